This design comes from an exercise in tuning for small area and a short achievable clock period on the open sky130 flow, not from production work. RTL that was checked went through simulation tests only; none was proved equivalent to the original. The runs stand in the order in which they began. Some may have run side by side, so a run need not build on the results above it, and the first need not be the original design. Some runs may be left out. An edit can pass the tests and still lose a function that they never use. The RTL of runs 2 to 9, 15, 16, 18 to 24 and 27 to 29 was laid out without a check of its function. No driver is modelled on the clock port, so clocking that relies on it looks cheaper here than on a real chip. Power figures rest on the tool's default switching activity, not on a simulated workload.

File: flow/design.v
module portalChannelFifo #(
    parameter int WIDTH = 32,
    parameter int DEPTH = 8
) (
    input  logic             CLK,
    input  logic             RST_N,
    input  logic [WIDTH-1:0] enqData,
    input  logic             enq,
    input  logic             deq,
    output logic [WIDTH-1:0] first,
    output logic             notEmpty,
    output logic             notFull
);
    localparam int AW = $clog2(DEPTH);
    localparam logic [AW:0] FULL = (AW+1)'(DEPTH);
    logic [WIDTH-1:0] mem [DEPTH];
    logic [AW-1:0]    rdPtr, wrPtr;
    logic [AW:0]      count;
    logic             doEnq, doDeq;
    assign notFull  = (count != FULL);
    assign notEmpty = (count != '0);
    assign doEnq    = enq && notFull;
    assign doDeq    = deq && notEmpty;
    assign first    = mem[rdPtr];
    always_ff @(posedge CLK) begin
        if (doEnq) mem[wrPtr] <= enqData;
    end
    always_ff @(posedge CLK or negedge RST_N) begin
        if (!RST_N) begin
            rdPtr <= '0;
            wrPtr <= '0;
            count <= '0;
        end else begin
            if (doEnq) wrPtr <= wrPtr + 1'b1;
            if (doDeq) rdPtr <= rdPtr + 1'b1;
            case ({doEnq, doDeq})
                2'b10:   count <= count + 1'b1;
                2'b01:   count <= count - 1'b1;
                default: count <= count;
            endcase
        end
    end
endmodule
module portal_channel_mux #(
    parameter int WIDTH = 32,
    parameter int NREQ  = 3,
    parameter int NIND  = 2,
    parameter int DEPTH = 8,
    parameter int SELW  = 2
) (
    input  logic                  CLK,
    input  logic                  RST_N,
    input  logic [WIDTH-1:0]      request_v,
    input  logic                  EN_request,
    input  logic [SELW-1:0]       select_request,
    output logic                  RDY_request,
    output logic                  request_not_full,
    output logic [WIDTH-1:0]      indication_data,
    input  logic                  EN_indication,
    input  logic [SELW-1:0]       select_indication,
    output logic                  RDY_indication,
    output logic                  indication_not_empty,
    input  logic [NIND-1:0]       ind_intr_mask,
    output logic [31:0]           ind_intr_channel,
    output logic [15:0]           drop_count,
    output logic [NREQ*WIDTH-1:0] req_first,
    output logic [NREQ-1:0]       req_valid,
    input  logic [NREQ-1:0]       req_deq,
    input  logic [NIND*WIDTH-1:0] ind_enq_v,
    input  logic [NIND-1:0]       ind_enq,
    output logic [NIND-1:0]       ind_not_full
);
    logic [NREQ-1:0][WIDTH-1:0] reqFirst;
    logic [NREQ-1:0]            reqNotEmpty, reqNotFull, reqEnq;
    logic [NIND-1:0][WIDTH-1:0] indFirst;
    logic [NIND-1:0]            indNotEmpty, indNotFull, indDeq;
    logic             reqSelHit, reqSelNotFull, reqDrop;
    logic             indSelNotEmpty, indDrop;
    logic [WIDTH-1:0] indSelData;
    logic [15:0]      dropCount;
    logic [31:0]      intrChannel, intrNext;
    for (genvar i = 0; i < NREQ; i++) begin : gReq
        portalChannelFifo #(.WIDTH(WIDTH), .DEPTH(DEPTH)) uFifo (
            .CLK      (CLK),
            .RST_N    (RST_N),
            .enqData  (request_v),
            .enq      (reqEnq[i]),
            .deq      (req_deq[i]),
            .first    (reqFirst[i]),
            .notEmpty (reqNotEmpty[i]),
            .notFull  (reqNotFull[i])
        );
    end
    for (genvar i = 0; i < NIND; i++) begin : gInd
        portalChannelFifo #(.WIDTH(WIDTH), .DEPTH(DEPTH)) uFifo (
            .CLK      (CLK),
            .RST_N    (RST_N),
            .enqData  (ind_enq_v[i*WIDTH +: WIDTH]),
            .enq      (ind_enq[i]),
            .deq      (indDeq[i]),
            .first    (indFirst[i]),
            .notEmpty (indNotEmpty[i]),
            .notFull  (indNotFull[i])
        );
    end
    assign req_first    = reqFirst;
    assign req_valid    = reqNotEmpty;
    assign ind_not_full = indNotFull;
    always_comb begin
        reqSelHit     = 1'b0;
        reqSelNotFull = 1'b0;
        reqEnq        = '0;
        for (int i = 0; i < NREQ; i++) begin
            if (select_request == SELW'(i)) begin
                reqSelHit     = 1'b1;
                reqSelNotFull = reqNotFull[i];
                reqEnq[i]     = EN_request;
            end
        end
    end
    assign RDY_request      = reqSelHit ? reqSelNotFull : 1'b1;
    assign request_not_full = reqSelHit && reqSelNotFull;
    assign reqDrop          = EN_request && !(reqSelHit && reqSelNotFull);
    always_comb begin
        indSelNotEmpty = 1'b0;
        indSelData     = '0;
        indDeq         = '0;
        for (int i = 0; i < NIND; i++) begin
            if (select_indication == SELW'(i)) begin
                indSelNotEmpty = indNotEmpty[i];
                indSelData     = indFirst[i];
                indDeq[i]      = EN_indication;
            end
        end
    end
    assign indication_data      = indSelData;
    assign RDY_indication       = indSelNotEmpty;
    assign indication_not_empty = indSelNotEmpty;
    assign indDrop              = EN_indication && !indSelNotEmpty;
    always_ff @(posedge CLK or negedge RST_N) begin
        if (!RST_N)
            dropCount <= '0;
        else if ((reqDrop || indDrop) && (dropCount != 16'hFFFF))
            dropCount <= dropCount + 16'd1;
    end
    assign drop_count = dropCount;
    always_comb begin
        intrNext = '0;
        for (int i = NIND - 1; i >= 0; i--) begin
            if (indNotEmpty[i] && ind_intr_mask[i]) intrNext = 32'(i + 1);
        end
    end
    always_ff @(posedge CLK or negedge RST_N) begin
        if (!RST_N) intrChannel <= '0;
        else        intrChannel <= intrNext;
    end
    assign ind_intr_channel = intrChannel;
endmodule
File: flow/run.sh
#!/bin/bash
# synth_recipe.tcl (not shown) runs the flow's synth.tcl, then flattens the netlist and writes it again
# the make line also repeats each setting of config.mk as NAME=value (left out here)
make -C /OpenROAD-flow-scripts/flow DESIGN_CONFIG=/design/flow/config.mk WORK_HOME=/design/flow/orfs CLKGATE_MAP_FILE= SYNTH_SCRIPT=/design/flow/synth_recipe.tcl finish
File: flow/config.mk
export PLATFORM = sky130hd
export DESIGN_NAME = portal_channel_mux
export DESIGN_NICKNAME = portal_channel_mux
export VERILOG_FILES = /design/flow/design.v
export SDC_FILE = /design/flow/constraint.sdc
export NUM_CORES = 4
export LEC_CHECK = 0
export CAP_MARGIN = 20
export CORE_MARGIN = 2
export CORE_UTILIZATION = 40
export PLACE_DENSITY = 0.6
export SETUP_SLACK_MARGIN = 1.0
export SLEW_MARGIN = 20
File: flow/constraint.sdc
create_clock -name core_clock -period 4.2 [get_ports {CLK}]
set_input_delay 0.8400 -clock core_clock [delete_from_list [all_inputs] [get_ports {CLK}]]
set_output_delay 0.8400 -clock core_clock [all_outputs]
set_load 0.01 [all_outputs]
==> results of run 1 <==
synthesized netlist by cell type, drive strengths merged (2+ instances only):
master  count
edfxtp   1280
mux4      320
mux2      109
buf        76
clkbuf     69
dfrtp      68
a211oi     64
nand2      50
nor2b      35
mux2i      34
nor2       34
xor2       30
ha         26
xnor2      25
nor3       20
inv        17
nand2b     13
nor4        9
a21oi       8
nand4       8
nand3       6
nor4b       5
or4         5
a21o        4
and3        4
and2        3
nor3b       3
fa          2
o211ai      2
o21ai       2
o22ai       2
o31ai       2
or2         2
state kept, by name, indices dropped and copies added (netlist names):
| register | flops |
|---|---|
| gReq.uFifo.mem | 768 |
| gInd.uFifo.mem | 512 |
| dropCount | 16 |
| gReq.uFifo.count | 12 |
| gReq.uFifo.rdPtr | 9 |
| gReq.uFifo.wrPtr | 9 |
| gInd.uFifo.count | 8 |
| gInd.uFifo.rdPtr | 6 |
| gInd.uFifo.wrPtr | 6 |
| intrChannel | 2 |
kinds of logic after synthesis:
logic type,after synthesis,share of synthesized area
multiplexers,463,0.1678
buffers and inverters,162,0.01505
XOR/XNOR,55,0.009212
AND/OR/NAND/NOR,200,0.02020
other,1,0.00007172
AO/OA/AOI/OAI,89,0.01306
adder cells (fa/ha/maj),28,0.006987
flip-flops,1348,0.7676
where the power goes:
part           total, mW  internal, mW  switching (mW)
Clock               12.4          7.25            5.17
Sequential          17.1          16.1           0.962
Combinational       16.9          9.36            7.54
Total               46.4          32.8            13.7
repair_timing:
| item | in CTS | in global routing |
|---|---|---|
| setup buffers | 89 | 59 |
| cloned | 19 | 7 |
| gates resized for setup | 662 | 305 |
| pin swaps | 48 | 32 |
| endpoints found under the setup margin | 135 | 135 |
how the worst max path moves through the flow:
stage	slack, ps	from	cells past startpoint	end
detailed placement	380	gInd[0].uFifo.rdPtr[0]$_DFFE_PN0P_	7	indication_data[8]
finish	570	gInd[0].uFifo.rdPtr[0]$_DFFE_PN0P_	8	indication_data[25]
floorplan	950	select_request[0]	5	gReq[2].uFifo.mem[6][0]$_DFFE_PP_
global placement	370	gInd[0].uFifo.rdPtr[0]$_DFFE_PN0P_	7	indication_data[8]
CTS	530	gInd[0].uFifo.rdPtr[0]$_DFFE_PN0P_	8	indication_data[19]
global route	470	gInd[0].uFifo.rdPtr[0]$_DFFE_PN0P_	8	indication_data[24]
layout make-up:
type                       count  area, um2  area share
antenna                        8      20.02   0.0003027
clock buffer                 182       3787     0.05727
clock inverter                78      884.6     0.01338
inverter                      17      63.81   0.0009648
multi-input combinational    865      12940      0.1956
sequential                  1348      40190      0.6076
tap                         1742       2180     0.03296
timing repair buffer         525       6078     0.09191
metal layers:
metal / up-vias / share of wire
met3: 172 / 0.063
met4: 10 / 0.023
met2: 667 / 0.52
met5: - / 0.00054
met1: 13540 / 0.40
li1: 10860 / -
metrics by stage:
step           area, um2  hold slack, ps  total power, mW  std cells
6_report           66140           214.8            46.43       4765
5_1_grt            66120           265.2            48.36       4760
4_1_cts            64960           228.2            45.56       4691
3_5_place_dp       57870           471.4            30.22       4323
3_3_place_gp       57870           461.6            29.98       4323
2_1_floorplan      52530           446.8            24.66       2375
==> flow_summary.json, run 1 <==
{
  "grt_pass1_wl_um": 177900,
  "fin_crit_sh": 0.8651,
  "setup_ws_ps": 566.5,
  "avgSynthCellArea_um2": 22.29,
  "outcome": "finished clean",
  "synth_edf_count": 1280,
  "clk_path_buf_depth": 3,
  "htreeDepth": 4,
  "power.leakage_nw": 21.96,
  "grt_util_met2": 0.3189,
  "fmax_mhz": 275.2,
  "grt_max_degree": 69,
  "finClkSkew_ps": 29.99,
  "routedWlPerCell_um": 26.11,
  "cpPeakStageDelay_ps": 480,
  "setup_tns_ps": 0,
  "hpwlAfterDp_um": 70440,
  "grt_pass1_vias": 26190,
  "clk_latency_ps": 770,
  "ys_top_cells_by_area": "edfxtp_1 74%, mux4_2 14%, dfrtp_1 3.3%",
  "gp_congestion": 0.7567,
  "cts.sinks": 1348,
  "nNetsFinal": 3039,
  "root_buffer": "clkbuf_16",
  "crit_type": "reg -> out",
  "synth.cell_area_um2": 52290,
  "peakVddDrop_uv": 452.3,
  "port_buffers": 265,
  "reg2reg_slack_ps": 1390,
  "yosys.area.top_type": "edfxtp_1",
  "power.density_nw_per_um2": 702.1,
  "hold_buffers": 0,
  "die_h_um": 365.6,
  "maxSlewHeadroom": 0.2624,
  "crit_chain": "buf_12 > buf_16 > buf_12 > mux4_2 > nor2b_1 > a211oi_2 > a211oi_2 > buf_2",
  "arrival_ps": 2790,
  "drtIter0Drc": 2367,
  "reg2reg_depth": 10,
  "synth_ff_type": "edfxtp_1",
  "timing.critical_path.to_type": "output pin",
  "critPathSlowestCell": "mux4_2",
  "ios": 296,
  "met3_usage": 0.04181,
  "syn_inst": 2346,
  "die_w_um": 365.6,
  "fin_crit_ps": 3633,
  "critPathBufInv": 4,
  "synth-seq-cells": 1348,
  "worstMarginPinSlew_ps": 1103,
  "fp.coreArea_um2": 129600,
  "place_worst_setup_slack_ps": 382.5,
  "overflow": 0,
  "fillers": 10080,
  "grt.total_usage": 0.1853,
  "final_cell_mix": "1280 x edfxtp_1, 320 x mux4_2, 152 x clkbuf_16",
  "drc": 0,
  "async_flop_share": 0.05045,
  "yosysSeqAreaShare": 0.7676,
  "cap_violations": 0,
  "yosys.area.top_type_share": 0.7351,
  "antenna_left": 0,
  "postLayoutCoreUtil": 0.5101,
  "crit_fanout": 7,
  "syn2layout_area_growth_pct": 26.48,
  "synth.distinct_cells": 47,
  "final_common_cell": "edfxtp_1",
  "hp-class": "in -> async",
  "rsz0062_at_grt": "yes",
  "reg2reg_from": "gReq[0].uFifo.count[2]$_DFFE_PN0P_",
  "yosys_warnings": 2,
  "path_delay_family": "buffers and inverters",
  "vias_per_cell": 5.300,
  "path_clk_slew_ps": 60,
  "cts_inserted_buffers": 143,
  "vias": 25250,
  "start_kind": "register",
  "grt_use_met1": 0.2341,
  "setup_viol": 0,
  "grt-busiest-layer": "met2",
  "antenna_found_initial": 17,
  "maxSlewViolCount": 0,
  "dr.pass1.iters": 5,
  "required_ps": 3360,
  "num_rows": 132,
  "hold_violations": 0,
  "start_util": 0.4033,
  "r2r_end": "gReq[0].uFifo.count[3]$_DFFE_PN0P_",
  "wl_um": 124400,
  "drive_above_1_share": 0.3937,
  "dieArea_um2": 133600,
  "tritoncts": "done"
}
==> run 2, diff against run 1 <==
==> flow/design.v (replaced) <==
module portalChannelFifo #(
    parameter int WIDTH = 32
) (
    input  logic             CLK,
    input  logic             RST_N,
    input  logic [WIDTH-1:0] enqData,
    input  logic             enq,
    input  logic             deq,
    output logic [WIDTH-1:0] first,
    output logic             notEmpty,
    output logic             notFull
);
    logic [WIDTH-1:0] head;
    logic [WIDTH-1:0] buffer [7];
    logic [6:0]       occ;       
    logic             nf;        
    logic             doEnq, doDeq, up, dn;
    logic             headLoad, headFromIn, bufShift;
    logic [6:0]       rdSel;
    logic [WIDTH-1:0] headNext;
    assign notEmpty = occ[0];
    assign notFull  = nf;
    assign first    = head;
    assign doEnq = enq && nf;
    assign doDeq = deq && occ[0];
    assign up    = doEnq && !doDeq;
    assign dn    = doDeq && !doEnq;
    assign headFromIn = !occ[1] && (!occ[0] || deq);
    assign headLoad   = (doEnq && headFromIn) || (doDeq && occ[1]);
    assign bufShift   = doEnq && !headFromIn;
    for (genvar k = 0; k < 5; k++) begin : gSel
        assign rdSel[k] = occ[k+1] && !occ[k+2];
    end
    assign rdSel[5] = occ[6] && nf;
    assign rdSel[6] = !nf;
    always_comb begin
        headNext = occ[1] ? '0 : enqData;
        for (int k = 0; k < 7; k++)
            headNext = headNext | (buffer[k] & {WIDTH{rdSel[k]}});
    end
    always_ff @(posedge CLK) begin
        if (headLoad) head <= headNext;
        if (bufShift) begin
            buffer[0] <= enqData;
            for (int k = 1; k < 7; k++) buffer[k] <= buffer[k-1];
        end
    end
    always_ff @(posedge CLK or negedge RST_N) begin
        if (!RST_N) begin
            occ <= '0;
            nf  <= 1'b1;
        end else if (up) begin
            occ <= {occ[5:0], 1'b1};
            nf  <= !occ[6];
        end else if (dn) begin
            occ <= {!nf, occ[6:1]};
            nf  <= 1'b1;
        end
    end
endmodule
module portal_channel_mux #(
    parameter int WIDTH = 32,
    parameter int NREQ  = 3,
    parameter int NIND  = 2,
    parameter int DEPTH = 8,
    parameter int SELW  = 2
) (
    input  logic                  CLK,
    input  logic                  RST_N,
    input  logic [WIDTH-1:0]      request_v,
    input  logic                  EN_request,
    input  logic [SELW-1:0]       select_request,
    output logic                  RDY_request,
    output logic                  request_not_full,
    output logic [WIDTH-1:0]      indication_data,
    input  logic                  EN_indication,
    input  logic [SELW-1:0]       select_indication,
    output logic                  RDY_indication,
    output logic                  indication_not_empty,
    input  logic [NIND-1:0]       ind_intr_mask,
    output logic [31:0]           ind_intr_channel,
    output logic [15:0]           drop_count,
    output logic [NREQ*WIDTH-1:0] req_first,
    output logic [NREQ-1:0]       req_valid,
    input  logic [NREQ-1:0]       req_deq,
    input  logic [NIND*WIDTH-1:0] ind_enq_v,
    input  logic [NIND-1:0]       ind_enq,
    output logic [NIND-1:0]       ind_not_full
);
    logic [NREQ-1:0][WIDTH-1:0] reqFirst;
    logic [NREQ-1:0]            reqNotEmpty, reqNotFull, reqEnq;
    logic [NIND-1:0][WIDTH-1:0] indFirst;
    logic [NIND-1:0]            indNotEmpty, indNotFull, indDeq;
    logic        reqSelHit, reqSelNotFull, reqDrop;
    logic        indSelHit, indSelNotEmpty, indDrop;
    logic [15:0] dropCount;
    logic [1:0]  intrChannel;
    for (genvar i = 0; i < NREQ; i++) begin : gReq
        portalChannelFifo #(.WIDTH(WIDTH)) uFifo (
            .CLK      (CLK),
            .RST_N    (RST_N),
            .enqData  (request_v),
            .enq      (reqEnq[i]),
            .deq      (req_deq[i]),
            .first    (reqFirst[i]),
            .notEmpty (reqNotEmpty[i]),
            .notFull  (reqNotFull[i])
        );
        assign reqEnq[i] = EN_request && (select_request == SELW'(i));
    end
    for (genvar i = 0; i < NIND; i++) begin : gInd
        portalChannelFifo #(.WIDTH(WIDTH)) uFifo (
            .CLK      (CLK),
            .RST_N    (RST_N),
            .enqData  (ind_enq_v[i*WIDTH +: WIDTH]),
            .enq      (ind_enq[i]),
            .deq      (indDeq[i]),
            .first    (indFirst[i]),
            .notEmpty (indNotEmpty[i]),
            .notFull  (indNotFull[i])
        );
        assign indDeq[i] = EN_indication && (select_indication == SELW'(i));
    end
    assign req_first    = reqFirst;
    assign req_valid    = reqNotEmpty;
    assign ind_not_full = indNotFull;
    assign reqSelHit        = (select_request != 2'd3);
    assign reqSelNotFull    = select_request[1] ? reqNotFull[2]
                                                : (select_request[0] ? reqNotFull[1] : reqNotFull[0]);
    assign RDY_request      = !reqSelHit || reqSelNotFull;
    assign request_not_full = reqSelHit && reqSelNotFull;
    assign reqDrop          = EN_request && !request_not_full;
    assign indSelHit            = !select_indication[1];
    assign indSelNotEmpty       = indSelHit && (select_indication[0] ? indNotEmpty[1] : indNotEmpty[0]);
    assign indication_data      = select_indication[0] ? indFirst[1] : indFirst[0];
    assign RDY_indication       = indSelNotEmpty;
    assign indication_not_empty = indSelNotEmpty;
    assign indDrop              = EN_indication && !indSelNotEmpty;
    always_ff @(posedge CLK or negedge RST_N) begin
        if (!RST_N)
            dropCount <= '0;
        else if ((reqDrop || indDrop) && (dropCount != 16'hFFFF))
            dropCount <= dropCount + 16'd1;
    end
    assign drop_count = dropCount;
    always_ff @(posedge CLK or negedge RST_N) begin
        if (!RST_N) begin
            intrChannel <= '0;
        end else begin
            intrChannel[0] <= indNotEmpty[0] && ind_intr_mask[0];
            intrChannel[1] <= !(indNotEmpty[0] && ind_intr_mask[0]) &&
                              indNotEmpty[1] && ind_intr_mask[1];
        end
    end
    assign ind_intr_channel = {30'd0, intrChannel};
endmodule
==> run 2 against run 1 <==
- area after synthesis decreased by 7.9%
- count of clock-buffer cells in the layout is 2 higher
- synthesized cell count up 7.6%
- highest routed layer unchanged
- still clean on timing, DRC and antenna
- critical path type is now in -> out
- largest power group unchanged
==> flow_summary.json, run 2 <==
{
  "finClkSkew_ps": 28.63,
  "vias_per_cell": 5.867,
  "power_switching_mw": 9.126,
  "synth_common_cells": "1280 x edfxtp_1, 260 x a222oi_1, 164 x nand3_1",
  "clock_power_share": 0.347,
  "rsz0062_at_grt": "no",
  "ios": 296,
  "critPathSlowestCell": "clkdlybuf4s50_1",
  "grt-busiest-layer": "met2",
  "dieArea_um2": 123200,
  "synth.cell_area_um2": 48170,
  "hp-class": "in -> async",
  "required_ps": 3360,
  "power.density_nw_per_um2": 610.0,
  "drc": 0,
  "port_buffers": 265,
  "cpPeakStageDelay_ps": 490,
  "grt_pass1_vias": 26850,
  "whs_ps": 191.8,
  "share_comb_of_total_power": 0.134,
  "swShare": 0.2602,
  "largest_reg_flops": 672,
  "crit_fanout": 36,
  "synth_edf_count": 1280,
  "synth-seq-cells": 1338,
  "wl_um": 121400,
  "hpwlAfterDp_um": 71650,
  "path_clk_slew_ps": 60,
  "grt.total_usage": 0.1933,
  "fp.coreArea_um2": 119700,
  "yosysSeqAreaShare": 0.8283,
  "die_h_um": 351.0,
  "start_kind": "input port",
  "fillers": 9703,
  "p_int_mw": 25.94,
  "drive_above_1_share": 0.1203,
  "maxSlewHeadroom": 0.2282,
  "grt_util_met2": 0.2988,
  "yosys.area.top_type_share": 0.7980,
  "arrival_ps": 2190,
  "hold_violations": 0,
  "drtIter0Drc": 4526,
  "ys_top_cells_by_area": "edfxtp_1 80%, a222oi_1 5.4%, dfrtp_1 2.8%",
  "synth_ff_type": "edfxtp_1",
  "cts.sinks": 1338,
  "nNetsFinal": 2954,
  "grt_use_met1": 0.2665,
  "tritoncts": "done",
  "worstMarginPinSlew_ps": 1155,
  "yosysMostFrequentCell": "edfxtp_1",
  "met3_usage": 0.05182,
  "crit_type": "in -> out",
  "syn_inst": 2525,
  "start_util": 0.4025,
  "reg2reg_slack_ps": 1470,
  "grt_max_degree": 148,
  "crit_chain": "buf_4 > mux2_2 > clkdlybuf4s50_1",
  "htreeDepth": 4,
  "antenna_left": 0,
  "antenna_found_initial": 12,
  "path_delay_family": "buffers and inverters",
  "root_buffer": "clkbuf_16",
  "postLayoutCoreUtil": 0.4805,
  "cap_violations": 0,
  "top_register": "gReq.uFifo.buffer",
  "yosys_warnings": 3,
  "largestRegisters": "gReq.uFifo.buffer: 672 flops, gInd.uFifo.buffer: 448 flops, gReq.uFifo.head: 96 flops",
  "peakVddDrop_uv": 402.7,
  "fin_crit_sh": 0.7216,
  "grt_pass1_wl_um": 177500,
  "synth.distinct_cells": 40,
  "avgSynthCellArea_um2": 19.08,
  "outcome": "finished clean",
  "dr.pass1.iters": 10,
  "num_rows": 127,
  "maxSlewViolCount": 0,
  "syn2layout_area_growth_pct": 19.36,
  "cts_inserted_buffers": 138,
  "timing.critical_path.to_type": "output pin",
  "die_w_um": 351.0,
  "vias": 26780,
  "overflow": 0,
  "fin_crit_ps": 3031,
  "hold_buffers": 0,
  "setup_tns_ps": 0,
  "final_cell_mix": "1280 x edfxtp_1, 260 x a222oi_1, 260 x clkdlybuf4s50_1",
  "critPathBufInv": 2,
  "fmax_mhz": 330.0,
  "gp_congestion": 0.8113,
  "clk_path_buf_depth": 3,
  "routedWlPerCell_um": 26.59,
  "async_flop_share": 0.04335,
  "yosys.area.top_type": "edfxtp_1",
  "power_frac_seq": 0.518,
  "power.leakage_nw": 18.34,
  "setup_viol": 0,
  "clk_latency_ps": 750,
  "final_common_cell": "edfxtp_1"
}
run 2: changes by cell type in the layout (fill, tap and decap cells not counted), moves of 33 or more:
cell,change
mux4_2,-320
a211oi_2,-46
a222oi_1,+260
a22o_1,+60
o21ai_0,+35
a22oi_1,+160
nand3_1,+158
buf_6,-116
buf_12,-33
a21oi_1,+61
clkdlybuf4s50_1,+131
mux2_4,-69
buf_4,-70
run 2: power by group through the flow:
stage               clock [mW]  sequential, mW  combinational, mW
floorplan                    0            18.0               2.68
global placement             0            18.3               4.61
detailed placement           0            18.4               4.73
CTS                       12.4            18.2               4.74
global route              13.0            18.3               5.09
finish                    12.2            18.2               4.72
run 2: worst paths after layout:
check,start,to,cells past startpoint
setup / recovery,select_indication[0],indication_data[6],3
hold / removal,RST_N,gReq[2].uFifo.occ[0]$_DFFE_PN0P_,1
setup reg to reg,gInd[1].uFifo.occ[1]$_DFFE_PN0P_,gInd[1].uFifo.head[0]$_DFFE_PP_,5
hold reg to reg,gInd[1].uFifo.buffer[0][17]$_DFFE_PP_,gInd[1].uFifo.buffer[1][17]$_DFFE_PP_,0
max in group asynchronous,RST_N,dropCount[14]$_DFFE_PN0P_,1
min in group core_clock,gInd[1].uFifo.buffer[0][17]$_DFFE_PP_,gInd[1].uFifo.buffer[1][17]$_DFFE_PP_,0
run 2: cells by family (layout without fill, tap and decap cells):
logic type,count (synthesis),after routing,synth area share
other,1,33,0.00007786
AOI/OAI and AO/OA,595,595,0.1031
muxes,67,67,0.01486
buffers and inverters,197,593,0.01852
adders and majority gates,6,6,0.001559
DFF,1338,1338,0.8283
and+or+nand+nor,306,306,0.03086
xor gates and xnor gates,15,15,0.002727
run 2: area by class of cell:
cell class              count  area [um2]  area share
diodes                      3       7.507   0.0001306
clock buffers             184        3771     0.06560
clock inverters            69       743.2     0.01293
inverters                  13       48.80   0.0008488
multi-input cells        1019        7720      0.1343
flip-flops and latches   1338       39890      0.6939
well taps                1612        2017     0.03508
repair buffers            327        3288     0.05720
run 2: routing by layer:
layer / up-vias / share of wire / routed length (um)
li1: 11310 / - / -
met1: 13640 / 0.39 / 47850
met4: 12 / 0.023 / 2775
met5: - / 0.00072 / 88
met2: 1638 / 0.47 / 57090
met3: 177 / 0.11 / 13580
run 2: what timing repair did:
action	4_1_cts	5_1_grt
setup buffers	1	0
resized for setup	3	1
setup endpoints to repair	36	1
gates cloned	0	0
run 2: per-stage QoR:
| step | instance area [um2] | setup WS, ps | total power, mW | std cells |
|---|---|---|---|---|
| final | 57490 | 1169 | 35.07 | 4565 |
| after global routing | 57490 | 1071 | 36.39 | 4564 |
| after CTS | 57480 | 931.1 | 35.37 | 4562 |
| after detailed placement | 52960 | 750.3 | 23.15 | 4308 |
| after global placement | 52960 | 708.6 | 22.94 | 4308 |
| after floorplan | 48400 | -827.6 | 20.71 | 2554 |
==> run 3, diff against run 2 <==
--- a/flow/config.mk
+++ b/flow/config.mk
@@ -11,3 +11,3 @@
 export PLACE_DENSITY = 0.6
-export SETUP_SLACK_MARGIN = 1.0
+export SETUP_SLACK_MARGIN = 2.6
 export SLEW_MARGIN = 20
==> run 3 against run 2 <==
- still clean
- combinational power increased by 82%
- via count increased by 16%
- worst setup slack improved by 290 ps
- count of clock-buffer cells in the layout increased by 4
- synthesized cell count unchanged
- final cell count increased by 12%
- critical path type is now reg -> out
- largest power group unchanged
==> flow_summary.json, run 3 <==
{
  "fin_crit_sh": 0.6536,
  "path_clk_slew_ps": 60,
  "gp_congestion": 0.8154,
  "clk_path_buf_depth": 3,
  "grt_max_degree": 59,
  "hold_buffers": 0,
  "outcome": "finished clean",
  "synth_common_cells": "1280 x edfxtp_1, 260 x a222oi_1, 164 x nand3_1",
  "wl_um": 152300,
  "whs_ps": 192.1,
  "finClkSkew_ps": 40.65,
  "fin_crit_ps": 2745,
  "yosysSeqAreaShare": 0.8283,
  "yosys.area.top_type_share": 0.7980,
  "power.density_nw_per_um2": 576.5,
  "clock_power_share": 0.314,
  "grt_pass1_vias": 30480,
  "path_delay_family": "flip-flops",
  "start_kind": "register",
  "ios": 296,
  "fp.coreArea_um2": 119700,
  "yosysMostFrequentCell": "edfxtp_1",
  "largest_reg_flops": 672,
  "routedWlPerCell_um": 29.88,
  "setup_viol": 0,
  "yosys_warnings": 3,
  "crit_fanout": 2,
  "synth_edf_count": 1280,
  "synth.distinct_cells": 40,
  "num_rows": 127,
  "drc": 0,
  "synth-seq-cells": 1338,
  "hold_violations": 0,
  "crit_chain": "buf_12 > mux2_4 > nor2_2 > a21oi_2 > buf_2",
  "peakVddDrop_uv": 480.6,
  "worstMarginPinSlew_ps": 941.7,
  "final_cell_mix": "1280 x edfxtp_1, 260 x a222oi_1, 190 x buf_6",
  "critPathBufInv": 2,
  "cts_inserted_buffers": 138,
  "cpPeakStageDelay_ps": 560,
  "crit_type": "reg -> out",
  "port_buffers": 265,
  "root_buffer": "clkbuf_16",
  "synth_ff_type": "edfxtp_1",
  "fmax_mhz": 364.3,
  "syn2layout_area_growth_pct": 40.90,
  "arrival_ps": 1910,
  "hpwlAfterDp_um": 70370,
  "p_int_mw": 28.47,
  "place_worst_setup_slack_ps": 697.3,
  "tritoncts": "done",
  "power_switching_mw": 10.65,
  "yosys.area.top_type": "edfxtp_1",
  "maxSlewHeadroom": 0.3722,
  "hp-class": "in -> async",
  "cts.sinks": 1338,
  "antenna_found_initial": 21,
  "swShare": 0.2723,
  "nNetsFinal": 3485,
  "die_w_um": 351.0,
  "clk_latency_ps": 760,
  "power.leakage_nw": 23.24,
  "largestRegisters": "gReq.uFifo.buffer: 672 flops, gInd.uFifo.buffer: 448 flops, gReq.uFifo.head: 96 flops",
  "synth.cell_area_um2": 48170,
  "power_frac_seq": 0.467,
  "final_common_cell": "edfxtp_1",
  "async_flop_share": 0.04335,
  "htreeDepth": 4,
  "critPathSlowestCell": "dfstp_2",
  "dieArea_um2": 123200,
  "die_h_um": 351.0,
  "overflow": 0,
  "timing.critical_path.to_type": "output pin",
  "rsz0062_at_grt": "yes",
  "syn_inst": 2525,
  "maxSlewViolCount": 0,
  "vias_per_cell": 6.076,
  "antenna_left": 0,
  "grt_pass1_wl_um": 212000,
  "dr.pass1.iters": 10,
  "drtIter0Drc": 5297,
  "setup_ws_ps": 1455,
  "required_ps": 3360,
  "avgSynthCellArea_um2": 19.08,
  "cap_violations": 0,
  "vias": 30980,
  "ys_top_cells_by_area": "edfxtp_1 80%, a222oi_1 5.4%, dfrtp_1 2.8%",
  "start_util": 0.4025,
  "top_register": "gReq.uFifo.buffer",
  "grt.total_usage": 0.2363,
  "share_comb_of_total_power": 0.219,
  "drive_above_1_share": 0.3261
}
-- run 3: cell counts after synthesis --
Identical to the previous run, type by type.
-- run 3: kinds of logic after synthesis --
logic type	Yosys count	share of synthesized area
AND/OR/NAND/NOR	306	0.03086
multiplexers	67	0.01486
flip-flops	1338	0.8283
XOR/XNOR	15	0.002727
AO/OA/AOI/OAI	595	0.1031
buffers and inverters	197	0.01852
other	1	0.00007786
adder cells (fa/ha/maj)	6	0.001559
-- run 3: final cells by class --
| cell class | instances | area (um2) |
|---|---|---|
| fill | 8559 | 51790 |
| sequential | 1338 | 39920 |
| timing repair buffer | 829 | 12610 |
| multi-input combinational | 1044 | 8567 |
| clock buffer | 188 | 3797 |
| tap | 1612 | 2017 |
| clock inverter | 61 | 690.7 |
| inverter | 13 | 202.7 |
| timing repair inverter | 4 | 35.03 |
| antenna | 10 | 25.02 |
-- run 3: power by group through the flow --
stage | clock, mW | combinational [mW] | sequential, mW
final | 12.3 | 8.57 | 18.3
after global routing | 12.9 | 8.91 | 18.4
after CTS | 12.4 | 7.77 | 18.2
after detailed placement | 0 | 4.70 | 18.4
after global placement | 0 | 4.59 | 18.3
after floorplan | 0 | 2.68 | 18.0
-- run 3: repair_timing --
action,CTS,global route
gates resized for setup,1281,132
pin swaps,241,114
setup buffers,268,62
hold endpoints to repair,0,0
endpoints found under the setup margin,1651,1648
gates cloned,171,40
-- run 3: routing by layer --
| layer | track usage | vias up | part of all wire |
|---|---|---|---|
| met4 | 0.1072 | 16 | 0.044 |
| li1 | - | 12500 | - |
| met5 | 0 | - | 0.00074 |
| met1 | 0.3192 | 15890 | 0.37 |
| met3 | 0.05796 | 330 | 0.12 |
| met2 | 0.3626 | 2250 | 0.47 |
-- run 3: worst paths after layout --
path                                                       startpoint                                     to  slack (ps)  depth (start not counted)
max in group asynchronous                                       RST_N       gInd[0].uFifo.occ[1]$_DFFE_PN0P_        3280                          1
worst max register to register           gReq[2].uFifo.nf$_DFFE_PN1P_  gReq[2].uFifo.buffer[2][19]$_DFFE_PP_        1490                         17
worst min register to register  gInd[1].uFifo.buffer[3][14]$_DFFE_PP_  gInd[1].uFifo.buffer[4][14]$_DFFE_PP_         430                          0
worst max-delay path                     gReq[2].uFifo.nf$_DFFE_PN1P_                       request_not_full        1450                          5
min in group core_clock         gInd[1].uFifo.buffer[3][14]$_DFFE_PP_  gInd[1].uFifo.buffer[4][14]$_DFFE_PP_         430                          0
worst min-delay path                                            RST_N       gReq[2].uFifo.occ[2]$_DFFE_PN0P_         190                          1
-- run 3: metrics by stage --
stage,power (mW),instance area [um2],setup TNS [ps],util,cells
after floorplan,20.71,48410,-357390,-,2554
after global placement,22.91,52900,0,0.4421,4299
after detailed placement,23.13,52900,0,0.4421,4299
after CTS,38.38,65930,0,0.5510,4987
after global routing,40.24,67860,0,0.5671,5095
final,39.12,67870,0,0.5672,5099
==> run 4, diff against run 3 <==
--- a/flow/config.mk
+++ b/flow/config.mk
@@ -11,3 +11,3 @@
 export PLACE_DENSITY = 0.6
-export SETUP_SLACK_MARGIN = 2.6
+export SETUP_SLACK_MARGIN = 2.0
 export SLEW_MARGIN = 20
==> run 4 against run 3 <==
- clock skew down 4.7 ps
- sequential share of layout area up 8.2 points
- wire length down 15%
- synthesized cell count stayed put
- area after synthesis unchanged
- utilization fell by 6.9 points
- via count shrank 10%
- critical path type is now reg -> reg
==> flow_summary.json, run 4 <==
{
  "clk_path_buf_depth": 3,
  "die_w_um": 351.0,
  "num_rows": 127,
  "antenna_found_initial": 19,
  "antenna_left": 0,
  "postLayoutCoreUtil": 0.4977,
  "root_buffer": "clkbuf_16",
  "setup_viol": 0,
  "fp.coreArea_um2": 119700,
  "grt.total_usage": 0.1997,
  "grt_pass1_wl_um": 182100,
  "top_register": "gReq.uFifo.buffer",
  "largestRegisters": "gReq.uFifo.buffer: 672 flops, gInd.uFifo.buffer: 448 flops, gReq.uFifo.head: 96 flops",
  "dieArea_um2": 123200,
  "synth_ff_type": "edfxtp_1",
  "yosys_warnings": 3,
  "final_common_cell": "edfxtp_1",
  "final_cells": 4690,
  "power_mw": 35.60,
  "dr.pass1.iters": 10,
  "cts_inserted_buffers": 138,
  "grt_max_degree": 78,
  "drive_above_1_share": 0.2150,
  "synth-seq-cells": 1338,
  "power.leakage_nw": 19.67,
  "yosysMostFrequentCell": "edfxtp_1",
  "startpoint": "gReq[2].uFifo.nf$_DFFE_PN1P_",
  "timing.critical_path.to_type": "register",
  "grt_pass1_vias": 27350,
  "routedWlPerCell_um": 27.48,
  "port_buffers": 265,
  "vias": 27860,
  "yosys.area.top_type": "edfxtp_1",
  "ys_top_cells_by_area": "edfxtp_1 80%, a222oi_1 5.4%, dfrtp_1 2.8%",
  "seq_area_um2": 39900,
  "nNetsFinal": 3082,
  "htreeDepth": 4,
  "setup_ws_ps": 1416,
  "setup_tns_ps": 0,
  "syn_inst": 2525,
  "ios": 296,
  "vias_per_cell": 5.941,
  "required_ps": 4680,
  "worstMarginPinSlew_ps": 1194,
  "multi_input_area_um2": 8019,
  "swShare": 0.2641,
  "path_clk_slew_ps": 60,
  "gp_congestion": 0.8154,
  "dp_cells": 4299,
  "wl_um": 128900,
  "hp-class": "in -> async",
  "synth.distinct_cells": 40,
  "clock_power_share": 0.342,
  "place_worst_setup_slack_ps": 697.3,
  "p_int_mw": 26.20,
  "power_switching_mw": 9.404,
  "yosysSeqAreaShare": 0.8283,
  "clk_latency_ps": 760,
  "arrival_ps": 3260,
  "die_h_um": 351.0,
  "hold_violations": 0,
  "synth_common_cells": "1280 x edfxtp_1, 260 x a222oi_1, 164 x nand3_1",
  "largest_reg_flops": 672,
  "fin_crit_sh": 0.6628,
  "maxSlewViolCount": 0,
  "rsz0062_at_grt": "yes",
  "drtIter0Drc": 4573,
  "power_frac_seq": 0.510,
  "reg2reg_from": "gReq[2].uFifo.nf$_DFFE_PN1P_",
  "share_comb_of_total_power": 0.148,
  "avgSynthCellArea_um2": 19.08,
  "crit_fanout": 7,
  "finClkSkew_ps": 35.93,
  "syn2layout_area_growth_pct": 23.65,
  "start_kind": "register",
  "start_util": 0.4025,
  "fin_crit_ps": 2784,
  "crit_type": "reg -> reg",
  "hpwlAfterDp_um": 70370,
  "yosys.area.top_type_share": 0.7980,
  "synth_edf_count": 1280,
  "maxSlewHeadroom": 0.2022,
  "tritoncts": "done",
  "cts.sinks": 1338,
  "overflow": 0,
  "fmax_mhz": 359.2,
  "outcome": "finished clean",
  "fillers": 9566,
  "peakVddDrop_uv": 481.9,
  "synth.cell_area_um2": 48170,
  "power.density_nw_per_um2": 597.8,
  "async_flop_share": 0.04335,
  "cap_violations": 0,
  "final_cell_mix": "1280 x edfxtp_1, 260 x a222oi_1, 163 x nand3_1, 163 x clkbuf_16, 157 x a22oi_1",
  "drc": 0
}
==> run 4: routing by layer <==
layer  part of all wire  GRT usage  vias up
li1                   -          -    11590
met4              0.032    0.08461       10
met3               0.10    0.04447      207
met5            0.00054          0        -
met1               0.40     0.2753    14330
met2               0.47     0.3067     1724
==> run 4: critical path, cell delays in order (launching register included) <==
cell and delay (ps):
dfstp_2 560, buf_4 120, buf_6 80, buf_6 80, buf_6 80, buf_6 80, buf_6 80, buf_6 80
buf_6 90, buf_12 120, nand2_4 50, nor2_4 260, buf_6 150, o21a_4 180, buf_6 140, buf_16 170
clkbuf_16 170
==> run 4: worst paths after layout <==
path / endpoint / slack [ps] / cells after the start
max: gReq[2].uFifo.buffer[0][23]$_DFFE_PP_ / 1420 / 16
min: gReq[2].uFifo.occ[2]$_DFFE_PN0P_ / 190 / 1
max reg2reg: gReq[2].uFifo.buffer[0][23]$_DFFE_PP_ / 1420 / 16
min reg2reg: gInd[1].uFifo.buffer[4][14]$_DFFE_PP_ / 430 / 0
max in group asynchronous: dropCount[0]$_DFFE_PN0P_ / 3280 / 1
min in group core_clock: gInd[1].uFifo.buffer[4][14]$_DFFE_PP_ / 430 / 0
==> run 4: layout make-up <==
cell class / count / area share
antenna: 4 / 0.0001681
clock inverter: 61 / 0.01160
tap: 1612 / 0.03387
sequential: 1338 / 0.6700
multi-input combinational: 1026 / 0.1346
clock buffer: 188 / 0.06376
timing repair buffer: 448 / 0.08452
inverter: 13 / 0.001450
==> run 4: through the flow <==
step,area [um2],hold WS [ps]
floorplan,48410,425.2
global placement,52900,429.3
detailed placement,52900,432.0
CTS,58460,169.1
global route,59550,239.5
finish,59560,186.5
==> run 4: logic make-up after synthesis <==
logic type,share of synthesized area
other,0.00007786
multiplexers,0.01486
AO/OA/AOI/OAI,0.1031
buffers and inverters,0.01852
flip-flops,0.8283
XOR/XNOR,0.002727
adder cells (fa/ha/maj),0.001559
AND/OR/NAND/NOR,0.03086
==> run 4: power by group through the flow <==
stage / registers, mW / logic, mW / clock network (mW)
after global placement: 18.3 / 4.59 / 0
after floorplan: 18.0 / 2.68 / 0
after global routing: 18.3 / 5.61 / 12.9
after CTS: 18.2 / 5.10 / 12.4
final: 18.2 / 5.27 / 12.2
after detailed placement: 18.4 / 4.70 / 0
==> run 4: what timing repair did <==
item,in CTS,in global routing
setup buffers,51,36
hold buffers,0,0
pin swaps,27,61
gates resized for setup,788,65
cloned,29,22
endpoints found under the setup margin,1140,980
==> run 5, diff against run 4 <==
--- a/flow/design.v
+++ b/flow/design.v
@@ -14,4 +14,3 @@
     logic [WIDTH-1:0] buffer [7];
-    logic [6:0]       occ;       
-    logic             nf;        
+    logic [7:0]       occ;       
     logic             doEnq, doDeq, up, dn;
@@ -21,5 +20,5 @@
     assign notEmpty = occ[0];
-    assign notFull  = nf;
+    assign notFull  = !occ[7];
     assign first    = head;
-    assign doEnq = enq && nf;
+    assign doEnq = enq && !occ[7];
     assign doDeq = deq && occ[0];
@@ -30,7 +29,6 @@
     assign bufShift   = doEnq && !headFromIn;
-    for (genvar k = 0; k < 5; k++) begin : gSel
+    for (genvar k = 0; k < 6; k++) begin : gSel
         assign rdSel[k] = occ[k+1] && !occ[k+2];
     end
-    assign rdSel[5] = occ[6] && nf;
-    assign rdSel[6] = !nf;
+    assign rdSel[6] = occ[7];
     always_comb begin
@@ -48,12 +46,8 @@
     always_ff @(posedge CLK or negedge RST_N) begin
-        if (!RST_N) begin
+        if (!RST_N)
             occ <= '0;
-            nf  <= 1'b1;
-        end else if (up) begin
-            occ <= {occ[5:0], 1'b1};
-            nf  <= !occ[6];
-        end else if (dn) begin
-            occ <= {!nf, occ[6:1]};
-            nf  <= 1'b1;
-        end
+        else if (up)
+            occ <= {occ[6:0], 1'b1};
+        else if (dn)
+            occ <= {1'b0, occ[7:1]};
     end
==> run 5 against run 4 <==
- area after synthesis is the same
- final cell count shrank 1.7%
- via count shrank 2.8%
==> flow_summary.json, run 5 <==
{
  "syn2layout_area_growth_pct": 20.50,
  "required_ps": 3360,
  "synth_common_cells": "1280 x edfxtp_1, 258 x a222oi_1, 169 x nand3_1",
  "dieArea_um2": 123200,
  "cpPeakStageDelay_ps": 420,
  "antenna_found_initial": 16,
  "fin_crit_ps": 2799,
  "routedWlPerCell_um": 27.45,
  "htreeDepth": 4,
  "vias_per_cell": 5.877,
  "drive_above_1_share": 0.1939,
  "hpwlAfterDp_um": 72240,
  "outcome": "finished clean",
  "fmax_mhz": 357.3,
  "die_h_um": 351.0,
  "yosysMostFrequentCell": "edfxtp_1",
  "fin_crit_sh": 0.6664,
  "cap_violations": 0,
  "maxSlewViolCount": 0,
  "start_kind": "input port",
  "crit_chain": "dlygate4sd2_1 > buf_4 > or3b_1 > nand2_2 > buf_6",
  "ios": 296,
  "yosysSeqAreaShare": 0.8281,
  "nNetsFinal": 3004,
  "timing.critical_path.to_type": "output pin",
  "yosys_warnings": 3,
  "final_common_cell": "edfxtp_1",
  "async_flop_share": 0.04335,
  "yosys.area.top_type": "edfxtp_1",
  "overflow": 0,
  "ys_top_cells_by_area": "edfxtp_1 80%, a222oi_1 5.4%, dfrtp_1 3.0%",
  "synth.cell_area_um2": 48170,
  "finClkSkew_ps": 52.48,
  "yosys.area.top_type_share": 0.7980,
  "clk_latency_ps": 780,
  "die_w_um": 351.0,
  "largestRegisters": "gReq.uFifo.buffer: 672 flops, gInd.uFifo.buffer: 448 flops, gReq.uFifo.head: 96 flops",
  "hp-class": "in -> async",
  "synth.distinct_cells": 41,
  "hold_violations": 0,
  "largest_reg_flops": 672,
  "port_buffers": 265,
  "clk_path_buf_depth": 3,
  "cts.sinks": 1338,
  "grt_pass1_wl_um": 180100,
  "power.leakage_nw": 18.93,
  "grt.total_usage": 0.1980,
  "rsz0062_at_grt": "yes",
  "drc": 0,
  "top_register": "gReq.uFifo.buffer",
  "maxSlewHeadroom": 0.2145,
  "drtIter0Drc": 4509,
  "synth_ff_type": "edfxtp_1",
  "synth_edf_count": 1280,
  "grt_pass1_vias": 26490,
  "power.density_nw_per_um2": 610.7,
  "synth-seq-cells": 1338,
  "final_cell_mix": "1280 x edfxtp_1, 258 x a222oi_1, 168 x nand3_1",
  "power_mw": 35.45,
  "fp.coreArea_um2": 119700,
  "vias": 27090,
  "peakVddDrop_uv": 422.6,
  "crit_type": "in -> out",
  "critPathSlowestCell": "or3b_1",
  "grt_max_degree": 190,
  "tritoncts": "done",
  "crit_fanout": 5,
  "critPathBufInv": 3,
  "dr.pass1.iters": 7,
  "antenna_left": 0,
  "num_rows": 127,
  "cts_inserted_buffers": 140,
  "syn_inst": 2524,
  "worstMarginPinSlew_ps": 1176,
  "start_util": 0.4025,
  "path_clk_slew_ps": 60,
  "arrival_ps": 1960,
  "wl_um": 126500,
  "setup_viol": 0,
  "root_buffer": "clkbuf_16",
  "gp_congestion": 0.8524,
  "postLayoutCoreUtil": 0.4851,
  "avgSynthCellArea_um2": 19.08,
  "path_delay_family": "buffers and inverters"
}
## run 5: cell types whose count changed after synthesis, sizes merged, moves of 3 or more
cell    delta
nor2      -14
o21ai      +6
dfrtp      +5
dfstp      -5
nand3      +5
and2       -4
nor2b      +4
clkbuf     +3
nand2      +3
## run 5: cell type report
type                    instances  area [um2]
multi-input cells            1023        8026
clock buffers                 172        3665
fillers                      9625       61610
diodes                          5       12.51
repair buffers                374        3627
clock inverters                75       733.2
flip-flops and latches       1338       39910
well taps                    1612        2017
inverters                      10       52.55
## run 5: where the power goes
| part | internal [mW] | leakage (nW) | switching, mW |
|---|---|---|---|
| Sequential | 17.1 | 12.5 | 1.05 |
| Combinational | 2.02 | 4.26 | 3.40 |
| Clock | 6.71 | 2.15 | 5.18 |
| Total | 25.8 | 18.9 | 9.63 |
## run 5: stage by stage
step	hold WS (ps)	instances	area [um2]	worst slack, ps	setup TNS [ps]
finish	194.6	4609	58040	1401	0
global route	229.3	4607	58030	1335	0
CTS	190.3	4590	57660	1341	0
detailed placement	432.8	4308	53010	728.7	0
global placement	428.6	4308	53010	733.8	0
floorplan	425.2	2553	48420	-670.6	-293720
## run 5: final timing paths
check	from	to	slack [ps]	cells after the start
setup / recovery	select_request[1]	request_not_full	1400	5
hold / removal	RST_N	dropCount[7]$_DFFE_PN0P_	190	1
setup reg to reg	gReq[2].uFifo.occ[7]$_DFFE_PN0P_	gReq[2].uFifo.head[7]$_DFFE_PP_	1850	5
hold reg to reg	gInd[0].uFifo.buffer[3][2]$_DFFE_PP_	gInd[0].uFifo.buffer[4][2]$_DFFE_PP_	420	0
max in group asynchronous	RST_N	gInd[1].uFifo.occ[7]$_DFFE_PN0P_	3290	1
min in group core_clock	gInd[0].uFifo.buffer[3][2]$_DFFE_PP_	gInd[0].uFifo.buffer[4][2]$_DFFE_PP_	420	0
## run 5: routing by layer
layer / share of wire / GRT usage
met3: 0.11 / 0.05150
met5: 0.00061 / 0
met1: 0.41 / 0.2830
met4: 0.023 / 0.06236
met2: 0.46 / 0.2969
## run 5: kinds of logic after synthesis
kind of cell | share of synthesized area
flip-flops | 0.8281
AO/OA/AOI/OAI | 0.1030
AND/OR/NAND/NOR | 0.03141
multiplexers | 0.01457
other | 0.00007786
adder cells (fa/ha/maj) | 0.001559
XOR/XNOR | 0.002728
buffers and inverters | 0.01847
## run 5: worst reg2reg max path, cell delays in order, from the launching register on
cell      delay (ps)
dfrtp_2          450
buf_4            550
nor2b_2           90
buf_4            310
a222oi_1         440
nand3_1          220
## run 5: timing repair
item | CTS | global route
setup endpoints to repair | 1214 | 792
setup buffers | 28 | 4
cloned | 7 | 10
pin swaps | 4 | 5
resized for setup | 774 | 33
hold buffers | 0 | 0
==> run 6, diff against run 5 <==
==> flow/flow/run.sh (new file) <==
#!/bin/bash
# Standard ORFS layout (standard.sh) with two changes:
#  - port buffers are plain buf_2 cells instead of the resizer's default pick;
#  - CTS uses clkbuf_4/clkbuf_8 cells and no dummy balancing loads.
# Each ORFS step writes its full log under orfs/logs; make's own output goes to standard.log.
export BUFFER_PORTS_ARGS="-buffer_cell sky130_fd_sc_hd__buf_2"
export CTS_ARGS="-sink_clustering_enable -repair_clock_nets -dont_use_dummy_load -buf_list {sky130_fd_sc_hd__clkbuf_4 sky130_fd_sc_hd__clkbuf_8}"
bash standard.sh > standard.log 2>&1
==> flow/standard.sh (new file) <==
#!/bin/bash
# synth_recipe.tcl (not shown) runs the flow's synth.tcl, then flattens the netlist and writes it again
# the make line also repeats each setting of config.mk as NAME=value (left out here)
make -C /OpenROAD-flow-scripts/flow DESIGN_CONFIG=/design/flow/config.mk WORK_HOME=/design/flow/orfs CLKGATE_MAP_FILE= SYNTH_SCRIPT=/design/flow/synth_recipe.tcl "${@:-finish}"
removed: flow/run.sh
==> run 6 against run 5 <==
- register-to-register slack gained 220 ps
- clock power shrank 25%
- largest power group unchanged
- utilization shrank 1.9 points
- flip-flop and latch count is the same
- first-iteration DRC count grew 2.2%
- area after synthesis is the same
- hold slack lost 150 ps
- still clean on timing, DRC and antenna
- non-clock buffer count shrank 4
- die area is the same
- combinational power shrank 5.0%
- sequential power is essentially flat
==> flow_summary.json, run 6 <==
{
  "r2r_end": "gReq[0].uFifo.buffer[6][0]$_DFFE_PP_",
  "dp_cells": 4296,
  "top_register": "gReq.uFifo.buffer",
  "critPathBufInv": 1,
  "arrival_ps": 2110,
  "port_buffers": 265,
  "tritoncts": "done",
  "critPathSlowestCell": "dfrtp_2",
  "share_comb_of_total_power": 0.159,
  "synth.distinct_cells": 41,
  "dr.pass1.iters": 9,
  "final_cells": 4576,
  "drive_above_1_share": 0.2356,
  "clk_latency_ps": 910,
  "final_common_cell": "edfxtp_1",
  "cts.sinks": 1338,
  "yosysSeqAreaShare": 0.8281,
  "fp.coreArea_um2": 119700,
  "antenna_left": 0,
  "syn2layout_area_growth_pct": 15.70,
  "antenna_found_initial": 22,
  "outcome": "finished clean",
  "crit_chain": "and2_4 > or3_4 > nand2_1 > buf_2",
  "grt_pass1_vias": 27150,
  "fmax_mhz": 339.3,
  "dpl_cell_area_um2": 51620,
  "drtIter0Drc": 4608,
  "cap_violations": 0,
  "final_cell_mix": "1280 x edfxtp_1, 258 x a222oi_1, 213 x clkbuf_8",
  "largest_reg_flops": 672,
  "overflow": 0,
  "grt_max_degree": 100,
  "ios": 296,
  "fin_crit_ps": 2948,
  "hold_buffers": 0,
  "required_ps": 3360,
  "setup_tns_ps": 0,
  "synth.cell_area_um2": 48170,
  "power_switching_mw": 8.915,
  "cpPeakStageDelay_ps": 470,
  "yosys.area.top_type": "edfxtp_1",
  "reg2reg_depth": 6,
  "hp-class": "in -> async",
  "dieArea_um2": 123200,
  "power.leakage_nw": 18.19,
  "synth-seq-cells": 1338,
  "fillers": 9906,
  "die_w_um": 351.0,
  "crit_type": "reg -> out",
  "design_area_um2": 55730,
  "syn_inst": 2524,
  "fin_crit_sh": 0.7018,
  "clock_power_share": 0.277,
  "reg2reg_from": "gReq[0].uFifo.occ[7]$_DFFE_PN0P_",
  "finClkSkew_ps": 99.90,
  "grt.total_usage": 0.1971,
  "maxSlewHeadroom": 0.2141,
  "start_kind": "register",
  "avgSynthCellArea_um2": 19.08,
  "drc": 0,
  "synth_common_cells": "1280 x edfxtp_1, 258 x a222oi_1, 169 x nand3_1",
  "crit_fanout": 2,
  "hpwlAfterDp_um": 71000,
  "vias": 27420,
  "root_buffer": "clkbuf_8",
  "nNetsFinal": 3073,
  "cts_inserted_buffers": 213,
  "setup_viol": 0,
  "power_frac_seq": 0.564,
  "num_rows": 127,
  "maxSlewViolCount": 0,
  "hold_violations": 0,
  "timing.critical_path.to_type": "output pin",
  "power.density_nw_per_um2": 580.2,
  "clk_path_buf_depth": 3,
  "start_util": 0.4025,
  "worstMarginPinSlew_ps": 1176,
  "wl_um": 125000,
  "multi_input_area_um2": 7973,
  "synth_ff_type": "edfxtp_1",
  "peakVddDrop_uv": 347.0,
  "p_int_mw": 23.42,
  "swShare": 0.2757,
  "path_delay_family": "simple AND/OR/NAND/NOR gates",
  "yosysMostFrequentCell": "edfxtp_1",
  "vias_per_cell": 5.991,
  "async_flop_share": 0.04335,
  "routedWlPerCell_um": 27.33,
  "postLayoutCoreUtil": 0.4658,
  "seq_area_um2": 39910,
  "path_clk_slew_ps": 60,
  "setup_ws_ps": 1252,
  "rsz0062_at_grt": "yes",
  "whs_ps": 41.61,
  "yosys_warnings": 3,
  "htreeDepth": 4,
  "gp_congestion": 0.8481,
  "largestRegisters": "gReq.uFifo.buffer: 672 flops, gInd.uFifo.buffer: 448 flops, gReq.uFifo.head: 96 flops",
  "power_mw": 32.34,
  "reg2reg_slack_ps": 2070,
  "ys_top_cells_by_area": "edfxtp_1 80%, a222oi_1 5.4%, dfrtp_1 3.0%",
  "die_h_um": 351.0,
  "place_worst_setup_slack_ps": 1143,
  "yosys.area.top_type_share": 0.7980,
  "synth_edf_count": 1280,
  "grt_pass1_wl_um": 180000
}
run 6: cell counts after synthesis:
Identical to the previous run, type by type.
run 6: timing repair:
action / 4_1_cts / 5_1_grt
pin swaps: 2 / 4
cloned: 4 / 3
setup endpoints to repair: 662 / 282
setup buffers: 36 / 12
resized for setup: 118 / 24
hold endpoints to repair: 0 / 0
run 6: worst max path at each step:
| stage | start | end | slack, ps | depth (start not counted) |
|---|---|---|---|---|
| after global routing | gReq[2].uFifo.occ[7]$_DFFE_PN0P_ | RDY_request | 1160 | 4 |
| final | gReq[2].uFifo.occ[7]$_DFFE_PN0P_ | RDY_request | 1250 | 4 |
| after detailed placement | select_indication[0] | dropCount[1]$_DFFE_PN0P_ | 1140 | 5 |
| after floorplan | select_indication[0] | gInd[0].uFifo.buffer[0][0]$_DFFE_PP_ | -670 | 4 |
| after global placement | select_indication[0] | dropCount[1]$_DFFE_PN0P_ | 1220 | 5 |
| after CTS | gReq[2].uFifo.occ[7]$_DFFE_PN0P_ | request_not_full | 1160 | 4 |
run 6: worst reg2reg max path, delay by kind of cell (launching register included):
kind	cells	cell delay, ps
AO/OA/AOI/OAI	1	260
buffers and inverters	4	840
flip-flops	1	460
AND/OR/NAND/NOR	1	260
run 6: final cells by class:
type / count / share of cell area
Multi-Input combinational cell: 1023 / 0.1431
Clock buffer: 213 / 0.05260
Tap cell: 1612 / 0.03619
Antenna cell: 10 / 0.0004490
Sequential cell: 1338 / 0.7161
Timing Repair Buffer: 370 / 0.05085
Inverter: 10 / 0.0007633
run 6: routing by layer:
| metal | GRT usage | share of wire | vias up |
|---|---|---|---|
| met5 | 0 | 0.00044 | - |
| met4 | 0.06981 | 0.028 | 10 |
| met3 | 0.05658 | 0.11 | 212 |
| met2 | 0.2894 | 0.45 | 1754 |
| met1 | 0.2805 | 0.41 | 14010 |
| li1 | - | - | 11430 |
run 6: logic make-up after synthesis:
kind of cell,count (synthesis),share of synthesized area
compound gates,597,0.1030
xor+xnor,15,0.002728
fa+ha+maj,6,0.001559
buf+inv,196,0.01847
flops,1338,0.8281
mux,66,0.01457
other cells,1,0.00007786
simple gates,305,0.03141
run 6: power by group through the flow:
stage | Combinational [mW] | Sequential, mW | Clock [mW]
2_1_floorplan | 2.74 | 18.0 | 0
3_3_place_gp | 4.43 | 18.4 | 0
3_5_place_dp | 4.52 | 18.4 | 0
4_1_cts | 5.02 | 18.2 | 9.24
5_1_grt | 5.50 | 18.4 | 9.75
6_report | 5.15 | 18.2 | 8.96
==> run 7, diff against run 6 <==
==> flow/flow/run.sh (replaced) <==
#!/bin/bash
# Standard ORFS layout (standard.sh) with plain buf_2 cells as the port buffers.
# Each ORFS step writes its full log under orfs/logs; make's own output goes to standard.log.
export BUFFER_PORTS_ARGS="-buffer_cell sky130_fd_sc_hd__buf_2"
bash standard.sh > standard.log 2>&1
--- a/flow/config.mk
+++ b/flow/config.mk
@@ -9,4 +9,4 @@
 export CORE_MARGIN = 2
-export CORE_UTILIZATION = 40
-export PLACE_DENSITY = 0.6
+export CORE_UTILIZATION = 65
+export PLACE_DENSITY = 0.72
 export SETUP_SLACK_MARGIN = 2.0
==> run 7 against run 6 <==
- worst setup slack better by 160 ps
- wire length down 7.0%
- sequential power is essentially flat
- total power increased by 8.1%
- flip-flop and latch count stayed put
- critical path depth is 1 higher
- critical endpoint is now request_not_full
- highest routed layer unchanged
==> flow_summary.json, run 7 <==
{
  "outcome": "finished clean",
  "crit_fanout": 2,
  "synth_simple_gate_area_share": 0.03141,
  "cap_violations": 0,
  "synth_ff_type": "edfxtp_1",
  "async_flop_share": 0.04335,
  "fin_crit_sh": 0.6648,
  "synth-seq-cells": 1338,
  "finClkSkew_ps": 22.81,
  "root_buffer": "clkbuf_16",
  "arrival_ps": 1950,
  "die_h_um": 276.2,
  "path_clk_slew_ps": 60,
  "hpwlAfterDp_um": 65060,
  "start_kind": "register",
  "die_w_um": 276.2,
  "drive_above_1_share": 0.2230,
  "final_cells": 3944,
  "reg2reg_slack_ps": 2030,
  "grt.total_usage": 0.3004,
  "syn2layout_area_growth_pct": 16.76,
  "syn_inst": 2524,
  "num_rows": 99,
  "antenna_found_initial": 16,
  "nNetsFinal": 2991,
  "synth_xor_area_frac": 0.002728,
  "synth.cell_area_um2": 48170,
  "top_register": "gReq.uFifo.buffer",
  "cts.sinks": 1338,
  "multi_input_area_um2": 8031,
  "maxSlewHeadroom": 0.2515,
  "start_util": 0.6580,
  "power.leakage_nw": 18.71,
  "clk_latency_ps": 720,
  "wl_um": 116300,
  "yosys_warnings": 3,
  "grt_max_degree": 84,
  "yosys.area.top_type": "edfxtp_1",
  "reg2reg_depth": 7,
  "maxSlewViolCount": 0,
  "required_ps": 3360,
  "fin_crit_ps": 2792,
  "reg2reg_from": "gReq[0].uFifo.occ[7]$_DFFE_PN0P_",
  "timing.critical_path.to_type": "output pin",
  "clk_path_buf_depth": 3,
  "fp.coreArea_um2": 73210,
  "hp-class": "in -> async",
  "dieArea_um2": 76290,
  "grt_pass1_wl_um": 171200,
  "hold_violations": 0,
  "critPathBufInv": 2,
  "ios": 296,
  "hold_buffers": 0,
  "cts_inserted_buffers": 134,
  "place_worst_setup_slack_ps": 953.8,
  "rsz0062_at_grt": "yes",
  "crit_type": "reg -> out",
  "r2r_end": "gReq[0].uFifo.head[20]$_DFFE_PP_",
  "dp_cells": 3653,
  "dr.pass1.iters": 10,
  "setup_ws_ps": 1408,
  "seq_area_um2": 39910,
  "cpPeakStageDelay_ps": 420,
  "worstMarginPinSlew_ps": 1120,
  "fillers": 3990,
  "synthAdderAreaFrac": 0.001559,
  "peakVddDrop_uv": 440.4,
  "power.density_nw_per_um2": 621.5,
  "synth_compound_gate_area_share": 0.1030,
  "yosys.area.top_type_share": 0.7980,
  "largestRegisters": "gReq.uFifo.buffer: 672 flops, gInd.uFifo.buffer: 448 flops, gReq.uFifo.head: 96 flops",
  "setup_viol": 0,
  "final_cell_mix": "1280 x edfxtp_1, 258 x a222oi_1, 232 x buf_2",
  "synth.distinct_cells": 41,
  "drtIter0Drc": 4990,
  "path_delay_family": "simple AND/OR/NAND/NOR gates",
  "vias": 27550,
  "routedWlPerCell_um": 29.50,
  "antenna_left": 0,
  "synth_comb_area_leader": "compound AO/OA/AOI/OAI gates",
  "ys_top_cells_by_area": "edfxtp_1 80%, a222oi_1 5.4%, dfrtp_1 3.0%",
  "htreeDepth": 4,
  "final_common_cell": "edfxtp_1",
  "dpl_cell_area_um2": 50890,
  "grt_pass1_vias": 26800,
  "tritoncts": "done",
  "largest_reg_flops": 672,
  "port_buffers": 265,
  "vias_per_cell": 6.986,
  "critPathSlowestCell": "dfrtp_2",
  "synthMuxAreaShare": 0.01457,
  "synth_common_cells": "1280 x edfxtp_1, 258 x a222oi_1, 169 x nand3_1",
  "avgSynthCellArea_um2": 19.08,
  "drc": 0,
  "gp_congestion": 0.8599,
  "fmax_mhz": 358.1,
  "overflow": 0,
  "yosysSeqAreaShare": 0.8281,
  "design_area_um2": 56240,
  "yosysMostFrequentCell": "edfxtp_1",
  "crit_chain": "buf_12 > and2b_1 > or3_4 > nand2_1 > buf_2",
  "synth_edf_count": 1280
}
## run 7: cell count changes in the layout (fill, tap and decap cells not counted), sizes merged, moves of 3 or more
| cell | before | now |
|---|---|---|
| clkinv | 2 | 49 |
| clkbuf | 214 | 172 |
| bufinv | 0 | 11 |
| bufbuf | 1 | 4 |
| buf | 368 | 357 |
| inv | 8 | 13 |
## run 7: cell families (layout without fill, tap and decap cells)
| group | count (synthesis) | in the layout |
|---|---|---|
| DFF | 1338 | 1338 |
| AOI/OAI and AO/OA | 597 | 602 |
| and+or+nand+nor | 305 | 309 |
| buffers and inverters | 196 | 607 |
| muxes | 66 | 66 |
| xor gates and xnor gates | 15 | 15 |
| adders and majority gates | 6 | 6 |
| other | 1 | 42 |
## run 7: how the worst max path moves through the flow
stage / from / to / slack, ps / cells past startpoint
floorplan: select_indication[0] / gInd[0].uFifo.buffer[0][0]$_DFFE_PP_ / -670 / 4
global placement: select_indication[0] / gInd[0].uFifo.buffer[4][21]$_DFFE_PP_ / 1040 / 5
detailed placement: select_indication[0] / gInd[0].uFifo.buffer[4][21]$_DFFE_PP_ / 950 / 5
CTS: gReq[0].uFifo.occ[7]$_DFFE_PN0P_ / request_not_full / 1390 / 5
global route: gReq[0].uFifo.occ[7]$_DFFE_PN0P_ / RDY_request / 1340 / 5
finish: gReq[0].uFifo.occ[7]$_DFFE_PN0P_ / request_not_full / 1410 / 5
## run 7: final cells by class
type	count	area share
Tap cell	959	0.02134
Timing Repair Buffer	362	0.04921
Multi-Input combinational cell	1028	0.1428
Antenna cell	12	0.0005339
Sequential cell	1338	0.7097
Inverter	10	0.0007564
Clock inverter	64	0.01117
Clock buffer	171	0.06452
## run 7: layer usage
layer	vias up	share of wire	track usage
met2	2007	0.45	0.4373
met3	206	0.13	0.07969
li1	11400	-	-
met1	13930	0.39	0.4461
met4	2	0.029	0.1097
met5	-	0.00011	0
## run 7: what timing repair did
action / CTS / global route
pin swaps: 4 / 1
resized for setup: 91 / 37
endpoints found under the setup margin: 1089 / 432
cloned: 12 / 4
setup buffers: 24 / 4
## run 7: power breakdown
group          internal [mW]  switching, mW
Sequential              17.1           1.12
Combinational           1.85           3.22
Clock                   6.79           4.89
## run 7: through the flow
stage | hold WS (ps) | TNS [ps] | util | power (mW)
after floorplan | 425.2 | -293720 | - | 20.73
after global placement | 428.2 | 0 | 0.6952 | 22.65
after detailed placement | 432.4 | 0 | 0.6952 | 22.84
after CTS | 238.8 | 0 | 0.7651 | 34.87
after global routing | 294.3 | 0 | 0.7682 | 36.07
final | 243.0 | 0 | 0.7682 | 34.96
==> run 8, diff against run 7 <==
--- a/flow/design.v
+++ b/flow/design.v
@@ -1,3 +1,28 @@
+module pcmAoi222 (
+    input  logic a1, a2, b1, b2, c1, c2,
+    output logic y
+);
+    assign y = !((a1 && a2) || (b1 && b2) || (c1 && c2));
+endmodule
+module pcmAo22 (
+    input  logic a1, a2, b1, b2,
+    output logic y
+);
+    assign y = (a1 && a2) || (b1 && b2);
+endmodule
+module pcmAnd2 (
+    input  logic a, b,
+    output logic y
+);
+    assign y = a && b;
+endmodule
+module pcmMux2i (
+    input  logic a0, a1, s,
+    output logic y
+);
+    assign y = !(s ? a1 : a0);
+endmodule
 module portalChannelFifo #(
-    parameter int WIDTH = 32
+    parameter int WIDTH = 32,
+    parameter bit INV   = 1'b0    
 ) (
@@ -10,3 +35,4 @@
     output logic             notEmpty,
-    output logic             notFull
+    output logic             notFull,
+    output logic             full
 );
@@ -18,6 +44,8 @@
     logic [6:0]       rdSel;
-    logic [WIDTH-1:0] headNext;
+    logic [WIDTH-1:0] headNext, inData;
     assign notEmpty = occ[0];
     assign notFull  = !occ[7];
+    assign full     = occ[7];
     assign first    = head;
+    assign inData   = INV ? ~enqData : enqData;
     assign doEnq = enq && !occ[7];
@@ -34,3 +62,3 @@
     always_comb begin
-        headNext = occ[1] ? '0 : enqData;
+        headNext = occ[1] ? '0 : inData;
         for (int k = 0; k < 7; k++)
@@ -41,3 +69,3 @@
         if (bufShift) begin
-            buffer[0] <= enqData;
+            buffer[0] <= inData;
             for (int k = 1; k < 7; k++) buffer[k] <= buffer[k-1];
@@ -84,7 +112,7 @@
     logic [NREQ-1:0][WIDTH-1:0] reqFirst;
-    logic [NREQ-1:0]            reqNotEmpty, reqNotFull, reqEnq;
+    logic [NREQ-1:0]            reqNotEmpty, reqNotFull, reqFull, reqEnq;
     logic [NIND-1:0][WIDTH-1:0] indFirst;
     logic [NIND-1:0]            indNotEmpty, indNotFull, indDeq;
-    logic        reqSelHit, reqSelNotFull, reqDrop;
-    logic        indSelHit, indSelNotEmpty, indDrop;
+    logic        reqDrop;
+    logic        indSelNotEmpty, indDrop;
     logic [15:0] dropCount;
@@ -100,3 +128,4 @@
             .notEmpty (reqNotEmpty[i]),
-            .notFull  (reqNotFull[i])
+            .notFull  (reqNotFull[i]),
+            .full     (reqFull[i])
         );
@@ -105,3 +134,3 @@
     for (genvar i = 0; i < NIND; i++) begin : gInd
-        portalChannelFifo #(.WIDTH(WIDTH)) uFifo (
+        portalChannelFifo #(.WIDTH(WIDTH), .INV(1'b1)) uFifo (
             .CLK      (CLK),
@@ -113,3 +142,4 @@
             .notEmpty (indNotEmpty[i]),
-            .notFull  (indNotFull[i])
+            .notFull  (indNotFull[i]),
+            .full     ()
         );
@@ -120,11 +150,30 @@
     assign ind_not_full = indNotFull;
-    assign reqSelHit        = (select_request != 2'd3);
-    assign reqSelNotFull    = select_request[1] ? reqNotFull[2]
-                                                : (select_request[0] ? reqNotFull[1] : reqNotFull[0]);
-    assign RDY_request      = !reqSelHit || reqSelNotFull;
-    assign request_not_full = reqSelHit && reqSelNotFull;
-    assign reqDrop          = EN_request && !request_not_full;
-    assign indSelHit            = !select_indication[1];
-    assign indSelNotEmpty       = indSelHit && (select_indication[0] ? indNotEmpty[1] : indNotEmpty[0]);
-    assign indication_data      = select_indication[0] ? indFirst[1] : indFirst[0];
+    logic [2:0] reqDec;
+    logic       reqNotSink;
+    assign reqDec[0]  = !select_request[1] && !select_request[0];
+    assign reqDec[1]  = !select_request[1] &&  select_request[0];
+    assign reqDec[2]  =  select_request[1] && !select_request[0];
+    assign reqNotSink = !(select_request[1] && select_request[0]);
+    pcmAoi222 uRdyReq (
+        .a1(reqDec[0]), .a2(reqFull[0]),
+        .b1(reqDec[1]), .b2(reqFull[1]),
+        .c1(reqDec[2]), .c2(reqFull[2]),
+        .y (RDY_request)
+    );
+    pcmAnd2 uReqNotFull (.a(RDY_request), .b(reqNotSink), .y(request_not_full));
+    assign reqDrop = EN_request && !request_not_full;
+    logic [1:0] indDec;
+    assign indDec[0] = !select_indication[1] && !select_indication[0];
+    assign indDec[1] = !select_indication[1] &&  select_indication[0];
+    pcmAo22 uRdyInd (
+        .a1(indDec[0]), .a2(indNotEmpty[0]),
+        .b1(indDec[1]), .b2(indNotEmpty[1]),
+        .y (indSelNotEmpty)
+    );
+    for (genvar b = 0; b < WIDTH; b++) begin : gIndData
+        pcmMux2i uMux (
+            .a0(indFirst[0][b]), .a1(indFirst[1][b]), .s(select_indication[0]),
+            .y (indication_data[b])
+        );
+    end
     assign RDY_indication       = indSelNotEmpty;
--- a/flow/config.mk
+++ b/flow/config.mk
@@ -9,5 +9,7 @@
 export CORE_MARGIN = 2
-export CORE_UTILIZATION = 65
-export PLACE_DENSITY = 0.72
+export CORE_UTILIZATION = 40
+export PLACE_DENSITY = 0.6
 export SETUP_SLACK_MARGIN = 2.0
 export SLEW_MARGIN = 20
+export SYNTH_HIERARCHICAL = 1
+export SYNTH_MINIMUM_KEEP_SIZE = 0
==> run 8 against run 7 <==
- sequential share of layout area is 2.6 points lower
- flip-flop and latch count is the same
- hold slack got worse by 77 ps
- count of clock-buffer cells in the layout is 1 higher
- final cell count rose by 22%
- clock power increased by 5%
- synthesized cell count is 5.9% higher
- wire length rose by 7.5%
- global-route usage shrank 11 points
- largest cell class unchanged
- highest routed layer unchanged
==> flow_summary.json, run 8 <==
{
  "outcome": "finished clean",
  "crit_chain": "a222oi_1 > and2_1 > buf_2",
  "largestRegisters": "gReq.uFifo.buffer: 672 flops, gInd.uFifo.buffer: 448 flops, gReq.uFifo.head: 96 flops",
  "routedWlPerCell_um": 26.05,
  "fmax_mhz": 357.2,
  "antenna_left": 0,
  "fillers": 10380,
  "gp_congestion": 0.7753,
  "timing.critical_path.to_type": "output pin",
  "drtIter0Drc": 4174,
  "syn2layout_area_growth_pct": 17.57,
  "critPathBufInv": 1,
  "maxSlewHeadroom": 0.2171,
  "tritoncts": "done",
  "die_h_um": 356.2,
  "start_kind": "register",
  "critPathSlowestCell": "dfrtp_2",
  "vias": 27510,
  "required_ps": 3360,
  "synth.cell_area_um2": 49630,
  "finClkSkew_ps": 26.80,
  "power.leakage_nw": 19.69,
  "hold_violations": 0,
  "arrival_ps": 1960,
  "postLayoutCoreUtil": 0.4726,
  "drive_above_1_share": 0.2346,
  "fp.coreArea_um2": 123500,
  "setup_ws_ps": 1401,
  "seq_area_um2": 39910,
  "maxSlewViolCount": 0,
  "vias_per_cell": 5.729,
  "final_common_cell": "edfxtp_1",
  "clk_path_buf_depth": 3,
  "grt.total_usage": 0.1916,
  "cap_violations": 0,
  "overflow": 0,
  "nNetsFinal": 3167,
  "crit_type": "reg -> out",
  "syn_inst": 2674,
  "fin_crit_sh": 0.6665,
  "hold_buffers": 0,
  "htreeDepth": 4,
  "peakVddDrop_uv": 600.8,
  "grt_max_degree": 99,
  "fin_crit_ps": 2799,
  "power.density_nw_per_um2": 609.2,
  "whs_ps": 166.1,
  "die_w_um": 356.2,
  "setup_tns_ps": 0,
  "ios": 296,
  "final_cells": 4801,
  "drc": 0,
  "place_worst_setup_slack_ps": 1045,
  "final_cell_mix": "1280 x edfxtp_1, 244 x buf_2, 177 x a222oi_1",
  "worstMarginPinSlew_ps": 1172,
  "grt_pass1_wl_um": 179900,
  "dp_cells": 4483,
  "wl_um": 125000,
  "cpPeakStageDelay_ps": 490,
  "grt_pass1_vias": 26460,
  "antenna_found_initial": 13,
  "largest_reg_flops": 672,
  "crit_fanout": 2,
  "hpwlAfterDp_um": 71060,
  "rsz0062_at_grt": "yes",
  "clk_latency_ps": 760,
  "dieArea_um2": 126900,
  "root_buffer": "clkbuf_16",
  "yosys_warnings": 11,
  "setup_viol": 0,
  "start_util": 0.4019,
  "path_delay_family": "flip-flops",
  "num_rows": 129,
  "hp-class": "in -> async",
  "dr.pass1.iters": 6,
  "multi_input_area_um2": 8690,
  "port_buffers": 265,
  "path_clk_slew_ps": 60,
  "top_register": "gReq.uFifo.buffer",
  "avgSynthCellArea_um2": 18.56,
  "cts_inserted_buffers": 141,
  "cts.sinks": 1338
}
[run 8: power by group]
| part | switching [mW] | internal (mW) |
|---|---|---|
| logic | 3.34 | 1.77 |
| clock network | 5.17 | 7.12 |
| registers | 1.09 | 17.1 |
[run 8: routing by layer]
metal  vias up  track usage  share of wire
li1      11870            -              -
met1     14000       0.2710           0.42
met2      1438       0.2796           0.44
met3       187      0.05688           0.11
met4        14      0.07291          0.032
met5         -            0        0.00066
[run 8: path summary, 6_finish.rpt]
check | slack [ps] | to | cells after the start | start
setup / recovery | 1400 | request_not_full | 3 | gReq[0].uFifo.occ[7]$_DFFE_PN0P_
setup reg to reg | 2040 | dropCount[15]$_DFFE_PN0P_ | 6 | gReq[0].uFifo.occ[7]$_DFFE_PN0P_
min in group core_clock | 330 | intrChannel[1]$_DFF_PN0_ | 3 | ind_intr_mask[1]
hold / removal | 170 | gReq[1].uFifo.occ[3]$_DFFE_PN0P_ | 1 | RST_N
max in group asynchronous | 3240 | gInd[0].uFifo.occ[1]$_DFFE_PN0P_ | 1 | RST_N
hold reg to reg | 430 | gInd[0].uFifo.buffer[1][29]$_DFFE_PP_ | 0 | gInd[0].uFifo.buffer[0][29]$_DFFE_PP_
[run 8: timing repair]
action | in CTS | in global routing
setup endpoints to repair | 767 | 595
resized for setup | 64 | 38
hold endpoints to repair | 0 | 0
gates cloned | 10 | 5
pin swaps | 3 | 2
setup buffers | 39 | 7
[run 8: worst reg2reg max path: stages (launching register included)]
cell and delay [ps]:
dfrtp_2 480, a222oi_1 160, and2_1 190, nand2b_2 370
a21o_1 330, nor4_1 350, xor2_1 190
[run 8: through the flow]
| stage | area [um2] | power [mW] |
|---|---|---|
| 6_report | 58350 | 35.54 |
| 4_1_cts | 58100 | 35.73 |
| 5_1_grt | 58340 | 36.91 |
| 2_1_floorplan | 49810 | 20.89 |
| 3_3_place_gp | 52800 | 23.08 |
| 3_5_place_dp | 52810 | 23.12 |
[run 8: layout make-up]
type | instances | area share
flip-flops and latches | 1338 | 0.6841
multi-input cells | 1111 | 0.1489
clock buffers | 172 | 0.06373
repair buffers | 388 | 0.04938
well taps | 1637 | 0.03510
clock inverters | 80 | 0.01390
inverters | 70 | 0.004675
diodes | 5 | 0.0002144
==> run 9, diff against run 8 <==
==> flow/design.v: back to that of run 5 <==
--- a/flow/config.mk
+++ b/flow/config.mk
@@ -10,2 +10,4 @@
 export CORE_UTILIZATION = 40
+export CTS_CLUSTER_DIAMETER = 80
+export CTS_CLUSTER_SIZE = 28
 export PLACE_DENSITY = 0.6
@@ -13,3 +15 @@
 export SLEW_MARGIN = 20
-export SYNTH_HIERARCHICAL = 1
-export SYNTH_MINIMUM_KEEP_SIZE = 0
==> run 9 against run 8 <==
- first-iteration DRC count up 9.9%
- global-route usage about the same
- die area down 2.9%
- total power down 13%
- worst setup slack better by 82 ps
- design area down 6.0%
- fmax up 3.0%
- non-clock buffer count down 32
- hold slack better by 88 ps
- critical path type unchanged
- largest cell class unchanged
- largest power group unchanged
- highest routed layer unchanged
==> flow_summary.json, run 9 <==
{
  "outcome": "finished clean",
  "avgSynthCellArea_um2": 19.08,
  "port_buffers": 265,
  "root_buffer": "clkbuf_16",
  "clk_latency_ps": 700,
  "grt_pass1_wl_um": 176400,
  "required_ps": 3360,
  "maxSlewHeadroom": 0.2120,
  "maxSlewViolCount": 0,
  "synth-seq-cells": 1338,
  "nNetsFinal": 2914,
  "crit_type": "reg -> out",
  "rsz0062_at_grt": "yes",
  "fin_crit_sh": 0.6470,
  "wl_um": 122500,
  "peakVddDrop_uv": 358.2,
  "num_rows": 127,
  "startpoint": "gReq[0].uFifo.occ[7]$_DFFE_PN0P_",
  "yosys.area.top_type_share": 0.7980,
  "finClkSkew_ps": 54.66,
  "ys_top_cells_by_area": "edfxtp_1 80%, a222oi_1 5.4%, dfrtp_1 3.0%",
  "setup_ws_ps": 1483,
  "grt.total_usage": 0.1919,
  "clk_path_buf_depth": 3,
  "timing.critical_path.to_type": "output pin",
  "routedWlPerCell_um": 27.48,
  "yosys_warnings": 3,
  "tritoncts": "done",
  "worstSetupEndpoint": "RDY_request",
  "postLayoutCoreUtil": 0.4584,
  "r2r_end": "dropCount[1]$_DFFE_PN0P_",
  "vias": 26720,
  "cts_inserted_buffers": 67,
  "path_clk_slew_ps": 110,
  "start_util": 0.4025,
  "syn2layout_area_growth_pct": 13.87,
  "synth.cell_area_um2": 48170,
  "grt_pass1_vias": 25790,
  "die_w_um": 351.0,
  "overflow": 0,
  "antenna_left": 0,
  "arrival_ps": 1880,
  "dieArea_um2": 123200,
  "fin_crit_ps": 2717,
  "synth_edf_count": 1280,
  "setup_viol": 0,
  "gp_congestion": 0.8481,
  "synth_ff_type": "edfxtp_1",
  "cap_violations": 0,
  "top_register": "gReq.uFifo.buffer",
  "setup_tns_ps": 0,
  "hold_buffers": 0,
  "fmax_mhz": 368.0,
  "largestRegisters": "gReq.uFifo.buffer: 672 flops, gInd.uFifo.buffer: 448 flops, gReq.uFifo.head: 96 flops",
  "synth_common_cells": "1280 x edfxtp_1, 258 x a222oi_1, 169 x nand3_1",
  "largest_reg_flops": 672,
  "power.density_nw_per_um2": 565.9,
  "final_cell_mix": "1280 x edfxtp_1, 258 x a222oi_1, 226 x buf_2",
  "dr.pass1.iters": 9,
  "reg2reg_from": "gReq[0].uFifo.occ[7]$_DFFE_PN0P_",
  "drive_above_1_share": 0.1989,
  "grt_max_degree": 100,
  "power.leakage_nw": 17.65,
  "cts.sinks": 1338,
  "synth.distinct_cells": 41,
  "async_flop_share": 0.04335,
  "fp.coreArea_um2": 119700,
  "reg2reg_slack_ps": 2020,
  "antenna_found_initial": 22,
  "place_worst_setup_slack_ps": 1143,
  "htreeDepth": 3,
  "worstMarginPinSlew_ps": 1180,
  "syn_inst": 2524,
  "design_area_um2": 54850,
  "drc": 0,
  "hp-class": "in -> async",
  "yosysMostFrequentCell": "edfxtp_1",
  "yosysSeqAreaShare": 0.8281,
  "hpwlAfterDp_um": 71000,
  "start_kind": "register",
  "final_common_cell": "edfxtp_1",
  "die_h_um": 351.0,
  "hold_violations": 0,
  "yosys.area.top_type": "edfxtp_1",
  "dpl_cell_area_um2": 51620,
  "vias_per_cell": 5.994,
  "drtIter0Drc": 4589,
  "crit_fanout": 2,
  "reg2reg_depth": 7,
  "ios": 296
}
run 9: changes by cell type in the layout (fill, tap and decap cells not counted), moves of 28 or more:
cell / delta
and3b_2: -39
a21oi_1: +60
a222oi_1: +81
clkbuf_16: -78
mux2i_1: -33
a22o_1: +61
and3b_1: -43
clkinv_1: -30
inv_1: -63
nor2_1: -64
a221oi_2: -36
mux2_4: +28
a221oi_1: -108
run 9: layout make-up:
| type | count | area, um2 |
|---|---|---|
| Sequential cell | 1338 | 39900 |
| Clock inverter | 29 | 500.5 |
| Antenna cell | 6 | 15.01 |
| Clock buffer | 83 | 1758 |
| Multi-Input combinational cell | 1024 | 7981 |
| Tap cell | 1612 | 2017 |
| Inverter | 10 | 42.54 |
| Fill cell | 9995 | 64810 |
| Timing Repair Buffer | 356 | 2628 |
run 9: kinds of logic after synthesis:
logic type      count (synthesis)  share of synthesized area
flops                        1338                     0.8281
compound gates                597                     0.1030
simple gates                  305                    0.03141
buf+inv                       196                    0.01847
mux                            66                    0.01457
xor+xnor                       15                   0.002728
fa+ha+maj                       6                   0.001559
other cells                     1                 0.00007786
run 9: routing by layer:
metal,vias up,track usage,part of all wire
li1,11170,-,-
met1,13670,0.2813,0.40
met2,1694,0.2851,0.45
met3,186,0.04188,0.11
met4,10,0.06254,0.030
met5,-,0,0.00042
run 9: through the flow:
step | power [mW] | instances | hold slack, ps
2_1_floorplan | 20.73 | 2553 | 425.2
3_5_place_dp | 22.97 | 4296 | 433.5
6_report | 31.04 | 4458 | 253.8
5_1_grt | 32.19 | 4457 | 301.5
3_3_place_gp | 22.80 | 4296 | 430.6
4_1_cts | 31.14 | 4433 | 274.0
run 9: worst min path at each step:
stage | from | to | slack (ps) | depth (start not counted)
CTS | RST_N | gReq[0].uFifo.occ[1]$_DFFE_PN0P_ | 270 | 1
finish | RST_N | gReq[1].uFifo.occ[5]$_DFFE_PN0P_ | 250 | 1
global route | RST_N | gReq[1].uFifo.occ[5]$_DFFE_PN0P_ | 300 | 1
global placement | gReq[1].uFifo.buffer[1][22]$_DFFE_PP_ | gReq[1].uFifo.buffer[2][22]$_DFFE_PP_ | 430 | 0
detailed placement | gInd[0].uFifo.buffer[4][30]$_DFFE_PP_ | gInd[0].uFifo.buffer[5][30]$_DFFE_PP_ | 430 | 0
floorplan | gInd[0].uFifo.buffer[3][10]$_DFFE_PP_ | gInd[0].uFifo.buffer[4][10]$_DFFE_PP_ | 430 | 0
run 9: where the power goes:
| part | internal (mW) | switching (mW) |
|---|---|---|
| sequential | 17.1 | 1.15 |
| clock | 3.35 | 4.48 |
| combinational | 1.83 | 3.18 |
run 9: worst max-delay path, stage by stage, from the launching register on:
cell	delay (ps)
dfrtp_2	470
and2b_1	210
or3_4	340
nand2_1	60
buf_2	120
run 9: timing repair:
item,4_1_cts,5_1_grt
gates resized for setup,89,23
gates cloned,7,1
pin swaps,2,2
setup buffers,18,16
endpoints found under the setup margin,712,193
hold endpoints to repair,0,0
==> run 10, diff against run 9 <==
--- a/flow/design.v
+++ b/flow/design.v
@@ -1,3 +1,34 @@
+module pcmNand2 (
+    input  logic a, b,
+    output logic y
+);
+    assign y = !(a && b);
+endmodule
+module pcmAnd3 (
+    input  logic a, b, c,
+    output logic y
+);
+    assign y = a && b && c;
+endmodule
+module pcmAnd4 (
+    input  logic a, b, c, d,
+    output logic y
+);
+    assign y = a && b && c && d;
+endmodule
+module pcmAo22 (
+    input  logic a1, a2, b1, b2,
+    output logic y
+);
+    assign y = (a1 && a2) || (b1 && b2);
+endmodule
+module pcmMux2i (
+    input  logic a0, a1, s,
+    output logic y
+);
+    assign y = !(s ? a1 : a0);
+endmodule
 module portalChannelFifo #(
-    parameter int WIDTH = 32
+    parameter int WIDTH = 32,
+    parameter bit INV   = 1'b0    
 ) (
@@ -10,3 +41,4 @@
     output logic             notEmpty,
-    output logic             notFull
+    output logic             notFull,
+    output logic             full
 );
@@ -18,6 +50,8 @@
     logic [6:0]       rdSel;
-    logic [WIDTH-1:0] headNext;
+    logic [WIDTH-1:0] headNext, inData;
     assign notEmpty = occ[0];
     assign notFull  = !occ[7];
+    assign full     = occ[7];
     assign first    = head;
+    assign inData   = INV ? ~enqData : enqData;
     assign doEnq = enq && !occ[7];
@@ -34,3 +68,3 @@
     always_comb begin
-        headNext = occ[1] ? '0 : enqData;
+        headNext = occ[1] ? '0 : inData;
         for (int k = 0; k < 7; k++)
@@ -41,3 +75,3 @@
         if (bufShift) begin
-            buffer[0] <= enqData;
+            buffer[0] <= inData;
             for (int k = 1; k < 7; k++) buffer[k] <= buffer[k-1];
@@ -84,7 +118,7 @@
     logic [NREQ-1:0][WIDTH-1:0] reqFirst;
-    logic [NREQ-1:0]            reqNotEmpty, reqNotFull, reqEnq;
+    logic [NREQ-1:0]            reqNotEmpty, reqNotFull, reqFull, reqEnq;
     logic [NIND-1:0][WIDTH-1:0] indFirst;
     logic [NIND-1:0]            indNotEmpty, indNotFull, indDeq;
-    logic        reqSelHit, reqSelNotFull, reqDrop;
-    logic        indSelHit, indSelNotEmpty, indDrop;
+    logic        reqDrop;
+    logic        indSelNotEmpty, indDrop;
     logic [15:0] dropCount;
@@ -100,3 +134,4 @@
             .notEmpty (reqNotEmpty[i]),
-            .notFull  (reqNotFull[i])
+            .notFull  (reqNotFull[i]),
+            .full     (reqFull[i])
         );
@@ -105,3 +140,3 @@
     for (genvar i = 0; i < NIND; i++) begin : gInd
-        portalChannelFifo #(.WIDTH(WIDTH)) uFifo (
+        portalChannelFifo #(.WIDTH(WIDTH), .INV(1'b1)) uFifo (
             .CLK      (CLK),
@@ -113,3 +148,4 @@
             .notEmpty (indNotEmpty[i]),
-            .notFull  (indNotFull[i])
+            .notFull  (indNotFull[i]),
+            .full     ()
         );
@@ -120,11 +156,32 @@
     assign ind_not_full = indNotFull;
-    assign reqSelHit        = (select_request != 2'd3);
-    assign reqSelNotFull    = select_request[1] ? reqNotFull[2]
-                                                : (select_request[0] ? reqNotFull[1] : reqNotFull[0]);
-    assign RDY_request      = !reqSelHit || reqSelNotFull;
-    assign request_not_full = reqSelHit && reqSelNotFull;
-    assign reqDrop          = EN_request && !request_not_full;
-    assign indSelHit            = !select_indication[1];
-    assign indSelNotEmpty       = indSelHit && (select_indication[0] ? indNotEmpty[1] : indNotEmpty[0]);
-    assign indication_data      = select_indication[0] ? indFirst[1] : indFirst[0];
+    logic [2:0] reqDec;
+    logic       reqNotSink;
+    assign reqDec[0]  = !select_request[1] && !select_request[0];
+    assign reqDec[1]  = !select_request[1] &&  select_request[0];
+    assign reqDec[2]  =  select_request[1] && !select_request[0];
+    assign reqNotSink = !(select_request[1] && select_request[0]);
+    logic [2:0] reqHold;
+    for (genvar i = 0; i < NREQ; i++) begin : gReqHold
+        pcmNand2 uHold (.a(reqDec[i]), .b(reqFull[i]), .y(reqHold[i]));
+    end
+    pcmAnd3 uRdyReq (.a(reqHold[0]), .b(reqHold[1]), .c(reqHold[2]), .y(RDY_request));
+    pcmAnd4 uReqNotFull (
+        .a(reqHold[0]), .b(reqHold[1]), .c(reqHold[2]), .d(reqNotSink),
+        .y(request_not_full)
+    );
+    assign reqDrop = EN_request && !request_not_full;
+    logic [1:0] indDec;
+    assign indDec[0] = !select_indication[1] && !select_indication[0];
+    assign indDec[1] = !select_indication[1] &&  select_indication[0];
+    pcmAo22 uRdyInd (
+        .a1(indDec[0]), .a2(indNotEmpty[0]),
+        .b1(indDec[1]), .b2(indNotEmpty[1]),
+        .y (indSelNotEmpty)
+    );
+    for (genvar b = 0; b < WIDTH; b++) begin : gIndData
+        pcmMux2i uMux (
+            .a0(indFirst[0][b]), .a1(indFirst[1][b]), .s(select_indication[0]),
+            .y (indication_data[b])
+        );
+    end
     assign RDY_indication       = indSelNotEmpty;
--- a/flow/config.mk
+++ b/flow/config.mk
@@ -15 +15,3 @@
 export SLEW_MARGIN = 20
+export SYNTH_HIERARCHICAL = 1
+export SYNTH_MINIMUM_KEEP_SIZE = 0
==> run 10 against run 9 <==
- final cell count grew 4.4%
- design area grew 2.1%
- area after synthesis grew 3.1%
- wire length shrank 2.9%
- highest routed layer unchanged
==> flow_summary.json, run 10 <==
{
  "fin_crit_sh": 0.5850,
  "grt_max_degree": 141,
  "fp.coreArea_um2": 123500,
  "cap_violations": 0,
  "power.leakage_nw": 18.50,
  "hold_buffers": 0,
  "port_buffers": 265,
  "synth.cell_area_um2": 49640,
  "crit_fanout": 2,
  "die_h_um": 356.3,
  "maxSlewHeadroom": 0.2771,
  "maxSlewViolCount": 0,
  "vias": 26870,
  "finClkSkew_ps": 52.20,
  "overflow": 0,
  "largestRegisters": "gReq.uFifo.buffer: 672 flops, gInd.uFifo.buffer: 448 flops, gReq.uFifo.head: 96 flops",
  "place_worst_setup_slack_ps": 1059,
  "fillers": 10620,
  "setup_viol": 0,
  "timing.critical_path.to_type": "output pin",
  "final_cells": 4656,
  "worstMarginPinSlew_ps": 1082,
  "setup_tns_ps": 0,
  "num_rows": 129,
  "grt_pass1_wl_um": 171800,
  "cpPeakStageDelay_ps": 540,
  "hold_violations": 0,
  "drc": 0,
  "hpwlAfterDp_um": 69150,
  "cts_inserted_buffers": 66,
  "avgSynthCellArea_um2": 18.54,
  "cts.sinks": 1338,
  "clk_path_buf_depth": 3,
  "root_buffer": "clkbuf_16",
  "drive_above_1_share": 0.2137,
  "nNetsFinal": 3088,
  "power.density_nw_per_um2": 553.0,
  "syn2layout_area_growth_pct": 12.76,
  "fmax_mhz": 407.0,
  "routedWlPerCell_um": 25.54,
  "start_util": 0.4020,
  "power_mw": 30.95,
  "fin_crit_ps": 2457,
  "antenna_found_initial": 20,
  "antenna_left": 0,
  "clk_latency_ps": 690,
  "grt.total_usage": 0.1809,
  "postLayoutCoreUtil": 0.4533,
  "crit_type": "reg -> out",
  "crit_chain": "nand2_2 > and4_4 > buf_6",
  "grt_pass1_vias": 25560,
  "htreeDepth": 3,
  "outcome": "finished clean",
  "die_w_um": 356.3,
  "final_cell_mix": "1280 x edfxtp_1, 256 x buf_2, 176 x a222oi_1",
  "drtIter0Drc": 4019,
  "ios": 296,
  "dp_cells": 4482,
  "top_register": "gReq.uFifo.buffer",
  "gp_congestion": 0.7817,
  "dieArea_um2": 126900,
  "yosys_warnings": 11,
  "start_kind": "register",
  "reg2reg_depth": 5,
  "wl_um": 118900,
  "setup_ws_ps": 1743,
  "rsz0062_at_grt": "yes",
  "critPathSlowestCell": "dfrtp_4",
  "tritoncts": "done",
  "path_clk_slew_ps": 100,
  "required_ps": 3360,
  "hp-class": "in -> async",
  "final_common_cell": "edfxtp_1",
  "peakVddDrop_uv": 390.2,
  "arrival_ps": 1620,
  "vias_per_cell": 5.771,
  "syn_inst": 2677,
  "largest_reg_flops": 672,
  "dr.pass1.iters": 10
}
[run 10: per-layer routing]
metal | track usage | part of all wire | vias up
met3 | 0.03913 | 0.093 | 167
met5 | 0 | 0.0012 | -
li1 | - | - | 11630
met4 | 0.06017 | 0.030 | 20
met1 | 0.2643 | 0.42 | 13790
met2 | 0.2694 | 0.45 | 1270
[run 10: final timing paths]
check | from | endpoint | slack (ps)
worst min register to register | gReq[1].uFifo.buffer[0][25]$_DFFE_PP_ | gReq[1].uFifo.buffer[1][25]$_DFFE_PP_ | 420
worst max-delay path | gReq[0].uFifo.occ[7]$_DFFE_PN0P_ | request_not_full | 1740
worst min-delay path | RST_N | intrChannel[0]$_DFF_PN0_ | 260
max in group asynchronous | RST_N | gReq[0].uFifo.occ[7]$_DFFE_PN0P_ | 3110
worst max register to register | gInd[1].uFifo.occ[7]$_DFFE_PN0P_ | gInd[1].uFifo.head[29]$_DFFE_PP_ | 2080
min in group core_clock | ind_intr_mask[1] | intrChannel[1]$_DFF_PN0_ | 370
[run 10: worst max-delay path, delay by kind of cell (launching register included)]
family                 cells  cell delay [ps]
DFF                        1              540
buffers and inverters      1              120
and+or+nand+nor            2              290
[run 10: report_power, final]
part / internal, mW / switching, mW
registers: 17.0 / 1.09
logic: 1.81 / 3.20
clock network: 3.41 / 4.43
total: 22.2 / 8.72
[run 10: layout make-up]
type                            count  area [um2]  share of cell area
Inverter                           70       276.5            0.004940
Clock buffer                       84        1793             0.03203
Antenna cell                        6       15.01           0.0002682
Multi-Input combinational cell   1115        8718              0.1558
Timing Repair Buffer              380        2755             0.04922
Tap cell                         1637        2048             0.03659
Sequential cell                  1338       39920              0.7133
Clock inverter                     26       444.2            0.007935
[run 10: what timing repair did]
| item | in CTS | in global routing |
|---|---|---|
| endpoints found under the setup margin | 1135 | 357 |
| gates resized for setup | 56 | 24 |
| setup buffers | 23 | 21 |
| gates cloned | 10 | 3 |
| pin swaps | 3 | 4 |
[run 10: stage by stage]
step	instance area (um2)	hold WS [ps]
3_3_place_gp	52800	421.2
3_5_place_dp	52800	427.6
2_1_floorplan	49820	418.4
5_1_grt	55970	308.3
4_1_cts	55630	300.8
6_report	55970	260.7
==> run 11, diff against run 10 <==
==> flow/flow/run.sh (replaced) <==
#!/bin/bash
# Standard ORFS layout (standard.sh) with two changes:
#  - port buffers are plain buf_2 cells instead of the resizer's default pick;
#  - CTS inserts no dummy balancing loads.
# Each ORFS step writes its full log under orfs/logs; make's own output goes to standard.log.
export BUFFER_PORTS_ARGS="-buffer_cell sky130_fd_sc_hd__buf_2"
export CTS_ARGS="-sink_clustering_enable -repair_clock_nets -sink_clustering_size 28 -sink_clustering_max_diameter 80 -dont_use_dummy_load"
bash standard.sh > standard.log 2>&1
==> run 11 against run 10 <==
- clock skew rose by 60 ps
- sequential power barely moved
- critical endpoint unchanged
- area after synthesis did not move
- largest power group unchanged
- count of clock-buffer cells in the layout fell by 18
- total power fell by 3.9%
- first-iteration DRC count rose by 2.9%
- worst setup slack improved by 27 ps
- non-clock buffer count fell by 15
- utilization fell by 0.59 points
- largest cell class unchanged
- synthesized cell count did not move
==> flow_summary.json, run 11 <==
{
  "hold_violations": 0,
  "rsz0062_at_grt": "yes",
  "overflow": 0,
  "outcome": "finished clean",
  "power_mw": 29.75,
  "tritoncts": "done",
  "cts_inserted_buffers": 66,
  "start_util": 0.4020,
  "vias_per_cell": 5.815,
  "reg2reg_slack_ps": 2040,
  "crit_fanout": 3,
  "crit_type": "reg -> out",
  "drc": 0,
  "clk_latency_ps": 690,
  "antenna_left": 0,
  "grt_pass1_vias": 25420,
  "drive_above_1_share": 0.2010,
  "syn_inst": 2677,
  "antenna_found_initial": 21,
  "dieArea_um2": 126900,
  "whs_ps": 295.3,
  "fin_crit_sh": 0.5785,
  "fp.coreArea_um2": 123500,
  "ios": 296,
  "final_cells": 4599,
  "die_h_um": 356.3,
  "routedWlPerCell_um": 25.70,
  "clk_path_buf_depth": 3,
  "drtIter0Drc": 4136,
  "start_kind": "register",
  "power.leakage_nw": 18.18,
  "gp_congestion": 0.7817,
  "grt_pass1_wl_um": 170500,
  "peakVddDrop_uv": 394.6,
  "avgSynthCellArea_um2": 18.54,
  "grt_max_degree": 141,
  "cap_violations": 0,
  "hold_buffers": 0,
  "setup_tns_ps": 0,
  "fmax_mhz": 411.6,
  "arrival_ps": 1590,
  "hpwlAfterDp_um": 69150,
  "setup_viol": 0,
  "vias": 26740,
  "required_ps": 3360,
  "grt.total_usage": 0.1797,
  "fin_crit_ps": 2430,
  "final_common_cell": "edfxtp_1",
  "hp-class": "in -> async",
  "largest_reg_flops": 672,
  "root_buffer": "clkbuf_16",
  "timing.critical_path.to_type": "output pin",
  "maxSlewHeadroom": 0.2618,
  "power.density_nw_per_um2": 538.5,
  "wl_um": 118200,
  "top_register": "gReq.uFifo.buffer",
  "dp_cells": 4482,
  "synth.cell_area_um2": 49640,
  "num_rows": 129,
  "worstMarginPinSlew_ps": 1107,
  "cts.sinks": 1338,
  "largestRegisters": "gReq.uFifo.buffer: 672 flops, gInd.uFifo.buffer: 448 flops, gReq.uFifo.head: 96 flops",
  "die_w_um": 356.3,
  "dr.pass1.iters": 10,
  "finClkSkew_ps": 112.4,
  "maxSlewViolCount": 0,
  "yosys_warnings": 11,
  "port_buffers": 265,
  "syn2layout_area_growth_pct": 11.30,
  "path_clk_slew_ps": 100,
  "htreeDepth": 3,
  "nNetsFinal": 3074,
  "final_cell_mix": "1280 x edfxtp_1, 256 x buf_2, 176 x a222oi_1"
}
-- run 11: cell type report --
class,instances,area [um2]
well taps,1637,2048
repair buffers,365,2615
clock buffers,66,1652
flip-flops and latches,1338,39920
inverters,70,276.5
fillers,10650,68220
diodes,7,17.52
multi-input cells,1116,8725
-- run 11: repair_timing --
action	4_1_cts	5_1_grt
pin swaps	4	2
setup endpoints to repair	1134	389
resized for setup	51	23
gates cloned	9	5
setup buffers	18	12
-- run 11: final timing paths --
path,start,end,cells past startpoint
max reg2reg,gReq[1].uFifo.occ[7]$_DFFE_PN0P_,gReq[1].uFifo.buffer[0][5]$_DFFE_PP_,5
min,RST_N,gInd[1].uFifo.occ[3]$_DFFE_PN0P_,1
min in group core_clock,ind_enq_v[7],gInd[0].uFifo.buffer[0][7]$_DFFE_PP_,2
max in group asynchronous,RST_N,gReq[0].uFifo.occ[7]$_DFFE_PN0P_,1
max,gReq[0].uFifo.occ[7]$_DFFE_PN0P_,request_not_full,3
min reg2reg,gInd[0].uFifo.buffer[5][2]$_DFFE_PP_,gInd[0].uFifo.buffer[6][2]$_DFFE_PP_,0
-- run 11: metal layers --
layer  routed length (um)  GRT usage  vias to the layer above
met4                 3582    0.05958                       20
met5                  140          0                        -
li1                     -          -                    11550
met2                53220     0.2662                     1298
met3                11390    0.04020                      175
met1                49860     0.2632                    13700
-- run 11: worst max-delay path, cell delays in order, from the launching register on --
cell and delay, ps:
dfrtp_4 550, nand2_2 80, and4_4 210, buf_6 120
-- run 11: per-stage QoR --
stage            util  worst slack (ps)  area [um2]
6_report       0.4475              1770       55250
3_5_place_dp   0.4277              1059       52800
5_1_grt        0.4474              1728       55240
2_1_floorplan       -             894.4       49820
4_1_cts        0.4451              1755       54960
3_3_place_gp   0.4277              1086       52800
-- run 11: power breakdown --
group          total, mW  switching, mW  internal [mW]  leakage (nW)
combinational       4.86           3.15           1.71          4.87
sequential          18.1           1.10           17.0          12.5
clock               6.78           3.96           2.82         0.813
total               29.8           8.20           21.6          18.2
==> run 12, diff against run 11 <==
--- a/flow/design.v
+++ b/flow/design.v
@@ -29,2 +29,20 @@
     assign y = !(s ? a1 : a0);
+endmodule
+module pcmAo22Hold (
+    input  logic a1, a2, b1, b2,
+    output logic y
+);
+    assign y = (a1 && a2) || (b1 && b2);
+endmodule
+module pcmAoi222 (
+    input  logic a1, a2, b1, b2, c1, c2,
+    output logic y
+);
+    assign y = !((a1 && a2) || (b1 && b2) || (c1 && c2));
+endmodule
+module pcmNand3 (
+    input  logic a, b, c,
+    output logic y
+);
+    assign y = !(a && b && c);
 endmodule
@@ -44,9 +62,10 @@
 );
-    logic [WIDTH-1:0] head;
-    logic [WIDTH-1:0] buffer [7];
-    logic [7:0]       occ;       
+    logic [WIDTH-1:0] head, headNext, inData;
+    logic [WIDTH-1:0] buffer  [7];
+    logic [WIDTH-1:0] bufNext [7];
+    logic [7:0]       occ;
     logic             doEnq, doDeq, up, dn;
-    logic             headLoad, headFromIn, bufShift;
+    logic             headLoad, headFromIn, bufShift, bufHold;
     logic [6:0]       rdSel;
-    logic [WIDTH-1:0] headNext, inData;
+    logic [8:0]       hSel;      
     assign notEmpty = occ[0];
@@ -63,2 +82,3 @@
     assign bufShift   = doEnq && !headFromIn;
+    assign bufHold    = !bufShift;
     for (genvar k = 0; k < 6; k++) begin : gSel
@@ -67,13 +87,33 @@
     assign rdSel[6] = occ[7];
-    always_comb begin
-        headNext = occ[1] ? '0 : inData;
-        for (int k = 0; k < 7; k++)
-            headNext = headNext | (buffer[k] & {WIDTH{rdSel[k]}});
+    for (genvar k = 0; k < 7; k++) begin : gHSel
+        assign hSel[k] = headLoad && rdSel[k];
+    end
+    assign hSel[7] = headLoad && !occ[1];
+    assign hSel[8] = !headLoad;
+    for (genvar b = 0; b < WIDTH; b++) begin : gBit
+        logic [2:0] t;
+        pcmAoi222 uT0 (
+            .a1(hSel[0]), .a2(buffer[0][b]), .b1(hSel[1]), .b2(buffer[1][b]),
+            .c1(hSel[2]), .c2(buffer[2][b]), .y(t[0])
+        );
+        pcmAoi222 uT1 (
+            .a1(hSel[3]), .a2(buffer[3][b]), .b1(hSel[4]), .b2(buffer[4][b]),
+            .c1(hSel[5]), .c2(buffer[5][b]), .y(t[1])
+        );
+        pcmAoi222 uT2 (
+            .a1(hSel[6]), .a2(buffer[6][b]), .b1(hSel[7]), .b2(inData[b]),
+            .c1(hSel[8]), .c2(head[b]), .y(t[2])
+        );
+        pcmNand3 uHead (.a(t[0]), .b(t[1]), .c(t[2]), .y(headNext[b]));
+        for (genvar k = 0; k < 7; k++) begin : gBuf
+            pcmAo22Hold uHold (
+                .a1(bufShift), .a2(k == 0 ? inData[b] : buffer[k-1][b]),
+                .b1(bufHold),  .b2(buffer[k][b]),
+                .y (bufNext[k][b])
+            );
+        end
     end
     always_ff @(posedge CLK) begin
-        if (headLoad) head <= headNext;
-        if (bufShift) begin
-            buffer[0] <= inData;
-            for (int k = 1; k < 7; k++) buffer[k] <= buffer[k-1];
-        end
+        head <= headNext;
+        for (int k = 0; k < 7; k++) buffer[k] <= bufNext[k];
     end
==> run 12 against run 11 <==
- flip-flop and latch count unchanged
- utilization up 2.6 points
- area after synthesis down 8.0%
- sequential share of layout area down 22 points
- highest routed layer unchanged
==> flow_summary.json, run 12 <==
{
  "outcome": "finished clean",
  "largestRegisters": "gReq.uFifo.buffer: 672 flops, gInd.uFifo.buffer: 448 flops, gReq.uFifo.head: 96 flops",
  "cts.sinks": 1338,
  "nNetsFinal": 4163,
  "highest_layer": "met5",
  "path_delay_family": "buffers and inverters",
  "cpPeakStageDelay_ps": 290,
  "hpwlAfterDp_um": 75510,
  "synth.distinct_cells": 43,
  "dieArea_um2": 116900,
  "num_rows": 123,
  "synth_common_cells": "1280 x dfxtp_1, 1121 x a22o_1, 480 x a222oi_1",
  "clk_latency_ps": 710,
  "die_h_um": 342.0,
  "hold_violations": 0,
  "path_clk_slew_ps": 80,
  "grt_max_degree": 225,
  "critPathBufInv": 3,
  "power_mw": 33.02,
  "synth_ff_type": "dfxtp_1",
  "fin_crit_ps": 2491,
  "syn2layout_area_growth_pct": 17.16,
  "tritoncts": "done",
  "arrival_ps": 1650,
  "start_kind": "input port",
  "wl_um": 144400,
  "multi_input_area_um2": 18800,
  "critPathSlowestCell": "mux2i_2",
  "vias_per_cell": 6.497,
  "die_w_um": 342.0,
  "grt_pass1_wl_um": 206600,
  "maxSlewViolCount": 0,
  "drive_above_1_share": 0.1583,
  "cp_common_cell": "buf_16",
  "hold_buffers": 0,
  "yosysMostFrequentCell": "dfxtp_1",
  "crit_fanout": 8,
  "htreeDepth": 2,
  "drtIter0Drc": 5676,
  "yosys_warnings": 15,
  "fillers": 10280,
  "port_buffers": 265,
  "dpl_cell_area_um2": 49950,
  "wl_met3_um": 13450,
  "syn_inst": 3565,
  "vias": 36040,
  "antenna_found_initial": 13,
  "async_flop_share": 0.04335,
  "routedWlPerCell_um": 26.03,
  "avgSynthCellArea_um2": 12.81,
  "hp-class": "in -> async",
  "synth.cell_area_um2": 45690,
  "gp_congestion": 0.7838,
  "synth-seq-cells": 1338,
  "fin_crit_sh": 0.5932,
  "largest_reg_flops": 672,
  "final_cell_mix": "1264 x dfxtp_1, 1120 x a22o_1, 480 x a222oi_1",
  "ios": 296,
  "fp.coreArea_um2": 113000,
  "design_area_um2": 53520,
  "start_util": 0.4044,
  "cts_inserted_buffers": 59,
  "wl_met1_um": 59900,
  "grt.total_usage": 0.2237,
  "yosysSeqAreaShare": 0.5927,
  "met2RoutedLength_um": 66280,
  "grt_pass1_vias": 33040,
  "dr.pass1.iters": 9,
  "rsz0062_at_grt": "yes",
  "whs_ps": 178.6,
  "setup_viol": 0,
  "required_ps": 3360,
  "timing.critical_path.to_type": "output pin",
  "drc": 0,
  "ys_top_cells_by_area": "dfxtp_1 56%, a22o_1 21%, a222oi_1 11%",
  "final_common_cell": "dfxtp_1",
  "fmax_mhz": 401.4,
  "power.density_nw_per_um2": 617.0,
  "yosys.area.top_type": "dfxtp_1",
  "maxSlewHeadroom": 0.3428,
  "cap_violations": 0,
  "antenna_left": 0,
  "overflow": 0,
  "crit_type": "in -> out",
  "top_register": "gReq.uFifo.buffer",
  "postLayoutCoreUtil": 0.4738,
  "finClkSkew_ps": 82.74,
  "peakVddDrop_uv": 358.3,
  "root_buffer": "clkbuf_16",
  "clk_path_buf_depth": 3,
  "seq_area_um2": 27120,
  "synth_edf_count": 0,
  "worstMarginPinSlew_ps": 985.8,
  "yosys.area.top_type_share": 0.5609,
  "power.leakage_nw": 20.99,
  "crit_chain": "buf_16 > buf_16 > mux2i_2 > buf_2"
}
## run 12: cell count changes in the layout (fill, tap and decap cells not counted), moves of 25 or more
cell       before   now
a2111oi_4       0    25
a221oi_1      108     0
a221oi_2       36     0
a222oi_1      176   480
a22o_1          1  1120
a22oi_1       160     0
and3b_1        43     2
and3b_2        39     0
dfxtp_1         0  1264
edfxtp_1     1280     0
inv_1          67    92
nor2_1         75    11
## run 12: path summary, 6_finish.rpt
kind                                               startpoint                                  to  slack [ps]  depth (start not counted)
setup / recovery                         select_indication[0]                 indication_data[24]        1710                          4
hold / removal                                          RST_N    gReq[1].uFifo.occ[3]$_DFFE_PN0P_         180                          1
setup reg to reg             gReq[2].uFifo.occ[7]$_DFFE_PN0P_       gReq[2].uFifo.head[3]$_DFF_P_        1810                         11
hold reg to reg            gReq[0].uFifo.buffer[5][3]$_DFF_P_  gReq[0].uFifo.buffer[6][3]$_DFF_P_         430                          1
max in group asynchronous                               RST_N    gReq[0].uFifo.occ[3]$_DFFE_PN0P_        3400                          2
min in group core_clock                      ind_intr_mask[1]            intrChannel[1]$_DFF_PN0_         410                          3
## run 12: cell type report
| cell class | count | share of cell area |
|---|---|---|
| sequential | 1338 | 0.5067 |
| multi-input combinational | 2120 | 0.3512 |
| timing repair buffer | 433 | 0.07275 |
| tap | 1500 | 0.03506 |
| clock buffer | 59 | 0.02758 |
| inverter | 94 | 0.006639 |
| antenna | 3 | 0.0001403 |
## run 12: report_power, final
group	leakage (nW)	internal, mW	switching [mW]	total [mW]
Clock	0.727	2.51	3.90	6.41
Sequential	11.3	16.1	2.81	18.9
Combinational	9.01	3.83	3.87	7.70
## run 12: per-module statistics from Yosys (local to each module, per instance), a selection
module              flops+latches  copies in the design  cells
portal_channel_mux             18                     1    123
pcmAoi222                       0                   480      1
pcmMux2i                        0                    32      1
pcmAnd4                         0                     1      1
pcmAo22Hold                     0                  1120      1
pcmAo22                         0                     1      1
pcmAnd3                         0                     1      1
pcmNand2                        0                     3      1
## run 12: kinds of logic after synthesis
kind of cell	after synthesis	synth area share
compound gates	1689	0.3363
flops	1338	0.5927
simple gates	303	0.03514
buf+inv	150	0.01734
mux	64	0.01416
xor+xnor	14	0.002684
fa+ha+maj	6	0.001643
other cells	1	0.00008208
## run 12: timing repair
item	4_1_cts	5_1_grt
gates cloned	20	20
resized for setup	159	103
setup buffers	33	29
pin swaps	19	68
endpoints found under the setup margin	943	520
## run 12: stage by stage
step                      TNS [ps]  setup WS [ps]  std cells
after floorplan            -101210         -229.5       3594
after global placement           0          765.0       5383
after detailed placement         0          701.0       5383
after CTS                        0           1728       5495
after global routing             0           1711       5544
final                            0           1709       5547
## run 12: metal layers
| layer | up-vias | track usage |
|---|---|---|
| li1 | 16270 | - |
| met1 | 17900 | 0.3014 |
| met2 | 1653 | 0.3626 |
| met3 | 207 | 0.03884 |
| met4 | 20 | 0.07602 |
| met5 | - | 0 |
==> run 13, diff against run 12 <==
--- a/flow/config.mk
+++ b/flow/config.mk
@@ -9,6 +9,6 @@
 export CORE_MARGIN = 2
-export CORE_UTILIZATION = 40
+export CORE_UTILIZATION = 60
 export CTS_CLUSTER_DIAMETER = 80
 export CTS_CLUSTER_SIZE = 28
-export PLACE_DENSITY = 0.6
+export PLACE_DENSITY = 0.7
 export SETUP_SLACK_MARGIN = 2.0
==> run 13 against run 12 <==
- utilization rose by 23 points
- total power barely moved
- design area shrank 0.42%
- clock power down 4.1%
==> flow_summary.json, run 13 <==
{
  "outcome": "finished clean",
  "port_buffers": 265,
  "die_h_um": 279.9,
  "hpwlAfterDp_um": 75060,
  "antenna_left": 0,
  "wl_um": 143100,
  "tritoncts": "done",
  "vias": 37270,
  "grt_pass1_wl_um": 204300,
  "largest_reg_flops": 672,
  "crit_fanout": 7,
  "dp_cells": 4848,
  "nNetsFinal": 4177,
  "peakVddDrop_uv": 443.8,
  "yosys.area.top_type_share": 0.5609,
  "clk_latency_ps": 660,
  "gp_congestion": 0.8500,
  "crit_cells": 4,
  "setup_viol": 0,
  "synth_common_cells": "1280 x dfxtp_1, 1121 x a22o_1, 480 x a222oi_1",
  "critPathSlowestCell": "mux2i_4",
  "ios": 296,
  "grt_util_met2": 0.5303,
  "grt_pass1_vias": 35090,
  "path_clk_slew_ps": 110,
  "vias_per_cell": 7.391,
  "root_buffer": "clkbuf_16",
  "ys_top_cells_by_area": "dfxtp_1 56%, a22o_1 21%, a222oi_1 11%",
  "final_cells": 5043,
  "yosysMostFrequentCell": "dfxtp_1",
  "synth_edf_count": 0,
  "startpoint": "select_indication[0]",
  "grt_max_degree": 225,
  "p_int_mw": 22.37,
  "top_register": "gReq.uFifo.buffer",
  "start_util": 0.6035,
  "met3_usage": 0.04779,
  "final_common_cell": "dfxtp_1",
  "swShare": 0.3230,
  "power.leakage_nw": 21.12,
  "arrival_ps": 1640,
  "yosys_warnings": 15,
  "crit_chain": "buf_16 > buf_12 > mux2i_4 > buf_2",
  "setup_tns_ps": 0,
  "routedWlPerCell_um": 28.38,
  "grt_use_met1": 0.4247,
  "hold_violations": 0,
  "avgSynthCellArea_um2": 12.81,
  "power.density_nw_per_um2": 619.8,
  "whs_ps": 160.5,
  "dieArea_um2": 78360,
  "maxSlewViolCount": 0,
  "async_flop_share": 0.04335,
  "synth.distinct_cells": 43,
  "synth_ff_type": "dfxtp_1",
  "rsz0062_at_grt": "yes",
  "power_switching_mw": 10.67,
  "cap_violations": 0,
  "fp.coreArea_um2": 75700,
  "hold_buffers": 0,
  "hp-class": "in -> async",
  "power_mw": 33.04,
  "cts_inserted_buffers": 55,
  "critPathBufInv": 3,
  "fin_crit_ps": 2481,
  "synth-seq-cells": 1338,
  "final_cell_mix": "1277 x dfxtp_1, 1121 x a22o_1, 480 x a222oi_1",
  "grt.total_usage": 0.3283,
  "htreeDepth": 2,
  "die_w_um": 279.9,
  "synth.cell_area_um2": 45690,
  "grt-busiest-layer": "met2",
  "path_delay_family": "buffers and inverters",
  "largestRegisters": "gReq.uFifo.buffer: 672 flops, gInd.uFifo.buffer: 448 flops, gReq.uFifo.head: 96 flops",
  "maxSlewHeadroom": 0.3380,
  "start_kind": "input port",
  "clock_power_share": 0.186,
  "num_rows": 101,
  "syn2layout_area_growth_pct": 16.67,
  "finClkSkew_ps": 51.89,
  "timing.critical_path.to_type": "output pin",
  "antenna_found_initial": 13,
  "required_ps": 3360,
  "drtIter0Drc": 6477,
  "reg2reg_depth": 10,
  "reg2reg_from": "gReq[2].uFifo.occ[7]$_DFFE_PN0P_",
  "drive_above_1_share": 0.1607,
  "fmax_mhz": 403.1,
  "power_frac_seq": 0.576,
  "share_comb_of_total_power": 0.238,
  "fin_crit_sh": 0.5907,
  "yosys.area.top_type": "dfxtp_1",
  "cts.sinks": 1338,
  "cpPeakStageDelay_ps": 310,
  "yosysSeqAreaShare": 0.5927,
  "overflow": 0,
  "crit_type": "in -> out",
  "syn_inst": 3565,
  "dr.pass1.iters": 9,
  "clk_path_buf_depth": 3,
  "drc": 0,
  "worstMarginPinSlew_ps": 993.0,
  "fillers": 5338
}
run 13: cell counts after synthesis:
Identical to the previous run, type by type.
run 13: worst paths after layout:
check / slack, ps / end
worst max register to register: 1820 / gReq[2].uFifo.head[29]$_DFF_P_
min in group core_clock: 400 / intrChannel[1]$_DFF_PN0_
worst max-delay path: 1720 / indication_data[5]
worst min-delay path: 160 / dropCount[15]$_DFFE_PN0P_
worst min register to register: 470 / gInd[0].uFifo.buffer[5][21]$_DFF_P_
max in group asynchronous: 3380 / gReq[2].uFifo.occ[7]$_DFFE_PN0P_
run 13: final cells by class:
type | instances | area, um2 | share of cell area
multi-input combinational | 2121 | 18880 | 0.3541
inverter | 94 | 352.8 | 0.006620
tap | 978 | 1224 | 0.02296
timing repair buffer | 450 | 4349 | 0.08160
antenna | 7 | 17.52 | 0.0003287
clock buffer | 55 | 1376 | 0.02582
sequential | 1338 | 27100 | 0.5085
run 13: routing by layer:
layer,vias up,part of all wire
met1,18590,0.37
met5,-,0.00034
met3,326,0.098
met2,2040,0.47
li1,16310,-
met4,8,0.054
run 13: what timing repair did:
item | 4_1_cts | 5_1_grt
setup buffers | 35 | 41
cloned | 26 | 31
endpoints found under the setup margin | 1101 | 743
pin swaps | 24 | 87
resized for setup | 173 | 123
run 13: cell families after synthesis:
family	share of synthesized area
AO/OA/AOI/OAI	0.3363
XOR/XNOR	0.002684
adder cells (fa/ha/maj)	0.001643
buffers and inverters	0.01734
flip-flops	0.5927
multiplexers	0.01416
other	0.00008208
AND/OR/NAND/NOR	0.03514
run 13: power groups by stage:
stage | registers [mW] | clock network [mW] | logic [mW]
CTS | 18.9 | 6.21 | 7.40
global route | 19.3 | 6.64 | 8.42
finish | 19.0 | 6.15 | 7.87
detailed placement | 19.1 | 0 | 7.07
floorplan | 18.2 | 0 | 4.94
global placement | 18.9 | 0 | 6.74
run 13: through the flow:
stage | util | setup WS [ps] | area [um2]
finish | 0.7041 | 1719 | 53300
global placement | 0.6496 | 775.8 | 49180
global route | 0.7040 | 1715 | 53290
floorplan | - | -229.5 | 45870
CTS | 0.6880 | 1735 | 52080
detailed placement | 0.6496 | 709.6 | 49180
run 13: modules after synthesis (local to each module, per instance), a selection:
module | area [um2] | copies in the design | cells
pcmAnd3 | 6.256 | 1 | 1
pcmAnd4 | 8.758 | 1 | 1
pcmAo22 | 8.758 | 1 | 1
pcmAo22Hold | 8.758 | 1120 | 1
pcmAoi222 | 10.01 | 480 | 1
pcmMux2i | 10.01 | 32 | 1
pcmNand2 | 3.754 | 3 | 1
pcmNand3 | 5.005 | 160 | 1
portal_channel_mux | 1220 | 1 | 123
==> run 14, diff against run 13 <==
--- a/flow/config.mk
+++ b/flow/config.mk
@@ -9,7 +9,7 @@
 export CORE_MARGIN = 2
-export CORE_UTILIZATION = 60
+export CORE_UTILIZATION = 40
 export CTS_CLUSTER_DIAMETER = 80
 export CTS_CLUSTER_SIZE = 28
-export PLACE_DENSITY = 0.7
-export SETUP_SLACK_MARGIN = 2.0
+export PLACE_DENSITY = 0.6
+export SETUP_SLACK_MARGIN = 1.35
 export SLEW_MARGIN = 20
==> run 14 against run 13 <==
- area after synthesis unchanged
- total power decreased by 2.0%
- hold slack improved by 11 ps
- design area decreased by 3.5%
- synthesized cell count unchanged
- wire length decreased by 7.9%
- clock skew increased by 28 ps
==> flow_summary.json, run 14 <==
{
  "final_common_cell": "dfxtp_1",
  "arrival_ps": 3420,
  "dieArea_um2": 116900,
  "hpwlAfterDp_um": 75510,
  "cts_inserted_buffers": 59,
  "tritoncts": "done",
  "async_flop_share": 0.04335,
  "fmax_mhz": 356.8,
  "reg2reg_from": "gReq[2].uFifo.occ[7]$_DFFE_PN0P_",
  "num_rows": 123,
  "start_util": 0.4044,
  "vias_per_cell": 6.418,
  "critPathSlowestCell": "or3b_1",
  "hold_violations": 0,
  "ios": 296,
  "gp_congestion": 0.7838,
  "die_w_um": 342.0,
  "yosysMostFrequentCell": "dfxtp_1",
  "synth_edf_count": 0,
  "synth.cell_area_um2": 45690,
  "peakVddDrop_uv": 356.0,
  "design_area_um2": 51460,
  "fin_crit_sh": 0.6674,
  "synth_common_cells": "1280 x dfxtp_1, 1121 x a22o_1, 480 x a222oi_1",
  "wl_um": 131900,
  "antenna_found_initial": 14,
  "dpl_cell_area_um2": 49950,
  "whs_ps": 171.2,
  "rsz0062_at_grt": "no",
  "clk_latency_ps": 700,
  "largestRegisters": "gReq.uFifo.buffer: 672 flops, gInd.uFifo.buffer: 448 flops, gReq.uFifo.head: 96 flops",
  "maxSlewHeadroom": 0.2591,
  "ys_top_cells_by_area": "dfxtp_1 56%, a22o_1 21%, a222oi_1 11%",
  "port_buffers": 265,
  "grt_pass1_wl_um": 198300,
  "syn2layout_area_growth_pct": 12.64,
  "top_register": "gReq.uFifo.buffer",
  "power.density_nw_per_um2": 629.3,
  "reg2reg_depth": 4,
  "power_mw": 32.38,
  "vias": 34930,
  "power.leakage_nw": 20.17,
  "post_cts_resized": 3,
  "synth.distinct_cells": 43,
  "fp.coreArea_um2": 113000,
  "grt.total_usage": 0.2133,
  "fin_crit_ps": 2803,
  "syn_inst": 3565,
  "drive_above_1_share": 0.1192,
  "final_cell_mix": "1280 x dfxtp_1, 1121 x a22o_1, 480 x a222oi_1",
  "outcome": "finished clean",
  "drtIter0Drc": 5021,
  "reg2reg_slack_ps": 1550,
  "antenna_left": 0,
  "overflow": 0,
  "nNetsFinal": 4061,
  "worstMarginPinSlew_ps": 1111,
  "start_kind": "input port",
  "yosysSeqAreaShare": 0.5927,
  "yosys.area.top_type": "dfxtp_1",
  "synth-seq-cells": 1338,
  "cap_violations": 0,
  "die_h_um": 342.0,
  "clk_path_buf_depth": 3,
  "cts.sinks": 1338,
  "grt_max_degree": 225,
  "largest_reg_flops": 672,
  "root_buffer": "clkbuf_16",
  "r2r_end": "gReq[2].uFifo.head[31]$_DFF_P_",
  "path_clk_slew_ps": 90,
  "crit_fanout": 32,
  "yosys_warnings": 15,
  "setup_tns_ps": 0,
  "cpPeakStageDelay_ps": 680,
  "htreeDepth": 2,
  "maxSlewViolCount": 0,
  "synth_ff_type": "dfxtp_1",
  "dr.pass1.iters": 10,
  "timing.critical_path.to_type": "register",
  "final_cells": 5443,
  "avgSynthCellArea_um2": 12.81,
  "grt_pass1_vias": 32390,
  "dp_cells": 5383,
  "required_ps": 4820,
  "setup_viol": 0,
  "crit_chain": "buf_2 > nor3b_1 > or3b_1 > a2111oi_4 > buf_4 > a222oi_1 > nand3_1",
  "post-cts-setup-buffers": 0,
  "drc": 0,
  "hp-class": "in -> async",
  "finClkSkew_ps": 79.80,
  "routedWlPerCell_um": 24.23,
  "crit_type": "in -> reg",
  "hold_buffers": 0,
  "yosys.area.top_type_share": 0.5609
}
-- run 14: cell types whose count changed in the layout (fill, tap and decap cells not counted), moves of 9 or more --
| cell | change |
|---|---|
| a21o_4 | -10 |
| buf_12 | -25 |
| buf_16 | -22 |
| buf_2 | +15 |
| buf_4 | -15 |
| buf_6 | -31 |
| clkbuf_16 | -16 |
| dfrtp_1 | +19 |
| dfrtp_2 | -19 |
| mux2i_1 | +14 |
| mux2i_4 | -9 |
| nor2b_1 | +9 |
-- run 14: per-module statistics from Yosys, one instance, submodules excluded, excerpt --
module	cell area [um2]	cells	flops+latches	times used
portal_channel_mux	1220	123	18	1
pcmAoi222	10.01	1	0	480
pcmMux2i	10.01	1	0	32
pcmAnd4	8.758	1	0	1
pcmAo22	8.758	1	0	1
pcmAo22Hold	8.758	1	0	1120
pcmAnd3	6.256	1	0	1
pcmNand3	5.005	1	0	160
pcmNand2	3.754	1	0	3
-- run 14: cell type report --
type | count | area (um2)
Fill cell | 10480 | 61500
Sequential cell | 1338 | 27080
Multi-Input combinational cell | 2106 | 18440
Tap cell | 1500 | 1877
Timing Repair Buffer | 345 | 2233
Antenna cell | 1 | 2.502
Clock buffer | 59 | 1476
Inverter | 94 | 352.8
-- run 14: worst max-delay path by stage --
stage / start / end / cells after the start
2_1_floorplan: select_indication[1] / gInd[1].uFifo.buffer[0][0]$_DFF_P_ / 5
3_3_place_gp: select_request[1] / gReq[0].uFifo.head[9]$_DFF_P_ / 6
3_5_place_dp: select_request[1] / gReq[0].uFifo.head[30]$_DFF_P_ / 6
4_1_cts: select_indication[0] / indication_data[17] / 4
5_1_grt: gReq[2].uFifo.occ[7]$_DFFE_PN0P_ / request_not_full / 3
6_report: select_request[1] / gReq[0].uFifo.head[31]$_DFF_P_ / 7
-- run 14: worst max-delay path: cells and delay by family --
family	cells	cell delay, ps
simple gates	3	1300
buf+inv	2	630
compound gates	2	620
-- run 14: power breakdown --
part / internal [mW] / switching [mW] / leakage, nW
logic: 3.53 / 3.61 / 8.16
registers: 16.1 / 2.76 / 11.3
clock network: 2.51 / 3.88 / 0.727
-- run 14: cells by family after synthesis --
logic type | count (synthesis) | share of synthesized area
other | 1 | 0.00008208
AOI/OAI and AO/OA | 1689 | 0.3363
adders and majority gates | 6 | 0.001643
and+or+nand+nor | 303 | 0.03514
buffers and inverters | 150 | 0.01734
muxes | 64 | 0.01416
xor gates and xnor gates | 14 | 0.002684
DFF | 1338 | 0.5927
-- run 14: metrics by stage --
step	util	setup slack [ps]
floorplan	-	-229.5
global placement	0.4422	765.0
detailed placement	0.4422	701.0
CTS	0.4554	1409
global route	0.4555	1356
finish	0.4556	1397
-- run 14: metal layers --
metal | wire length [um] | global-route usage | vias up
met1 | 56780 | 0.2937 | 17420
met5 | 137 | 0 | -
li1 | - | - | 15990
met4 | 4918 | 0.08333 | 20
met2 | 59390 | 0.3321 | 1318
met3 | 10660 | 0.03862 | 185
==> run 15, diff against run 14 <==
--- a/flow/design.v
+++ b/flow/design.v
@@ -24,7 +24,7 @@
 endmodule
-module pcmMux2i (
-    input  logic a0, a1, s,
-    output logic y
-);
-    assign y = !(s ? a1 : a0);
+module pcmAoi22 (
+    input  logic a1, a2, b1, b2,
+    output logic y
+);
+    assign y = !((a1 && a2) || (b1 && b2));
 endmodule
@@ -220,5 +220,9 @@
     );
+    logic [1:0] indPick;     
+    assign indPick[0] = !select_indication[0];
+    assign indPick[1] =  select_indication[0];
     for (genvar b = 0; b < WIDTH; b++) begin : gIndData
-        pcmMux2i uMux (
-            .a0(indFirst[0][b]), .a1(indFirst[1][b]), .s(select_indication[0]),
+        pcmAoi22 uData (
+            .a1(indPick[0]), .a2(indFirst[0][b]),
+            .b1(indPick[1]), .b2(indFirst[1][b]),
             .y (indication_data[b])
--- a/flow/config.mk
+++ b/flow/config.mk
@@ -13,3 +13,3 @@
 export PLACE_DENSITY = 0.6
-export SETUP_SLACK_MARGIN = 1.35
+export SETUP_SLACK_MARGIN = 1.7
 export SLEW_MARGIN = 20
==> run 15 against run 14 <==
- first-iteration DRC count is 7.9% higher
- count of clock-buffer cells in the layout grew 1
- synthesized cell count hardly changed
- hold slack gained 65 ps
- combinational power is 2% higher
- area after synthesis about the same
- flip-flop and latch count did not move
- final cell count grew 0.51%
- worst setup slack improved by 150 ps
- critical path depth fell by 1
==> flow_summary.json, run 15 <==
{
  "setup_ws_ps": 1544,
  "finClkSkew_ps": 145.3,
  "port_buffers": 265,
  "gp_congestion": 0.7900,
  "synth_simple_gate_area_share": 0.03401,
  "cp_common_cell": "buf_12",
  "highest_layer": "met5",
  "root_buffer": "clkbuf_16",
  "p_int_mw": 22.25,
  "postLayoutCoreUtil": 0.4564,
  "syn2layout_area_growth_pct": 13.67,
  "yosysMostFrequentCell": "dfxtp_1",
  "place_worst_setup_slack_ps": 824.7,
  "final_cells": 5471,
  "fillers": 10540,
  "swShare": 0.3168,
  "top_register": "gReq.uFifo.buffer",
  "wl_met3_um": 11410,
  "reg2reg_from": "gInd[1].uFifo.occ[1]$_DFFE_PN0P_",
  "hold_buffers": 0,
  "start_kind": "input port",
  "grt_pass1_wl_um": 199800,
  "yosys_warnings": 15,
  "synthMuxAreaShare": 0.006896,
  "cap_violations": 0,
  "largestRegisters": "gReq.uFifo.buffer: 672 flops, gInd.uFifo.buffer: 448 flops, gReq.uFifo.head: 96 flops",
  "synth_comb_area_leader": "compound AO/OA/AOI/OAI gates",
  "whs_ps": 236.3,
  "num_rows": 124,
  "clk_latency_ps": 740,
  "synth_ff_type": "dfxtp_1",
  "clock_power_share": 0.198,
  "synth.cell_area_um2": 45730,
  "cts_inserted_buffers": 60,
  "power_mw": 32.57,
  "r2r_end": "gInd[1].uFifo.head[29]$_DFF_P_",
  "nNetsFinal": 4077,
  "wl_met1_um": 60970,
  "yosys.area.top_type": "dfxtp_1",
  "hold_violations": 0,
  "largest_reg_flops": 672,
  "power_switching_mw": 10.32,
  "power_frac_seq": 0.579,
  "cpPeakStageDelay_ps": 300,
  "timing.critical_path.to_type": "output pin",
  "start_util": 0.4015,
  "power.leakage_nw": 20.20,
  "final_cell_mix": "1280 x dfxtp_1, 1121 x a22o_1, 480 x a222oi_1",
  "die_h_um": 342.1,
  "fin_crit_sh": 0.6325,
  "async_flop_share": 0.04335,
  "synth_compound_gate_area_share": 0.3451,
  "worstMarginPinSlew_ps": 1059,
  "antenna_left": 0,
  "synth_common_cells": "1280 x dfxtp_1, 1121 x a22o_1, 480 x a222oi_1",
  "share_comb_of_total_power": 0.223,
  "reg2reg_slack_ps": 1740,
  "fmax_mhz": 376.4,
  "synthAdderAreaFrac": 0.001642,
  "synth.distinct_cells": 43,
  "dp_cells": 5385,
  "crit_fanout": 5,
  "clk_path_buf_depth": 3,
  "rsz0062_at_grt": "yes",
  "drc": 0,
  "power.density_nw_per_um2": 626.7,
  "grt.total_usage": 0.2148,
  "tritoncts": "done",
  "reg2reg_depth": 5,
  "drive_above_1_share": 0.1352,
  "wl_um": 133300,
  "antenna_found_initial": 9,
  "grt_pass1_vias": 32240,
  "hp-class": "in -> async",
  "crit_type": "in -> out",
  "crit_chain": "buf_12 > clkinvlp_4 > buf_6 > buf_12 > a22oi_2 > buf_2",
  "synth_xor_area_frac": 0.002682,
  "dieArea_um2": 117000,
  "ys_top_cells_by_area": "dfxtp_1 56%, a22o_1 21%, a222oi_1 11%",
  "hpwlAfterDp_um": 74700,
  "critPathSlowestCell": "a22oi_2",
  "die_w_um": 342.1,
  "cts.sinks": 1338,
  "outcome": "finished clean",
  "setup_viol": 0,
  "met2RoutedLength_um": 57700,
  "avgSynthCellArea_um2": 12.83,
  "drtIter0Drc": 5416,
  "path_clk_slew_ps": 90,
  "vias_per_cell": 6.440,
  "peakVddDrop_uv": 406.9,
  "synth-seq-cells": 1338,
  "maxSlewViolCount": 0,
  "syn_inst": 3563,
  "maxSlewHeadroom": 0.2938,
  "arrival_ps": 1820,
  "overflow": 0,
  "required_ps": 3360,
  "fin_crit_ps": 2656,
  "synth_edf_count": 0,
  "fp.coreArea_um2": 113900,
  "grt_max_degree": 225,
  "final_common_cell": "dfxtp_1",
  "yosysSeqAreaShare": 0.5921,
  "routedWlPerCell_um": 24.37,
  "vias": 35230,
  "htreeDepth": 2,
  "ios": 296,
  "dr.pass1.iters": 7,
  "yosys.area.top_type_share": 0.5604
}
==> run 15: cell types whose count changed after synthesis, moves of 2 or more <==
cell,change
nand2_1,-2
mux2i_1,-32
a22oi_2,+32
nand3_1,+2
o21ai_0,+2
nand4_4,-2
nor3_1,-5
nor3b_1,+3
==> run 15: per-stage QoR <==
step,setup TNS [ps],instance area (um2)
final,0,51980
after floorplan,-270250,45920
after detailed placement,0,49930
after global routing,0,51970
after CTS,0,51830
after global placement,0,49930
==> run 15: how the worst max path moves through the flow <==
stage	startpoint	end	slack, ps	depth (start not counted)
finish	select_indication[0]	indication_data[20]	1540	6
global placement	EN_request	gReq[0].uFifo.head[23]$_DFF_P_	840	6
detailed placement	EN_request	gReq[0].uFifo.head[15]$_DFF_P_	820	7
CTS	select_indication[0]	indication_data[20]	1560	6
global route	select_indication[0]	indication_data[7]	1540	6
floorplan	select_indication[0]	gInd[1].uFifo.buffer[0][0]$_DFF_P_	-930	6
==> run 15: timing repair <==
| item | 4_1_cts | 5_1_grt |
|---|---|---|
| setup buffers | 11 | 6 |
| pin swaps | 40 | 7 |
| endpoints found under the hold margin | 0 | 0 |
| setup endpoints to repair | 288 | 435 |
| gates cloned | 6 | 2 |
| gates resized for setup | 44 | 23 |
==> run 15: critical path, delay by kind of cell <==
kind | cells | cell delay (ps)
AO/OA/AOI/OAI | 1 | 300
buffers and inverters | 5 | 670
==> run 15: kinds of logic after synthesis <==
family	count (synthesis)
AOI/OAI and AO/OA	1724
xor gates and xnor gates	14
adders and majority gates	6
buffers and inverters	151
DFF	1338
muxes	31
other	1
and+or+nand+nor	298
==> run 15: final cells by class <==
type | instances | area, um2 | area share
repair buffers | 359 | 2585 | 0.04973
multi-input cells | 2106 | 18560 | 0.3570
clock buffers | 60 | 1501 | 0.02889
diodes | 1 | 2.502 | 0.00004814
flip-flops and latches | 1338 | 27080 | 0.5210
well taps | 1512 | 1892 | 0.03640
inverters | 95 | 360.3 | 0.006933
==> run 15: per-module statistics from Yosys, one instance, submodules excluded, a selection <==
module              cells inside  flops+latches
pcmAnd3                        1              0
pcmAnd4                        1              0
pcmAo22                        1              0
pcmAo22Hold                    1              0
pcmAoi22                       1              0
pcmAoi222                      1              0
pcmNand2                       1              0
pcmNand3                       1              0
portal_channel_mux           121             18
==> run 15: power groups by stage <==
stage               registers, mW  clock network, mW  logic [mW]
finish                       18.9               6.44        7.26
global route                 19.3               7.06        7.91
CTS                          18.8               6.66        7.21
detailed placement           19.0                  0        7.11
global placement             19.0                  0        6.96
floorplan                    18.3                  0        4.99
==> run 15: routing by layer <==
layer  vias to the layer above  global-route usage
met1                     17700              0.3164
met4                        14             0.06149
li1                      16110                   -
met3                       149             0.04278
met5                         -                   0
met2                      1268              0.3167
==> run 16, diff against run 15 <==
--- a/flow/design.v
+++ b/flow/design.v
@@ -24,7 +24,7 @@
 endmodule
-module pcmAoi22 (
-    input  logic a1, a2, b1, b2,
-    output logic y
-);
-    assign y = !((a1 && a2) || (b1 && b2));
+module pcmMux2i (
+    input  logic a0, a1, s,
+    output logic y
+);
+    assign y = !(s ? a1 : a0);
 endmodule
@@ -88,5 +88,5 @@
     for (genvar k = 0; k < 7; k++) begin : gHSel
-        assign hSel[k] = headLoad && rdSel[k];
-    end
-    assign hSel[7] = headLoad && !occ[1];
+        assign hSel[k] = deq && rdSel[k];
+    end
+    assign hSel[7] = enq && !occ[1] && (!occ[0] || deq);
     assign hSel[8] = !headLoad;
@@ -220,9 +220,5 @@
     );
-    logic [1:0] indPick;     
-    assign indPick[0] = !select_indication[0];
-    assign indPick[1] =  select_indication[0];
     for (genvar b = 0; b < WIDTH; b++) begin : gIndData
-        pcmAoi22 uData (
-            .a1(indPick[0]), .a2(indFirst[0][b]),
-            .b1(indPick[1]), .b2(indFirst[1][b]),
+        pcmMux2i uMux (
+            .a0(indFirst[0][b]), .a1(indFirst[1][b]), .s(select_indication[0]),
             .y (indication_data[b])
==> run 16 against run 15 <==
- utilization decreased by 0.13 points
- clock power rose by 5.4%
- critical path depth is the same
- sequential share of layout area up 0.71 points
- fmax increased by 5.8%
- sequential power rose by 7%
- worst setup slack better by 150 ps
- combinational power is 18% higher
- global-route usage rose by 0.074 points
- hold slack worse by 75 ps
- via count fell by 0.51%
- non-clock buffer count shrank 12
- highest routed layer unchanged
==> flow_summary.json, run 16 <==
{
  "fin_crit_ps": 2511,
  "die_h_um": 341.3,
  "start_kind": "input port",
  "yosys.area.top_type_share": 0.5630,
  "syn2layout_area_growth_pct": 12.66,
  "critPathSlowestCell": "nor3b_4",
  "top_register": "gReq.uFifo.buffer",
  "reg2reg_from": "gReq[0].uFifo.occ[1]$_DFFE_PN0P_",
  "power.density_nw_per_um2": 693.7,
  "synth_common_cells": "1280 x dfxtp_1, 1121 x a22o_1, 480 x a222oi_1",
  "fp.coreArea_um2": 112700,
  "finClkSkew_ps": 100.2,
  "num_rows": 123,
  "dieArea_um2": 116500,
  "nNetsFinal": 4087,
  "vias_per_cell": 6.403,
  "ys_top_cells_by_area": "dfxtp_1 56%, a22o_1 22%, a222oi_1 11%",
  "multi_input_area_um2": 18040,
  "routedWlPerCell_um": 24.15,
  "maxSlewViolCount": 0,
  "fillers": 10450,
  "tritoncts": "done",
  "reg2reg_slack_ps": 1890,
  "largest_reg_flops": 672,
  "syn_inst": 3580,
  "cts.sinks": 1338,
  "vias": 35050,
  "power_mw": 35.57,
  "clk_latency_ps": 670,
  "timing.critical_path.to_type": "register",
  "yosysMostFrequentCell": "dfxtp_1",
  "yosysSeqAreaShare": 0.5949,
  "cap_violations": 0,
  "synth_edf_count": 0,
  "final_cell_mix": "1280 x dfxtp_1, 1120 x a22o_1, 480 x a222oi_1",
  "async_flop_share": 0.04335,
  "ios": 296,
  "r2r_end": "gReq[0].uFifo.buffer[5][20]$_DFF_P_",
  "yosys.area.top_type": "dfxtp_1",
  "power.leakage_nw": 20.90,
  "drc": 0,
  "setup_ws_ps": 1689,
  "dr.pass1.iters": 11,
  "dpl_cell_area_um2": 49300,
  "reg2reg_depth": 3,
  "grt_pass1_wl_um": 199500,
  "cpPeakStageDelay_ps": 470,
  "avgSynthCellArea_um2": 12.71,
  "hp-class": "in -> async",
  "path_clk_slew_ps": 100,
  "seq_area_um2": 27080,
  "required_ps": 4770,
  "start_util": 0.4040,
  "clk_path_buf_depth": 3,
  "outcome": "finished clean",
  "hold_violations": 0,
  "fmax_mhz": 398.2,
  "antenna_left": 0,
  "path_delay_family": "buffers and inverters",
  "port_buffers": 265,
  "maxSlewHeadroom": 0.1217,
  "overflow": 0,
  "drtIter0Drc": 5560,
  "crit_chain": "buf_2 > nor3b_4 > nor2b_2 > o21ai_4 > buf_12 > a22o_1",
  "critPathBufInv": 2,
  "synth.distinct_cells": 45,
  "cts_inserted_buffers": 66,
  "hpwlAfterDp_um": 73350,
  "die_w_um": 341.3,
  "design_area_um2": 51280,
  "setup_viol": 0,
  "gp_congestion": 0.7879,
  "place_worst_setup_slack_ps": 834.4,
  "synth-seq-cells": 1338,
  "crit_type": "in -> reg",
  "synth.cell_area_um2": 45510,
  "crit_fanout": 224,
  "rsz0062_at_grt": "yes",
  "fin_crit_sh": 0.5979,
  "antenna_found_initial": 7,
  "arrival_ps": 3080,
  "htreeDepth": 3,
  "peakVddDrop_uv": 476.3,
  "grt_pass1_vias": 32140,
  "grt_max_degree": 225,
  "yosys_warnings": 15,
  "drive_above_1_share": 0.1203,
  "synth_ff_type": "dfxtp_1",
  "hold_buffers": 0,
  "final_common_cell": "dfxtp_1",
  "worstMarginPinSlew_ps": 1317,
  "wl_um": 132200,
  "largestRegisters": "gReq.uFifo.buffer: 672 flops, gInd.uFifo.buffer: 448 flops, gReq.uFifo.head: 96 flops",
  "root_buffer": "clkbuf_16",
  "grt.total_usage": 0.2155
}
[run 16: cell types whose count changed after synthesis, sizes merged, moves of 11 or more]
| cell | previous run | this run |
|---|---|---|
| a2111oi | 26 | 0 |
| a21oi | 0 | 15 |
| a22oi | 32 | 0 |
| and2 | 2 | 17 |
| and3 | 5 | 33 |
| nand2 | 66 | 23 |
| nor2b | 9 | 20 |
| nor3 | 4 | 49 |
| o21ai | 48 | 21 |
| xnor2 | 0 | 15 |
[run 16: worst max-delay path by stage]
stage                                                     end                 start  cells after the start
final                     gInd[0].uFifo.buffer[2][26]$_DFF_P_         EN_indication                      6
after global routing                      indication_data[26]  select_indication[0]                      4
after CTS                                 indication_data[26]  select_indication[0]                      4
after detailed placement   gReq[0].uFifo.buffer[6][0]$_DFF_P_     select_request[1]                      7
after global placement     gReq[2].uFifo.buffer[4][5]$_DFF_P_     select_request[1]                      8
after floorplan            gInd[0].uFifo.buffer[0][0]$_DFF_P_  select_indication[0]                      5
[run 16: repair_timing]
item / in CTS / in global routing
gates cloned: 4 / 0
resized for setup: 31 / 9
pin swaps: 2 / 1
endpoints found under the hold margin: 0 / 0
setup endpoints to repair: 432 / 271
setup buffers: 3 / 7
[run 16: kinds of logic after synthesis]
| group | share of synthesized area |
|---|---|
| other | 0.00008239 |
| AOI/OAI and AO/OA | 0.3314 |
| muxes | 0.007615 |
| DFF | 0.5949 |
| and+or+nand+nor | 0.04264 |
| xor gates and xnor gates | 0.006405 |
| adders and majority gates | 0.0002749 |
| buffers and inverters | 0.01671 |
[run 16: through the flow]
stage / hold WS [ps] / std cells / TNS [ps] / util
2_1_floorplan: 438.1 / 3609 / -4864990 / -
3_5_place_dp: 453.4 / 5393 / 0 / 0.4376
3_3_place_gp: 451.1 / 5393 / 0 / 0.4376
4_1_cts: 328.1 / 5466 / 0 / 0.4544
5_1_grt: 158.9 / 5474 / 0 / 0.4552
6_report: 160.8 / 5474 / 0 / 0.4552
[run 16: area by class of cell]
| class | count | area share |
|---|---|---|
| sequential | 1338 | 0.5281 |
| multi-input combinational | 2118 | 0.3518 |
| timing repair buffer | 347 | 0.04278 |
| tap | 1500 | 0.03660 |
| clock buffer | 66 | 0.03221 |
| inverter | 104 | 0.008394 |
| antenna | 1 | 0.00004880 |
[run 16: layer usage]
metal  GRT usage  vias to the layer above  wire length [um]
met2      0.3459                     1265             61170
met3     0.04028                      189             10150
li1            -                    16090                 -
met4     0.06718                       12              4061
met5           0                        -                81
met1      0.2936                    17500             56750
[run 16: Yosys stat by module (local to each module, per instance), a selection]
module       cells inside  flip-flops and latches  times used
pcmAnd4                 1                       0           1
pcmAo22Hold             1                       0        1120
pcmNand2                1                       0           3
pcmNand3                1                       0         160
pcmAnd3                 1                       0           1
pcmAo22                 1                       0           1
[run 16: worst reg2reg max path, delay by kind of cell (launching register included)]
kind | cells | cell delay [ps]
buffers and inverters | 1 | 670
AO/OA/AOI/OAI | 2 | 990
flip-flops | 1 | 580
[run 16: power breakdown]
| group | switching [mW] | total (mW) | internal, mW | leakage (nW) |
|---|---|---|---|---|
| logic | 4.45 | 8.60 | 4.16 | 8.90 |
| registers | 3.34 | 20.2 | 16.8 | 11.2 |
| clock network | 3.96 | 6.79 | 2.83 | 0.813 |
==> run 17, diff against run 16 <==
--- a/flow/design.v
+++ b/flow/design.v
@@ -88,5 +88,5 @@
     for (genvar k = 0; k < 7; k++) begin : gHSel
-        assign hSel[k] = deq && rdSel[k];
-    end
-    assign hSel[7] = enq && !occ[1] && (!occ[0] || deq);
+        assign hSel[k] = headLoad && rdSel[k];
+    end
+    assign hSel[7] = headLoad && !occ[1];
     assign hSel[8] = !headLoad;
==> run 17 against run 16 <==
- critical path type is now in -> out
- non-clock buffer count is 3 higher
- area after synthesis is 0.38% higher
- hold slack improved by 11 ps
==> flow_summary.json, run 17 <==
{
  "outcome": "finished clean",
  "power.density_nw_per_um2": 627.7,
  "timing.critical_path.to_type": "output pin",
  "final_cell_mix": "1280 x dfxtp_1, 1120 x a22o_1, 480 x a222oi_1",
  "clk_latency_ps": 700,
  "place_worst_setup_slack_ps": 701.0,
  "maxSlewHeadroom": 0.2954,
  "vias": 35010,
  "final_common_cell": "dfxtp_1",
  "port_buffers": 265,
  "peakVddDrop_uv": 354.8,
  "worstSetupEndpoint": "indication_data[0]",
  "yosysSeqAreaShare": 0.5927,
  "cap_violations": 0,
  "r2r_end": "gReq[1].uFifo.head[22]$_DFF_P_",
  "ys_top_cells_by_area": "dfxtp_1 56%, a22o_1 21%, a222oi_1 11%",
  "hp-class": "in -> async",
  "drc": 0,
  "crit_fanout": 8,
  "antenna_left": 0,
  "ios": 296,
  "reg2reg_from": "gReq[1].uFifo.occ[7]$_DFFE_PN0P_",
  "power.leakage_nw": 20.25,
  "largestRegisters": "gReq.uFifo.buffer: 672 flops, gInd.uFifo.buffer: 448 flops, gReq.uFifo.head: 96 flops",
  "synth_common_cells": "1280 x dfxtp_1, 1121 x a22o_1, 480 x a222oi_1",
  "fmax_mhz": 396.7,
  "cp_common_cell": "buf_12",
  "setup_tns_ps": 0,
  "root_buffer": "clkbuf_16",
  "largest_reg_flops": 672,
  "reg2reg_depth": 5,
  "synth_edf_count": 0,
  "grt_pass1_wl_um": 199400,
  "num_rows": 123,
  "fin_crit_sh": 0.6002,
  "die_h_um": 342.0,
  "grt_pass1_vias": 32530,
  "reg2reg_slack_ps": 1800,
  "power_mw": 32.49,
  "overflow": 0,
  "top_register": "gReq.uFifo.buffer",
  "gp_congestion": 0.7838,
  "hold_violations": 0,
  "crit_chain": "buf_12 > buf_12 > mux2i_2 > buf_2",
  "fin_crit_ps": 2521,
  "syn_inst": 3565,
  "die_w_um": 342.0,
  "startpoint": "select_indication[0]",
  "path_clk_slew_ps": 80,
  "synth_ff_type": "dfxtp_1",
  "routedWlPerCell_um": 24.41,
  "tritoncts": "done",
  "dr.pass1.iters": 8,
  "avgSynthCellArea_um2": 12.81,
  "antenna_found_initial": 14,
  "grt-busiest-layer": "met2",
  "start_util": 0.4044,
  "syn2layout_area_growth_pct": 13.32,
  "cts.sinks": 1338,
  "required_ps": 3360,
  "grt_max_degree": 225,
  "arrival_ps": 1680,
  "dpl_cell_area_um2": 49950,
  "nNetsFinal": 4068,
  "grt.total_usage": 0.2149,
  "hold_buffers": 0,
  "worstMarginPinSlew_ps": 1057,
  "grt_use_met1": 0.2945,
  "finClkSkew_ps": 81.85,
  "clk_path_buf_depth": 3,
  "dieArea_um2": 116900,
  "design_area_um2": 51770,
  "fillers": 10440,
  "htreeDepth": 2,
  "async_flop_share": 0.04335,
  "met3_usage": 0.03856,
  "yosys_warnings": 15,
  "dp_cells": 5383,
  "yosys.area.top_type_share": 0.5609,
  "maxSlewViolCount": 0,
  "synth.cell_area_um2": 45690,
  "start_kind": "input port",
  "drtIter0Drc": 5213,
  "yosys.area.top_type": "dfxtp_1",
  "drive_above_1_share": 0.1251,
  "whs_ps": 171.5,
  "cts_inserted_buffers": 59,
  "fp.coreArea_um2": 113000,
  "yosysMostFrequentCell": "dfxtp_1",
  "wl_um": 133000,
  "hpwlAfterDp_um": 75510,
  "vias_per_cell": 6.424,
  "final_cells": 5450,
  "crit_type": "in -> out",
  "setup_viol": 0,
  "critPathSlowestCell": "mux2i_2",
  "rsz0062_at_grt": "yes",
  "synth-seq-cells": 1338,
  "cpPeakStageDelay_ps": 310,
  "synth.distinct_cells": 43,
  "setup_ws_ps": 1679,
  "postLayoutCoreUtil": 0.4583,
  "grt_util_met2": 0.3354
}
## run 17: worst min path at each step
stage                                   startpoint                                   to  slack [ps]  depth (start not counted)
3_5_place_dp   gReq[1].uFifo.buffer[6][23]$_DFF_P_  gReq[1].uFifo.buffer[6][23]$_DFF_P_         450                          1
5_1_grt                                      RST_N     gReq[1].uFifo.occ[0]$_DFFE_PN0P_         200                          1
2_1_floorplan   gInd[0].uFifo.buffer[6][0]$_DFF_P_   gInd[0].uFifo.buffer[6][0]$_DFF_P_         440                          1
3_3_place_gp    gInd[1].uFifo.buffer[6][2]$_DFF_P_   gInd[1].uFifo.buffer[6][2]$_DFF_P_         450                          1
4_1_cts                                      RST_N     gReq[1].uFifo.occ[3]$_DFFE_PN0P_         350                          1
6_report                                     RST_N     gReq[1].uFifo.occ[3]$_DFFE_PN0P_         170                          1
## run 17: timing repair
item	in CTS	in global routing
pin swaps	0	1
setup buffers	3	0
endpoints found under the setup margin	134	233
gates cloned	3	1
gates resized for setup	43	22
## run 17: Yosys stat by module, one instance, submodules excluded, a selection
module / cells inside / flops+latches / cell area [um2]
portal_channel_mux: 123 / 18 / 1220
pcmAoi222: 1 / 0 / 10.01
pcmNand3: 1 / 0 / 5.005
pcmAnd4: 1 / 0 / 8.758
pcmMux2i: 1 / 0 / 10.01
pcmAo22Hold: 1 / 0 / 8.758
pcmAnd3: 1 / 0 / 6.256
pcmAo22: 1 / 0 / 8.758
pcmNand2: 1 / 0 / 3.754
## run 17: power by group
| part | internal [mW] | leakage [nW] | switching (mW) | total (mW) |
|---|---|---|---|---|
| clock | 2.51 | 0.727 | 3.88 | 6.39 |
| sequential | 16.1 | 11.3 | 2.78 | 18.9 |
| combinational | 3.60 | 8.25 | 3.64 | 7.24 |
## run 17: kinds of logic after synthesis
| family | after synthesis | share of synthesized area |
|---|---|---|
| AOI/OAI and AO/OA | 1689 | 0.3363 |
| DFF | 1338 | 0.5927 |
| and+or+nand+nor | 303 | 0.03514 |
| buffers and inverters | 150 | 0.01734 |
| muxes | 64 | 0.01416 |
| xor gates and xnor gates | 14 | 0.002684 |
| adders and majority gates | 6 | 0.001643 |
| other | 1 | 0.00008208 |
## run 17: layer usage
layer / vias up / share of wire / routed length, um
li1: 16020 / - / -
met1: 17430 / 0.43 / 56970
met2: 1357 / 0.45 / 59880
met3: 188 / 0.083 / 11050
met4: 20 / 0.038 / 5013
met5: - / 0.0010 / 138
## run 17: worst max-delay path: cells and delay by family
family,cells,cell delay [ps]
mux,1,310
buf+inv,3,490
## run 17: layout make-up
| class | count | area (um2) | share of cell area |
|---|---|---|---|
| inverters | 94 | 352.8 | 0.006816 |
| clock buffers | 59 | 1476 | 0.02852 |
| diodes | 1 | 2.502 | 0.00004834 |
| multi-input cells | 2108 | 18550 | 0.3584 |
| repair buffers | 350 | 2429 | 0.04691 |
| flip-flops and latches | 1338 | 27080 | 0.5231 |
| well taps | 1500 | 1877 | 0.03625 |
==> run 18, diff against run 17 <==
--- a/flow/design.v
+++ b/flow/design.v
@@ -24,7 +24,7 @@
 endmodule
-module pcmMux2i (
-    input  logic a0, a1, s,
-    output logic y
-);
-    assign y = !(s ? a1 : a0);
+module pcmNand2b (
+    input  logic a_n, b,
+    output logic y
+);
+    assign y = !(!a_n && b);
 endmodule
@@ -88,5 +88,5 @@
     for (genvar k = 0; k < 7; k++) begin : gHSel
-        assign hSel[k] = headLoad && rdSel[k];
-    end
-    assign hSel[7] = headLoad && !occ[1];
+        assign hSel[k] = deq && rdSel[k];
+    end
+    assign hSel[7] = enq && !occ[1] && (!occ[0] || deq);
     assign hSel[8] = !headLoad;
@@ -180,3 +180,3 @@
     for (genvar i = 0; i < NIND; i++) begin : gInd
-        portalChannelFifo #(.WIDTH(WIDTH), .INV(1'b1)) uFifo (
+        portalChannelFifo #(.WIDTH(WIDTH)) uFifo (
             .CLK      (CLK),
@@ -221,6 +221,6 @@
     for (genvar b = 0; b < WIDTH; b++) begin : gIndData
-        pcmMux2i uMux (
-            .a0(indFirst[0][b]), .a1(indFirst[1][b]), .s(select_indication[0]),
-            .y (indication_data[b])
-        );
+        logic [1:0] pick;
+        pcmNand2b uPick0 (.a_n(select_indication[0]), .b(indFirst[0][b]), .y(pick[0]));
+        pcmNand2  uPick1 (.a(select_indication[0]),   .b(indFirst[1][b]), .y(pick[1]));
+        pcmNand2  uData  (.a(pick[0]), .b(pick[1]), .y(indication_data[b]));
     end
==> run 18 against run 17 <==
- still clean
- final cell count up 0.44%
- total power up 8.1%
- die area down 0.63%
- clock skew increased by 34 ps
- wire length up 0.97%
- sequential share of layout area up 0.76 points
- first-iteration DRC count grew 10%
- register-to-register slack gained 180 ps
- worst setup slack gained 13 ps
- critical path depth is 1 higher
- synthesized cell count is 0.42% higher
- highest routed layer unchanged
==> flow_summary.json, run 18 <==
{
  "yosysMostFrequentCell": "dfxtp_1",
  "path_clk_slew_ps": 60,
  "synth_simple_gate_area_share": 0.05245,
  "synthAdderAreaFrac": 0.0002756,
  "hp-class": "in -> async",
  "dpl_cell_area_um2": 49190,
  "root_buffer": "clkbuf_16",
  "synth_ff_type": "dfxtp_1",
  "htreeDepth": 2,
  "reg2reg_from": "gReq[0].uFifo.occ[7]$_DFFE_PN0P_",
  "finClkSkew_ps": 116.0,
  "grt_pass1_vias": 32560,
  "outcome": "finished clean",
  "fmax_mhz": 398.7,
  "antenna_left": 0,
  "worstMarginPinSlew_ps": 1107,
  "tritoncts": "done",
  "cap_violations": 0,
  "overflow": 0,
  "peakVddDrop_uv": 385.3,
  "synth_edf_count": 0,
  "antenna_found_initial": 21,
  "final_common_cell": "dfxtp_1",
  "largest_reg_flops": 672,
  "cpPeakStageDelay_ps": 250,
  "power.leakage_nw": 20.70,
  "synth_xor_area_frac": 0.006422,
  "gp_congestion": 0.8039,
  "synth.cell_area_um2": 45390,
  "synth.distinct_cells": 44,
  "yosys.area.top_type": "dfxtp_1",
  "fin_crit_sh": 0.5972,
  "grt.total_usage": 0.2171,
  "avgSynthCellArea_um2": 12.68,
  "synth_compound_gate_area_share": 0.3322,
  "start_kind": "input port",
  "hpwlAfterDp_um": 73130,
  "die_h_um": 340.9,
  "dr.pass1.iters": 7,
  "maxSlewHeadroom": 0.2618,
  "hold_buffers": 0,
  "timing.critical_path.to_type": "output pin",
  "cts_inserted_buffers": 59,
  "critPathBufInv": 3,
  "required_ps": 3360,
  "vias_per_cell": 6.498,
  "path_delay_family": "buffers and inverters",
  "nNetsFinal": 4080,
  "start_util": 0.4035,
  "synth_common_cells": "1280 x dfxtp_1, 1121 x a22o_1, 480 x a222oi_1",
  "num_rows": 123,
  "reg2reg_slack_ps": 1980,
  "port_buffers": 265,
  "syn_inst": 3580,
  "largestRegisters": "gReq.uFifo.buffer: 672 flops, gInd.uFifo.buffer: 448 flops, gReq.uFifo.head: 96 flops",
  "maxSlewViolCount": 0,
  "rsz0062_at_grt": "yes",
  "startpoint": "select_indication[0]",
  "fp.coreArea_um2": 112500,
  "yosys.area.top_type_share": 0.5645,
  "dieArea_um2": 116200,
  "power.density_nw_per_um2": 688.6,
  "crit_fanout": 10,
  "top_register": "gReq.uFifo.buffer",
  "yosysSeqAreaShare": 0.5965,
  "setup_viol": 0,
  "cts.sinks": 1338,
  "synth-seq-cells": 1338,
  "ios": 296,
  "ys_top_cells_by_area": "dfxtp_1 56%, a22o_1 22%, a222oi_1 11%",
  "hold_violations": 0,
  "final_cell_mix": "1280 x dfxtp_1, 1121 x a22o_1, 480 x a222oi_1",
  "routedWlPerCell_um": 24.54,
  "clk_latency_ps": 710,
  "grt_max_degree": 225,
  "crit_type": "in -> out",
  "yosys_warnings": 11,
  "die_w_um": 340.9,
  "wl_um": 134300,
  "arrival_ps": 1670,
  "drive_above_1_share": 0.1183,
  "power_mw": 35.14,
  "crit_chain": "buf_12 > buf_16 > nand2b_1 > nand2_1 > buf_2",
  "critPathSlowestCell": "nand2b_1",
  "async_flop_share": 0.04335,
  "vias": 35570,
  "syn2layout_area_growth_pct": 12.41,
  "drtIter0Drc": 5741,
  "synthMuxAreaShare": 0.0005788,
  "design_area_um2": 51030,
  "grt_pass1_wl_um": 200700,
  "clk_path_buf_depth": 3,
  "fin_crit_ps": 2508,
  "synth_comb_area_leader": "compound AO/OA/AOI/OAI gates",
  "drc": 0
}
run 18: cell types whose count changed after synthesis, sizes merged, moves of 10 or more:
cell and change:
mux2i -62, inv -54, nor3 +40, nand2b +37
and3 +30, a2111oi -25, o21ai -25, nand2 +19
a21oi +15, and2 +15, xnor2 +15, a211oi +10
nor2 +10, nor2b +10
run 18: per-layer routing:
metal / track usage / part of all wire / vias to the layer above
li1: - / - / 16120
met1: 0.3315 / 0.46 / 17910
met4: 0.05351 / 0.020 / 8
met2: 0.3194 / 0.43 / 1377
met5: 0 / 0.00034 / -
met3: 0.03175 / 0.083 / 150
run 18: power by group:
| group | internal [mW] | total [mW] | switching [mW] | leakage [nW] |
|---|---|---|---|---|
| registers | 16.8 | 20.0 | 3.17 | 11.2 |
| clock network | 2.51 | 6.41 | 3.90 | 0.727 |
| logic | 4.13 | 8.72 | 4.60 | 8.78 |
| total | 23.5 | 35.1 | 11.7 | 20.7 |
run 18: cell type report:
cell class / count / area (um2)
fillers: 10360 / 61470
flip-flops and latches: 1338 / 27080
multi-input cells: 2180 / 18080
repair buffers: 348 / 2281
well taps: 1500 / 1877
clock buffers: 59 / 1476
inverters: 40 / 198.9
diodes: 8 / 20.02
repair inverters: 1 / 11.26
run 18: path summary, 6_finish.rpt:
path                                                            end  cells past startpoint
worst max-delay path                            indication_data[23]                      5
worst min-delay path                       dropCount[4]$_DFFE_PN0P_                      1
min in group core_clock         gInd[0].uFifo.buffer[0][22]$_DFF_P_                      2
max in group asynchronous          gReq[1].uFifo.occ[2]$_DFFE_PN0P_                      2
worst min register to register  gReq[1].uFifo.buffer[5][17]$_DFF_P_                      1
worst max register to register            dropCount[12]$_DFFE_PN0P_                      7
run 18: cells by family (layout without fill, tap and decap cells):
kind of cell	Yosys count	in the layout
adders and majority gates	1	1
muxes	2	2
AOI/OAI and AO/OA	1669	1669
DFF	1338	1338
buffers and inverters	91	448
and+or+nand+nor	449	449
xor gates and xnor gates	29	29
other	1	38
run 18: modules after synthesis, one instance, submodules excluded, excerpt:
module | flip-flops and latches | cells inside | copies in the design | area [um2]
pcmAo22Hold | 0 | 1 | 1120 | 8.758
pcmNand2 | 0 | 1 | 67 | 3.754
pcmAo22 | 0 | 1 | 1 | 8.758
pcmNand2b | 0 | 1 | 32 | 6.256
pcmAoi222 | 0 | 1 | 480 | 10.01
pcmAnd3 | 0 | 1 | 1 | 6.256
pcmNand3 | 0 | 1 | 160 | 5.005
pcmAnd4 | 0 | 1 | 1 | 8.758
portal_channel_mux | 18 | 123 | 1 | 1220
run 18: through the flow:
stage               cells  setup slack (ps)  hold WS [ps]  utilization  TNS [ps]
floorplan            3609             -4535         438.1            -  -4864990
global placement     5394             957.2         450.5       0.4373         0
detailed placement   5394             947.6         453.1       0.4373         0
CTS                  5459              1668         44.04       0.4520         0
global route         5472              1637         88.80       0.4535         0
finish               5474              1692         79.83       0.4536         0
run 18: repair_timing:
| action | CTS | global route |
|---|---|---|
| resized for setup | 20 | 13 |
| endpoints found under the setup margin | 98 | 269 |
| gates cloned | 4 | 3 |
| pin swaps | 1 | 1 |
| setup buffers | 2 | 3 |
run 18: worst register-to-register path: cells and delay by family (launching register included):
family / cells / cell delay [ps]
simple gates: 4 / 800
flops: 1 / 530
mux: 1 / 360
compound gates: 1 / 280
buf+inv: 1 / 130
==> run 19, diff against run 18 <==
--- a/flow/design.v
+++ b/flow/design.v
@@ -18,7 +18,7 @@
 endmodule
-module pcmAo22 (
-    input  logic a1, a2, b1, b2,
-    output logic y
-);
-    assign y = (a1 && a2) || (b1 && b2);
+module pcmAoi21 (
+    input  logic a1, a2, b1,
+    output logic y
+);
+    assign y = !((a1 && a2) || b1);
 endmodule
@@ -212,8 +212,7 @@
     assign reqDrop = EN_request && !request_not_full;
-    logic [1:0] indDec;
-    assign indDec[0] = !select_indication[1] && !select_indication[0];
-    assign indDec[1] = !select_indication[1] &&  select_indication[0];
-    pcmAo22 uRdyInd (
-        .a1(indDec[0]), .a2(indNotEmpty[0]),
-        .b1(indDec[1]), .b2(indNotEmpty[1]),
+    logic [1:0] indEmptyPick;
+    pcmNand2b uPickNe0 (.a_n(select_indication[0]), .b(indNotEmpty[0]), .y(indEmptyPick[0]));
+    pcmNand2  uPickNe1 (.a(select_indication[0]),   .b(indNotEmpty[1]), .y(indEmptyPick[1]));
+    pcmAoi21  uRdyInd (
+        .a1(indEmptyPick[0]), .a2(indEmptyPick[1]), .b1(select_indication[1]),
         .y (indSelNotEmpty)
==> run 19 against run 18 <==
- still clean on timing, DRC and antenna
- via count decreased by 0.76%
- global-route usage decreased by 0.10 points
- flip-flop and latch count is the same
- design area hardly changed
- die area shrank 0.11%
- register-to-register slack lost 60 ps
- wire length decreased by 0.97%
- hold slack better by 230 ps
- utilization barely moved
==> flow_summary.json, run 19 <==
{
  "worstMarginPinSlew_ps": 1060,
  "die_w_um": 340.7,
  "reg2reg_from": "gInd[1].uFifo.occ[7]$_DFFE_PN0P_",
  "port_buffers": 265,
  "clock_power_share": 0.191,
  "yosys.area.top_type_share": 0.5651,
  "syn_inst": 3579,
  "yosysMostFrequentCell": "dfxtp_1",
  "top_register": "gReq.uFifo.buffer",
  "power_frac_seq": 0.563,
  "finClkSkew_ps": 98.24,
  "grt_max_degree": 225,
  "tritoncts": "done",
  "grt_pass1_wl_um": 198800,
  "dr.pass1.iters": 10,
  "async_flop_share": 0.04335,
  "share_comb_of_total_power": 0.245,
  "path_clk_slew_ps": 100,
  "grt.total_usage": 0.2161,
  "yosysSeqAreaShare": 0.5971,
  "drtIter0Drc": 5634,
  "hp-class": "in -> async",
  "largest_reg_flops": 672,
  "ios": 296,
  "synth.distinct_cells": 46,
  "grt_use_met1": 0.3174,
  "routedWlPerCell_um": 24.32,
  "clk_latency_ps": 670,
  "outcome": "finished clean",
  "largestRegisters": "gReq.uFifo.buffer: 672 flops, gInd.uFifo.buffer: 448 flops, gReq.uFifo.head: 96 flops",
  "drive_above_1_share": 0.1174,
  "p_int_mw": 23.79,
  "grt_util_met2": 0.3130,
  "timing.critical_path.to_type": "output pin",
  "nNetsFinal": 4076,
  "synth_edf_count": 0,
  "required_ps": 3360,
  "rsz0062_at_grt": "yes",
  "die_h_um": 340.7,
  "fp.coreArea_um2": 112500,
  "power.density_nw_per_um2": 697.6,
  "hold_violations": 0,
  "start_kind": "input port",
  "synth_ff_type": "dfxtp_1",
  "ys_top_cells_by_area": "dfxtp_1 57%, a22o_1 22%, a222oi_1 11%",
  "maxSlewViolCount": 0,
  "maxSlewHeadroom": 0.2935,
  "met3_usage": 0.05498,
  "design_area_um2": 50990,
  "grt-busiest-layer": "met1",
  "avgSynthCellArea_um2": 12.67,
  "cts_inserted_buffers": 66,
  "vias": 35300,
  "dpl_cell_area_um2": 49140,
  "arrival_ps": 1680,
  "reg2reg_slack_ps": 1920,
  "startpoint": "select_indication[0]",
  "cap_violations": 0,
  "overflow": 0,
  "fin_crit_ps": 2515,
  "yosys.area.top_type": "dfxtp_1",
  "cts.sinks": 1338,
  "final_common_cell": "dfxtp_1",
  "synth.cell_area_um2": 45340,
  "synth-seq-cells": 1338,
  "fin_crit_sh": 0.5989,
  "crit_fanout": 10,
  "synth_common_cells": "1280 x dfxtp_1, 1120 x a22o_1, 480 x a222oi_1",
  "vias_per_cell": 6.454,
  "crit_type": "in -> out",
  "fmax_mhz": 397.6,
  "start_util": 0.4031,
  "antenna_found_initial": 25,
  "peakVddDrop_uv": 354.6,
  "swShare": 0.3313,
  "syn2layout_area_growth_pct": 12.45,
  "power_mw": 35.57,
  "num_rows": 123,
  "gp_congestion": 0.7749,
  "clk_path_buf_depth": 3,
  "antenna_left": 0,
  "wl_um": 133000,
  "power.leakage_nw": 20.59,
  "grt_pass1_vias": 32210,
  "final_cell_mix": "1279 x dfxtp_1, 1120 x a22o_1, 480 x a222oi_1",
  "drc": 0,
  "power_switching_mw": 11.78,
  "htreeDepth": 3,
  "root_buffer": "clkbuf_16",
  "setup_viol": 0,
  "yosys_warnings": 11,
  "hpwlAfterDp_um": 73260,
  "dieArea_um2": 116100
}
==> run 19: cell types whose count changed after synthesis, moves of 3 or more <==
cell / change
xor2_1: -9
xnor2_1: +6
a21oi_1: +4
nand3_1: +6
nor2b_1: -3
nor3_1: -5
==> run 19: metrics by stage <==
stage	hold WS, ps	util	setup slack [ps]	instances	setup TNS, ps
after floorplan	438.1	-	-4535	3608	-4864990
after global placement	451.4	0.4366	996.9	5388	0
after detailed placement	453.5	0.4368	959.8	5389	0
after CTS	318.6	0.4523	1661	5457	0
after global routing	353.2	0.4532	1642	5468	0
final	311.7	0.4532	1685	5469	0
==> run 19: routing by layer <==
layer | routed length (um) | up-vias
met5 | 90 | -
met4 | 3028 | 18
met3 | 13390 | 193
met2 | 56740 | 1310
met1 | 59780 | 17680
li1 | - | 16100
==> run 19: cell families (layout without fill, tap and decap cells) <==
kind of cell,after synthesis,in the layout,share of synthesized area
mux,2,2,0.0004967
other cells,1,37,0.00008270
xor+xnor,26,26,0.005850
buf+inv,94,448,0.01189
fa+ha+maj,1,1,0.0002759
simple gates,442,442,0.05097
flops,1338,1338,0.5971
compound gates,1675,1675,0.3333
==> run 19: timing repair <==
item                       CTS  global route
setup buffers                1             4
pin swaps                    2             2
cloned                       1             1
resized for setup           17            15
hold buffers                 0             0
setup endpoints to repair   81           327
==> run 19: cell type report <==
cell class | count | area [um2]
antenna | 7 | 17.52
inverter | 42 | 195.2
multi-input combinational | 2176 | 18000
timing repair buffer | 340 | 2163
clock buffer | 66 | 1652
fill | 10340 | 61510
sequential | 1338 | 27080
tap | 1500 | 1877
==> run 19: power groups by stage <==
stage	logic, mW	clock network [mW]	registers [mW]
after floorplan	5.72	0	19.5
after global placement	8.42	0	20.2
after detailed placement	8.62	0	20.2
after CTS	8.68	7.04	19.9
after global routing	9.49	7.46	20.5
final	8.73	6.81	20.0
==> run 19: worst max-delay path: stages <==
cell and delay [ps]:
buf_8 170, buf_12 170, nand2_1 200, nand2_1 120
buf_2 130
==> run 19: path summary, 6_finish.rpt <==
path                                                  endpoint  depth (start not counted)
max reg2reg                 gInd[1].uFifo.buffer[6][6]$_DFF_P_                          5
min in group core_clock     gInd[0].uFifo.buffer[0][6]$_DFF_P_                          2
max in group asynchronous     gReq[1].uFifo.occ[7]$_DFFE_PN0P_                          2
max                                        indication_data[29]                          5
min reg2reg                gInd[1].uFifo.buffer[5][17]$_DFF_P_                          1
min                           gReq[2].uFifo.occ[6]$_DFFE_PN0P_                          1
==> run 19: per-module statistics from Yosys, one instance, submodules excluded, excerpt <==
module,flops+latches,cells inside
pcmAo22Hold,0,1
pcmAoi222,0,1
pcmAnd3,0,1
pcmNand3,0,1
pcmNand2b,0,1
portal_channel_mux,18,120
pcmAnd4,0,1
pcmAoi21,0,1
==> run 20, diff against run 19 <==
--- a/flow/design.v
+++ b/flow/design.v
@@ -18,7 +18,7 @@
 endmodule
-module pcmAoi21 (
-    input  logic a1, a2, b1,
-    output logic y
-);
-    assign y = !((a1 && a2) || b1);
+module pcmAo22 (
+    input  logic a1, a2, b1, b2,
+    output logic y
+);
+    assign y = (a1 && a2) || (b1 && b2);
 endmodule
@@ -212,7 +212,8 @@
     assign reqDrop = EN_request && !request_not_full;
-    logic [1:0] indEmptyPick;
-    pcmNand2b uPickNe0 (.a_n(select_indication[0]), .b(indNotEmpty[0]), .y(indEmptyPick[0]));
-    pcmNand2  uPickNe1 (.a(select_indication[0]),   .b(indNotEmpty[1]), .y(indEmptyPick[1]));
-    pcmAoi21  uRdyInd (
-        .a1(indEmptyPick[0]), .a2(indEmptyPick[1]), .b1(select_indication[1]),
+    logic [1:0] indDec;
+    assign indDec[0] = !select_indication[1] && !select_indication[0];
+    assign indDec[1] = !select_indication[1] &&  select_indication[0];
+    pcmAo22 uRdyInd (
+        .a1(indDec[0]), .a2(indNotEmpty[0]),
+        .b1(indDec[1]), .b2(indNotEmpty[1]),
         .y (indSelNotEmpty)
==> flow/flow/run.sh (replaced) <==
#!/bin/bash
# Standard ORFS layout (standard.sh) with three changes:
#  - port buffers are plain buf_2 cells instead of the resizer's default pick;
#  - CTS inserts no dummy balancing loads;
#  - one extra setup-repair pass at the end of the CTS step (flow/post_cts.tcl).
# Each ORFS step writes its full log under orfs/logs; make's own output goes to standard.log.
export BUFFER_PORTS_ARGS="-buffer_cell sky130_fd_sc_hd__buf_2"
export CTS_ARGS="-sink_clustering_enable -repair_clock_nets -sink_clustering_size 28 -sink_clustering_max_diameter 80 -dont_use_dummy_load"
export POST_CTS_TCL="$PWD/flow/post_cts.tcl"
bash standard.sh > standard.log 2>&1
==> flow/flow/post_cts.tcl (new file) <==
# Extra setup repair after the standard CTS-stage repair, then re-legalise.
puts "post_cts: extra repair_timing pass"
repair_timing -setup -setup_margin 2.0 -repair_tns 100 -max_passes 2000 -verbose
detailed_placement
check_placement -verbose
==> run 20 against run 19 <==
- via count rose by 0.63%
- wire length rose by 1.8%
- design area is 1.7% higher
- sequential share of layout area shrank 0.87 points
- critical path type is now reg -> out
- critical endpoint is now request_not_full
==> flow_summary.json, run 20 <==
{
  "ios": 296,
  "vias_per_cell": 6.479,
  "ys_top_cells_by_area": "dfxtp_1 56%, a22o_1 22%, a222oi_1 11%",
  "start_util": 0.4035,
  "yosysMostFrequentCell": "dfxtp_1",
  "crit_fanout": 2,
  "reg2reg_from": "gReq[0].uFifo.occ[7]$_DFFE_PN0P_",
  "power.density_nw_per_um2": 685.9,
  "timing.critical_path.to_type": "output pin",
  "largestRegisters": "gReq.uFifo.buffer: 672 flops, gInd.uFifo.buffer: 448 flops, gReq.uFifo.head: 96 flops",
  "drtIter0Drc": 5582,
  "power.leakage_nw": 21.06,
  "synth.cell_area_um2": 45390,
  "peakVddDrop_uv": 385.3,
  "cts.sinks": 1338,
  "cap_violations": 0,
  "largest_reg_flops": 672,
  "die_h_um": 340.9,
  "maxSlewViolCount": 0,
  "yosys_warnings": 11,
  "rsz0062_at_grt": "yes",
  "outcome": "finished clean",
  "yosysSeqAreaShare": 0.5965,
  "path_clk_slew_ps": 100,
  "avgSynthCellArea_um2": 12.68,
  "fmax_mhz": 405.5,
  "overflow": 0,
  "async_flop_share": 0.04335,
  "synth_ff_type": "dfxtp_1",
  "design_area_um2": 51850,
  "setup_viol": 0,
  "num_rows": 123,
  "start_kind": "register",
  "dieArea_um2": 116200,
  "gp_congestion": 0.8039,
  "finClkSkew_ps": 122.1,
  "fp.coreArea_um2": 112500,
  "clk_latency_ps": 720,
  "whs_ps": 81.40,
  "arrival_ps": 1630,
  "reg2reg_slack_ps": 2030,
  "port_buffers": 265,
  "synth.distinct_cells": 44,
  "worstMarginPinSlew_ps": 1087,
  "yosys.area.top_type_share": 0.5645,
  "nNetsFinal": 4089,
  "grt_pass1_wl_um": 203300,
  "final_common_cell": "dfxtp_1",
  "dpl_cell_area_um2": 49190,
  "r2r_end": "dropCount[12]$_DFFE_PN0P_",
  "grt_max_degree": 225,
  "required_ps": 3360,
  "hpwlAfterDp_um": 73130,
  "maxSlewHeadroom": 0.2753,
  "antenna_left": 0,
  "fin_crit_sh": 0.5872,
  "crit_type": "reg -> out",
  "grt_pass1_vias": 32850,
  "drive_above_1_share": 0.1411,
  "top_register": "gReq.uFifo.buffer",
  "dr.pass1.iters": 9,
  "die_w_um": 340.9,
  "synth-seq-cells": 1338,
  "fin_crit_ps": 2466,
  "final_cell_mix": "1274 x dfxtp_1, 1121 x a22o_1, 480 x a222oi_1",
  "yosys.area.top_type": "dfxtp_1",
  "reg2reg_depth": 7,
  "antenna_found_initial": 18,
  "synth_edf_count": 0,
  "routedWlPerCell_um": 24.70,
  "grt.total_usage": 0.2204,
  "hp-class": "in -> async",
  "drc": 0,
  "tritoncts": "done",
  "hold_violations": 0,
  "synth_common_cells": "1280 x dfxtp_1, 1121 x a22o_1, 480 x a222oi_1",
  "fillers": 10280,
  "wl_um": 135400,
  "syn_inst": 3580,
  "vias": 35520,
  "syn2layout_area_growth_pct": 14.23,
  "power_mw": 35.57
}
## run 20: report_power, final
group | switching [mW] | internal, mW | total (mW)
registers | 3.27 | 16.8 | 20.1
logic | 4.68 | 4.36 | 9.04
clock network | 3.91 | 2.51 | 6.41
total | 11.9 | 23.7 | 35.6
## run 20: kinds of logic after synthesis
family / count (synthesis) / share of synthesized area
compound gates: 1669 / 0.3322
xor+xnor: 29 / 0.006422
fa+ha+maj: 1 / 0.0002756
buf+inv: 91 / 0.01147
flops: 1338 / 0.5965
mux: 2 / 0.0005787
other cells: 1 / 0.00008261
simple gates: 449 / 0.05245
## run 20: worst max-delay path, cell delays in order (launching register included)
cell and delay, ps:
dfrtp_2 500, nand2_2 90, and4_1 190, buf_2 130
## run 20: how the worst max path moves through the flow
stage / slack, ps / to / start / cells past startpoint
after floorplan: -4540 / gInd[0].uFifo.buffer[0][0]$_DFF_P_ / select_indication[0] / 5
after global placement: 960 / gReq[0].uFifo.buffer[2][9]$_DFF_P_ / select_request[1] / 7
after detailed placement: 950 / gReq[0].uFifo.buffer[2][9]$_DFF_P_ / select_request[1] / 7
after global routing: 1640 / request_not_full / gReq[2].uFifo.occ[7]$_DFFE_PN0P_ / 3
final: 1730 / request_not_full / gReq[2].uFifo.occ[7]$_DFFE_PN0P_ / 3
## run 20: routing by layer
metal,global-route usage,routed length (um),vias to the layer above
li1,-,-,16130
met1,0.3366,63360,17880
met2,0.3250,58650,1345
met3,0.03097,10450,158
met4,0.05452,2879,8
met5,0,46,-
## run 20: per-module statistics from Yosys (local to each module, per instance), excerpt
module              copies in the design  cells  flip-flops and latches
pcmAo22                                1      1                       0
pcmAnd4                                1      1                       0
pcmNand2b                             32      1                       0
pcmAoi222                            480      1                       0
portal_channel_mux                     1    123                      18
pcmAo22Hold                         1120      1                       0
## run 20: layout make-up
type                            count  area (um2)  share of cell area
Sequential cell                  1338       27090              0.5225
Multi-Input combinational cell   2180       18560              0.3580
Timing Repair Buffer              357        2587             0.04990
Tap cell                         1500        1877             0.03619
Clock buffer                       59        1476             0.02847
Inverter                           40       230.2            0.004440
Antenna cell                        7       17.52           0.0003378
Timing Repair inverter              1       11.26           0.0002172
## run 20: stage by stage
step	TNS, ps	utilization	setup WS [ps]	cells
global placement	0	0.4373	957.2	5394
detailed placement	0	0.4373	947.6	5394
finish	0	0.4609	1734	5482
floorplan	-4864990	-	-4535	3609
global route	0	0.4609	1638	5481
==> run 21, diff against run 20 <==
==> flow/flow/run.sh (replaced) <==
#!/bin/bash
# Standard ORFS layout (standard.sh) with two changes:
#  - port buffers are plain buf_1 cells instead of the resizer's default pick;
#  - CTS inserts no dummy balancing loads.
# Each ORFS step writes its full log under orfs/logs; make's own output goes to standard.log.
export BUFFER_PORTS_ARGS="-buffer_cell sky130_fd_sc_hd__buf_1"
export CTS_ARGS="-sink_clustering_enable -repair_clock_nets -sink_clustering_size 28 -sink_clustering_max_diameter 80 -dont_use_dummy_load"
bash standard.sh > standard.log 2>&1
removed: flow/flow/post_cts.tcl
==> run 21 against run 20 <==
- area after synthesis stayed put
- still clean on timing, DRC and antenna
- non-clock buffer count fell by 4
- combinational power shrank 5.6%
- sequential power about the same
- via count is 0.40% lower
- clock skew is 21 ps lower
- die area stayed put
- highest routed layer unchanged
- wire length is 1.9% lower
- register-to-register slack got worse by 140 ps
- synthesized cell count unchanged
- fmax fell by 0.86%
==> flow_summary.json, run 21 <==
{
  "power.leakage_nw": 19.96,
  "setup_viol": 0,
  "grt.total_usage": 0.2153,
  "syn2layout_area_growth_pct": 11.93,
  "r2r_end": "gReq[0].uFifo.buffer[1][9]$_DFF_P_",
  "top_register": "gReq.uFifo.buffer",
  "finClkSkew_ps": 101.2,
  "ys_top_cells_by_area": "dfxtp_1 56%, a22o_1 22%, a222oi_1 11%",
  "avgSynthCellArea_um2": 12.68,
  "reg2reg_from": "gReq[0].uFifo.occ[0]$_DFFE_PN0P_",
  "fin_crit_ps": 2488,
  "multi_input_area_um2": 18120,
  "hold_buffers": 0,
  "dieArea_um2": 116200,
  "arrival_ps": 1650,
  "async_flop_share": 0.04335,
  "critPathSlowestCell": "dfrtp_2",
  "seq_area_um2": 27080,
  "reg2reg_depth": 4,
  "yosysSeqAreaShare": 0.5965,
  "vias_per_cell": 6.455,
  "yosys.area.top_type_share": 0.5645,
  "postLayoutCoreUtil": 0.4516,
  "vias": 35370,
  "maxSlewViolCount": 0,
  "synth_edf_count": 0,
  "path_clk_slew_ps": 100,
  "fillers": 10430,
  "die_w_um": 340.9,
  "rsz0062_at_grt": "yes",
  "startpoint": "gReq[2].uFifo.occ[7]$_DFFE_PN0P_",
  "timing.critical_path.to_type": "output pin",
  "gp_congestion": 0.7853,
  "die_h_um": 340.9,
  "reg2reg_slack_ps": 1890,
  "fp.coreArea_um2": 112500,
  "hold_violations": 0,
  "synth-seq-cells": 1338,
  "swShare": 0.3332,
  "final_cells": 5480,
  "hpwlAfterDp_um": 73060,
  "tritoncts": "done",
  "grt_pass1_vias": 32150,
  "yosysMostFrequentCell": "dfxtp_1",
  "grt_max_degree": 225,
  "routedWlPerCell_um": 24.25,
  "setup_tns_ps": 0,
  "dr.pass1.iters": 9,
  "cpPeakStageDelay_ps": 510,
  "clk_path_buf_depth": 3,
  "crit_chain": "nand2_2 > and4_1 > buf_2",
  "fin_crit_sh": 0.5923,
  "maxSlewHeadroom": 0.3058,
  "clock_power_share": 0.184,
  "crit_type": "reg -> out",
  "start_util": 0.4035,
  "syn_inst": 3580,
  "nNetsFinal": 4086,
  "drtIter0Drc": 5408,
  "drive_above_1_share": 0.06193,
  "yosys_warnings": 11,
  "power_switching_mw": 11.66,
  "share_comb_of_total_power": 0.244,
  "port_buffers": 265,
  "final_cell_mix": "1279 x dfxtp_1, 1121 x a22o_1, 480 x a222oi_1",
  "synth.cell_area_um2": 45390,
  "largestRegisters": "gReq.uFifo.buffer: 672 flops, gInd.uFifo.buffer: 448 flops, gReq.uFifo.head: 96 flops",
  "grt_pass1_wl_um": 199200,
  "antenna_found_initial": 15,
  "worstSetupEndpoint": "request_not_full",
  "antenna_left": 0,
  "cts_inserted_buffers": 59,
  "drc": 0,
  "power.density_nw_per_um2": 688.6,
  "overflow": 0,
  "synth.distinct_cells": 44,
  "dp_cells": 5399,
  "ios": 296,
  "peakVddDrop_uv": 817.0,
  "yosys.area.top_type": "dfxtp_1",
  "fmax_mhz": 402.0,
  "cts.sinks": 1338,
  "p_int_mw": 23.33,
  "clk_latency_ps": 720,
  "root_buffer": "clkbuf_16",
  "cap_violations": 0,
  "required_ps": 3360,
  "num_rows": 123,
  "crit_fanout": 3,
  "htreeDepth": 2,
  "synth_common_cells": "1280 x dfxtp_1, 1121 x a22o_1, 480 x a222oi_1",
  "synth_ff_type": "dfxtp_1",
  "outcome": "finished clean",
  "largest_reg_flops": 672,
  "power_frac_seq": 0.573,
  "worstMarginPinSlew_ps": 1041,
  "final_common_cell": "dfxtp_1",
  "wl_um": 132900,
  "start_kind": "register",
  "hp-class": "in -> async"
}
-- run 21: layer usage --
layer	vias up	share of wire	track usage	wire length (um)
met3	123	0.091	0.04150	12030
li1	16090	-	-	-
met4	8	0.020	0.05369	2626
met5	-	0.00034	0	45
met2	1348	0.43	0.3116	57190
met1	17810	0.46	0.3263	60970
-- run 21: kinds of logic after synthesis --
group / synth area share
simple gates: 0.05245
buf+inv: 0.01147
flops: 0.5965
xor+xnor: 0.006422
fa+ha+maj: 0.0002756
compound gates: 0.3322
mux: 0.0005787
other cells: 0.00008261
-- run 21: what timing repair did --
item	CTS	global route
resized for setup	52	13
pin swaps	4	2
setup buffers	2	4
gates cloned	4	4
hold endpoints to repair	0	0
endpoints found under the setup margin	261	237
-- run 21: area by class of cell --
cell class / instances / share of cell area
Antenna cell: 8 / 0.0003940
Clock buffer: 59 / 0.02906
Inverter: 40 / 0.003546
Multi-Input combinational cell: 2182 / 0.3567
Sequential cell: 1338 / 0.5330
Tap cell: 1500 / 0.03694
Timing Repair Buffer: 353 / 0.04034
-- run 21: how the worst min path moves through the flow --
stage          slack, ps                                from  cells past startpoint                            endpoint
2_1_floorplan        440  gInd[0].uFifo.buffer[6][0]$_DFF_P_                      1  gInd[0].uFifo.buffer[6][0]$_DFF_P_
3_3_place_gp         450  gReq[1].uFifo.buffer[6][5]$_DFF_P_                      1  gReq[1].uFifo.buffer[6][5]$_DFF_P_
3_5_place_dp         450  gReq[0].uFifo.buffer[6][4]$_DFF_P_                      1  gReq[0].uFifo.buffer[6][4]$_DFF_P_
4_1_cts              200                               RST_N                      1    gInd[0].uFifo.occ[7]$_DFFE_PN0P_
5_1_grt              250                               RST_N                      1    gInd[0].uFifo.occ[7]$_DFFE_PN0P_
6_report             210                               RST_N                      1    gInd[0].uFifo.occ[3]$_DFFE_PN0P_
-- run 21: critical path, delay by kind of cell, from the launching register on --
| family | cells | cell delay, ps |
|---|---|---|
| buffers and inverters | 1 | 140 |
| DFF | 1 | 510 |
| and+or+nand+nor | 2 | 280 |
-- run 21: through the flow --
step                hold WS, ps  power (mW)  cell area (um2)  worst slack [ps]
floorplan                 438.1       25.18            45580             -4535
CTS                       200.8       35.08            50660              1656
global placement          450.6       28.41            48950             673.0
detailed placement        453.1       28.57            48950             615.4
finish                    211.0       34.99            50810              1713
global route              248.1       36.89            50800              1644
-- run 21: per-module statistics from Yosys, one instance, submodules excluded, a selection --
module | cells inside | copies in the design | area (um2)
pcmAoi222 | 1 | 480 | 10.01
pcmAnd3 | 1 | 1 | 6.256
portal_channel_mux | 123 | 1 | 1220
pcmNand3 | 1 | 160 | 5.005
pcmAnd4 | 1 | 1 | 8.758
pcmNand2b | 1 | 32 | 6.256
pcmAo22 | 1 | 1 | 8.758
pcmAo22Hold | 1 | 1120 | 8.758
pcmNand2 | 1 | 67 | 3.754
-- run 21: power groups by stage --
stage | Sequential [mW] | Combinational [mW] | Clock, mW
final | 20.0 | 8.53 | 6.42
after global routing | 20.6 | 9.31 | 7.03
after CTS | 19.9 | 8.51 | 6.62
after detailed placement | 20.2 | 8.40 | 0
after global placement | 20.2 | 8.26 | 0
after floorplan | 19.5 | 5.72 | 0
==> run 22, diff against run 21 <==
==> flow/flow/run.sh (replaced) <==
#!/bin/bash
# Standard ORFS layout (standard.sh) with two changes:
#  - port buffers are plain buf_2 cells instead of the resizer's default pick;
#  - CTS inserts no dummy balancing loads.
# Each ORFS step writes its full log under orfs/logs; make's own output goes to standard.log.
export BUFFER_PORTS_ARGS="-buffer_cell sky130_fd_sc_hd__buf_2"
export CTS_ARGS="-sink_clustering_enable -repair_clock_nets -sink_clustering_size 28 -sink_clustering_max_diameter 80 -dont_use_dummy_load"
bash standard.sh > standard.log 2>&1
--- a/flow/config.mk
+++ b/flow/config.mk
@@ -9,6 +9,6 @@
 export CORE_MARGIN = 2
-export CORE_UTILIZATION = 40
+export CORE_UTILIZATION = 55
 export CTS_CLUSTER_DIAMETER = 80
 export CTS_CLUSTER_SIZE = 28
-export PLACE_DENSITY = 0.6
+export PLACE_DENSITY = 0.68
 export SETUP_SLACK_MARGIN = 1.7
==> run 22 against run 21 <==
- die area shrank 27%
- global-route usage is 6.0 points higher
- combinational power decreased by 0.8%
- critical path depth grew 2
- synthesized cell count unchanged
- first-iteration DRC count decreased by 4.3%
- still clean on timing, DRC and antenna
==> flow_summary.json, run 22 <==
{
  "outcome": "finished clean",
  "drtIter0Drc": 5178,
  "peakVddDrop_uv": 402.0,
  "start_kind": "input port",
  "syn_inst": 3580,
  "worstMarginPinSlew_ps": 1145,
  "gp_congestion": 0.8048,
  "setup_viol": 0,
  "grt_pass1_vias": 32040,
  "num_rows": 105,
  "hpwlAfterDp_um": 68640,
  "hp-class": "in -> async",
  "crit_type": "in -> out",
  "clk_latency_ps": 670,
  "path_clk_slew_ps": 100,
  "nNetsFinal": 4074,
  "maxSlewViolCount": 0,
  "wl_um": 123900,
  "largest_reg_flops": 672,
  "dr.pass1.iters": 10,
  "yosys.area.top_type": "dfxtp_1",
  "rsz0062_at_grt": "yes",
  "htreeDepth": 2,
  "dieArea_um2": 84850,
  "synth.distinct_cells": 44,
  "setup_ws_ps": 1699,
  "cts.sinks": 1338,
  "die_h_um": 291.3,
  "fillers": 6676,
  "top_register": "gReq.uFifo.buffer",
  "synth.cell_area_um2": 45390,
  "routedWlPerCell_um": 24.56,
  "reg2reg_from": "gInd[1].uFifo.occ[7]$_DFFE_PN0P_",
  "ios": 296,
  "clk_path_buf_depth": 3,
  "fp.coreArea_um2": 81850,
  "antenna_left": 0,
  "ys_top_cells_by_area": "dfxtp_1 56%, a22o_1 22%, a222oi_1 11%",
  "die_w_um": 291.3,
  "r2r_end": "gInd[1].uFifo.buffer[4][18]$_DFF_P_",
  "largestRegisters": "gReq.uFifo.buffer: 672 flops, gInd.uFifo.buffer: 448 flops, gReq.uFifo.head: 96 flops",
  "cts_inserted_buffers": 56,
  "port_buffers": 265,
  "yosys_warnings": 11,
  "antenna_found_initial": 17,
  "setup_tns_ps": 0,
  "crit_fanout": 16,
  "final_cell_mix": "1280 x dfxtp_1, 1121 x a22o_1, 480 x a222oi_1",
  "fmax_mhz": 399.8,
  "grt.total_usage": 0.2756,
  "fin_crit_sh": 0.5955,
  "power.density_nw_per_um2": 692.0,
  "required_ps": 3360,
  "arrival_ps": 1660,
  "vias": 35200,
  "drive_above_1_share": 0.1159,
  "reg2reg_depth": 5,
  "hold_violations": 0,
  "maxSlewHeadroom": 0.2369,
  "vias_per_cell": 6.980,
  "yosysMostFrequentCell": "dfxtp_1",
  "avgSynthCellArea_um2": 12.68,
  "synth_common_cells": "1280 x dfxtp_1, 1121 x a22o_1, 480 x a222oi_1",
  "drc": 0,
  "async_flop_share": 0.04335,
  "power.leakage_nw": 20.60,
  "finClkSkew_ps": 43.85,
  "grt_pass1_wl_um": 188700,
  "synth_edf_count": 0,
  "root_buffer": "clkbuf_16",
  "synth_ff_type": "dfxtp_1",
  "final_common_cell": "dfxtp_1",
  "tritoncts": "done",
  "overflow": 0,
  "power_mw": 34.79,
  "start_util": 0.5546,
  "grt_max_degree": 225,
  "synth-seq-cells": 1338,
  "fin_crit_ps": 2501,
  "cap_violations": 0,
  "postLayoutCoreUtil": 0.6143,
  "timing.critical_path.to_type": "output pin",
  "syn2layout_area_growth_pct": 10.76,
  "yosysSeqAreaShare": 0.5965,
  "yosys.area.top_type_share": 0.5645,
  "place_worst_setup_slack_ps": 996.2,
  "reg2reg_slack_ps": 1960
}
[run 22: cell types whose count changed in the layout (fill, tap and decap cells not counted), sizes merged]
cell,before,now
clkbuf,67,56
inv,40,39
diode,8,13
bufinv,0,1
o21ai,23,21
buf,345,346
[run 22: timing repair]
action                                 CTS  global route
endpoints found under the hold margin    0             0
setup buffers                            1             7
setup endpoints to repair              143           338
hold buffers                             0             0
gates cloned                             2             0
pin swaps                                0             1
resized for setup                       16            15
[run 22: per-module statistics from Yosys, one instance, submodules excluded, excerpt]
module              copies in the design  cells  flops+latches
pcmAnd3                                1      1              0
pcmNand2b                             32      1              0
pcmAnd4                                1      1              0
pcmAo22                                1      1              0
pcmNand2                              67      1              0
pcmNand3                             160      1              0
portal_channel_mux                     1    123             18
[run 22: cells by family (layout without fill, tap and decap cells)]
family                   count (synthesis)  in the layout  share of synthesized area
AO/OA/AOI/OAI                         1669           1669                     0.3322
flip-flops                            1338           1338                     0.5965
AND/OR/NAND/NOR                        449            449                    0.05245
buffers and inverters                   91            442                    0.01147
XOR/XNOR                                29             29                   0.006422
multiplexers                             2              2                  0.0005787
adder cells (fa/ha/maj)                  1              1                  0.0002756
other                                    1             43                 0.00008261
[run 22: cell type report]
cell class	count	area, um2	share of cell area
Sequential cell	1338	27080	0.5386
Multi-Input combinational cell	2180	18040	0.3589
Timing Repair Buffer	346	2178	0.04333
Clock buffer	56	1401	0.02787
Tap cell	1070	1339	0.02663
Inverter	40	201.4	0.004007
Antenna cell	13	32.53	0.0006470
[run 22: worst max path at each step]
stage / startpoint / to / cells after the start
6_report: select_indication[0] / indication_data[24] / 5
5_1_grt: select_indication[0] / indication_data[24] / 5
4_1_cts: select_indication[0] / indication_data[24] / 5
3_5_place_dp: select_indication[0] / gInd[1].uFifo.buffer[2][15]$_DFF_P_ / 7
3_3_place_gp: select_indication[1] / gInd[1].uFifo.buffer[4][16]$_DFF_P_ / 7
2_1_floorplan: select_indication[0] / gInd[0].uFifo.buffer[0][0]$_DFF_P_ / 5
[run 22: worst max-delay path: stages]
cell      delay, ps
buf_6           170
buf_12          190
nand2b_4        160
nand2_2         110
buf_2           170
[run 22: per-stage QoR]
stage | instances | cell area [um2] | hold WS [ps]
floorplan | 3609 | 45580 | 438.1
finish | 5043 | 50280 | 210.4
global route | 5040 | 50270 | 216.9
detailed placement | 4964 | 48640 | 451.3
global placement | 4964 | 48640 | 451.5
CTS | 5023 | 50150 | 198.2
[run 22: where the power goes]
part / internal (mW) / total [mW] / switching [mW]
logic: 4.11 / 8.46 / 4.35
clock network: 2.39 / 6.17 / 3.78
registers: 16.8 / 20.2 / 3.32
[run 22: per-layer routing]
layer  track usage  share of wire  vias to the layer above
met5             0              0                        -
met2        0.4071           0.44                     1389
met3       0.04062          0.092                      149
met1        0.4205           0.45                    17580
li1              -              -                    16080
met4       0.06988          0.020                        0
==> run 23, diff against run 22 <==
==> flow/flow/run.sh (replaced) <==
#!/bin/bash
# Standard ORFS layout (standard.sh) with three changes:
#  - port buffers are plain buf_1 cells instead of the resizer's default pick;
#  - CTS inserts no dummy balancing loads;
#  - one extra setup-repair pass at the end of the CTS step (flow/post_cts.tcl).
# Each ORFS step writes its full log under orfs/logs; make's own output goes to standard.log.
export BUFFER_PORTS_ARGS="-buffer_cell sky130_fd_sc_hd__buf_1"
export CTS_ARGS="-sink_clustering_enable -repair_clock_nets -sink_clustering_size 28 -sink_clustering_max_diameter 80 -dont_use_dummy_load"
export POST_CTS_TCL="$PWD/flow/post_cts.tcl"
bash standard.sh > standard.log 2>&1
==> flow/flow/post_cts.tcl (new file) <==
# Extra setup repair after the standard CTS-stage repair, then re-legalise.
puts "post_cts: extra repair_timing pass"
repair_timing -setup -setup_margin 2.0 -repair_tns 100 -max_passes 2000 -verbose
detailed_placement
check_placement -verbose
--- a/flow/config.mk
+++ b/flow/config.mk
@@ -9,6 +9,6 @@
 export CORE_MARGIN = 2
-export CORE_UTILIZATION = 55
+export CORE_UTILIZATION = 40
 export CTS_CLUSTER_DIAMETER = 80
 export CTS_CLUSTER_SIZE = 28
-export PLACE_DENSITY = 0.68
+export PLACE_DENSITY = 0.6
 export SETUP_SLACK_MARGIN = 1.7
==> run 23 against run 22 <==
- final cell count rose by 9.0%
- utilization fell by 15 points
- sequential share of layout area fell by 1.6 points
- register-to-register slack barely moved
- non-clock buffer count rose by 22
- largest power group unchanged
- clock skew rose by 59 ps
- hold slack barely moved
- synthesized cell count did not move
- critical endpoint is now request_not_full
==> flow_summary.json, run 23 <==
{
  "outcome": "finished clean",
  "synth.cell_area_um2": 45390,
  "drtIter0Drc": 5544,
  "hp-class": "in -> async",
  "syn_inst": 3580,
  "crit_type": "reg -> out",
  "num_rows": 123,
  "synth_common_cells": "1280 x dfxtp_1, 1121 x a22o_1, 480 x a222oi_1",
  "maxSlewViolCount": 0,
  "antenna_left": 0,
  "syn2layout_area_growth_pct": 14.26,
  "port_buffers": 265,
  "reg2reg_slack_ps": 1970,
  "grt_pass1_wl_um": 203000,
  "worstMarginPinSlew_ps": 1045,
  "hold_violations": 0,
  "final_cell_mix": "1270 x dfxtp_1, 1121 x a22o_1, 480 x a222oi_1",
  "synthMuxAreaShare": 0.0005788,
  "peakVddDrop_uv": 669.0,
  "grt.total_usage": 0.2199,
  "synth_compound_gate_area_share": 0.3322,
  "synth.distinct_cells": 44,
  "maxSlewHeadroom": 0.3035,
  "synthAdderAreaFrac": 0.0002756,
  "cap_violations": 0,
  "final_common_cell": "dfxtp_1",
  "yosys.area.top_type_share": 0.5645,
  "async_flop_share": 0.04335,
  "place_worst_setup_slack_ps": 615.4,
  "routedWlPerCell_um": 24.52,
  "finClkSkew_ps": 102.4,
  "grt_pass1_vias": 32510,
  "fin_crit_sh": 0.5922,
  "power.leakage_nw": 20.51,
  "setup_ws_ps": 1713,
  "overflow": 0,
  "hpwlAfterDp_um": 73060,
  "dr.pass1.iters": 8,
  "nNetsFinal": 4101,
  "vias_per_cell": 6.480,
  "yosysSeqAreaShare": 0.5965,
  "start_kind": "register",
  "drc": 0,
  "rsz0062_at_grt": "yes",
  "required_ps": 3360,
  "yosysMostFrequentCell": "dfxtp_1",
  "timing.critical_path.to_type": "output pin",
  "start_util": 0.4035,
  "synth_edf_count": 0,
  "drive_above_1_share": 0.09380,
  "top_register": "gReq.uFifo.buffer",
  "fp.coreArea_um2": 112500,
  "setup_viol": 0,
  "path_clk_slew_ps": 100,
  "synth_xor_area_frac": 0.006422,
  "yosys_warnings": 11,
  "synth_simple_gate_area_share": 0.05245,
  "wl_um": 134700,
  "tritoncts": "done",
  "arrival_ps": 1650,
  "ys_top_cells_by_area": "dfxtp_1 56%, a22o_1 22%, a222oi_1 11%",
  "synth_ff_type": "dfxtp_1",
  "r2r_end": "gInd[1].uFifo.buffer[0][31]$_DFF_P_",
  "die_w_um": 340.9,
  "postLayoutCoreUtil": 0.4610,
  "antenna_found_initial": 16,
  "synth_comb_area_leader": "compound AO/OA/AOI/OAI gates",
  "gp_congestion": 0.7853,
  "yosys.area.top_type": "dfxtp_1",
  "clk_latency_ps": 730,
  "fmax_mhz": 402.1,
  "largestRegisters": "gReq.uFifo.buffer: 672 flops, gInd.uFifo.buffer: 448 flops, gReq.uFifo.head: 96 flops",
  "ios": 296,
  "die_h_um": 340.9,
  "avgSynthCellArea_um2": 12.68,
  "grt_max_degree": 225,
  "reg2reg_depth": 5,
  "synth-seq-cells": 1338,
  "crit_fanout": 2,
  "reg2reg_from": "gInd[1].uFifo.occ[0]$_DFFE_PN0P_",
  "largest_reg_flops": 672,
  "dieArea_um2": 116200,
  "vias": 35610,
  "cts.sinks": 1338,
  "power.density_nw_per_um2": 685.3,
  "fin_crit_ps": 2487
}
[run 23: cell counts after synthesis]
Identical to the previous run, type by type.
[run 23: power breakdown]
| group | internal (mW) | switching (mW) | total (mW) | leakage [nW] |
|---|---|---|---|---|
| registers | 16.8 | 3.31 | 20.2 | 11.2 |
| logic | 4.28 | 4.66 | 8.95 | 8.59 |
| clock network | 2.51 | 3.94 | 6.44 | 0.727 |
| total | 23.6 | 11.9 | 35.5 | 20.5 |
[run 23: per-layer routing]
| layer | global-route usage | vias to the layer above | part of all wire |
|---|---|---|---|
| met4 | 0.05286 | 8 | 0.019 |
| li1 | - | 16120 | - |
| met3 | 0.04000 | 130 | 0.091 |
| met5 | 0 | - | 0.00033 |
| met1 | 0.3342 | 17910 | 0.46 |
| met2 | 0.3202 | 1435 | 0.43 |
[run 23: stage by stage]
| step | area [um2] | power (mW) | TNS [ps] | hold slack [ps] | cells |
|---|---|---|---|---|---|
| finish | 51870 | 35.55 | 0 | 210.4 | 5495 |
| global placement | 48950 | 28.41 | 0 | 450.6 | 5399 |
| detailed placement | 48950 | 28.57 | 0 | 453.1 | 5399 |
| floorplan | 45580 | 25.18 | -4864990 | 438.1 | 3609 |
| global route | 51870 | 37.43 | 0 | 249.9 | 5495 |
[run 23: final cells by class]
cell class / count / area (um2)
fillers: 10320 / 60630
flip-flops and latches: 1338 / 27100
multi-input cells: 2182 / 18650
repair buffers: 368 / 2557
well taps: 1500 / 1877
clock buffers: 59 / 1476
inverters: 40 / 190.2
diodes: 8 / 20.02
[run 23: cell families (layout without fill, tap and decap cells)]
| group | count (synthesis) | in the layout |
|---|---|---|
| DFF | 1338 | 1338 |
| adders and majority gates | 1 | 1 |
| other | 1 | 38 |
| xor gates and xnor gates | 29 | 29 |
| AOI/OAI and AO/OA | 1669 | 1671 |
| and+or+nand+nor | 449 | 449 |
| buffers and inverters | 91 | 467 |
| muxes | 2 | 2 |
[run 23: per-module statistics from Yosys, one instance, submodules excluded, excerpt]
module / area (um2) / flops+latches / cells inside / copies in the design
pcmAo22Hold: 8.758 / 0 / 1 / 1120
portal_channel_mux: 1220 / 18 / 123 / 1
pcmAnd4: 8.758 / 0 / 1 / 1
pcmNand2: 3.754 / 0 / 1 / 67
pcmNand2b: 6.256 / 0 / 1 / 32
pcmNand3: 5.005 / 0 / 1 / 160
pcmAnd3: 6.256 / 0 / 1 / 1
pcmAo22: 8.758 / 0 / 1 / 1
pcmAoi222: 10.01 / 0 / 1 / 480
[run 23: worst max path at each step]
stage,startpoint,end,slack (ps),cells past startpoint
after floorplan,select_indication[0],gInd[0].uFifo.buffer[0][0]$_DFF_P_,-4540,5
after global placement,select_request[1],gReq[0].uFifo.buffer[6][17]$_DFF_P_,670,7
after detailed placement,select_request[1],gReq[0].uFifo.buffer[2][5]$_DFF_P_,620,7
after global routing,gReq[2].uFifo.occ[7]$_DFFE_PN0P_,request_not_full,1640,3
final,gReq[2].uFifo.occ[7]$_DFFE_PN0P_,request_not_full,1710,3
[run 23: worst max-delay path, cell delays in order (launching register included)]
cell,delay (ps)
dfrtp_2,510
nand2_2,90
and4_1,190
buf_2,140
==> run 24, diff against run 23 <==
==> flow/flow/run.sh (replaced) <==
#!/bin/bash
# Standard ORFS layout (standard.sh) with two changes:
#  - port buffers are plain buf_1 cells instead of the resizer's default pick;
#  - CTS inserts no dummy balancing loads.
# Each ORFS step writes its full log under orfs/logs; make's own output goes to standard.log.
export BUFFER_PORTS_ARGS="-buffer_cell sky130_fd_sc_hd__buf_1"
export CTS_ARGS="-sink_clustering_enable -repair_clock_nets -sink_clustering_size 28 -sink_clustering_max_diameter 80 -dont_use_dummy_load"
bash standard.sh > standard.log 2>&1
--- a/flow/config.mk
+++ b/flow/config.mk
@@ -9,6 +9,6 @@
 export CORE_MARGIN = 2
-export CORE_UTILIZATION = 40
+export CORE_UTILIZATION = 55
 export CTS_CLUSTER_DIAMETER = 80
 export CTS_CLUSTER_SIZE = 28
-export PLACE_DENSITY = 0.6
+export PLACE_DENSITY = 0.68
 export SETUP_SLACK_MARGIN = 1.7
removed: flow/flow/post_cts.tcl
==> run 24 against run 23 <==
- critical path depth increased by 3
- critical endpoint is now indication_data[30]
- flip-flop and latch count unchanged
- synthesized cell count unchanged
- sequential share of layout area increased by 1.6 points
- fmax decreased by 1.3%
- worst setup slack got worse by 32 ps
- largest cell class unchanged
- hold slack improved by 96 ps
==> flow_summary.json, run 24 <==
{
  "port_buffers": 265,
  "synth_edf_count": 0,
  "vias_per_cell": 6.932,
  "power.density_nw_per_um2": 691.8,
  "hp-class": "in -> async",
  "design_area_um2": 50280,
  "syn_inst": 3580,
  "async_flop_share": 0.04335,
  "vias": 34970,
  "gp_congestion": 0.8213,
  "htreeDepth": 2,
  "final_cell_mix": "1280 x dfxtp_1, 1121 x a22o_1, 480 x a222oi_1",
  "syn2layout_area_growth_pct": 10.76,
  "hpwlAfterDp_um": 68770,
  "power_mw": 34.78,
  "wl_um": 124300,
  "postLayoutCoreUtil": 0.6143,
  "synth.cell_area_um2": 45390,
  "synth_ff_type": "dfxtp_1",
  "grt_pass1_wl_um": 189100,
  "fp.coreArea_um2": 81850,
  "clk_latency_ps": 660,
  "synth_common_cells": "1280 x dfxtp_1, 1121 x a22o_1, 480 x a222oi_1",
  "yosys.area.top_type_share": 0.5645,
  "root_buffer": "clkbuf_16",
  "fin_crit_ps": 2519,
  "ys_top_cells_by_area": "dfxtp_1 56%, a22o_1 22%, a222oi_1 11%",
  "nNetsFinal": 4081,
  "drc": 0,
  "peakVddDrop_uv": 375.4,
  "antenna_found_initial": 12,
  "power.leakage_nw": 20.03,
  "hold_violations": 0,
  "yosysSeqAreaShare": 0.5965,
  "tritoncts": "done",
  "timing.critical_path.to_type": "output pin",
  "synth.distinct_cells": 44,
  "yosysMostFrequentCell": "dfxtp_1",
  "top_register": "gReq.uFifo.buffer",
  "grt_pass1_vias": 31820,
  "outcome": "finished clean",
  "avgSynthCellArea_um2": 12.68,
  "largest_reg_flops": 672,
  "crit_type": "in -> out",
  "maxSlewHeadroom": 0.2141,
  "start_kind": "input port",
  "yosys.area.top_type": "dfxtp_1",
  "yosys_warnings": 11,
  "drtIter0Drc": 5130,
  "dr.pass1.iters": 9,
  "dpl_cell_area_um2": 48350,
  "worstMarginPinSlew_ps": 1179,
  "grt_max_degree": 225,
  "path_clk_slew_ps": 100,
  "crit_fanout": 7,
  "grt.total_usage": 0.2768,
  "arrival_ps": 1680,
  "whs_ps": 306.5,
  "finClkSkew_ps": 38.08,
  "dieArea_um2": 84850,
  "routedWlPerCell_um": 24.64,
  "final_common_cell": "dfxtp_1",
  "cts.sinks": 1338,
  "die_w_um": 291.3,
  "num_rows": 105,
  "largestRegisters": "gReq.uFifo.buffer: 672 flops, gInd.uFifo.buffer: 448 flops, gReq.uFifo.head: 96 flops",
  "cts_inserted_buffers": 56,
  "setup_viol": 0,
  "fmax_mhz": 397.0,
  "maxSlewViolCount": 0,
  "rsz0062_at_grt": "yes",
  "start_util": 0.5546,
  "cap_violations": 0,
  "drive_above_1_share": 0.06504,
  "fin_crit_sh": 0.5998,
  "synth-seq-cells": 1338,
  "clk_path_buf_depth": 3,
  "antenna_left": 0,
  "required_ps": 3360,
  "overflow": 0,
  "die_h_um": 291.3,
  "ios": 296
}
## run 24: cell counts after synthesis
No cell type changed its count.
## run 24: cells by family after synthesis
kind of cell,synth area share
AOI/OAI and AO/OA,0.3322
DFF,0.5965
and+or+nand+nor,0.05245
buffers and inverters,0.01147
xor gates and xnor gates,0.006422
muxes,0.0005787
adders and majority gates,0.0002756
other,0.00008261
## run 24: where the power goes
group | internal (mW) | switching [mW]
combinational | 4.04 | 4.43
clock | 2.39 | 3.79
sequential | 16.8 | 3.30
## run 24: path summary, 6_finish.rpt
check / end / slack (ps) / startpoint / cells after the start
setup reg to reg: gInd[0].uFifo.buffer[1][23]$_DFF_P_ / 1930 / gInd[0].uFifo.occ[7]$_DFFE_PN0P_ / 5
hold reg to reg: gInd[0].uFifo.buffer[4][23]$_DFF_P_ / 470 / gInd[0].uFifo.buffer[3][23]$_DFF_P_ / 1
min in group core_clock: intrChannel[1]$_DFF_PN0_ / 390 / ind_intr_mask[1] / 3
hold / removal: gInd[0].uFifo.occ[6]$_DFFE_PN0P_ / 310 / RST_N / 1
setup / recovery: indication_data[30] / 1680 / select_indication[0] / 6
max in group asynchronous: gReq[2].uFifo.occ[1]$_DFFE_PN0P_ / 3030 / RST_N / 2
## run 24: cell type report
| type | instances | area [um2] |
|---|---|---|
| antenna | 8 | 20.02 |
| clock buffer | 56 | 1401 |
| fill | 6683 | 31570 |
| inverter | 40 | 198.9 |
| multi-input combinational | 2180 | 18170 |
| sequential | 1338 | 27080 |
| tap | 1070 | 1339 |
| timing repair buffer | 353 | 2059 |
## run 24: per-module statistics from Yosys (local to each module, per instance), a selection
module,area (um2),copies in the design
pcmAnd4,8.758,1
pcmAo22,8.758,1
pcmNand2b,6.256,32
pcmAnd3,6.256,1
pcmAo22Hold,8.758,1120
portal_channel_mux,1220,1
pcmNand2,3.754,67
pcmAoi222,10.01,480
pcmNand3,5.005,160
## run 24: critical path, cell delays in order
cell and delay [ps]:
clkbuf_16 160, buf_12 160, buf_4 160, nand2_2 150
nand2_1 70, clkbuf_2 130
## run 24: per-stage QoR
| step | setup WS, ps | TNS (ps) | cells |
|---|---|---|---|
| 3_3_place_gp | 899.4 | 0 | 4968 |
| 5_1_grt | 1669 | 0 | 5043 |
| 2_1_floorplan | -4535 | -4864990 | 3609 |
| 6_report | 1681 | 0 | 5045 |
| 3_5_place_dp | 846.5 | 0 | 4968 |
| 4_1_cts | 1661 | 0 | 5032 |
## run 24: repair_timing
action                                  CTS  global route
pin swaps                                 2             6
cloned                                    3             1
gates resized for setup                  67            33
hold buffers                              0             0
endpoints found under the setup margin  198           255
setup buffers                             5             4
## run 24: metal layers
layer / GRT usage / share of wire / vias up
li1: - / - / 16100
met1: 0.4182 / 0.45 / 17390
met2: 0.4030 / 0.43 / 1343
met3: 0.05528 / 0.093 / 136
met4: 0.06988 / 0.019 / 4
met5: 0 / 0.00023 / -
==> run 25, diff against run 24 <==
--- a/flow/design.v
+++ b/flow/design.v
@@ -24,7 +24,7 @@
 endmodule
-module pcmNand2b (
-    input  logic a_n, b,
-    output logic y
-);
-    assign y = !(!a_n && b);
+module pcmMux2 (
+    input  logic a0, a1, s,
+    output logic y
+);
+    assign y = s ? a1 : a0;
 endmodule
@@ -221,6 +221,6 @@
     for (genvar b = 0; b < WIDTH; b++) begin : gIndData
-        logic [1:0] pick;
-        pcmNand2b uPick0 (.a_n(select_indication[0]), .b(indFirst[0][b]), .y(pick[0]));
-        pcmNand2  uPick1 (.a(select_indication[0]),   .b(indFirst[1][b]), .y(pick[1]));
-        pcmNand2  uData  (.a(pick[0]), .b(pick[1]), .y(indication_data[b]));
+        pcmMux2 uData (
+            .a0(indFirst[0][b]), .a1(indFirst[1][b]), .s(select_indication[0]),
+            .y (indication_data[b])
+        );
     end
==> flow/flow/run.sh (replaced) <==
#!/bin/bash
# Standard ORFS layout (standard.sh) with three changes:
#  - port buffers are plain buf_1 cells instead of the resizer's default pick;
#  - CTS inserts no dummy balancing loads;
#  - the setup repair after global routing uses a larger slack margin (flow/pre_grt.tcl).
# Each ORFS step writes its full log under orfs/logs; make's own output goes to standard.log.
export BUFFER_PORTS_ARGS="-buffer_cell sky130_fd_sc_hd__buf_1"
export CTS_ARGS="-sink_clustering_enable -repair_clock_nets -sink_clustering_size 28 -sink_clustering_max_diameter 80 -dont_use_dummy_load"
export PRE_GLOBAL_ROUTE_TCL="$PWD/flow/pre_grt.tcl"
bash standard.sh > standard.log 2>&1
==> flow/flow/pre_grt.tcl (new file) <==
# Setup repair after global routing aims further than the earlier stages.
set ::env(SETUP_SLACK_MARGIN) 1.95
puts "pre_grt: SETUP_SLACK_MARGIN set to $::env(SETUP_SLACK_MARGIN)"
==> run 25 against run 24 <==
- utilization increased by 0.48 points
- sequential power about the same
- final cell count decreased by 0.69%
- fmax increased by 2.5%
- first-iteration DRC count increased by 0.94%
==> flow_summary.json, run 25 <==
{
  "cts.sinks": 1338,
  "ys_top_cells_by_area": "dfxtp_1 56%, a22o_1 22%, a222oi_1 11%",
  "whs_ps": 338.5,
  "met2RoutedLength_um": 60420,
  "cpPeakStageDelay_ps": 320,
  "vias_per_cell": 7.007,
  "arrival_ps": 1620,
  "yosysMostFrequentCell": "dfxtp_1",
  "num_rows": 105,
  "drtIter0Drc": 5178,
  "maxSlewViolCount": 0,
  "wl_um": 126900,
  "fp.coreArea_um2": 81980,
  "die_h_um": 291.4,
  "final_common_cell": "dfxtp_1",
  "crit_chain": "clkbuf_16 > buf_12 > mux2_4 > buf_6",
  "overflow": 0,
  "antenna_found_initial": 13,
  "wl_met3_um": 9676,
  "avgSynthCellArea_um2": 12.92,
  "dp_cells": 4905,
  "gp_congestion": 0.7880,
  "root_buffer": "clkbuf_16",
  "largest_reg_flops": 672,
  "dr.pass1.iters": 9,
  "htreeDepth": 2,
  "finClkSkew_ps": 61.56,
  "hpwlAfterDp_um": 68840,
  "power.density_nw_per_um2": 693.8,
  "critPathSlowestCell": "mux2_4",
  "clk_latency_ps": 660,
  "wl_met1_um": 53300,
  "syn_inst": 3516,
  "nNetsFinal": 4051,
  "synth_ff_type": "dfxtp_1",
  "grt_pass1_vias": 32110,
  "rsz0062_at_grt": "yes",
  "synth_common_cells": "1280 x dfxtp_1, 1121 x a22o_1, 480 x a222oi_1",
  "start_util": 0.5542,
  "fin_crit_sh": 0.5854,
  "drive_above_1_share": 0.08204,
  "yosys_warnings": 11,
  "cts_inserted_buffers": 56,
  "hold_violations": 0,
  "grt_pass1_wl_um": 189000,
  "synth-seq-cells": 1338,
  "peakVddDrop_uv": 432.0,
  "yosysSeqAreaShare": 0.5959,
  "crit_fanout": 8,
  "outcome": "finished clean",
  "highest_layer": "met5",
  "path_clk_slew_ps": 110,
  "async_flop_share": 0.04335,
  "yosys.area.top_type": "dfxtp_1",
  "fin_crit_ps": 2459,
  "tritoncts": "done",
  "required_ps": 3360,
  "worstMarginPinSlew_ps": 1096,
  "routedWlPerCell_um": 25.32,
  "maxSlewHeadroom": 0.2675,
  "power.leakage_nw": 20.21,
  "largestRegisters": "gReq.uFifo.buffer: 672 flops, gInd.uFifo.buffer: 448 flops, gReq.uFifo.head: 96 flops",
  "syn2layout_area_growth_pct": 11.70,
  "crit_type": "in -> out",
  "die_w_um": 291.4,
  "final_cell_mix": "1273 x dfxtp_1, 1120 x a22o_1, 480 x a222oi_1",
  "grt_max_degree": 225,
  "dieArea_um2": 84920,
  "drc": 0,
  "timing.critical_path.to_type": "output pin",
  "grt.total_usage": 0.2745,
  "hold_buffers": 0,
  "cap_violations": 0,
  "hp-class": "in -> async",
  "setup_viol": 0,
  "antenna_left": 0,
  "start_kind": "input port",
  "fmax_mhz": 406.7,
  "synth_edf_count": 0,
  "clk_path_buf_depth": 3,
  "vias": 35110,
  "synth.cell_area_um2": 45430,
  "yosys.area.top_type_share": 0.5640,
  "port_buffers": 265,
  "synth.distinct_cells": 44,
  "top_register": "gReq.uFifo.buffer",
  "ios": 296,
  "final_cells": 5010
}
[run 25: worst paths after layout]
| kind | cells after the start | endpoint | start | slack, ps |
|---|---|---|---|---|
| max | 4 | indication_data[6] | select_indication[0] | 1740 |
| min | 1 | gReq[1].uFifo.occ[6]$_DFFE_PN0P_ | RST_N | 340 |
| max reg2reg | 5 | gReq[0].uFifo.buffer[1][15]$_DFF_P_ | gReq[0].uFifo.occ[7]$_DFFE_PN0P_ | 2080 |
| min reg2reg | 1 | gInd[1].uFifo.buffer[3][0]$_DFF_P_ | gInd[1].uFifo.buffer[2][0]$_DFF_P_ | 470 |
| max in group asynchronous | 2 | gInd[1].uFifo.occ[7]$_DFFE_PN0P_ | RST_N | 2960 |
| min in group core_clock | 3 | intrChannel[1]$_DFF_PN0_ | ind_intr_mask[1] | 420 |
[run 25: timing repair]
action,in CTS,in global routing
pin swaps,0,4
gates cloned,1,11
gates resized for setup,14,180
setup buffers,1,33
endpoints found under the setup margin,134,1128
[run 25: Yosys stat by module, one instance, submodules excluded, a selection]
module,area [um2],flip-flops and latches
portal_channel_mux,1220,18
pcmAnd3,6.256,0
pcmNand3,5.005,0
pcmAnd4,8.758,0
pcmAo22Hold,8.758,0
pcmAo22,8.758,0
pcmNand2,3.754,0
pcmMux2,15.01,0
pcmAoi222,10.01,0
[run 25: kinds of logic (layout without fill, tap and decap cells)]
logic type / after synthesis / in the layout / synth area share
buffers and inverters: 91 / 483 / 0.01146
adder cells (fa/ha/maj): 1 / 1 / 0.0002753
flip-flops: 1338 / 1338 / 0.5959
multiplexers: 34 / 34 / 0.01115
XOR/XNOR: 29 / 29 / 0.006417
AO/OA/AOI/OAI: 1669 / 1669 / 0.3320
AND/OR/NAND/NOR: 353 / 353 / 0.04271
other: 1 / 33 / 0.00008254
[run 25: area by class of cell]
cell class | count | area (um2)
inverters | 40 | 214.0
repair buffers | 384 | 2531
fillers | 6697 | 31230
diodes | 3 | 7.507
well taps | 1070 | 1339
clock buffers | 56 | 1401
flip-flops and latches | 1338 | 27100
repair inverters | 3 | 31.28
multi-input cells | 2116 | 18130
[run 25: per-stage QoR]
step | setup slack (ps) | setup TNS, ps | power, mW | util | area, um2
final | 1741 | 0 | 35.21 | 0.6191 | 50750
after floorplan | -4535 | -4864990 | 25.29 | - | 45620
after global routing | 1741 | 0 | 37.00 | 0.6191 | 50750
after CTS | 1701 | 0 | 34.85 | 0.6091 | 49930
after detailed placement | 988.8 | 0 | 28.71 | 0.5908 | 48440
after global placement | 1016 | 0 | 28.49 | 0.5908 | 48440
[run 25: per-layer routing]
| metal | track usage | vias up |
|---|---|---|
| met4 | 0.08134 | 18 |
| li1 | - | 15990 |
| met3 | 0.04367 | 162 |
| met1 | 0.3739 | 17680 |
| met5 | 0 | - |
| met2 | 0.4511 | 1248 |
[run 25: where the power goes]
group | internal (mW) | switching [mW] | total, mW
clock network | 2.39 | 3.78 | 6.17
logic | 4.35 | 4.56 | 8.91
registers | 16.8 | 3.29 | 20.1
[run 25: critical path: cells and delay by family]
kind                   cells  cell delay [ps]
buffers and inverters      3              450
multiplexers               1              320
==> run 26, diff against run 25 <==
==> flow/flow/run.sh (replaced) <==
#!/bin/bash
# Standard ORFS layout (standard.sh) with two changes:
#  - port buffers are plain buf_1 cells instead of the resizer's default pick;
#  - CTS inserts no dummy balancing loads.
# Each ORFS step writes its full log under orfs/logs; make's own output goes to standard.log.
export BUFFER_PORTS_ARGS="-buffer_cell sky130_fd_sc_hd__buf_1"
export CTS_ARGS="-sink_clustering_enable -repair_clock_nets -sink_clustering_size 28 -sink_clustering_max_diameter 80 -dont_use_dummy_load"
bash standard.sh > standard.log 2>&1
removed: flow/flow/pre_grt.tcl
==> run 26 against run 25 <==
- clock skew increased by 2.6 ps
- utilization fell by 0.90 points
- critical endpoint is now indication_data[7]
- die area unchanged
- design area is 1.5% lower
- critical path type unchanged
- first-iteration DRC count down 3.6%
- sequential power hardly changed
- largest cell class unchanged
==> flow_summary.json, run 26 <==
{
  "synth_simple_gate_area_share": 0.04271,
  "whs_ps": 340.4,
  "power.density_nw_per_um2": 695.2,
  "cap_violations": 0,
  "tritoncts": "done",
  "setup_viol": 0,
  "reg2reg_depth": 5,
  "dieArea_um2": 84920,
  "ys_top_cells_by_area": "dfxtp_1 56%, a22o_1 22%, a222oi_1 11%",
  "largest_reg_flops": 672,
  "critPathBufInv": 3,
  "grt_pass1_vias": 32110,
  "antenna_left": 0,
  "overflow": 0,
  "rsz0062_at_grt": "no",
  "synth_compound_gate_area_share": 0.3320,
  "synth_edf_count": 0,
  "largestRegisters": "gReq.uFifo.buffer: 672 flops, gInd.uFifo.buffer: 448 flops, gReq.uFifo.head: 96 flops",
  "vias": 34770,
  "required_ps": 3360,
  "syn2layout_area_growth_pct": 10.08,
  "dr.pass1.iters": 10,
  "crit_chain": "clkbuf_16 > buf_4 > mux2_4 > buf_1",
  "die_h_um": 291.4,
  "yosys.area.top_type_share": 0.5640,
  "cts_inserted_buffers": 56,
  "cpPeakStageDelay_ps": 290,
  "fmax_mhz": 405.7,
  "arrival_ps": 1630,
  "synth_xor_area_frac": 0.006417,
  "drive_above_1_share": 0.05900,
  "reg2reg_from": "gInd[0].uFifo.occ[7]$_DFFE_PN0P_",
  "drc": 0,
  "design_area_um2": 50010,
  "htreeDepth": 2,
  "grt.total_usage": 0.2745,
  "worstMarginPinSlew_ps": 1161,
  "hold_violations": 0,
  "ios": 296,
  "antenna_found_initial": 13,
  "yosys_warnings": 11,
  "drtIter0Drc": 4993,
  "grt_pass1_wl_um": 189000,
  "avgSynthCellArea_um2": 12.92,
  "clk_latency_ps": 660,
  "top_register": "gReq.uFifo.buffer",
  "synth_ff_type": "dfxtp_1",
  "start_kind": "input port",
  "routedWlPerCell_um": 24.90,
  "num_rows": 105,
  "r2r_end": "gInd[0].uFifo.buffer[6][24]$_DFF_P_",
  "path_clk_slew_ps": 90,
  "startpoint": "select_indication[0]",
  "grt_max_degree": 225,
  "yosysMostFrequentCell": "dfxtp_1",
  "dpl_cell_area_um2": 48440,
  "power_mw": 34.77,
  "root_buffer": "clkbuf_16",
  "fp.coreArea_um2": 81980,
  "crit_cells": 4,
  "timing.critical_path.to_type": "output pin",
  "synth_common_cells": "1280 x dfxtp_1, 1121 x a22o_1, 480 x a222oi_1",
  "hpwlAfterDp_um": 68840,
  "fin_crit_ps": 2465,
  "cts.sinks": 1338,
  "fin_crit_sh": 0.5869,
  "vias_per_cell": 6.995,
  "nNetsFinal": 4012,
  "path_delay_family": "buffers and inverters",
  "syn_inst": 3516,
  "die_w_um": 291.4,
  "yosys.area.top_type": "dfxtp_1",
  "yosysSeqAreaShare": 0.5959,
  "finClkSkew_ps": 64.16,
  "maxSlewViolCount": 0,
  "outcome": "finished clean",
  "worstSetupEndpoint": "indication_data[7]",
  "clk_path_buf_depth": 3,
  "synth-seq-cells": 1338,
  "hp-class": "in -> async",
  "reg2reg_slack_ps": 1970,
  "start_util": 0.5542,
  "gp_congestion": 0.7880,
  "critPathSlowestCell": "mux2_4",
  "crit_type": "in -> out",
  "crit_fanout": 8,
  "maxSlewHeadroom": 0.2259,
  "wl_um": 123800,
  "peakVddDrop_uv": 431.7,
  "postLayoutCoreUtil": 0.6101,
  "async_flop_share": 0.04335,
  "power.leakage_nw": 19.77,
  "final_cell_mix": "1279 x dfxtp_1, 1120 x a22o_1, 480 x a222oi_1",
  "port_buffers": 265,
  "synth.cell_area_um2": 45430,
  "synth.distinct_cells": 44,
  "hold_buffers": 0,
  "synthAdderAreaFrac": 0.0002754,
  "final_common_cell": "dfxtp_1",
  "synthMuxAreaShare": 0.01115,
  "synth_comb_area_leader": "compound AO/OA/AOI/OAI gates"
}
-- run 26: cell counts after synthesis --
Identical to the previous run, type by type.
-- run 26: worst min path at each step --
stage | start | end | slack [ps] | depth (start not counted)
4_1_cts | RST_N | gReq[0].uFifo.occ[0]$_DFFE_PN0P_ | 330 | 1
2_1_floorplan | gInd[0].uFifo.buffer[6][0]$_DFF_P_ | gInd[0].uFifo.buffer[6][0]$_DFF_P_ | 440 | 1
3_3_place_gp | gReq[0].uFifo.buffer[6][28]$_DFF_P_ | gReq[0].uFifo.buffer[6][28]$_DFF_P_ | 450 | 1
3_5_place_dp | gInd[0].uFifo.buffer[6][26]$_DFF_P_ | gInd[0].uFifo.buffer[6][26]$_DFF_P_ | 450 | 1
5_1_grt | RST_N | gReq[1].uFifo.occ[6]$_DFFE_PN0P_ | 390 | 1
6_report | RST_N | gReq[0].uFifo.occ[0]$_DFFE_PN0P_ | 340 | 1
-- run 26: worst reg2reg max path: stages, from the launching register on --
cell     delay [ps]
dfrtp_1         460
nor2b_4         320
o21ai_4         160
inv_8           500
buf_12          490
a22o_1          250
-- run 26: kinds of logic after synthesis --
logic type | Yosys count
other | 1
adder cells (fa/ha/maj) | 1
XOR/XNOR | 29
flip-flops | 1338
AND/OR/NAND/NOR | 353
buffers and inverters | 91
AO/OA/AOI/OAI | 1669
multiplexers | 34
-- run 26: stage by stage --
step	TNS [ps]	setup slack, ps	instances
detailed placement	0	988.8	4905
CTS	0	1701	4963
global placement	0	1016	4905
floorplan	-4864990	-4535	3545
finish	0	1735	4971
global route	0	1704	4971
-- run 26: timing repair --
action                                  4_1_cts  5_1_grt
setup buffers                                 1        3
endpoints found under the setup margin      134      246
cloned                                        1        2
gates resized for setup                      14       12
-- run 26: layer usage --
metal	GRT usage	wire length, um	vias up	part of all wire
met2	0.4511	59110	1188	0.48
met3	0.04367	9061	155	0.073
li1	-	-	15930	-
met4	0.08134	3246	20	0.026
met1	0.3739	52240	17480	0.42
met5	0	133	-	0.0011
-- run 26: cell type report --
| cell class | instances | area, um2 |
|---|---|---|
| diodes | 3 | 7.507 |
| clock buffers | 56 | 1401 |
| fillers | 6773 | 31970 |
| inverters | 40 | 182.7 |
| multi-input cells | 2116 | 18100 |
| flip-flops and latches | 1338 | 27080 |
| well taps | 1070 | 1339 |
| repair buffers | 348 | 1901 |
-- run 26: Yosys stat by module (local to each module, per instance), excerpt --
module,area (um2),times used,flops+latches,cells
pcmAnd4,8.758,1,0,1
pcmNand3,5.005,160,0,1
pcmAo22,8.758,1,0,1
pcmMux2,15.01,32,0,1
pcmAo22Hold,8.758,1120,0,1
pcmAnd3,6.256,1,0,1
-- run 26: report_power, final --
| group | total, mW | internal (mW) | switching [mW] |
|---|---|---|---|
| Clock | 6.16 | 2.39 | 3.76 |
| Combinational | 8.47 | 4.06 | 4.41 |
| Sequential | 20.1 | 16.8 | 3.31 |
==> run 27, diff against run 26 <==
--- a/flow/design.v
+++ b/flow/design.v
@@ -1 +1,7 @@
+module pcmInv (
+    input  logic a,
+    output logic y
+);
+    assign y = !a;
+endmodule
 module pcmNand2 (
@@ -18,13 +24,7 @@
 endmodule
-module pcmAo22 (
-    input  logic a1, a2, b1, b2,
-    output logic y
-);
-    assign y = (a1 && a2) || (b1 && b2);
-endmodule
-module pcmMux2 (
-    input  logic a0, a1, s,
-    output logic y
-);
-    assign y = s ? a1 : a0;
+module pcmAoi21 (
+    input  logic a1, a2, b1,
+    output logic y
+);
+    assign y = !((a1 && a2) || b1);
 endmodule
@@ -196,12 +196,11 @@
     assign ind_not_full = indNotFull;
-    logic [2:0] reqDec;
+    logic [1:0] reqSelN;
+    logic [2:0] reqHold;
     logic       reqNotSink;
-    assign reqDec[0]  = !select_request[1] && !select_request[0];
-    assign reqDec[1]  = !select_request[1] &&  select_request[0];
-    assign reqDec[2]  =  select_request[1] && !select_request[0];
-    assign reqNotSink = !(select_request[1] && select_request[0]);
-    logic [2:0] reqHold;
-    for (genvar i = 0; i < NREQ; i++) begin : gReqHold
-        pcmNand2 uHold (.a(reqDec[i]), .b(reqFull[i]), .y(reqHold[i]));
-    end
+    pcmInv   uReqSelN0 (.a(select_request[0]), .y(reqSelN[0]));
+    pcmInv   uReqSelN1 (.a(select_request[1]), .y(reqSelN[1]));
+    pcmNand3 uHold0 (.a(reqSelN[1]),        .b(reqSelN[0]),        .c(reqFull[0]), .y(reqHold[0]));
+    pcmNand3 uHold1 (.a(reqSelN[1]),        .b(select_request[0]), .c(reqFull[1]), .y(reqHold[1]));
+    pcmNand3 uHold2 (.a(select_request[1]), .b(reqSelN[0]),        .c(reqFull[2]), .y(reqHold[2]));
+    pcmNand2 uNotSink (.a(select_request[1]), .b(select_request[0]), .y(reqNotSink));
     pcmAnd3 uRdyReq (.a(reqHold[0]), .b(reqHold[1]), .c(reqHold[2]), .y(RDY_request));
@@ -212,8 +211,9 @@
     assign reqDrop = EN_request && !request_not_full;
-    logic [1:0] indDec;
-    assign indDec[0] = !select_indication[1] && !select_indication[0];
-    assign indDec[1] = !select_indication[1] &&  select_indication[0];
-    pcmAo22 uRdyInd (
-        .a1(indDec[0]), .a2(indNotEmpty[0]),
-        .b1(indDec[1]), .b2(indNotEmpty[1]),
+    logic       indSel0N;
+    logic [1:0] indNePick;
+    pcmInv   uIndSelN (.a(select_indication[0]), .y(indSel0N));
+    pcmNand2 uNePick0 (.a(indSel0N),             .b(indNotEmpty[0]), .y(indNePick[0]));
+    pcmNand2 uNePick1 (.a(select_indication[0]), .b(indNotEmpty[1]), .y(indNePick[1]));
+    pcmAoi21 uRdyInd (
+        .a1(indNePick[0]), .a2(indNePick[1]), .b1(select_indication[1]),
         .y (indSelNotEmpty)
@@ -221,6 +221,6 @@
     for (genvar b = 0; b < WIDTH; b++) begin : gIndData
-        pcmMux2 uData (
-            .a0(indFirst[0][b]), .a1(indFirst[1][b]), .s(select_indication[0]),
-            .y (indication_data[b])
-        );
+        logic [1:0] pick;
+        pcmNand2 uPick0 (.a(indSel0N),             .b(indFirst[0][b]), .y(pick[0]));
+        pcmNand2 uPick1 (.a(select_indication[0]), .b(indFirst[1][b]), .y(pick[1]));
+        pcmNand2 uData  (.a(pick[0]), .b(pick[1]), .y(indication_data[b]));
     end
==> run 27 against run 26 <==
- non-clock buffer count increased by 5
- flip-flop and latch count is the same
- critical endpoint is now indication_data[2]
- combinational power grew 2%
- synthesized cell count is 1.8% higher
- utilization is 0.48 points higher
- clock skew is 3.7 ps higher
- still clean on timing, DRC and antenna
- largest cell class unchanged
- sequential share of layout area down 0.33 points
- via count is 1.3% higher
- count of clock-buffer cells in the layout unchanged
- total power is 0.44% higher
- critical path depth rose by 2
==> flow_summary.json, run 27 <==
{
  "maxSlewViolCount": 0,
  "clk_path_buf_depth": 3,
  "vias": 35240,
  "start_util": 0.5532,
  "outcome": "finished clean",
  "crit_type": "in -> out",
  "yosys.area.top_type": "dfxtp_1",
  "fmax_mhz": 397.5,
  "largestRegisters": "gReq.uFifo.buffer: 672 flops, gInd.uFifo.buffer: 448 flops, gReq.uFifo.head: 96 flops",
  "grt_pass1_wl_um": 190300,
  "critPathBufInv": 4,
  "maxSlewHeadroom": 0.2922,
  "synth_comb_area_leader": "compound AO/OA/AOI/OAI gates",
  "tritoncts": "done",
  "antenna_left": 0,
  "clk_latency_ps": 680,
  "synthAdderAreaFrac": 0.0002763,
  "die_w_um": 290.9,
  "reg2reg_from": "gInd[0].uFifo.occ[7]$_DFFE_PN0P_",
  "die_h_um": 290.9,
  "hp-class": "in -> async",
  "fin_crit_sh": 0.5989,
  "power_mw": 34.92,
  "fillers": 6736,
  "grt.total_usage": 0.2783,
  "hpwlAfterDp_um": 70900,
  "peakVddDrop_uv": 360.6,
  "synth_edf_count": 0,
  "nNetsFinal": 4080,
  "cts.sinks": 1338,
  "setup_viol": 0,
  "final_common_cell": "dfxtp_1",
  "power.density_nw_per_um2": 693.9,
  "drtIter0Drc": 5345,
  "avgSynthCellArea_um2": 12.65,
  "yosys.area.top_type_share": 0.5659,
  "path_clk_slew_ps": 100,
  "synth.distinct_cells": 46,
  "finClkSkew_ps": 67.89,
  "synth_simple_gate_area_share": 0.04993,
  "hold_buffers": 0,
  "grt_pass1_vias": 32420,
  "setup_ws_ps": 1684,
  "critPathSlowestCell": "clkbuf_16",
  "yosysSeqAreaShare": 0.5980,
  "cpPeakStageDelay_ps": 180,
  "port_buffers": 265,
  "ys_top_cells_by_area": "dfxtp_1 57%, a22o_1 22%, a222oi_1 11%",
  "synth_compound_gate_area_share": 0.3332,
  "syn_inst": 3579,
  "r2r_end": "gInd[0].uFifo.buffer[3][27]$_DFF_P_",
  "hold_violations": 0,
  "ios": 296,
  "power.leakage_nw": 19.95,
  "synth.cell_area_um2": 45280,
  "largest_reg_flops": 672,
  "antenna_found_initial": 11,
  "cap_violations": 0,
  "synth_ff_type": "dfxtp_1",
  "top_register": "gReq.uFifo.buffer",
  "synth-seq-cells": 1338,
  "design_area_um2": 50320,
  "rsz0062_at_grt": "yes",
  "syn2layout_area_growth_pct": 11.13,
  "async_flop_share": 0.04335,
  "drive_above_1_share": 0.06757,
  "dieArea_um2": 84640,
  "grt_max_degree": 225,
  "worstMarginPinSlew_ps": 1062,
  "fp.coreArea_um2": 81850,
  "arrival_ps": 1680,
  "dpl_cell_area_um2": 48330,
  "synth_common_cells": "1280 x dfxtp_1, 1120 x a22o_1, 480 x a222oi_1",
  "dr.pass1.iters": 10,
  "yosysMostFrequentCell": "dfxtp_1",
  "crit_fanout": 16,
  "timing.critical_path.to_type": "output pin",
  "crit_chain": "clkbuf_16 > buf_12 > clkbuf_16 > nand2_2 > nand2_1 > buf_6",
  "reg2reg_slack_ps": 1970,
  "num_rows": 105,
  "start_kind": "input port",
  "cts_inserted_buffers": 56,
  "drc": 0,
  "cp_common_cell": "clkbuf_16",
  "overflow": 0,
  "synthMuxAreaShare": 0.0005803,
  "setup_tns_ps": 0,
  "place_worst_setup_slack_ps": 1032,
  "gp_congestion": 0.7955,
  "synth_xor_area_frac": 0.006245,
  "vias_per_cell": 6.984,
  "fin_crit_ps": 2516,
  "path_delay_family": "buffers and inverters",
  "root_buffer": "clkbuf_16",
  "required_ps": 3360,
  "reg2reg_depth": 5,
  "yosys_warnings": 11,
  "htreeDepth": 2,
  "wl_um": 124800,
  "final_cell_mix": "1280 x dfxtp_1, 1120 x a22o_1, 480 x a222oi_1",
  "multi_input_area_um2": 18150,
  "routedWlPerCell_um": 24.74,
  "seq_area_um2": 27080
}
## run 27: cell type report
class,count,share of cell area
flip-flops and latches,1338,0.5382
diodes,9,0.0004476
repair buffers,353,0.04237
well taps,1070,0.02660
inverters,43,0.003929
clock buffers,56,0.02785
multi-input cells,2176,0.3606
## run 27: worst reg2reg max path: stages (launching register included)
cell and delay, ps:
dfrtp_1 460, nor2b_4 320, o21ai_4 150, inv_8 560, buf_12 420, a22o_1 260
## run 27: power breakdown
part	internal (mW)	switching [mW]	total, mW
Combinational	4.07	4.56	8.63
Clock	2.39	3.78	6.17
Sequential	16.9	3.27	20.1
## run 27: per-module statistics from Yosys, one instance, submodules excluded, a selection
module              copies in the design  flops+latches  cell area, um2  cells
pcmNand3                             163              0           5.005      1
pcmAnd4                                1              0           8.758      1
pcmNand2                              99              0           3.754      1
pcmAo22Hold                         1120              0           8.758      1
pcmAnd3                                1              0           6.256      1
pcmAoi222                            480              0           10.01      1
pcmInv                                 3              0           3.754      1
portal_channel_mux                     1             18            1161    116
pcmAoi21                               1              0           8.758      1
## run 27: kinds of logic after synthesis
logic type      count (synthesis)
other cells                     1
mux                             2
simple gates                  445
buf+inv                        94
flops                        1338
xor+xnor                       28
fa+ha+maj                       1
compound gates               1670
## run 27: through the flow
stage               hold WS [ps]  cells    util
floorplan                  438.1   3608       -
global placement           451.1   4969  0.5904
detailed placement         451.5   4969  0.5904
CTS                        284.7   5031  0.6120
global route               323.2   5043  0.6148
finish                     301.9   5045  0.6148
## run 27: timing repair
action                                  in CTS  in global routing
gates resized for setup                     85                 44
setup buffers                                4                  4
gates cloned                                 2                  1
pin swaps                                    1                  1
endpoints found under the setup margin      36                316
## run 27: worst max path at each step
stage                     slack, ps  cells after the start                                   to                 start
after global routing           1670                      7                  indication_data[19]  select_indication[0]
after detailed placement       1030                      7  gReq[2].uFifo.buffer[5][29]$_DFF_P_     select_request[1]
after global placement         1090                      7  gReq[2].uFifo.buffer[6][31]$_DFF_P_     select_request[1]
after CTS                      1700                      7                   indication_data[7]  select_indication[0]
final                          1680                      6                   indication_data[2]  select_indication[0]
after floorplan               -4540                      5   gInd[0].uFifo.buffer[0][0]$_DFF_P_  select_indication[0]
## run 27: metal layers
metal,share of wire,global-route usage,routed length (um)
met5,0.00014,0,17
met4,0.025,0.07886,3161
met3,0.088,0.05268,10980
met2,0.43,0.4101,54250
met1,0.45,0.4157,56400
==> run 28, diff against run 27 <==
--- a/flow/design.v
+++ b/flow/design.v
@@ -24,7 +24,13 @@
 endmodule
-module pcmAoi21 (
-    input  logic a1, a2, b1,
-    output logic y
-);
-    assign y = !((a1 && a2) || b1);
+module pcmAo22 (
+    input  logic a1, a2, b1, b2,
+    output logic y
+);
+    assign y = (a1 && a2) || (b1 && b2);
+endmodule
+module pcmMux2 (
+    input  logic a0, a1, s,
+    output logic y
+);
+    assign y = s ? a1 : a0;
 endmodule
@@ -49,4 +55,3 @@
 module portalChannelFifo #(
-    parameter int WIDTH = 32,
-    parameter bit INV   = 1'b0    
+    parameter int WIDTH = 32
 ) (
@@ -74,3 +79,3 @@
     assign first    = head;
-    assign inData   = INV ? ~enqData : enqData;
+    assign inData   = enqData;
     assign doEnq = enq && !occ[7];
@@ -211,9 +216,8 @@
     assign reqDrop = EN_request && !request_not_full;
-    logic       indSel0N;
-    logic [1:0] indNePick;
-    pcmInv   uIndSelN (.a(select_indication[0]), .y(indSel0N));
-    pcmNand2 uNePick0 (.a(indSel0N),             .b(indNotEmpty[0]), .y(indNePick[0]));
-    pcmNand2 uNePick1 (.a(select_indication[0]), .b(indNotEmpty[1]), .y(indNePick[1]));
-    pcmAoi21 uRdyInd (
-        .a1(indNePick[0]), .a2(indNePick[1]), .b1(select_indication[1]),
+    logic [1:0] indDec;
+    assign indDec[0] = !select_indication[1] && !select_indication[0];
+    assign indDec[1] = !select_indication[1] &&  select_indication[0];
+    pcmAo22 uRdyInd (
+        .a1(indDec[0]), .a2(indNotEmpty[0]),
+        .b1(indDec[1]), .b2(indNotEmpty[1]),
         .y (indSelNotEmpty)
@@ -221,6 +225,6 @@
     for (genvar b = 0; b < WIDTH; b++) begin : gIndData
-        logic [1:0] pick;
-        pcmNand2 uPick0 (.a(indSel0N),             .b(indFirst[0][b]), .y(pick[0]));
-        pcmNand2 uPick1 (.a(select_indication[0]), .b(indFirst[1][b]), .y(pick[1]));
-        pcmNand2 uData  (.a(pick[0]), .b(pick[1]), .y(indication_data[b]));
+        pcmMux2 uData (
+            .a0(indFirst[0][b]), .a1(indFirst[1][b]), .s(select_indication[0]),
+            .y (indication_data[b])
+        );
     end
==> run 28 against run 27 <==
- combinational power shrank 2%
- sequential share of layout area is 0.29 points higher
- critical endpoint is now indication_data[22]
- final cell count fell by 1.4%
- count of clock-buffer cells in the layout did not move
==> flow_summary.json, run 28 <==
{
  "synth.cell_area_um2": 45430,
  "hp-class": "in -> async",
  "arrival_ps": 1650,
  "tritoncts": "done",
  "critPathBufInv": 3,
  "place_worst_setup_slack_ps": 853.8,
  "start_util": 0.5542,
  "crit_fanout": 10,
  "cpPeakStageDelay_ps": 310,
  "yosys.area.top_type_share": 0.5640,
  "whs_ps": 243.3,
  "setup_tns_ps": 0,
  "wl_um": 122400,
  "fp.coreArea_um2": 81980,
  "grt_pass1_wl_um": 188300,
  "crit_type": "in -> out",
  "fin_crit_ps": 2493,
  "vias": 34700,
  "clk_latency_ps": 670,
  "dr.pass1.iters": 9,
  "die_h_um": 291.4,
  "yosysMostFrequentCell": "dfxtp_1",
  "largest_reg_flops": 672,
  "top_register": "gReq.uFifo.buffer",
  "synth_common_cells": "1280 x dfxtp_1, 1121 x a22o_1, 480 x a222oi_1",
  "cts_inserted_buffers": 56,
  "critPathSlowestCell": "mux2_4",
  "rsz0062_at_grt": "yes",
  "async_flop_share": 0.04335,
  "path_delay_family": "buffers and inverters",
  "synth.distinct_cells": 43,
  "timing.critical_path.to_type": "output pin",
  "power.leakage_nw": 19.78,
  "nNetsFinal": 4019,
  "maxSlewHeadroom": 0.2361,
  "root_buffer": "clkbuf_16",
  "drc": 0,
  "grt.total_usage": 0.2726,
  "routedWlPerCell_um": 24.60,
  "clk_path_buf_depth": 3,
  "cap_violations": 0,
  "yosysSeqAreaShare": 0.5960,
  "cts.sinks": 1338,
  "port_buffers": 265,
  "setup_viol": 0,
  "worstMarginPinSlew_ps": 1146,
  "dieArea_um2": 84920,
  "antenna_found_initial": 9,
  "fin_crit_sh": 0.5935,
  "final_cell_mix": "1280 x dfxtp_1, 1121 x a22o_1, 480 x a222oi_1",
  "start_kind": "input port",
  "avgSynthCellArea_um2": 12.91,
  "antenna_left": 0,
  "gp_congestion": 0.8204,
  "largestRegisters": "gReq.uFifo.buffer: 672 flops, gInd.uFifo.buffer: 448 flops, gReq.uFifo.head: 96 flops",
  "htreeDepth": 2,
  "die_w_um": 291.4,
  "final_common_cell": "dfxtp_1",
  "grt_max_degree": 225,
  "crit_chain": "clkbuf_16 > buf_16 > mux2_4 > clkbuf_2",
  "overflow": 0,
  "synth-seq-cells": 1338,
  "hold_violations": 0,
  "fmax_mhz": 401.2,
  "num_rows": 105,
  "yosys_warnings": 11,
  "hpwlAfterDp_um": 69290,
  "outcome": "finished clean",
  "drive_above_1_share": 0.06300,
  "yosys.area.top_type": "dfxtp_1",
  "syn_inst": 3518,
  "grt_pass1_vias": 32060,
  "synth_ff_type": "dfxtp_1",
  "path_clk_slew_ps": 110,
  "required_ps": 3360,
  "syn2layout_area_growth_pct": 10.16,
  "synth_edf_count": 0,
  "maxSlewViolCount": 0,
  "drtIter0Drc": 4595,
  "fillers": 6799,
  "vias_per_cell": 6.974,
  "power.density_nw_per_um2": 694.9,
  "ys_top_cells_by_area": "dfxtp_1 56%, a22o_1 22%, a222oi_1 11%",
  "setup_ws_ps": 1707,
  "finClkSkew_ps": 58.84,
  "ios": 296,
  "peakVddDrop_uv": 471.2
}
[run 28: cell types whose count changed after synthesis, moves of 3 or more]
cell / change
mux2_4: +32
nor3_1: -3
nand2_1: -98
xor2_1: -4
o21ai_0: +3
[run 28: routing by layer]
metal,track usage,share of wire,wire length (um)
met5,0,0.00077,94
met1,0.3720,0.43,52670
met3,0.04291,0.069,8479
met4,0.06952,0.024,2918
met2,0.4528,0.48,58250
[run 28: layout make-up]
cell class	instances	area, um2	share of cell area
Inverter	43	191.4	0.003825
Sequential cell	1338	27080	0.5411
Timing Repair Buffer	352	1957	0.03910
Multi-Input combinational cell	2116	18070	0.3612
Antenna cell	1	2.502	0.00005000
Clock buffer	56	1401	0.02800
Tap cell	1070	1339	0.02675
[run 28: kinds of logic (layout without fill, tap and decap cells)]
kind of cell             after synthesis  count (layout)  synth area share
AND/OR/NAND/NOR                      348             348           0.04195
buffers and inverters                 94             451           0.01170
multiplexers                          36              36           0.01165
adder cells (fa/ha/maj)                1               1         0.0002754
flip-flops                          1338            1338            0.5960
XOR/XNOR                              25              25          0.005646
other                                  1              31        0.00008254
AO/OA/AOI/OAI                       1675            1676            0.3327
[run 28: path summary, 6_finish.rpt]
path | endpoint | slack [ps] | start | depth (start not counted)
max in group asynchronous | gReq[0].uFifo.occ[7]$_DFFE_PN0P_ | 2950 | RST_N | 2
max reg2reg | gInd[0].uFifo.buffer[1][25]$_DFF_P_ | 1810 | gInd[0].uFifo.occ[7]$_DFFE_PN0P_ | 5
min | gInd[1].uFifo.occ[7]$_DFFE_PN0P_ | 240 | RST_N | 1
max | indication_data[22] | 1710 | select_indication[0] | 4
min reg2reg | gReq[0].uFifo.buffer[5][0]$_DFF_P_ | 480 | gReq[0].uFifo.buffer[4][0]$_DFF_P_ | 1
min in group core_clock | intrChannel[1]$_DFF_PN0_ | 400 | ind_intr_mask[1] | 3
[run 28: timing repair]
item | 4_1_cts | 5_1_grt
cloned | 2 | 2
resized for setup | 16 | 17
pin swaps | 0 | 1
hold buffers | 0 | 0
setup endpoints to repair | 317 | 440
setup buffers | 0 | 9
[run 28: modules after synthesis (local to each module, per instance), a selection]
module | cells inside | copies in the design | flops+latches
portal_channel_mux | 122 | 1 | 18
pcmAnd4 | 1 | 1 | 0
pcmAnd3 | 1 | 1 | 0
pcmNand3 | 1 | 163 | 0
pcmNand2 | 1 | 1 | 0
pcmInv | 1 | 2 | 0
[run 28: per-stage QoR]
stage	total power, mW	utilization	cells	cell area, um2
final	34.78	0.6105	4976	50050
after detailed placement	28.68	0.5903	4906	48390
after global placement	28.47	0.5903	4906	48390
after global routing	36.61	0.6105	4976	50050
after CTS	34.84	0.6087	4964	49900
after floorplan	25.29	-	3547	45620
[run 28: power by group]
| part | switching (mW) | leakage, nW | internal, mW | total (mW) |
|---|---|---|---|---|
| combinational | 4.37 | 7.90 | 4.08 | 8.46 |
| clock | 3.76 | 0.690 | 2.39 | 6.15 |
| sequential | 3.34 | 11.2 | 16.8 | 20.2 |
==> run 29, diff against run 28 <==
--- a/flow/config.mk
+++ b/flow/config.mk
@@ -9,6 +9,6 @@
 export CORE_MARGIN = 2
-export CORE_UTILIZATION = 55
+export CORE_UTILIZATION = 65
 export CTS_CLUSTER_DIAMETER = 80
 export CTS_CLUSTER_SIZE = 28
-export PLACE_DENSITY = 0.68
+export PLACE_DENSITY = 0.76
 export SETUP_SLACK_MARGIN = 1.7
==> run 29 against run 28 <==
- critical path depth unchanged
- design area down 0.52%
- flip-flop and latch count unchanged
- global-route usage up 6.0 points
- die area down 15%
- via count up 4.0%
- non-clock buffer count down 5
==> flow_summary.json, run 29 <==
{
  "outcome": "finished clean",
  "cts_inserted_buffers": 54,
  "num_rows": 96,
  "timing.critical_path.to_type": "output pin",
  "async_flop_share": 0.04335,
  "nNetsFinal": 4011,
  "synthAdderAreaFrac": 0.0002754,
  "hold_violations": 0,
  "largest_reg_flops": 672,
  "dr.pass1.iters": 9,
  "synth_common_cells": "1280 x dfxtp_1, 1121 x a22o_1, 480 x a222oi_1",
  "synth_xor_area_frac": 0.005646,
  "power.density_nw_per_um2": 699.1,
  "yosys.area.top_type_share": 0.5640,
  "routedWlPerCell_um": 26.08,
  "vias_per_cell": 7.458,
  "port_buffers": 265,
  "synth.cell_area_um2": 45430,
  "required_ps": 3360,
  "top_register": "gReq.uFifo.buffer",
  "setup_viol": 0,
  "synth_simple_gate_area_share": 0.04194,
  "syn_inst": 3518,
  "fp.coreArea_um2": 68950,
  "largestRegisters": "gReq.uFifo.buffer: 672 flops, gInd.uFifo.buffer: 448 flops, gReq.uFifo.head: 96 flops",
  "multi_input_area_um2": 18060,
  "yosysMostFrequentCell": "dfxtp_1",
  "final_common_cell": "dfxtp_1",
  "yosysSeqAreaShare": 0.5960,
  "reg2reg_depth": 5,
  "antenna_left": 0,
  "fin_crit_sh": 0.5870,
  "dieArea_um2": 72030,
  "vias": 36080,
  "htreeDepth": 2,
  "synth.distinct_cells": 43,
  "synthMuxAreaShare": 0.01165,
  "finClkSkew_ps": 55.86,
  "grt_pass1_wl_um": 192000,
  "drive_above_1_share": 0.05851,
  "root_buffer": "clkbuf_16",
  "tritoncts": "done",
  "synth_edf_count": 0,
  "die_w_um": 268.4,
  "wl_um": 126200,
  "ios": 296,
  "yosys_warnings": 11,
  "hpwlAfterDp_um": 75090,
  "yosys.area.top_type": "dfxtp_1",
  "synth_ff_type": "dfxtp_1",
  "seq_area_um2": 27080,
  "cap_violations": 0,
  "grt_pass1_vias": 33920,
  "fillers": 4881,
  "peakVddDrop_uv": 470.6,
  "gp_congestion": 0.8583,
  "drc": 0,
  "final_cell_mix": "1280 x dfxtp_1, 1121 x a22o_1, 480 x a222oi_1",
  "grt_max_degree": 225,
  "arrival_ps": 1630,
  "synth_comb_area_leader": "compound AO/OA/AOI/OAI gates",
  "die_h_um": 268.4,
  "postLayoutCoreUtil": 0.7221,
  "hp-class": "in -> async",
  "fmax_mhz": 405.6,
  "dp_cells": 4763,
  "avgSynthCellArea_um2": 12.91,
  "crit_type": "in -> out",
  "ys_top_cells_by_area": "dfxtp_1 56%, a22o_1 22%, a222oi_1 11%",
  "start_util": 0.6589,
  "start_kind": "input port",
  "final_cells": 4838,
  "reg2reg_slack_ps": 1960,
  "grt.total_usage": 0.3329,
  "synth-seq-cells": 1338,
  "drtIter0Drc": 6107,
  "whs_ps": 294.5,
  "maxSlewViolCount": 0,
  "antenna_found_initial": 18,
  "maxSlewHeadroom": 0.2351,
  "rsz0062_at_grt": "yes",
  "overflow": 0,
  "crit_fanout": 8,
  "power.leakage_nw": 19.71,
  "clk_latency_ps": 660,
  "syn2layout_area_growth_pct": 9.587,
  "synth_compound_gate_area_share": 0.3327,
  "fin_crit_ps": 2466,
  "clk_path_buf_depth": 3,
  "cts.sinks": 1338,
  "path_clk_slew_ps": 100,
  "worstMarginPinSlew_ps": 1147
}
-- run 29: cell counts after synthesis --
No cell type changed its count.
-- run 29: final timing paths --
kind,startpoint,to
setup / recovery,select_indication[0],indication_data[8]
hold / removal,RST_N,gInd[1].uFifo.occ[5]$_DFFE_PN0P_
setup reg to reg,gInd[0].uFifo.occ[7]$_DFFE_PN0P_,gInd[0].uFifo.buffer[2][17]$_DFF_P_
hold reg to reg,gReq[1].uFifo.buffer[6][12]$_DFF_P_,gReq[1].uFifo.buffer[6][12]$_DFF_P_
max in group asynchronous,RST_N,gReq[0].uFifo.occ[7]$_DFFE_PN0P_
min in group core_clock,ind_intr_mask[1],intrChannel[1]$_DFF_PN0_
-- run 29: metrics by stage --
step           power (mW)  TNS [ps]  cell area [um2]  worst slack (ps)
6_report            34.80         0            49790              1734
5_1_grt             36.47         0            49780              1674
4_1_cts             34.68         0            49630              1713
3_5_place_dp        28.74         0            48170             868.0
3_3_place_gp        28.08         0            48170             999.7
2_1_floorplan       25.29  -4864990            45620             -4535
-- run 29: layout make-up --
class,instances,share of cell area
diodes,10,0.0005026
clock buffers,54,0.02714
inverters,43,0.004172
multi-input cells,2115,0.3628
flip-flops and latches,1338,0.5439
well taps,931,0.02340
repair buffers,347,0.03807
-- run 29: per-layer routing --
metal / routed length (um) / up-vias / track usage
met2: 57910 / 1856 / 0.5257
met3: 13000 / 254 / 0.06259
met4: 4828 / 14 / 0.1303
li1: - / 15950 / -
met1: 50370 / 18000 / 0.4548
met5: 90 / - / 0
-- run 29: Yosys stat by module, one instance, submodules excluded, excerpt --
| module | area, um2 | cells inside |
|---|---|---|
| pcmAo22Hold | 8.758 | 1 |
| pcmMux2 | 15.01 | 1 |
| pcmAo22 | 8.758 | 1 |
| pcmNand2 | 3.754 | 1 |
| pcmInv | 3.754 | 1 |
| pcmAnd4 | 8.758 | 1 |
| pcmAoi222 | 10.01 | 1 |
| pcmAnd3 | 6.256 | 1 |
| portal_channel_mux | 1202 | 122 |
| pcmNand3 | 5.005 | 1 |
-- run 29: power by group --
group	switching, mW	internal [mW]
clock	3.69	2.31
sequential	3.45	16.8
combinational	4.44	4.08
-- run 29: timing repair --
action                                  4_1_cts  5_1_grt
hold buffers                                  0        0
pin swaps                                     0        2
setup buffers                                 1        6
resized for setup                            14       10
endpoints found under the setup margin      206      206
gates cloned                                  2        1
-- run 29: cell families (layout without fill, tap and decap cells) --
family	Yosys count	in the layout
AOI/OAI and AO/OA	1675	1675
DFF	1338	1338
and+or+nand+nor	348	348
buffers and inverters	94	444
muxes	36	36
xor gates and xnor gates	25	25
adders and majority gates	1	1
other	1	40
-- run 29: critical path, cell delays in order --
cell and delay, ps:
clkbuf_16 160, buf_12 170, mux2_4 310, buf_1 130
==> run 30, diff against run 29 <==
--- a/flow/design.v
+++ b/flow/design.v
@@ -1,7 +1 @@
-module pcmInv (
-    input  logic a,
-    output logic y
-);
-    assign y = !a;
-endmodule
 module pcmNand2 (
@@ -55,3 +49,4 @@
 module portalChannelFifo #(
-    parameter int WIDTH = 32
+    parameter int WIDTH = 32,
+    parameter bit INV   = 1'b0    
 ) (
@@ -79,3 +74,3 @@
     assign first    = head;
-    assign inData   = enqData;
+    assign inData   = INV ? ~enqData : enqData;
     assign doEnq = enq && !occ[7];
@@ -201,11 +196,12 @@
     assign ind_not_full = indNotFull;
-    logic [1:0] reqSelN;
+    logic [2:0] reqDec;
+    logic       reqNotSink;
+    assign reqDec[0]  = !select_request[1] && !select_request[0];
+    assign reqDec[1]  = !select_request[1] &&  select_request[0];
+    assign reqDec[2]  =  select_request[1] && !select_request[0];
+    assign reqNotSink = !(select_request[1] && select_request[0]);
     logic [2:0] reqHold;
-    logic       reqNotSink;
-    pcmInv   uReqSelN0 (.a(select_request[0]), .y(reqSelN[0]));
-    pcmInv   uReqSelN1 (.a(select_request[1]), .y(reqSelN[1]));
-    pcmNand3 uHold0 (.a(reqSelN[1]),        .b(reqSelN[0]),        .c(reqFull[0]), .y(reqHold[0]));
-    pcmNand3 uHold1 (.a(reqSelN[1]),        .b(select_request[0]), .c(reqFull[1]), .y(reqHold[1]));
-    pcmNand3 uHold2 (.a(select_request[1]), .b(reqSelN[0]),        .c(reqFull[2]), .y(reqHold[2]));
-    pcmNand2 uNotSink (.a(select_request[1]), .b(select_request[0]), .y(reqNotSink));
+    for (genvar i = 0; i < NREQ; i++) begin : gReqHold
+        pcmNand2 uHold (.a(reqDec[i]), .b(reqFull[i]), .y(reqHold[i]));
+    end
     pcmAnd3 uRdyReq (.a(reqHold[0]), .b(reqHold[1]), .c(reqHold[2]), .y(RDY_request));
--- a/flow/config.mk
+++ b/flow/config.mk
@@ -9,7 +9,7 @@
 export CORE_MARGIN = 2
-export CORE_UTILIZATION = 65
+export CORE_UTILIZATION = 55
 export CTS_CLUSTER_DIAMETER = 80
 export CTS_CLUSTER_SIZE = 28
-export PLACE_DENSITY = 0.76
-export SETUP_SLACK_MARGIN = 1.7
+export PLACE_DENSITY = 0.68
+export SETUP_SLACK_MARGIN = 1.8
 export SLEW_MARGIN = 20
==> run 30 against run 29 <==
- count of clock-buffer cells in the layout grew 2
- hold slack gained 49 ps
- critical path depth is the same
- largest cell class unchanged
- critical endpoint is now indication_data[25]
- synthesized cell count is essentially flat
==> flow_summary.json, run 30 <==
{
  "worstMarginPinSlew_ps": 1100,
  "timing.critical_path.to_type": "output pin",
  "start_kind": "input port",
  "die_h_um": 291.4,
  "overflow": 0,
  "setup_viol": 0,
  "ios": 296,
  "synth_edf_count": 0,
  "hpwlAfterDp_um": 68840,
  "yosys.area.top_type": "dfxtp_1",
  "die_w_um": 291.4,
  "cap_violations": 0,
  "reg2reg_from": "gInd[0].uFifo.occ[7]$_DFFE_PN0P_",
  "power.density_nw_per_um2": 695.3,
  "grt.total_usage": 0.2752,
  "cts_inserted_buffers": 56,
  "crit_fanout": 8,
  "largestRegisters": "gReq.uFifo.buffer: 672 flops, gInd.uFifo.buffer: 448 flops, gReq.uFifo.head: 96 flops",
  "maxSlewViolCount": 0,
  "dr.pass1.iters": 10,
  "final_common_cell": "dfxtp_1",
  "antenna_left": 0,
  "grt_pass1_wl_um": 189400,
  "grt_max_degree": 225,
  "ys_top_cells_by_area": "dfxtp_1 56%, a22o_1 22%, a222oi_1 11%",
  "path_clk_slew_ps": 90,
  "largest_reg_flops": 672,
  "port_buffers": 265,
  "routedWlPerCell_um": 24.85,
  "maxSlewHeadroom": 0.2670,
  "reg2reg_slack_ps": 1950,
  "power.leakage_nw": 19.95,
  "clk_path_buf_depth": 3,
  "whs_ps": 343.9,
  "num_rows": 105,
  "setup_ws_ps": 1728,
  "finClkSkew_ps": 62.10,
  "vias_per_cell": 6.989,
  "reg2reg_depth": 5,
  "drive_above_1_share": 0.06911,
  "fin_crit_ps": 2472,
  "outcome": "finished clean",
  "top_register": "gReq.uFifo.buffer",
  "place_worst_setup_slack_ps": 988.8,
  "root_buffer": "clkbuf_16",
  "vias": 34800,
  "hold_buffers": 0,
  "avgSynthCellArea_um2": 12.92,
  "synth_ff_type": "dfxtp_1",
  "antenna_found_initial": 13,
  "arrival_ps": 1630,
  "synth.cell_area_um2": 45430,
  "fp.coreArea_um2": 81980,
  "htreeDepth": 2,
  "fmax_mhz": 404.5,
  "crit_type": "in -> out",
  "final_cell_mix": "1278 x dfxtp_1, 1120 x a22o_1, 480 x a222oi_1",
  "fin_crit_sh": 0.5887,
  "synth-seq-cells": 1338,
  "yosys_warnings": 11,
  "start_util": 0.5542,
  "dpl_cell_area_um2": 48440,
  "grt_pass1_vias": 32140,
  "hold_violations": 0,
  "tritoncts": "done",
  "hp-class": "in -> async",
  "dieArea_um2": 84920,
  "design_area_um2": 50300,
  "cts.sinks": 1338,
  "drtIter0Drc": 4909,
  "wl_um": 123800,
  "yosysMostFrequentCell": "dfxtp_1",
  "syn_inst": 3516,
  "rsz0062_at_grt": "yes",
  "r2r_end": "gInd[0].uFifo.buffer[6][28]$_DFF_P_",
  "drc": 0,
  "nNetsFinal": 4021,
  "synth_common_cells": "1280 x dfxtp_1, 1121 x a22o_1, 480 x a222oi_1",
  "gp_congestion": 0.7880,
  "clk_latency_ps": 660,
  "synth.distinct_cells": 44,
  "required_ps": 3360,
  "peakVddDrop_uv": 433.9,
  "syn2layout_area_growth_pct": 10.70,
  "yosys.area.top_type_share": 0.5640,
  "yosysSeqAreaShare": 0.5959,
  "async_flop_share": 0.04335
}
-- run 30: cell types whose count changed after synthesis, sizes merged, moves of 2 or more --
cell   delta
inv       -3
mux2      -2
nand2     +4
nand3     -5
nor2b     +2
nor3      +4
nor4      -2
o21ai     -4
xor2      +5
-- run 30: cells by family (layout without fill, tap and decap cells) --
| family | Yosys count | count (layout) | share of synthesized area |
|---|---|---|---|
| AO/OA/AOI/OAI | 1669 | 1669 | 0.3320 |
| flip-flops | 1338 | 1338 | 0.5959 |
| AND/OR/NAND/NOR | 353 | 353 | 0.04271 |
| buffers and inverters | 91 | 453 | 0.01146 |
| multiplexers | 34 | 34 | 0.01115 |
| XOR/XNOR | 29 | 29 | 0.006417 |
| adder cells (fa/ha/maj) | 1 | 1 | 0.0002753 |
| other | 1 | 33 | 0.00008254 |
-- run 30: critical path: stages --
cell and delay, ps:
clkbuf_16 170, buf_12 150, mux2_4 330, buf_6 130
-- run 30: routing by layer --
layer / GRT usage / part of all wire / up-vias
met2: 0.4517 / 0.48 / 1250
li1: - / - / 15940
met1: 0.3749 / 0.42 / 17440
met4: 0.08147 / 0.026 / 20
met5: 0 / 0.0011 / -
met3: 0.04459 / 0.078 / 156
-- run 30: through the flow --
step / std cells / utilization / setup TNS [ps] / power [mW]
2_1_floorplan: 3545 / - / -4864990 / 25.29
3_3_place_gp: 4905 / 0.5908 / 0 / 28.49
3_5_place_dp: 4905 / 0.5908 / 0 / 28.71
4_1_cts: 4972 / 0.6119 / 0 / 34.99
5_1_grt: 4980 / 0.6135 / 0 / 36.80
6_report: 4980 / 0.6135 / 0 / 34.97
-- run 30: worst max-delay path by stage --
| stage | end | start | cells past startpoint | slack (ps) |
|---|---|---|---|---|
| final | indication_data[25] | select_indication[0] | 4 | 1730 |
| after global routing | indication_data[25] | select_indication[0] | 4 | 1730 |
| after CTS | indication_data[25] | select_indication[0] | 4 | 1730 |
| after detailed placement | gInd[0].uFifo.buffer[0][20]$_DFF_P_ | select_indication[0] | 7 | 990 |
| after global placement | gInd[0].uFifo.buffer[2][3]$_DFF_P_ | select_indication[0] | 7 | 1020 |
| after floorplan | gInd[0].uFifo.buffer[0][0]$_DFF_P_ | select_indication[0] | 5 | -4540 |
-- run 30: Yosys stat by module (local to each module, per instance), excerpt --
module | cells inside | flip-flops and latches
portal_channel_mux | 123 | 18
pcmMux2 | 1 | 0
pcmAoi222 | 1 | 0
pcmAnd4 | 1 | 0
pcmAo22 | 1 | 0
pcmAo22Hold | 1 | 0
pcmAnd3 | 1 | 0
pcmNand3 | 1 | 0
pcmNand2 | 1 | 0
-- run 30: final cells by class --
cell class	instances	area, um2
inverter	40	187.7
clock buffer	56	1401
sequential	1338	27080
multi-input combinational	2116	18100
antenna	3	7.507
timing repair buffer	357	2176
fill	6732	31680
tap	1070	1339
-- run 30: repair_timing --
action / CTS / global route
setup buffers: 8 / 5
pin swaps: 0 / 1
setup endpoints to repair: 325 / 382
cloned: 3 / 0
gates resized for setup: 60 / 44
-- run 30: power breakdown --
group          leakage, nW  internal, mW  total (mW)  switching, mW
logic                 8.07          4.24        8.70           4.45
registers             11.2          16.8        20.1           3.28
clock network        0.690          2.39        6.16           3.77
==> run 31, diff against run 30 <==
--- a/flow/config.mk
+++ b/flow/config.mk
@@ -12,4 +12,5 @@
 export CTS_CLUSTER_SIZE = 28
+export GPL_TIMING_DRIVEN = 0
 export PLACE_DENSITY = 0.68
-export SETUP_SLACK_MARGIN = 1.8
+export SETUP_SLACK_MARGIN = 1.7
 export SLEW_MARGIN = 20
==> run 31 against run 30 <==
- sequential share of layout area fell by 2.5 points
- fmax fell by 2.5%
- critical path type unchanged
- worst setup slack got worse by 63 ps
- critical endpoint is now indication_data[26]
- largest power group unchanged
- still clean on timing, DRC and antenna
==> flow_summary.json, run 31 <==
{
  "finClkSkew_ps": 37.30,
  "power_mw": 35.74,
  "fin_crit_ps": 2535,
  "clk_latency_ps": 660,
  "synth-seq-cells": 1338,
  "root_buffer": "clkbuf_16",
  "hold_buffers": 0,
  "syn2layout_area_growth_pct": 16.06,
  "num_rows": 105,
  "setup_viol": 0,
  "final_common_cell": "dfxtp_1",
  "maxSlewViolCount": 0,
  "tritoncts": "done",
  "gp_congestion": 0.7840,
  "crit_type": "in -> out",
  "met2RoutedLength_um": 59910,
  "async_flop_share": 0.04335,
  "rsz0062_at_grt": "yes",
  "startpoint": "select_indication[0]",
  "die_w_um": 291.4,
  "reg2reg_depth": 8,
  "critPathSlowestCell": "mux2_4",
  "yosys.area.top_type": "dfxtp_1",
  "power.density_nw_per_um2": 677.7,
  "synth.cell_area_um2": 45430,
  "wl_met3_um": 9552,
  "hp-class": "in -> async",
  "largest_reg_flops": 672,
  "dieArea_um2": 84920,
  "htreeDepth": 2,
  "grt_pass1_wl_um": 195200,
  "avgSynthCellArea_um2": 12.92,
  "worstMarginPinSlew_ps": 785.1,
  "cts.sinks": 1338,
  "hold_violations": 0,
  "reg2reg_from": "gInd[0].uFifo.occ[0]$_DFFE_PN0P_",
  "start_util": 0.5542,
  "cp_common_cell": "buf_16",
  "outcome": "finished clean",
  "synth_common_cells": "1280 x dfxtp_1, 1121 x a22o_1, 480 x a222oi_1",
  "dr.pass1.iters": 10,
  "cts_inserted_buffers": 56,
  "yosys.area.top_type_share": 0.5640,
  "nNetsFinal": 4115,
  "start_kind": "input port",
  "vias_per_cell": 7.003,
  "highest_layer": "met5",
  "fmax_mhz": 394.4,
  "largestRegisters": "gReq.uFifo.buffer: 672 flops, gInd.uFifo.buffer: 448 flops, gReq.uFifo.head: 96 flops",
  "final_cells": 5078,
  "wl_um": 127800,
  "power.leakage_nw": 20.97,
  "grt_pass1_vias": 33190,
  "synth_edf_count": 0,
  "drive_above_1_share": 0.09373,
  "syn_inst": 3516,
  "fp.coreArea_um2": 81980,
  "cpPeakStageDelay_ps": 320,
  "synth_ff_type": "dfxtp_1",
  "path_clk_slew_ps": 100,
  "fin_crit_sh": 0.6037,
  "die_h_um": 291.4,
  "drtIter0Drc": 5026,
  "antenna_left": 0,
  "maxSlewHeadroom": 0.4746,
  "ios": 296,
  "port_buffers": 265,
  "peakVddDrop_uv": 443.7,
  "reg2reg_slack_ps": 1810,
  "hpwlAfterDp_um": 76790,
  "routedWlPerCell_um": 25.17,
  "antenna_found_initial": 16,
  "arrival_ps": 1700,
  "final_cell_mix": "1279 x dfxtp_1, 1121 x a22o_1, 480 x a222oi_1",
  "top_register": "gReq.uFifo.buffer",
  "crit_fanout": 8,
  "grt.total_usage": 0.2842,
  "timing.critical_path.to_type": "output pin",
  "r2r_end": "gInd[0].uFifo.buffer[0][20]$_DFF_P_",
  "wl_met1_um": 53970,
  "ys_top_cells_by_area": "dfxtp_1 56%, a22o_1 22%, a222oi_1 11%",
  "grt_max_degree": 118,
  "cap_violations": 0,
  "yosysMostFrequentCell": "dfxtp_1",
  "dp_cells": 4976,
  "drc": 0,
  "crit_chain": "buf_16 > buf_12 > buf_16 > mux2_4 > buf_6",
  "yosys_warnings": 11,
  "overflow": 0,
  "synth.distinct_cells": 44,
  "yosysSeqAreaShare": 0.5959,
  "required_ps": 3360,
  "clk_path_buf_depth": 3,
  "vias": 35560
}
run 31: cell types whose count changed in the layout (fill, tap and decap cells not counted), sizes merged:
| cell | change |
|---|---|
| buf | +88 |
| clkinv | +1 |
| diode | +4 |
| inv | +3 |
| o21ai | +2 |
run 31: where the power goes:
part	internal (mW)	total [mW]	switching [mW]
Combinational	4.75	9.47	4.71
Sequential	16.8	20.1	3.26
Clock	2.39	6.18	3.79
Total	24.0	35.7	11.8
run 31: worst max-delay path: cells and delay by family:
family	cells	cell delay (ps)
buffers and inverters	4	530
muxes	1	320
run 31: worst max path at each step:
stage,end,slack (ps)
floorplan,gInd[0].uFifo.buffer[0][0]$_DFF_P_,-4540
global route,indication_data[22],1660
detailed placement,gReq[0].uFifo.buffer[3][17]$_DFF_P_,190
finish,indication_data[26],1660
CTS,gInd[1].uFifo.buffer[3][14]$_DFF_P_,1660
global placement,gInd[1].uFifo.buffer[0][0]$_DFF_P_,-12010
run 31: timing repair:
item	in CTS	in global routing
cloned	12	6
pin swaps	2	1
endpoints found under the setup margin	1039	492
resized for setup	62	8
setup buffers	9	12
run 31: layer usage:
layer,global-route usage,up-vias
met3,0.04474,209
met4,0.09982,20
met5,0,-
li1,-,16160
met2,0.4605,1264
met1,0.3868,17910
run 31: cell families (layout without fill, tap and decap cells):
group,after synthesis,in the layout,synth area share
AO/OA/AOI/OAI,1669,1671,0.3320
XOR/XNOR,29,29,0.006417
adder cells (fa/ha/maj),1,1,0.0002753
buffers and inverters,91,545,0.01146
flip-flops,1338,1338,0.5959
multiplexers,34,34,0.01115
other,1,37,0.00008254
AND/OR/NAND/NOR,353,353,0.04271
run 31: area by class of cell:
class	count	area, um2
sequential	1338	27080
antenna	7	17.52
multi-input combinational	2118	18200
timing repair buffer	394	4036
tap	1070	1339
timing repair inverter	4	40.04
clock buffer	56	1401
inverter	40	247.7
buffer	51	370.4
fill	6468	29250
run 31: Yosys stat by module, one instance, submodules excluded, a selection:
module,copies in the design,cells inside,cell area (um2),flops+latches
pcmAnd3,1,1,6.256,0
pcmNand2,3,1,3.754,0
pcmNand3,160,1,5.005,0
pcmAoi222,480,1,10.01,0
pcmMux2,32,1,15.01,0
portal_channel_mux,1,123,1220,18
pcmAo22Hold,1120,1,8.758,0
pcmAo22,1,1,8.758,0
pcmAnd4,1,1,8.758,0
run 31: through the flow:
step                      setup WS, ps  setup TNS (ps)    util  hold slack (ps)  instance area (um2)
after floorplan                  -4535        -4864990       -            438.1                45620
after global placement          -12010               -  0.5850            451.1                47960
after detailed placement         193.6               0  0.6169            451.2                50570
after CTS                         1657               0  0.6405            110.6                52510
after global routing              1661               0  0.6432            132.1                52730
final                             1665               0  0.6432            132.8                52730

==> what the ideal ports hide <==
How much do the figures lean on ideal ports? The routed layouts below were timed once more, with nothing changed but the port constraints.
Step 1: set_driving_cell puts a clkbuf_16 on CLK and a buf_2 on each other input, an assumption about the parent block.
Step 2 also shifts input and output timing later by t, the mid clock arrival at the registers, as if the neighbouring blocks saw the same clock.
a / b / c = ideal / step 1 / step 2; a / b = the first two.
| run | shift t [ns] | setup slack, ns | worst setup path at the end | latest minus earliest clock arrival (ns) | worst data-port slew with drivers (ns) |
|---|---|---|---|---|---|
| run 1 | 0.817 | 0.567 / 0.504 / 0.574 | input to register | 0.035 / 0.034 | 0.18 |
| run 2 | 0.803 | 1.169 / 1.143 / 1.014 | input to register | 0.040 / 0.040 | 0.14 |
| run 3 | 0.809 | 1.455 / 1.389 / 1.233 | input to register | 0.051 / 0.051 | 0.17 |
| run 4 | 0.814 | 1.416 / 1.391 / 1.173 | input to register | 0.038 / 0.039 | 0.18 |
| run 5 | 0.816 | 1.401 / 1.336 / 1.162 | input to register | 0.056 / 0.056 | 0.28 |
| run 6 | 0.932 | 1.252 / 1.192 / 1.501 | input to output | 0.149 / 0.149 | 0.15 |
| run 7 | 0.782 | 1.408 / 1.337 / 1.379 | input to register | 0.023 / 0.023 | 0.31 |
| run 8 | 0.817 | 1.401 / 1.327 / 1.188 | input to register | 0.032 / 0.032 | 0.18 |
| run 9 | 0.740 | 1.483 / 1.417 / 1.351 | input to register | 0.061 / 0.061 | 0.30 |
| run 10 | 0.738 | 1.743 / 1.592 / 1.367 | input to register | 0.058 / 0.059 | 0.25 |
| run 11 | 0.707 | 1.770 / 1.590 / 1.332 | input to register | 0.120 / 0.120 | 0.24 |
| run 12 | 0.742 | 1.709 / 1.499 / 1.092 | input to register | 0.085 / 0.085 | 0.22 |
| run 13 | 0.715 | 1.719 / 1.632 / 1.203 | input to register | 0.066 / 0.066 | 0.10 |
| run 14 | 0.740 | 1.397 / 1.258 / 0.710 | input to register | 0.084 / 0.084 | 0.16 |
| run 15 | 0.734 | 1.544 / 1.478 / 1.012 | input to register | 0.172 / 0.171 | 0.14 |
| run 16 | 0.702 | 1.689 / 1.559 / 0.992 | input to register | 0.117 / 0.116 | 0.16 |
| run 17 | 0.740 | 1.679 / 1.486 / 1.037 | input to register | 0.085 / 0.085 | 0.20 |
| run 18 | 0.727 | 1.692 / 1.609 / 1.131 | input to register | 0.117 / 0.117 | 0.14 |
| run 19 | 0.690 | 1.685 / 1.636 / 1.144 | input to register | 0.112 / 0.113 | 0.13 |
| run 20 | 0.728 | 1.734 / 1.556 / 1.171 | input to register | 0.123 / 0.122 | 0.20 |
| run 21 | 0.735 | 1.712 / 1.601 / 1.050 | input to register | 0.126 / 0.127 | 0.15 |
| run 22 | 0.716 | 1.699 / 1.612 / 1.157 | input to register | 0.047 / 0.047 | 0.13 |
| run 23 | 0.736 | 1.713 / 1.551 / 1.175 | input to register | 0.129 / 0.128 | 0.18 |
| run 24 | 0.706 | 1.681 / 1.561 / 1.099 | input to register | 0.048 / 0.048 | 0.15 |
| run 25 | 0.699 | 1.741 / 1.594 / 1.228 | input to register | 0.063 / 0.063 | 0.14 |
| run 26 | 0.695 | 1.735 / 1.592 / 1.130 | input to register | 0.065 / 0.065 | 0.14 |
| run 27 | 0.718 | 1.684 / 1.636 / 1.109 | input to register | 0.068 / 0.068 | 0.11 |
| run 28 | 0.703 | 1.707 / 1.655 / 1.107 | input to register | 0.060 / 0.060 | 0.10 |
| run 29 | 0.708 | 1.734 / 1.665 / 1.130 | input to register | 0.059 / 0.058 | 0.15 |
| run 30 | 0.699 | 1.728 / 1.587 / 1.158 | input to register | 0.063 / 0.063 | 0.13 |
| run 31 | 0.710 | 1.665 / 1.606 / 1.032 | input to register | 0.040 / 0.040 | 0.12 |
After both steps every run listed still meets setup and hold. The setup slack of run 16, which loses most, moves by -0.130 ns with the drivers and by -0.697 ns with both steps.
